From an optimization exercise on the open Yosys and OpenROAD flow, aimed at a short achievable clock period and few clock cycles; shortcuts taken in it are not production practice. Where RTL was checked, it was by simulation tests only, not by an equivalence proof against the original. The runs stand in the order in which they began. Some may have run side by side, so a run need not build on the results above it, and the first need not be the original design. Some runs may be left out. An edit can pass the tests and still lose a function that they never use. Only the layout flow was run in runs 2, 4, 5, 7 and 9 to 11; the RTL was not checked for function there. No activity file was given, so power comes from the tool's default toggle rates.

===== flow/config.mk =====
export PLATFORM = sky130hd
export DESIGN_NAME = riscvSingle
export DESIGN_NICKNAME = riscvSingle
export VERILOG_FILES = /design/flow/design.v
export SDC_FILE = /design/flow/constraint.sdc
export NUM_CORES = 4
export LEC_CHECK = 0
export CAP_MARGIN = 20
export CORE_MARGIN = 2
export CORE_UTILIZATION = 40
export SLEW_MARGIN = 20

===== flow/constraint.sdc =====
create_clock -name core_clock -period 8.3 [get_ports {clk}]
set_input_delay 1.6600 -clock core_clock [delete_from_list [all_inputs] [get_ports {clk}]]
set_output_delay 1.6600 -clock core_clock [all_outputs]
set_load 0.01 [all_outputs]

===== flow/design.v =====
`default_nettype none
package riscvPkg;
    localparam logic [6:0] opLoad   = 7'd3;
    localparam logic [6:0] opStore  = 7'd35;
    localparam logic [6:0] opRType  = 7'd51;
    localparam logic [6:0] opIType  = 7'd19;
    localparam logic [6:0] opBranch = 7'd99;
    localparam logic [6:0] opJal    = 7'd111;
    localparam logic [2:0] aluAdd = 3'b000;
    localparam logic [2:0] aluSub = 3'b001;
    localparam logic [2:0] aluAnd = 3'b010;
    localparam logic [2:0] aluOr  = 3'b011;
    localparam logic [2:0] aluSlt = 3'b101;
    localparam logic [1:0] immI = 2'd0;
    localparam logic [1:0] immS = 2'd1;
    localparam logic [1:0] immB = 2'd2;
    localparam logic [1:0] immJ = 2'd3;
    localparam logic [1:0] resAlu = 2'd0;
    localparam logic [1:0] resMem = 2'd1;
    localparam logic [1:0] resPc4 = 2'd2;
    typedef union packed {
        struct packed {
            logic [6:0] funct7;
            logic [4:0] rs2;
            logic [4:0] rs1;
            logic [2:0] funct3;
            logic [4:0] rd;
            logic [6:0] opcode;
        } rFmt;
        struct packed {
            logic [11:0] imm;
            logic [4:0]  rs1;
            logic [2:0]  funct3;
            logic [4:0]  rd;
            logic [6:0]  opcode;
        } iFmt;
        struct packed {
            logic [6:0] immHi;
            logic [4:0] rs2;
            logic [4:0] rs1;
            logic [2:0] funct3;
            logic [4:0] immLo;
            logic [6:0] opcode;
        } sFmt;
        struct packed {
            logic       imm12;
            logic [5:0] imm10to5;
            logic [4:0] rs2;
            logic [4:0] rs1;
            logic [2:0] funct3;
            logic [3:0] imm4to1;
            logic       imm11;
            logic [6:0] opcode;
        } bFmt;
        struct packed {
            logic       imm20;
            logic [9:0] imm10to1;
            logic       imm11;
            logic [7:0] imm19to12;
            logic [4:0] rd;
            logic [6:0] opcode;
        } jFmt;
    } instrT;
endpackage
`default_nettype wire
`timescale 1ns/1ps
`default_nettype none
import riscvPkg::*;
module mainDeco (
    input  wire logic [6:0] op,
    output logic            branch,
    output logic            jump,
    output logic [1:0]      resSrc,
    output logic            memWrite,
    output logic            aluSrc,
    output logic [1:0]      immSrc,
    output logic            regWrite,
    output logic [1:0]      aluOp
);
    always_comb
    begin
        branch   = 1'b0;  
        jump     = 1'b0;
        resSrc   = resAlu;
        memWrite = 1'b0;
        aluSrc   = 1'b0;
        immSrc   = immI;
        regWrite = 1'b0;
        aluOp    = 2'b00;
        case (op)
            opLoad:
            begin
                resSrc   = resMem;
                aluSrc   = 1'b1;
                immSrc   = immI;
                regWrite = 1'b1;
            end
            opStore:
            begin
                memWrite = 1'b1;
                aluSrc   = 1'b1;
                immSrc   = immS;
            end
            opRType:
            begin
                regWrite = 1'b1;
                aluOp    = 2'b10;
            end
            opIType:
            begin
                aluSrc   = 1'b1;
                immSrc   = immI;
                regWrite = 1'b1;
                aluOp    = 2'b10;
            end
            opBranch:
            begin
                branch = 1'b1;
                immSrc = immB;
                aluOp  = 2'b01;  
            end
            opJal:
            begin
                jump     = 1'b1;
                resSrc   = resPc4;  
                immSrc   = immJ;
                regWrite = 1'b1;
            end
            default:
            begin
            end
        endcase
    end
endmodule
`default_nettype wire
`timescale 1ns/1ps
`default_nettype none
import riscvPkg::*;
module aluDeco (
    input  wire logic [1:0] aluOp,
    input  wire logic [2:0] funct3,
    input  wire logic       funct7b5,
    input  wire logic       opb5,
    output logic [2:0]      aluControl
);
    logic rTypeSub;
    assign rTypeSub = funct7b5 & opb5;  
    always_comb
    begin
        case (aluOp)
            2'b00: aluControl = aluAdd;  
            2'b01: aluControl = aluSub;  
            2'b10:
            begin
                case (funct3)
                    3'b000:  aluControl = rTypeSub ? aluSub : aluAdd;
                    3'b010:  aluControl = aluSlt;
                    3'b110:  aluControl = aluOr;
                    3'b111:  aluControl = aluAnd;
                    default: aluControl = aluAdd;
                endcase
            end
            default: aluControl = aluAdd;
        endcase
    end
endmodule
`default_nettype wire
`timescale 1ns/1ps
`default_nettype none
module regFile (
    input  wire logic        clk,
    input  wire logic        we,
    input  wire logic [4:0]  ra1,
    input  wire logic [4:0]  ra2,
    input  wire logic [4:0]  wa,
    input  wire logic [31:0] wd,
    output logic [31:0]      rd1,
    output logic [31:0]      rd2
);
    logic [31:0] regs [1:31];  
    always_ff @(posedge clk)
    begin
        if (we && (wa != 5'd0))
        begin
            regs[wa] <= wd;
        end
    end
    always_comb
    begin
        rd1 = 32'd0;
        rd2 = 32'd0;
        if (ra1 != 5'd0)
        begin
            rd1 = regs[ra1];
        end
        if (ra2 != 5'd0)
        begin
            rd2 = regs[ra2];
        end
    end
endmodule
`default_nettype wire
`timescale 1ns/1ps
`default_nettype none
import riscvPkg::*;
module dataPath #(
    parameter logic [31:0] resetPc = 32'h0000_0000
) (
    input  wire logic          clk,
    input  wire logic          arstN,
    input  wire riscvPkg::instrT instr,
    input  wire logic          pcSrc,
    input  wire logic [1:0]    resSrc,
    input  wire logic          aluSrc,
    input  wire logic [1:0]    immSrc,
    input  wire logic [2:0]    aluControl,
    input  wire logic          regWrite,
    input  wire logic [31:0]   readData,
    output logic [31:0]        pc,
    output logic [31:0]        aluResult,
    output logic [31:0]        writeData,
    output logic               zero
);
    logic [31:0] pcNext;
    logic [31:0] pcPlus4;
    logic [31:0] pcTarget;
    logic [31:0] immExt;
    logic [31:0] srcA;
    logic [31:0] srcB;
    logic [31:0] result;
    always_ff @(posedge clk or negedge arstN)
    begin
        if (!arstN)
        begin
            pc <= resetPc;
        end
        else
        begin
            pc <= pcNext;
        end
    end
    assign pcPlus4  = pc + 32'd4;
    assign pcTarget = pc + immExt;  
    assign pcNext   = pcSrc ? pcTarget : pcPlus4;
    always_comb
    begin
        case (immSrc)
            immI: immExt = {{20{instr.iFmt.imm[11]}}, instr.iFmt.imm};
            immS: immExt = {{20{instr.sFmt.immHi[6]}}, instr.sFmt.immHi, instr.sFmt.immLo};
            immB: immExt = {{20{instr.bFmt.imm12}}, instr.bFmt.imm11, instr.bFmt.imm10to5,
                            instr.bFmt.imm4to1, 1'b0};
            default: immExt = {{12{instr.jFmt.imm20}}, instr.jFmt.imm19to12,
                               instr.jFmt.imm11, instr.jFmt.imm10to1, 1'b0};
        endcase
    end
    regFile regs (
        .clk (clk),
        .we  (regWrite),
        .ra1 (instr.rFmt.rs1),
        .ra2 (instr.rFmt.rs2),
        .wa  (instr.rFmt.rd),
        .wd  (result),
        .rd1 (srcA),
        .rd2 (writeData)
    );
    assign srcB = aluSrc ? immExt : writeData;
    always_comb
    begin
        case (aluControl)
            aluAdd:  aluResult = srcA + srcB;
            aluSub:  aluResult = srcA - srcB;
            aluAnd:  aluResult = srcA & srcB;
            aluOr:   aluResult = srcA | srcB;
            aluSlt:  aluResult = {31'd0, $signed(srcA) < $signed(srcB)};
            default: aluResult = 32'd0;
        endcase
    end
    assign zero = (aluResult == 32'd0);
    always_comb
    begin
        case (resSrc)
            resMem:  result = readData;
            resPc4:  result = pcPlus4;
            default: result = aluResult;
        endcase
    end
endmodule
`default_nettype wire
`timescale 1ns/1ps
`default_nettype none
import riscvPkg::*;
module riscvSingle #(
    parameter logic [31:0] resetPc = 32'h0000_0000
) (
    input  wire logic        clk,
    input  wire logic        arstN,
    output logic [31:0]      pc,
    input  wire logic [31:0] instr,
    output logic [31:0]      memAddr,
    output logic [31:0]      memWriteData,
    output logic             memWrite,
    input  wire logic [31:0] memReadData
);
    riscvPkg::instrT instrWord;
    logic        branch;
    logic        jump;
    logic        zero;
    logic        pcSrc;
    logic        aluSrc;
    logic        regWrite;
    logic [1:0]  resSrc;
    logic [1:0]  immSrc;
    logic [1:0]  aluOp;
    logic [2:0]  aluControl;
    assign instrWord = instr;
    mainDeco mDeco (
        .op       (instrWord.rFmt.opcode),
        .branch   (branch),
        .jump     (jump),
        .resSrc   (resSrc),
        .memWrite (memWrite),
        .aluSrc   (aluSrc),
        .immSrc   (immSrc),
        .regWrite (regWrite),
        .aluOp    (aluOp)
    );
    aluDeco aDeco (
        .aluOp      (aluOp),
        .funct3     (instrWord.rFmt.funct3),
        .funct7b5   (instrWord.rFmt.funct7[5]),
        .opb5       (instrWord.rFmt.opcode[5]),
        .aluControl (aluControl)
    );
    assign pcSrc = jump | (branch & zero);  
    dataPath #(
        .resetPc (resetPc)
    ) dPath (
        .clk        (clk),
        .arstN      (arstN),
        .instr      (instrWord),
        .pcSrc      (pcSrc),
        .resSrc     (resSrc),
        .aluSrc     (aluSrc),
        .immSrc     (immSrc),
        .aluControl (aluControl),
        .regWrite   (regWrite),
        .readData   (memReadData),
        .pc         (pc),
        .aluResult  (memAddr),
        .writeData  (memWriteData),
        .zero       (zero)
    );
endmodule
`default_nettype wire

===== flow/run.sh =====
#!/bin/bash
# synth_recipe.tcl (not shown) runs the flow's synth.tcl, then flattens the netlist and writes it again
# the make line also repeats each setting of config.mk as NAME=value (left out here)
make -C /OpenROAD-flow-scripts/flow DESIGN_CONFIG=/design/flow/config.mk WORK_HOME=/design/flow/orfs CLKGATE_MAP_FILE= SYNTH_SCRIPT=/design/flow/synth_recipe.tcl finish

==> impl_metrics.py, run 1 <==
metrics = {
    "outcome": {
        "status": "finished clean",
    },
    "layout": {
        "final_cell_count_no_fill": 6244,
        "drive_above_1_share_pct": 35.33,
        "final_common_cell": "edfxtp_1",
        "nNetsFinal": 4569,
        "final_area_mm2": 0.06893,
        "fillCellCount": 11546,
        "syn_to_final_growth_pct": 23.63,
        "most-common-layout-cells": "edfxtp_1 (992), buf_4 (619), mux4_2 (483)",
        "antenna_cells": 0,
    },
    "cts": {
        "hold_buffers": 0,
        "cts_inserted_buffers": 107,
        "tritoncts": "built",
        "worstSkewPairLatency_ns": 0.78,
        "clock-root-buffer": "clkbuf_16",
        "ctsLongestPathBuffers": 3,
        "clk_pin_slew_worst_paths_ns": 0.06,
        "numClockSinks": 1024,
        "ctsHtreeMaxLevel": 3,
    },
    "timing": {
        "hold_viol": 0,
        "tightest_slew_ns": 1.063,
        "finalSetupTns_ns": 0,
        "relSlewSlack_pct": 28.98,
        "max_freq_mhz": 122.1,
        "setup_slack_ns": 0.1114,
        "finalMaxSlewViolations": 0,
        "clock_skew_ns": 0.08518,
        "setup_viol": 0,
        "period_needed_ns": 8.189,
        "fin_crit_sh_pct": 98.66,
    },
    "place": {
        "place_area_mm2": 0.06467,
        "place_hpwl_um": 136400,
        "dp_cells": 6029,
        "io_buffers": 162,
        "dp_slack_ns": -0.2951,
        "place.gp.congestion": 0.9487,
    },
    "yosys": {
        "avgSynthCellArea_um2": 15.21,
        "synth_seq_area_share_pct": 54.86,
        "syn_nets": 3868,
        "synth_top_cell_by_area": "edfxtp_1",
        "yosysUniqueCellTypes": 91,
        "synth_area_mm2": 0.05576,
        "synth.top_cell.area_share_pct": 53.42,
        "synth-edff-count": 992,
        "synth_area_leaders": "edfxtp_1 (53%), mux4_2 (20%), mux2i_1 (3.1%)",
        "synth_seq_cells": 1024,
        "synth_flop_cell": "edfxtp_1",
        "synthCells": 3665,
        "synthArstFlopShare_pct": 3.125,
        "ys.warnings.count": 4,
    },
    "setup_path": {
        "r2r_setup_slack_ns": 1.58,
        "timing.rr.end": "dPath.pc[19]",
        "crit_chain": "buf_16, buf_4, buf_12, buf_4, mux4_2, mux4_2, mux2i_1, buf_4, nor2_1, a21o_1, ha_4, buf_4, nor2b_1, nand2_2, or4_1, o21a_1, a21oi_1, xnor2_1, a21o_1, clkdlybuf4s50_1",
        "critical_path_arrival_ns": 6.53,
        "max_stage_delay_ns": 0.54,
        "crit_path_top_delay_cell": "or4_1",
        "r2r-start": "dPath.regs.regs[29][0]",
        "startpoint": "instr[20]",
        "path_max_fanout": 11,
        "worstPathRequired_ns": 6.64,
        "path_delay_family": "buffers and inverters",
        "crit_top_cell": "buf_4",
        "end_kind": "output port",
        "rr_worst_depth": 26,
        "critPathLaunchType": "input pin",
        "crit_buf_inv": 7,
        "path_class": "input pin to output port",
    },
    "grt": {
        "antenna_found_initial": 3,
        "grt_overflow_total": 0,
        "grt_max_degree": 75,
        "grt_usage_pct": 27.58,
        "grt_pass1_vias": 38445,
        "grt_pass1_wl_um": 280000,
    },
    "floorplan": {
        "core_area_mm2": 0.1378,
        "dieArea_mm2": 0.1424,
        "pin_count": 163,
        "die_w_um": 377.4,
        "initial_core_util_pct": 40.45,
        "die_y_um": 377.4,
        "rows": 136,
    },
    "routing": {
        "route.detailed.drc": 0,
        "wire_per_inst_um": 31.83,
        "first_iter_violations": 4724,
        "drt_pass1_iterations": 5,
        "drt_wl_total_um": 198700,
        "antenna_left": 0,
        "viasPerCell": 6.207,
        "vias": 38757,
    },
    "pwr": {
        "ir_drop_uv": 168.9,
        "p_leak_nw": 24.67,
        "powerDensity_mw_per_mm2": 231.6,
    },
    "min_path": {
        "hold-path-endpoint": "dPath.pc[0]",
        "min_path_type": "register to register",
        "min_path_cells": 1,
        "hp-start": "dPath.pc[0]",
    },
    "job": {
        "cap_violations": 0,
    },
}
## kinds of logic (layout without fill, tap and decap cells)
kind of cell             count (synthesis)  in the layout  share of synthesized area (%)
AO/OA/AOI/OAI                          685            685                          8.213
flip-flops                            1024           1024                          54.86
multiplexers                           742            742                          24.54
XOR/XNOR                                72             72                          1.131
AND/OR/NAND/NOR                        632            632                          5.504
buffers and inverters                  373           1158                          2.637
adder cells (fa/ha/maj)                137            137                          3.115
## metrics by stage
stage          utilization [%]  total power [mW]  hold slack [ns]
2_1_floorplan                -             8.752           0.5917
3_3_place_gp             46.87             10.99           0.6426
3_5_place_dp             46.92             11.01           0.6421
4_1_cts                  49.63             15.90           0.6617
5_1_grt                  50.01             16.50           0.6636
6_report                 50.01             15.97           0.6593
## report_power, final
part	switching [mW]	internal, mW	total (mW)	leakage (nW)
Sequential	0.0849	6.43	6.52	9.32
Combinational	2.66	1.89	4.55	13.6
Clock	2.09	2.81	4.90	1.72
Total	4.83	11.1	16.0	24.7
## registers in the layout, indices dropped and copies added (netlist names)
signal	count
dPath.regs.regs	992
dPath.pc	32
## worst max path at each step
| stage | to | slack [ns] | cells past startpoint |
|---|---|---|---|
| after global placement | memAddr[26] | -0.35 | 22 |
| after global routing | memAddr[28] | -0.02 | 22 |
| after CTS | memAddr[26] | -0.03 | 23 |
| after detailed placement | memAddr[26] | -0.30 | 22 |
| final | memAddr[19] | 0.11 | 20 |
| after floorplan | memAddr[31] | -0.09 | 20 |
## timing repair
action	CTS	global route
cloned	1	3
pin swaps	3	8
setup endpoints to repair	18	24
setup buffers	3	15
gates resized for setup	32	83
## cells in the mapped netlist (37+ instances only)
cell type and n:
nand3_1 40, xnor2_1 55, a21o_1 49, inv_1 121, clkbuf_1 167, mux2i_1 173, edfxtp_1 992, o21ai_0 93
nand2_1 108, mux4_2 483, buf_1 66, ha_1 134, a21oi_1 226, nor3_1 39, nor2_1 267, o221ai_1 37
mux2_2 58
## cell type report
type / count / area (um2) / share of cell area, %
tap: 1794 / 2245 / 3.256
timing repair buffer: 843 / 7640 / 11.08
clock inverter: 62 / 782.0 / 1.134
sequential: 1024 / 30590 / 44.38
inverter: 122 / 457.9 / 0.6643
clock buffer: 131 / 2768 / 4.015
multi-input combinational: 2268 / 24450 / 35.47
## worst register-to-register path: cells and delay by family (launching register included)
kind	cells	cell delay [ns]
simple gates	7	1.77
fa+ha+maj	2	0.64
compound gates	7	1.74
mux	3	1.10
flops	1	0.40
buf+inv	7	0.97
## routing by layer
layer,track usage [%],wire length (um)
met3,4.830,18920
met2,44.94,94600
met1,37.29,77950
met4,9.638,7241
met5,0,13
Testbench counts, summed over its fixed seeds: cycles 40,722.
==> run 2, diff against run 1 <==
==> flow/design.v (replaced) <==
`default_nettype none
package riscvPkg;
    localparam logic [6:0] opLoad   = 7'd3;
    localparam logic [6:0] opStore  = 7'd35;
    localparam logic [6:0] opRType  = 7'd51;
    localparam logic [6:0] opIType  = 7'd19;
    localparam logic [6:0] opBranch = 7'd99;
    localparam logic [6:0] opJal    = 7'd111;
endpackage
`default_nettype wire
`timescale 1ns/1ps
`default_nettype none
module mainDeco (
    input  wire logic [6:0] op,
    output logic            isLoad,
    output logic            isStore,
    output logic            isRType,
    output logic            isIType,
    output logic            isBranch,
    output logic            isJal
);
    assign isJal    =  op[6] &  op[2];
    assign isBranch =  op[6] & ~op[2];
    assign isStore  = ~op[6] &  op[5] & ~op[4];
    assign isRType  = ~op[6] &  op[5] &  op[4];
    assign isIType  = ~op[6] & ~op[5] &  op[4];
    assign isLoad   = ~op[6] & ~op[5] & ~op[4];
endmodule
`default_nettype wire
`timescale 1ns/1ps
`default_nettype none
module aluDeco (
    input  wire logic       isRType,
    input  wire logic       isIType,
    input  wire logic [2:0] funct3,
    input  wire logic       funct7b5,
    output logic            selAdd,
    output logic            selAnd,
    output logic            selOr,
    output logic            selSlt,
    output logic            invB
);
    logic aluOp;
    assign aluOp  = isRType | isIType;
    assign selAnd = aluOp &  funct3[2] &  funct3[0];
    assign selOr  = aluOp &  funct3[2] & ~funct3[0];
    assign selSlt = aluOp & ~funct3[2] &  funct3[1];
    assign selAdd = ~(selAnd | selOr | selSlt);
    assign invB   = selSlt | (isRType & ~funct3[2] & ~funct3[1] & funct7b5);
endmodule
`default_nettype wire
`timescale 1ns/1ps
`default_nettype none
module regFile (
    input  wire logic        clk,
    input  wire logic        we,
    input  wire logic [4:0]  ra1,
    input  wire logic [4:0]  ra2,
    input  wire logic [4:0]  wa,
    input  wire logic [31:0] wd,
    output logic [31:0]      rd1,
    output logic [31:0]      rd2
);
    logic [31:0] regs [1:31];  
    always_ff @(posedge clk)
    begin
        if (we && (wa != 5'd0))
        begin
            regs[wa] <= wd;
        end
    end
    always_comb
    begin
        rd1 = 32'd0;
        rd2 = 32'd0;
        if (ra1 != 5'd0)
        begin
            rd1 = regs[ra1];
        end
        if (ra2 != 5'd0)
        begin
            rd2 = regs[ra2];
        end
    end
endmodule
`default_nettype wire
`timescale 1ns/1ps
`default_nettype none
module dataPath #(
    parameter logic [31:0] resetPc = 32'h0000_0000
) (
    input  wire logic        clk,
    input  wire logic        arstN,
    input  wire logic [31:0] instr,
    input  wire logic [31:0] readData,
    output logic [31:0]      pc,
    output logic [31:0]      memAddr,
    output logic [31:0]      memWriteData,
    output logic             memWrite
);
    logic [31:0] pcF;
    logic [31:0] irD;
    logic [31:0] pcD;
    logic        validD;
    logic        validE;
    logic [31:0] aE;
    logic [31:0] bE;
    logic        cinE;
    logic        selAddE;
    logic        selAndE;
    logic        selOrE;
    logic        selSltE;
    logic        loadE;
    logic        storeE;
    logic        wrE;
    logic [4:0]  rdE;
    logic        brE;
    logic [31:0] tgtE;
    logic [31:0] stDataE;
    logic [31:0] resM;
    logic [31:0] stDataM;
    logic        storeM;
    logic        loadM;
    logic        wrM;
    logic [4:0]  rdM;
    logic        isLoad, isStore, isRType, isIType, isBranch, isJal;
    logic        selAdd, selAnd, selOr, selSlt, invB;
    logic [4:0]  rs1, rs2, rd;
    logic [31:0] immI, immS, immB, immJ, immD, tgtD, linkD;
    logic        useRs1, useRs2, sameRs;
    logic        stall, redirD, redirE, flushD;
    logic [31:0] rv1, rv2, fw1, fw2, aluRes, wbM;
    logic        fwE1, fwE2, fwM1, fwM2;
    assign rs1 = irD[19:15];
    assign rs2 = irD[24:20];
    assign rd  = irD[11:7];
    mainDeco mDeco (
        .op       (irD[6:0]),
        .isLoad   (isLoad),
        .isStore  (isStore),
        .isRType  (isRType),
        .isIType  (isIType),
        .isBranch (isBranch),
        .isJal    (isJal)
    );
    aluDeco aDeco (
        .isRType  (isRType),
        .isIType  (isIType),
        .funct3   (irD[14:12]),
        .funct7b5 (irD[30]),
        .selAdd   (selAdd),
        .selAnd   (selAnd),
        .selOr    (selOr),
        .selSlt   (selSlt),
        .invB     (invB)
    );
    assign immI = {{20{irD[31]}}, irD[31:20]};
    assign immS = {{20{irD[31]}}, irD[31:25], irD[11:7]};
    assign immB = {{20{irD[31]}}, irD[7], irD[30:25], irD[11:8], 1'b0};
    assign immJ = {{12{irD[31]}}, irD[19:12], irD[20], irD[30:21], 1'b0};
    assign immD = isStore ? immS : immI;
    assign tgtD  = pcD + (isJal ? immJ : immB);
    assign linkD = pcD + 32'd4;
    assign useRs1 = ~isJal;
    assign useRs2 = isRType | isStore | isBranch;
    assign sameRs = (rs1 == rs2);
    regFile regs (
        .clk (clk),
        .we  (wrM),
        .ra1 (rs1),
        .ra2 (rs2),
        .wa  (rdM),
        .wd  (wbM),
        .rd1 (rv1),
        .rd2 (rv2)
    );
    assign fwE1 = validE & wrE & (rdE == rs1);
    assign fwE2 = validE & wrE & (rdE == rs2);
    assign fwM1 = wrM & (rdM == rs1);
    assign fwM2 = wrM & (rdM == rs2);
    assign wbM = loadM ? readData : resM;
    assign fw1 = fwE1 ? aluRes : (fwM1 ? wbM : rv1);
    assign fw2 = fwE2 ? aluRes : (fwM2 ? wbM : rv2);
    assign stall = validD & validE & loadE & wrE &
                   ((useRs1 & (rdE == rs1)) | (useRs2 & (rdE == rs2)));
    logic [31:0] sum;
    logic        lt, eq;
    assign sum    = aE + bE + {31'd0, cinE};
    assign lt     = (aE[31] == bE[31]) ? aE[31] : sum[31];
    assign aluRes = ({32{selAddE}} & sum) |
                    ({32{selAndE}} & (aE & bE)) |
                    ({32{selOrE}}  & (aE | bE)) |
                    {31'd0, selSltE & lt};
    assign eq     = (aE == bE);
    assign redirE = validE & brE & eq;
    assign redirD = validD & (isJal | (isBranch & sameRs));
    assign flushD = redirE;
    always_ff @(posedge clk or negedge arstN)
    begin
        if (!arstN)
        begin
            pcF <= resetPc;
        end
        else if (redirE)
        begin
            pcF <= tgtE;
        end
        else if (redirD)
        begin
            pcF <= tgtD;
        end
        else if (!stall)
        begin
            pcF <= pcF + 32'd4;
        end
    end
    assign pc = pcF;
    always_ff @(posedge clk or negedge arstN)
    begin
        if (!arstN)
        begin
            validD <= 1'b0;
        end
        else if (redirE || redirD)
        begin
            validD <= 1'b0;
        end
        else if (!stall)
        begin
            validD <= 1'b1;
        end
    end
    always_ff @(posedge clk)
    begin
        if (!stall)
        begin
            irD <= instr;
            pcD <= pcF;
        end
    end
    always_ff @(posedge clk or negedge arstN)
    begin
        if (!arstN)
        begin
            validE <= 1'b0;
        end
        else
        begin
            validE <= validD & ~stall & ~flushD;
        end
    end
    always_ff @(posedge clk)
    begin
        aE      <= isJal ? linkD : fw1;
        bE      <= isJal ? 32'd0 : ((isRType | isBranch) ? fw2 : immD) ^ {32{invB}};
        cinE    <= invB;
        selAddE <= selAdd;
        selAndE <= selAnd;
        selOrE  <= selOr;
        selSltE <= selSlt;
        loadE   <= isLoad;
        storeE  <= isStore;
        wrE     <= (isLoad | isRType | isIType | isJal) & (rd != 5'd0);
        rdE     <= rd;
        brE     <= isBranch & ~sameRs;
        tgtE    <= tgtD;
        stDataE <= fw2;
    end
    always_ff @(posedge clk or negedge arstN)
    begin
        if (!arstN)
        begin
            storeM <= 1'b0;
            wrM    <= 1'b0;
        end
        else
        begin
            storeM <= validE & storeE;
            wrM    <= validE & wrE;
        end
    end
    always_ff @(posedge clk)
    begin
        resM    <= aluRes;
        stDataM <= stDataE;
        loadM   <= loadE;
        rdM     <= rdE;
    end
    assign memAddr      = resM;
    assign memWriteData = stDataM;
    assign memWrite     = storeM;
endmodule
`default_nettype wire
`timescale 1ns/1ps
`default_nettype none
module riscvSingle #(
    parameter logic [31:0] resetPc = 32'h0000_0000
) (
    input  wire logic        clk,
    input  wire logic        arstN,
    output logic [31:0]      pc,
    input  wire logic [31:0] instr,
    output logic [31:0]      memAddr,
    output logic [31:0]      memWriteData,
    output logic             memWrite,
    input  wire logic [31:0] memReadData
);
    dataPath #(
        .resetPc (resetPc)
    ) dPath (
        .clk          (clk),
        .arstN        (arstN),
        .instr        (instr),
        .readData     (memReadData),
        .pc           (pc),
        .memAddr      (memAddr),
        .memWriteData (memWriteData),
        .memWrite     (memWrite)
    );
endmodule
`default_nettype wire
--- a/flow/config.mk
+++ b/flow/config.mk
@@ -5,7 +5,9 @@
 export SDC_FILE = /design/flow/constraint.sdc
 export NUM_CORES = 4
 export LEC_CHECK = 0
+export ABC_CLOCK_PERIOD_IN_PS = 2500
 export CAP_MARGIN = 20
 export CORE_MARGIN = 2
-export CORE_UTILIZATION = 40
+export CORE_UTILIZATION = 50
+export SETUP_SLACK_MARGIN = 5
 export SLEW_MARGIN = 20
==> run 2 against run 1 <==
Still clean. Critical path depth down 5. Via count up 4.0%. Power up 26%. Critical endpoint is now dPath.pcF[29]. Largest cell class unchanged.
==> impl_metrics.py, run 2 <==
metrics = {
    "min_path": {
        "min_path_type": "register to register",
        "min_path_cells": 0,
    },
    "yosys": {
        "yosys-top-cells-count": "edfxtp_1 (1053), mux4_2 (548), nor2_1 (229)",
        "synth.top_cell.area_share_pct": 50.11,
        "synth.most_common_cell": "edfxtp_1",
        "synth_seq_area_share_pct": 58.58,
        "yosysUniqueCellTypes": 83,
        "synth_seq_cells": 1311,
        "synth_area_leaders": "edfxtp_1 (50%), mux4_2 (20%), dfxtp_1 (7.0%)",
        "avgSynthCellArea_um2": 15.62,
        "synth-edff-count": 1053,
        "synthArstFlopShare_pct": 2.746,
        "synthCells": 4041,
        "syn_nets": 4206,
        "synth_area_mm2": 0.06310,
        "synth_top_cell_by_area": "edfxtp_1",
        "synth_flop_cell": "edfxtp_1",
        "ys.warnings.count": 2,
    },
    "setup_path": {
        "rr_worst_depth": 15,
        "worstPathRequired_ns": 8.98,
        "max_stage_delay_ns": 0.44,
        "crit_path_top_delay_cell": "edfxtp_1",
        "critical_path_arrival_ns": 4.06,
        "crit_chain": "and2_4, nand2_2, nand2_2, ha_4, inv_2, fa_2, nor2b_2, o31a_1, o41a_1, o211ai_1, a21boi_2, o31ai_4, or4_1, mux2_4, o31ai_2",
        "end_kind": "register",
        "path_class": "register to register",
        "path_max_fanout": 7,
        "crit_top_cell": "nand2_2",
        "critPathLaunchType": "register",
    },
    "grt": {
        "antenna_found_initial": 5,
        "grt_usage_pct": 31.57,
        "grt_max_degree": 85,
        "grt_pass1_vias": 39314,
        "grt_overflow_total": 0,
        "grt_pass1_wl_um": 288200,
    },
    "routing": {
        "vias": 40321,
        "antenna_left": 0,
        "drt_pass1_iterations": 6,
        "route.detailed.drc": 0,
        "first_iter_violations": 4840,
        "wire_per_inst_um": 33.98,
        "viasPerCell": 6.653,
        "drt_wl_total_um": 205900,
    },
    "timing": {
        "relSlewSlack_pct": 21.17,
        "finalMaxSlewViolations": 0,
        "tightest_slew_ns": 1.149,
        "period_needed_ns": 3.384,
        "clock_skew_ns": 0.02736,
        "holdWs_ns": 0.3241,
        "fin_crit_sh_pct": 40.78,
        "setup_slack_ns": 4.916,
        "setup_viol": 0,
        "finalSetupTns_ns": 0,
        "rsz0062_at_grt": "true",
        "max_freq_mhz": 295.5,
        "hold_viol": 0,
    },
    "cts": {
        "ctsLongestPathBuffers": 3,
        "clock-root-buffer": "clkbuf_16",
        "ctsHtreeMaxLevel": 4,
        "cts_inserted_buffers": 143,
        "tritoncts": "built",
        "worstSkewPairLatency_ns": 0.80,
        "clk_pin_slew_worst_paths_ns": 0.06,
        "numClockSinks": 1311,
    },
    "layout": {
        "final_common_cell": "edfxtp_1",
        "drive_above_1_share_pct": 28.87,
        "final_area_mm2": 0.07412,
        "syn_to_final_growth_pct": 17.45,
        "most-common-layout-cells": "edfxtp_1 (1053), mux4_2 (548), dfxtp_1 (204)",
        "largest_register": "dPath.regs.regs",
        "nNetsFinal": 4467,
        "utilization_pct": 59.10,
        "largest_reg_flops": 992,
    },
    "place": {
        "io_buffers": 159,
        "place.gp.congestion": 0.9464,
        "place_area_mm2": 0.06658,
        "place_hpwl_um": 116900,
        "dp_slack_ns": 3.879,
    },
    "pwr": {
        "ir_drop_uv": 181.8,
        "p_leak_nw": 25.54,
        "powerDensity_mw_per_mm2": 271.4,
    },
    "floorplan": {
        "dieArea_mm2": 0.1291,
        "rows": 130,
        "core_area_mm2": 0.1254,
        "die_w_um": 359.3,
        "pin_count": 163,
        "die_y_um": 359.3,
        "initial_core_util_pct": 50.32,
    },
    "outcome": {
        "status": "finished clean",
    },
    "job": {
        "cap_violations": 0,
    },
}
## run 2: cell count changes in the layout (fill, tap and decap cells not counted), sizes merged, moves of 38 or more
| cell | delta |
|---|---|
| nor2 | -39 |
| dfxtp | +222 |
| nand2 | +92 |
| mux2 | -59 |
| clkbuf | +50 |
| clkdlybuf4s50 | -77 |
| dlygate4sd2 | +93 |
| ha | -38 |
| mux4 | +65 |
| a211oi | +50 |
| buf | -472 |
| a21oi | -51 |
| edfxtp | +61 |
## run 2: cell type report
class / instances / area [um2]
inverters: 132 / 519.2
clock buffers: 181 / 3845
clock inverters: 72 / 643.1
repair inverters: 4 / 22.52
fillers: 9632 / 51290
flip-flops and latches: 1311 / 37040
repair buffers: 388 / 4177
multi-input cells: 2322 / 25800
diodes: 1 / 2.502
well taps: 1650 / 2064
## run 2: cells by family after synthesis
logic type               count (synthesis)  synth area share (%)
AO/OA/AOI/OAI                          686                 7.275
XOR/XNOR                               127                 1.763
buffers and inverters                  409                 2.822
AND/OR/NAND/NOR                        660                 4.761
adder cells (fa/ha/maj)                 99                 1.999
multiplexers                           749                 22.80
flip-flops                            1311                 58.58
## run 2: where the power goes
| group | total (mW) | switching (mW) | leakage, nW | internal, mW |
|---|---|---|---|---|
| Sequential | 8.84 | 0.474 | 11.9 | 8.36 |
| Combinational | 5.10 | 3.21 | 11.5 | 1.90 |
| Clock | 6.17 | 2.64 | 2.18 | 3.53 |
| Total | 20.1 | 6.33 | 25.5 | 13.8 |
## run 2: metrics by stage
step | power (mW) | std cells
2_1_floorplan | 11.49 | 4041
3_3_place_gp | 13.39 | 5657
3_5_place_dp | 13.43 | 5657
4_1_cts | 19.86 | 5990
5_1_grt | 20.83 | 6060
6_report | 20.12 | 6061
## run 2: metal layers
metal	part of all wire (%)	track usage (%)	up-vias
met1	38	41.77	21086
met3	9.6	6.681	396
li1	-	-	16813
met5	0.017	0	-
met4	4.4	12.59	4
met2	48	51.28	2022
## run 2: critical path: cells and delay by family, from the launching register on
family,cells,cell delay [ns]
flip-flops,1,0.44
AND/OR/NAND/NOR,5,0.93
buffers and inverters,1,0.04
multiplexers,1,0.28
adder cells (fa/ha/maj),2,0.49
AO/OA/AOI/OAI,6,1.11
## run 2: final timing paths
path                                        start                end  slack [ns]
worst max-delay path                 dPath.irD[6]      dPath.pcF[29]        4.92
worst min-delay path            dPath.stDataE[17]  dPath.stDataM[17]        0.32
worst max register to register       dPath.irD[6]      dPath.pcF[29]        4.92
worst min register to register  dPath.stDataE[17]  dPath.stDataM[17]        0.32
max in group asynchronous                   arstN       dPath.pcF[2]        6.51
min in group asynchronous                   arstN      dPath.pcF[16]        1.07
## run 2: repair_timing
| action | in CTS | in global routing |
|---|---|---|
| resized for setup | 307 | 126 |
| cloned | 17 | 7 |
| hold buffers | 0 | 0 |
| pin swaps | 28 | 55 |
| setup buffers | 63 | 63 |
| endpoints found under the setup margin | 283 | 158 |
==> run 3, diff against run 2 <==
--- a/flow/design.v
+++ b/flow/design.v
@@ -102,6 +102,8 @@
     logic [31:0] irD;
     logic [31:0] pcD;
     logic        validD;
+    logic        predD;
+    logic [31:0] predIrD;
     logic        validE;
     logic [31:0] aE;
     logic [31:0] bE;
@@ -161,8 +163,8 @@
     assign immD = isStore ? immS : immI;
     assign tgtD  = pcD + (isJal ? immJ : immB);
     assign linkD = pcD + 32'd4;
-    assign useRs1 = ~isJal;
-    assign useRs2 = isRType | isStore | isBranch;
+    assign useRs1 = ~isJal & ~(isBranch & sameRs);
+    assign useRs2 = isRType | isStore | (isBranch & ~sameRs);
     assign sameRs = (rs1 == rs2);
     regFile regs (
         .clk (clk),
@@ -193,8 +195,46 @@
                     {31'd0, selSltE & lt};
     assign eq     = (aE == bE);
     assign redirE = validE & brE & eq;
-    assign redirD = validD & (isJal | (isBranch & sameRs));
     assign flushD = redirE;
+    localparam int BtbBits = 4;
+    localparam int BtbN    = 1 << BtbBits;
+    logic [31:0]           btbTgt  [0:BtbN-1];
+    logic [31:0]           btbIr   [0:BtbN-1];
+    logic [31:BtbBits+2]   btbTag  [0:BtbN-1];
+    logic [BtbN-1:0]       btbValid;
+    logic [BtbBits-1:0]    idxF, idxD;
+    logic                  hitF, uncondD, predOk, btbWr;
+    assign idxF = pcF[BtbBits+1:2];
+    assign idxD = pcD[BtbBits+1:2];
+    assign hitF = btbValid[idxF] & (btbTag[idxF] == pcF[31:BtbBits+2]);
+    assign uncondD = isJal | (isBranch & sameRs);
+    assign predOk  = predD & (irD == predIrD);
+    assign redirD  = validD & ~stall & (predD ? ~predOk : uncondD);
+    assign btbWr   = validD & ~flushD & uncondD & ~predOk;
+    always_ff @(posedge clk or negedge arstN)
+    begin
+        if (!arstN)
+        begin
+            btbValid <= '0;
+        end
+        else if (validD & ~flushD & predD & ~predOk & ~uncondD)
+        begin
+            btbValid[idxD] <= 1'b0;
+        end
+        else if (btbWr)
+        begin
+            btbValid[idxD] <= 1'b1;
+        end
+    end
+    always_ff @(posedge clk)
+    begin
+        if (btbWr)
+        begin
+            btbTgt[idxD] <= tgtD;
+            btbIr[idxD]  <= irD;
+            btbTag[idxD] <= pcD[31:BtbBits+2];
+        end
+    end
     always_ff @(posedge clk or negedge arstN)
     begin
         if (!arstN)
@@ -207,11 +247,11 @@
         end
         else if (redirD)
         begin
-            pcF <= tgtD;
+            pcF <= uncondD ? tgtD : linkD;
         end
         else if (!stall)
         begin
-            pcF <= pcF + 32'd4;
+            pcF <= hitF ? btbTgt[idxF] : pcF + 32'd4;
         end
     end
     assign pc = pcF;
@@ -234,8 +274,10 @@
     begin
         if (!stall)
         begin
-            irD <= instr;
-            pcD <= pcF;
+            irD     <= instr;
+            pcD     <= pcF;
+            predD   <= hitF;
+            predIrD <= btbIr[idxF];
         end
     end
     always_ff @(posedge clk or negedge arstN)
==> run 3 against run 2 <==
Sequential share of layout area rose by 5.8 points. Clock power rose by 110%. Still clean. Highest routed layer unchanged. First-iteration DRC count rose by 78%. Cell count rose by 78%. Die area rose by 91%. Worst hold slack improved by 0.0013 ns. Non-clock buffer count rose by 460. Setup slack got worse by 0.45 ns. Critical path type unchanged.
==> impl_metrics.py, run 3 <==
metrics = {
    "layout": {
        "final_cell_count_no_fill": 10765,
        "syn_to_final_growth_pct": 21.34,
        "largest_registers": "dPath.regs.regs: 992 flops, dPath.btbIr: 512 flops, dPath.btbTgt: 512 flops",
        "final_common_cell": "edfxtp_1",
        "largest_register": "dPath.regs.regs",
        "most-common-layout-cells": "edfxtp_1 (2529), mux4_2 (940), buf_4 (373)",
        "drive_above_1_share_pct": 35.46,
        "largest_reg_flops": 992,
        "nNetsFinal": 7515,
    },
    "yosys": {
        "syn_nets": 6758,
        "yosysUniqueCellTypes": 91,
        "synthArstFlopShare_pct": 1.855,
        "synth.top_cell.area_share_pct": 62.75,
        "synth_seq_cells": 2803,
        "synth_area_mm2": 0.1210,
        "synth_flop_cell": "edfxtp_1",
        "synth_top_cell_by_area": "edfxtp_1",
        "yosys-top-cells-count": "edfxtp_1 (2529), mux4_2 (940), nor2_1 (297)",
        "synth_area_leaders": "edfxtp_1 (63%), mux4_2 (17%), dfxtp_1 (3.7%)",
        "synth.most_common_cell": "edfxtp_1",
        "synth_seq_area_share_pct": 67.50,
        "synth-edff-count": 2529,
        "ys.warnings.count": 2,
        "avgSynthCellArea_um2": 18.37,
        "synthCells": 6589,
    },
    "min_path": {
        "hp-start": "dPath.stDataE[24]",
        "min_path_type": "register to register",
    },
    "timing": {
        "clock_skew_ns": 0.07080,
        "setup_viol": 0,
        "hold_viol": 0,
        "fin_crit_sh_pct": 46.23,
        "relSlewSlack_pct": 21.63,
        "finalMaxSlewViolations": 0,
        "rsz0062_at_grt": "true",
        "finalSetupTns_ns": 0,
        "period_needed_ns": 3.837,
        "tightest_slew_ns": 1.143,
        "max_freq_mhz": 260.6,
    },
    "place": {
        "place_hpwl_um": 209500,
        "dp_cells": 9713,
        "place.gp.congestion": 0.9779,
        "io_buffers": 162,
    },
    "cts": {
        "ctsLongestPathBuffers": 4,
        "worstSkewPairLatency_ns": 0.96,
        "hold_buffers": 0,
        "clk_pin_slew_worst_paths_ns": 0.06,
        "ctsHtreeMaxLevel": 5,
        "tritoncts": "built",
        "cts_inserted_buffers": 313,
        "numClockSinks": 2803,
        "clock-root-buffer": "clkbuf_16",
    },
    "routing": {
        "antenna_left": 0,
        "viasPerCell": 6.624,
        "wire_per_inst_um": 37.14,
        "first_iter_violations": 8595,
        "route.detailed.drc": 0,
        "vias": 71309,
        "drt_pass1_iterations": 6,
        "drt_wl_total_um": 399800,
    },
    "grt": {
        "antenna_found_initial": 19,
        "grt_pass1_wl_um": 547600,
        "grt_pass1_vias": 71033,
        "grt_max_degree": 99,
        "grt_overflow_total": 0,
        "grt_usage_pct": 32.02,
    },
    "pwr": {
        "pwr-share-seq_pct": 41.0,
        "p_switching_mw": 14.75,
        "p_clk_share_pct": 28.2,
        "p_int_mw": 31.79,
        "p_leak_nw": 49.20,
        "ir_drop_uv": 185.9,
        "powerDensity_mw_per_mm2": 316.9,
        "sw_frac_of_total_pct": 31.70,
        "pwr-share-comb_pct": 30.8,
    },
    "setup_path": {
        "worstPathRequired_ns": 9.09,
        "critPathLaunchType": "register",
        "critical_path_arrival_ns": 4.63,
        "end_kind": "register",
        "startpoint": "dPath.pcF[3]",
        "r2r-start": "dPath.pcF[3]",
        "path_max_fanout": 8,
        "path_class": "register to register",
    },
    "floorplan": {
        "pin_count": 163,
        "core_area_mm2": 0.2405,
        "rows": 180,
        "die_y_um": 496.0,
        "die_w_um": 496.0,
        "dieArea_mm2": 0.2460,
        "initial_core_util_pct": 50.31,
    },
    "outcome": {
        "status": "finished clean",
    },
    "job": {
        "cap_violations": 0,
    },
}
[run 3: per-stage QoR]
stage	util (%)	hold slack, ns	power [mW]	setup slack [ns]	area, um2
after global routing	61.04	0.3260	47.83	4.376	146800
after detailed placement	52.90	0.3121	30.01	2.970	127200
final	61.05	0.3254	46.53	4.463	146800
after floorplan	-	0.3096	25.53	3.691	121300
after global placement	52.88	0.3155	29.82	3.079	127200
after CTS	59.78	0.3258	45.48	4.569	143800
[run 3: critical path: stages (launching register included)]
cell      delay (ns)
dfrtp_4         0.50
buf_12          0.18
buf_12          0.15
buf_12          0.12
buf_16          0.13
nor2b_4         0.16
a22o_4          0.30
a222oi_1        0.31
a31oi_1         0.22
nor2_2          0.20
nand3_4         0.17
or3_4           0.56
buf_12          0.19
mux2_4          0.31
a21oi_4         0.13
a21oi_2         0.04
[run 3: logic make-up (layout without fill, tap and decap cells)]
logic type / Yosys count / count (layout) / share of synthesized area (%)
DFF: 2803 / 2803 / 67.50
xor gates and xnor gates: 174 / 176 / 1.259
buffers and inverters: 544 / 1515 / 1.880
muxes: 1279 / 1279 / 20.46
and+or+nand+nor: 867 / 877 / 3.338
other: 0 / 8 / 0
adders and majority gates: 103 / 103 / 1.083
AOI/OAI and AO/OA: 819 / 819 / 4.484
[run 3: routing by layer]
layer | GRT usage (%) | wire length (um) | vias up
li1 | - | - | 28697
met3 | 5.447 | 34030 | 968
met1 | 41.61 | 145800 | 37750
met5 | 0 | 95 | -
met2 | 52.62 | 195700 | 3878
met4 | 15.74 | 24190 | 16
[run 3: repair_timing]
action	in CTS	in global routing
setup buffers	271	135
setup endpoints to repair	2204	1749
pin swaps	165	125
gates resized for setup	850	304
cloned	69	28
[run 3: area by class of cell]
| type | count | area [um2] |
|---|---|---|
| Timing Repair inverter | 1 | 5.005 |
| Tap cell | 3185 | 3985 |
| Clock inverter | 137 | 1126 |
| Antenna cell | 8 | 20.02 |
| Sequential cell | 2803 | 81840 |
| Fill cell | 17109 | 93690 |
| Clock buffer | 404 | 8379 |
| Multi-Input combinational cell | 3254 | 40570 |
| Timing Repair Buffer | 848 | 10410 |
| Inverter | 125 | 519.2 |
[run 3: power groups by stage]
stage / Clock, mW / Sequential [mW] / Combinational [mW]
floorplan: 0 / 19.0 / 6.55
global placement: 0 / 19.6 / 10.2
detailed placement: 0 / 19.7 / 10.3
CTS: 13.3 / 19.1 / 13.1
global route: 13.8 / 19.2 / 14.9
finish: 13.1 / 19.1 / 14.3
[run 3: path summary, 6_finish.rpt]
path,endpoint,slack (ns),depth (start not counted)
worst min-delay path,dPath.stDataM[24],0.33,0
worst min register to register,dPath.stDataM[24],0.33,0
min in group asynchronous,dPath.pcF[16],0.98,2
worst max register to register,dPath.pcF[9],4.46,15
max in group asynchronous,dPath.pcF[22],6.59,2
worst max-delay path,dPath.pcF[9],4.46,15
Testbench counts for the RTL of run 3, summed over its fixed seeds: cycles 44,861.
==> run 4, diff against run 3 <==
==> flow/design.v (replaced) <==
`default_nettype none
package riscvPkg;
    localparam logic [6:0] opLoad   = 7'd3;
    localparam logic [6:0] opStore  = 7'd35;
    localparam logic [6:0] opRType  = 7'd51;
    localparam logic [6:0] opIType  = 7'd19;
    localparam logic [6:0] opBranch = 7'd99;
    localparam logic [6:0] opJal    = 7'd111;
endpackage
`default_nettype wire
`timescale 1ns/1ps
`default_nettype none
module mainDeco (
    input  wire logic [31:0] instr,
    output logic             isLoad,
    output logic             isStore,
    output logic             isRType,
    output logic             isIType,
    output logic             isBranch,
    output logic             isJal,
    output logic             sameRs,
    output logic             useRs1,
    output logic             useRs2,
    output logic             regWrite,
    output logic [31:0]      immTgt,
    output logic [31:0]      immOp
);
    logic [6:0] op;
    assign op = instr[6:0];
    assign isJal    =  op[6] &  op[2];
    assign isBranch =  op[6] & ~op[2];
    assign isStore  = ~op[6] &  op[5] & ~op[4];
    assign isRType  = ~op[6] &  op[5] &  op[4];
    assign isIType  = ~op[6] & ~op[5] &  op[4];
    assign isLoad   = ~op[6] & ~op[5] & ~op[4];
    assign sameRs   = (instr[19:15] == instr[24:20]);
    assign useRs1   = ~isJal & ~(isBranch & sameRs);
    assign useRs2   = isRType | isStore | (isBranch & ~sameRs);
    assign regWrite = (isLoad | isRType | isIType | isJal) & (instr[11:7] != 5'd0);
    assign immTgt = op[2] ? {{12{instr[31]}}, instr[19:12], instr[20], instr[30:21], 1'b0}
                          : {{20{instr[31]}}, instr[7], instr[30:25], instr[11:8], 1'b0};
    assign immOp  = isJal   ? 32'd0 :
                    isStore ? {{20{instr[31]}}, instr[31:25], instr[11:7]}
                            : {{20{instr[31]}}, instr[31:20]};
endmodule
`default_nettype wire
`timescale 1ns/1ps
`default_nettype none
module aluDeco (
    input  wire logic       isRType,
    input  wire logic       isIType,
    input  wire logic [2:0] funct3,
    input  wire logic       funct7b5,
    output logic            selAdd,
    output logic            selAnd,
    output logic            selOr,
    output logic            selSlt,
    output logic            invB
);
    logic aluOp;
    assign aluOp  = isRType | isIType;
    assign selAnd = aluOp &  funct3[2] &  funct3[0];
    assign selOr  = aluOp &  funct3[2] & ~funct3[0];
    assign selSlt = aluOp & ~funct3[2] &  funct3[1];
    assign selAdd = ~(selAnd | selOr | selSlt);
    assign invB   = selSlt | (isRType & ~funct3[2] & ~funct3[1] & funct7b5);
endmodule
`default_nettype wire
`timescale 1ns/1ps
`default_nettype none
module regFile (
    input  wire logic        clk,
    input  wire logic        we,
    input  wire logic [4:0]  ra1,
    input  wire logic [4:0]  ra2,
    input  wire logic [4:0]  wa,
    input  wire logic [31:0] wd,
    output logic [31:0]      rd1,
    output logic [31:0]      rd2
);
    logic [31:0] regs [1:31];  
    always_ff @(posedge clk)
    begin
        if (we && (wa != 5'd0))
        begin
            regs[wa] <= wd;
        end
    end
    always_comb
    begin
        rd1 = 32'd0;
        rd2 = 32'd0;
        if (ra1 != 5'd0)
        begin
            rd1 = regs[ra1];
        end
        if (ra2 != 5'd0)
        begin
            rd2 = regs[ra2];
        end
    end
endmodule
`default_nettype wire
`timescale 1ns/1ps
`default_nettype none
module ksAdd #(
    parameter int W = 32
) (
    input  wire logic [W-1:0] a,
    input  wire logic [W-1:0] b,
    input  wire logic         cin,
    output logic [W-1:0]      s
);
    localparam int L = $clog2(W);
    logic [W-1:0]      p;
    logic [L:0][W-1:0] gg;
    logic [L:0][W-1:0] pp;
    assign p     = a ^ b;
    assign gg[0] = (a & b) | {{(W-1){1'b0}}, p[0] & cin};
    assign pp[0] = p;
    for (genvar l = 1; l <= L; l++)
    begin : gLevel
        for (genvar i = 0; i < W; i++)
        begin : gBit
            if (i >= (1 << (l - 1)))
            begin : gCombine
                assign gg[l][i] = gg[l-1][i] | (pp[l-1][i] & gg[l-1][i-(1<<(l-1))]);
                assign pp[l][i] = pp[l-1][i] & pp[l-1][i-(1<<(l-1))];
            end
            else
            begin : gPass
                assign gg[l][i] = gg[l-1][i];
                assign pp[l][i] = pp[l-1][i];
            end
        end
    end
    assign s = p ^ {gg[L][W-2:0], cin};
endmodule
module dataPath #(
    parameter logic [31:0] resetPc = 32'h0000_0000
) (
    input  wire logic        clk,
    input  wire logic        arstN,
    input  wire logic [31:0] instr,
    input  wire logic [31:0] readData,
    output logic [31:0]      pc,
    output logic [31:0]      memAddr,
    output logic [31:0]      memWriteData,
    output logic             memWrite
);
    logic [31:0] pcF;
    logic [31:0] pcPlus4F;
    logic [31:0] tgtF;
    logic        isLoad, isStore, isRType, isIType, isBranch, isJal;
    logic        sameRs, useRs1, useRs2, regWrite;
    logic        selAdd, selAnd, selOr, selSlt, invB;
    logic [31:0] immTgt, immOp;
    logic        uncondF;
    logic        stall, redirE;
    logic [31:0] tgtE;
    mainDeco mDeco (
        .instr    (instr),
        .isLoad   (isLoad),
        .isStore  (isStore),
        .isRType  (isRType),
        .isIType  (isIType),
        .isBranch (isBranch),
        .isJal    (isJal),
        .sameRs   (sameRs),
        .useRs1   (useRs1),
        .useRs2   (useRs2),
        .regWrite (regWrite),
        .immTgt   (immTgt),
        .immOp    (immOp)
    );
    aluDeco aDeco (
        .isRType  (isRType),
        .isIType  (isIType),
        .funct3   (instr[14:12]),
        .funct7b5 (instr[30]),
        .selAdd   (selAdd),
        .selAnd   (selAnd),
        .selOr    (selOr),
        .selSlt   (selSlt),
        .invB     (invB)
    );
    assign pcPlus4F = pcF + 32'd4;
    assign tgtF     = pcF + immTgt;
    assign uncondF  = isJal | (isBranch & sameRs);
    always_ff @(posedge clk or negedge arstN)
    begin
        if (!arstN)
        begin
            pcF <= resetPc;
        end
        else if (redirE)
        begin
            pcF <= tgtE;
        end
        else if (!stall)
        begin
            pcF <= uncondF ? tgtF : pcPlus4F;
        end
    end
    assign pc = pcF;
    logic        validD;
    logic [4:0]  rs1D, rs2D, rdD;
    logic        loadD, storeD, jalD, brD, useImmD, useRs1D, useRs2D, wrD;
    logic        selAddD, selAndD, selOrD, selSltD, invBD;
    logic [31:0] immOpD, linkD, tgtD;
    always_ff @(posedge clk or negedge arstN)
    begin
        if (!arstN)
        begin
            validD <= 1'b0;
        end
        else if (redirE)
        begin
            validD <= 1'b0;
        end
        else if (!stall)
        begin
            validD <= 1'b1;
        end
    end
    always_ff @(posedge clk)
    begin
        if (!stall)
        begin
            rs1D    <= instr[19:15];
            rs2D    <= instr[24:20];
            rdD     <= instr[11:7];
            loadD   <= isLoad;
            storeD  <= isStore;
            jalD    <= isJal;
            brD     <= isBranch & ~sameRs;
            useImmD <= ~(isRType | isBranch);
            useRs1D <= useRs1;
            useRs2D <= useRs2;
            wrD     <= regWrite;
            selAddD <= selAdd;
            selAndD <= selAnd;
            selOrD  <= selOr;
            selSltD <= selSlt;
            invBD   <= invB;
            immOpD  <= immOp ^ {32{invB}};
            linkD   <= pcPlus4F;
            tgtD    <= tgtF;
        end
    end
    logic        validE, loadE, wrE;
    logic [4:0]  rdE;
    logic        wrM, loadM;
    logic [4:0]  rdM;
    logic [31:0] resM;
    logic        wrW;
    logic [4:0]  rdW;
    logic [31:0] wbW;
    logic [31:0] rv1, rv2, fw1, fw2, aluRes, wbM;
    logic        fwE1, fwE2, fwM1, fwM2, fwW1, fwW2;
    regFile regs (
        .clk (clk),
        .we  (wrW),
        .ra1 (rs1D),
        .ra2 (rs2D),
        .wa  (rdW),
        .wd  (wbW),
        .rd1 (rv1),
        .rd2 (rv2)
    );
    assign wbM = loadM ? readData : resM;
    assign fwE1 = validE & wrE & (rdE == rs1D);
    assign fwE2 = validE & wrE & (rdE == rs2D);
    assign fwM1 = wrM & (rdM == rs1D);
    assign fwM2 = wrM & (rdM == rs2D);
    assign fwW1 = wrW & (rdW == rs1D);
    assign fwW2 = wrW & (rdW == rs2D);
    assign fw1 = fwE1 ? aluRes : (fwM1 ? wbM : (fwW1 ? wbW : rv1));
    assign fw2 = fwE2 ? aluRes : (fwM2 ? wbM : (fwW2 ? wbW : rv2));
    assign stall = validD & validE & loadE & wrE &
                   ((useRs1D & (rdE == rs1D)) | (useRs2D & (rdE == rs2D)));
    logic [31:0] aE, bE, stDataE;
    logic        cinE, selAddE, selAndE, selOrE, selSltE, storeE, brE;
    always_ff @(posedge clk or negedge arstN)
    begin
        if (!arstN)
        begin
            validE <= 1'b0;
        end
        else
        begin
            validE <= validD & ~stall & ~redirE;
        end
    end
    always_ff @(posedge clk)
    begin
        aE      <= jalD ? linkD : fw1;
        bE      <= useImmD ? immOpD : (fw2 ^ {32{invBD}});
        cinE    <= invBD;
        selAddE <= selAddD;
        selAndE <= selAndD;
        selOrE  <= selOrD;
        selSltE <= selSltD;
        loadE   <= loadD;
        storeE  <= storeD;
        wrE     <= wrD;
        rdE     <= rdD;
        brE     <= brD;
        tgtE    <= tgtD;
        stDataE <= fw2;
    end
    logic [31:0] sum;
    logic        lt, eq;
    ksAdd #(.W(32)) alu (
        .a   (aE),
        .b   (bE),
        .cin (cinE),
        .s   (sum)
    );
    assign lt     = (aE[31] == bE[31]) ? aE[31] : sum[31];
    assign aluRes = ({32{selAddE}} & sum) |
                    ({32{selAndE}} & (aE & bE)) |
                    ({32{selOrE}}  & (aE | bE)) |
                    {31'd0, selSltE & lt};
    assign eq     = (aE == bE);
    assign redirE = validE & brE & eq;
    logic        storeM;
    logic [31:0] stDataM;
    always_ff @(posedge clk or negedge arstN)
    begin
        if (!arstN)
        begin
            storeM <= 1'b0;
            wrM    <= 1'b0;
        end
        else
        begin
            storeM <= validE & storeE;
            wrM    <= validE & wrE;
        end
    end
    always_ff @(posedge clk)
    begin
        resM    <= aluRes;
        stDataM <= stDataE;
        loadM   <= loadE;
        rdM     <= rdE;
    end
    assign memAddr      = resM;
    assign memWriteData = stDataM;
    assign memWrite     = storeM;
    always_ff @(posedge clk or negedge arstN)
    begin
        if (!arstN)
        begin
            wrW <= 1'b0;
        end
        else
        begin
            wrW <= wrM;
        end
    end
    always_ff @(posedge clk)
    begin
        wbW <= wbM;
        rdW <= rdM;
    end
endmodule
`default_nettype wire
`timescale 1ns/1ps
`default_nettype none
module riscvSingle #(
    parameter logic [31:0] resetPc = 32'h0000_0000
) (
    input  wire logic        clk,
    input  wire logic        arstN,
    output logic [31:0]      pc,
    input  wire logic [31:0] instr,
    output logic [31:0]      memAddr,
    output logic [31:0]      memWriteData,
    output logic             memWrite,
    input  wire logic [31:0] memReadData
);
    dataPath #(
        .resetPc (resetPc)
    ) dPath (
        .clk          (clk),
        .arstN        (arstN),
        .instr        (instr),
        .readData     (memReadData),
        .pc           (pc),
        .memAddr      (memAddr),
        .memWriteData (memWriteData),
        .memWrite     (memWrite)
    );
endmodule
`default_nettype wire
==> run 4 against run 3 <==
Non-clock buffer count fell by 428. Largest cell class unchanged. Worst hold slack got worse by 0.0021 ns. Sequential share of layout area fell by 4.8 points. Via count fell by 43%.
==> impl_metrics.py, run 4 <==
metrics = {
    "outcome": {
        "status": "finished clean",
    },
    "timing": {
        "finalMaxSlewViolations": 0,
        "period_needed_ns": 3.695,
        "clock_skew_ns": 0.02529,
        "fin_crit_sh_pct": 44.51,
        "hold_viol": 0,
        "rsz0062_at_grt": "true",
        "tightest_slew_ns": 1.088,
        "finalSetupTns_ns": 0,
        "setup_viol": 0,
        "max_freq_mhz": 270.7,
        "relSlewSlack_pct": 27.35,
    },
    "grt": {
        "grt_overflow_total": 0,
        "busiest_layer": "met2",
        "grtUsageMet1_pct": 44.09,
        "grt.met2_usage_pct": 49.69,
        "grt_max_degree": 85,
        "grt_pass1_wl_um": 293100,
        "grt_pass1_vias": 39979,
        "use_met3_pct": 4.969,
        "grt_usage_pct": 31.53,
        "antenna_found_initial": 9,
    },
    "layout": {
        "most-common-layout-cells": "edfxtp_1 (1095), mux4_2 (552), dfxtp_1 (236)",
        "nNetsFinal": 4556,
        "largest_reg_flops": 992,
        "seq_area_mm2": 0.03908,
        "largest_register": "dPath.regs.regs",
        "fillCellCount": 9898,
        "syn_to_final_growth_pct": 18.12,
        "final_common_cell": "edfxtp_1",
        "final_area_mm2": 0.07670,
        "multiInputGateArea_mm2": 0.02575,
        "drive_above_1_share_pct": 30.37,
        "final_cell_count_no_fill": 6261,
    },
    "yosys": {
        "synth_top_cell_by_area": "edfxtp_1",
        "synth_flop_cell": "edfxtp_1",
        "ys.warnings.count": 2,
        "synthArstFlopShare_pct": 2.660,
        "synth_seq_area_share_pct": 60.05,
        "synth_area_leaders": "edfxtp_1 (51%), mux4_2 (19%), dfxtp_1 (8.0%)",
        "synthCells": 4104,
        "synth_area_mm2": 0.06494,
        "synth-edff-count": 1095,
        "yosys-top-cells-count": "edfxtp_1 (1095), mux4_2 (552), dfxtp_1 (259)",
        "avgSynthCellArea_um2": 15.82,
        "yosysUniqueCellTypes": 71,
        "synth_seq_cells": 1391,
        "synth.top_cell.area_share_pct": 50.64,
        "synth.most_common_cell": "edfxtp_1",
        "syn_nets": 4268,
    },
    "pwr": {
        "p_leak_nw": 26.49,
        "powerDensity_mw_per_mm2": 282.7,
        "finalPower_mw": 21.69,
        "ir_drop_uv": 201.1,
    },
    "cts": {
        "worstSkewPairLatency_ns": 0.80,
        "ctsHtreeMaxLevel": 4,
        "clk_pin_slew_worst_paths_ns": 0.06,
        "cts_inserted_buffers": 149,
        "ctsLongestPathBuffers": 3,
        "numClockSinks": 1391,
        "tritoncts": "built",
        "clock-root-buffer": "clkbuf_16",
    },
    "place": {
        "io_buffers": 159,
        "place_hpwl_um": 120700,
        "dp_cells": 5814,
        "place_area_mm2": 0.06869,
        "place.gp.congestion": 0.9346,
    },
    "floorplan": {
        "die_w_um": 364.4,
        "rows": 132,
        "dieArea_mm2": 0.1328,
        "pin_count": 163,
        "initial_core_util_pct": 50.28,
        "die_y_um": 364.4,
        "core_area_mm2": 0.1292,
    },
    "routing": {
        "viasPerCell": 6.531,
        "route.detailed.drc": 0,
        "wire_per_inst_um": 33.44,
        "drt_pass1_iterations": 6,
        "drt_wl_total_um": 209400,
        "vias": 40890,
        "first_iter_violations": 5394,
        "antenna_left": 0,
    },
    "setup_path": {
        "path_class": "input pin to register",
        "path_max_fanout": 4,
        "critPathLaunchType": "input pin",
        "rr_worst_depth": 10,
        "worstPathRequired_ns": 8.96,
        "critical_path_arrival_ns": 4.36,
        "end_kind": "register",
    },
    "min_path": {
        "min_path_type": "register to register",
        "min_path_cells": 0,
    },
    "job": {
        "cap_violations": 0,
    },
}
==> run 4: cell types whose count changed after synthesis, moves of 37 or more <==
cell	before	now
clkbuf_1	257	173
edfxtp_1	2529	1095
mux2i_1	268	135
dfxtp_1	222	259
nor2_1	297	225
a211oi_1	116	64
xor2_1	89	51
mux4_2	940	552
==> run 4: path summary, 6_finish.rpt <==
path / slack (ns) / endpoint / start
hold / removal: 0.32 / dPath.tgtE[21] / dPath.tgtD[21]
setup reg to reg: 4.86 / dPath.bE[12] / register
hold reg to reg: 0.32 / dPath.tgtE[21] / dPath.tgtD[21]
max in group asynchronous: 6.93 / dPath.pcF[11] / arstN
min in group asynchronous: 0.87 / dPath.pcF[0] / arstN
setup / recovery: 4.61 / dPath.pcF[25] / instr[10]
==> run 4: per-stage QoR <==
stage               util, %  worst slack, ns  hold slack, ns
floorplan                 -            3.993          0.3096
global placement      53.18            2.635          0.3097
detailed placement    53.18            2.605          0.3121
CTS                   58.56            4.645          0.3193
global route          59.39            4.538          0.3307
finish                59.39            4.605          0.3233
==> run 4: where the power goes <==
part	internal [mW]	switching (mW)
clock	3.84	2.79
sequential	9.02	0.751
combinational	2.15	3.13
total	15.0	6.68
==> run 4: kinds of logic (layout without fill, tap and decap cells) <==
logic type | count (synthesis) | in the layout | share of synthesized area (%)
other | 0 | 2 | 0
adder cells (fa/ha/maj) | 98 | 98 | 1.923
AO/OA/AOI/OAI | 700 | 700 | 6.900
XOR/XNOR | 147 | 147 | 1.983
buffers and inverters | 385 | 798 | 2.547
flip-flops | 1391 | 1391 | 60.05
multiplexers | 741 | 741 | 22.16
AND/OR/NAND/NOR | 642 | 642 | 4.437
==> run 4: area by class of cell <==
cell class / count / area share (%)
sequential: 1391 / 50.95
tap: 1742 / 2.842
clock buffer: 199 / 5.430
timing repair buffer: 420 / 5.783
inverter: 102 / 0.5089
antenna: 2 / 0.006525
multi-input combinational: 2328 / 33.58
clock inverter: 77 / 0.9004
==> run 4: critical path, stage by stage <==
cell and delay, ns:
clkdlybuf4s15_2 0.24, mux2_4 0.30, ha_4 0.24, nor2b_2 0.16, o31a_1 0.30, o31ai_4 0.33
nand3_2 0.16, a31oi_4 0.20, o21ai_4 0.09, buf_4 0.16, a31oi_4 0.18, xnor2_2 0.12
o21ai_1 0.13, nand3_1 0.08
==> run 4: layer usage <==
layer / vias to the layer above / wire, um / part of all wire [%]
li1: 17066 / - / -
met1: 21335 / 82850 / 40
met2: 2102 / 99070 / 47
met3: 387 / 18210 / 8.7
met4: 0 / 9233 / 4.4
met5: - / 0 / 0
==> run 4: repair_timing <==
| item | 4_1_cts | 5_1_grt |
|---|---|---|
| pin swaps | 55 | 90 |
| hold endpoints to repair | 0 | 0 |
| setup endpoints to repair | 261 | 93 |
| cloned | 14 | 4 |
| gates resized for setup | 379 | 127 |
| hold buffers | 0 | 0 |
| setup buffers | 93 | 58 |
==> run 5, diff against run 4 <==
==> flow/design.v (replaced) <==
`default_nettype none
package riscvPkg;
    localparam logic [6:0] opLoad   = 7'd3;
    localparam logic [6:0] opStore  = 7'd35;
    localparam logic [6:0] opRType  = 7'd51;
    localparam logic [6:0] opIType  = 7'd19;
    localparam logic [6:0] opBranch = 7'd99;
    localparam logic [6:0] opJal    = 7'd111;
endpackage
`default_nettype wire
`timescale 1ns/1ps
`default_nettype none
module mainDeco (
    input  wire logic [31:0] instr,
    output logic             isLoad,
    output logic             isStore,
    output logic             isRType,
    output logic             isIType,
    output logic             isBranch,
    output logic             isJal,
    output logic             sameRs,
    output logic             useRs1,
    output logic             useRs2,
    output logic             regWrite,
    output logic [31:0]      immJ,
    output logic [31:0]      immB,
    output logic [31:0]      immOp
);
    logic [6:0] op;
    assign op = instr[6:0];
    assign isJal    =  op[6] &  op[2];
    assign isBranch =  op[6] & ~op[2];
    assign isStore  = ~op[6] &  op[5] & ~op[4];
    assign isRType  = ~op[6] &  op[5] &  op[4];
    assign isIType  = ~op[6] & ~op[5] &  op[4];
    assign isLoad   = ~op[6] & ~op[5] & ~op[4];
    assign sameRs   = (instr[19:15] == instr[24:20]);
    assign useRs1   = ~isJal & ~(isBranch & sameRs);
    assign useRs2   = isRType | isStore | (isBranch & ~sameRs);
    assign regWrite = (isLoad | isRType | isIType | isJal) & (instr[11:7] != 5'd0);
    assign immJ  = {{12{instr[31]}}, instr[19:12], instr[20], instr[30:21], 1'b0};
    assign immB  = {{20{instr[31]}}, instr[7], instr[30:25], instr[11:8], 1'b0};
    assign immOp = isStore ? {{20{instr[31]}}, instr[31:25], instr[11:7]}
                           : {{20{instr[31]}}, instr[31:20]};
endmodule
`default_nettype wire
`timescale 1ns/1ps
`default_nettype none
module aluDeco (
    input  wire logic       isRType,
    input  wire logic       isIType,
    input  wire logic [2:0] funct3,
    input  wire logic       funct7b5,
    output logic            selAdd,
    output logic            selSub,
    output logic            selAnd,
    output logic            selOr,
    output logic            selSlt
);
    logic aluOp;
    assign aluOp  = isRType | isIType;
    assign selAnd = aluOp &  funct3[2] &  funct3[0];
    assign selOr  = aluOp &  funct3[2] & ~funct3[0];
    assign selSlt = aluOp & ~funct3[2] &  funct3[1];
    assign selSub = isRType & ~funct3[2] & ~funct3[1] & funct7b5;
    assign selAdd = ~(selAnd | selOr | selSlt | selSub);
endmodule
`default_nettype wire
`timescale 1ns/1ps
`default_nettype none
module regFile (
    input  wire logic        clk,
    input  wire logic [31:1] we,
    input  wire logic [31:0] wd,
    input  wire logic [31:1] sel1,
    input  wire logic [31:1] sel2,
    output logic [31:0]      rd1,
    output logic [31:0]      rd2
);
    logic [31:0] regs [1:31];
    always_ff @(posedge clk)
    begin
        for (int i = 1; i < 32; i++)
        begin
            if (we[i])
            begin
                regs[i] <= wd;
            end
        end
    end
    always_comb
    begin
        rd1 = 32'd0;
        rd2 = 32'd0;
        for (int i = 1; i < 32; i++)
        begin
            rd1 = rd1 | ({32{sel1[i]}} & regs[i]);
            rd2 = rd2 | ({32{sel2[i]}} & regs[i]);
        end
    end
endmodule
`default_nettype wire
`timescale 1ns/1ps
`default_nettype none
module dataPath #(
    parameter logic [31:0] resetPc = 32'h0000_0000
) (
    input  wire logic        clk,
    input  wire logic        arstN,
    input  wire logic [31:0] instr,
    input  wire logic [31:0] readData,
    output logic [31:0]      pc,
    output logic [31:0]      memAddr,
    output logic [31:0]      memWriteData,
    output logic             memWrite
);
    logic [31:0] pcF;
    logic [31:0] pcOut;
    logic [31:0] pcPlus4F;
    logic [31:0] tgtF, pcRest, pcNext, pcOutNext;
    logic        isLoad, isStore, isRType, isIType, isBranch, isJal;
    logic        sameRs, useRs1, useRs2, regWrite;
    logic        selAdd, selSub, selAnd, selOr, selSlt;
    logic [31:0] immJ, immB, immOp;
    logic        takeF;
    logic        stall, redirE, redirD;
    logic [31:0] tgtFullD;
    logic [31:0] tgtE;
    mainDeco mDeco (
        .instr    (instr),
        .isLoad   (isLoad),
        .isStore  (isStore),
        .isRType  (isRType),
        .isIType  (isIType),
        .isBranch (isBranch),
        .isJal    (isJal),
        .sameRs   (sameRs),
        .useRs1   (useRs1),
        .useRs2   (useRs2),
        .regWrite (regWrite),
        .immJ     (immJ),
        .immB     (immB),
        .immOp    (immOp)
    );
    aluDeco aDeco (
        .isRType  (isRType),
        .isIType  (isIType),
        .funct3   (instr[14:12]),
        .funct7b5 (instr[30]),
        .selAdd   (selAdd),
        .selSub   (selSub),
        .selAnd   (selAnd),
        .selOr    (selOr),
        .selSlt   (selSlt)
    );
    assign pcPlus4F = pcF + 32'd4;
    logic [11:0] lowJ, lowB;
    assign lowJ  = {1'b0, pcF[11:1]} + {1'b0, immJ[11:1]};
    assign lowB  = {1'b0, pcF[11:1]} + {1'b0, immB[11:1]};
    assign tgtF  = {pcF[31:12], instr[3] ? lowJ[10:0] : lowB[10:0], pcF[0]};
    assign takeF  = ~redirE & ~redirD & ~stall & (isJal | (isBranch & sameRs));
    assign pcRest = redirE ? tgtE : (redirD ? tgtFullD : (stall ? pcF : pcPlus4F));
    assign pcNext = takeF ? tgtF : pcRest;
    always_comb
    begin
        case (takeF)
            1'b1:    pcOutNext = tgtF;
            default: pcOutNext = pcRest;
        endcase
    end
    always_ff @(posedge clk or negedge arstN)
    begin
        if (!arstN)
        begin
            pcF   <= resetPc;
            pcOut <= resetPc;
        end
        else
        begin
            pcF   <= pcNext;
            pcOut <= pcOutNext;
        end
    end
    assign pc = pcOut;
    logic        validD;
    logic [4:0]  rdD;
    logic        loadD, storeD, jalD, brD, useImmD, useRs1D, useRs2D, wrD;
    logic        selAddD, selSubD, selAndD, selOrD, selSltD;
    logic [31:0] immOpD, immTgtD, linkD, pcD;
    logic        takenD;
    logic [31:1] oh1D, oh2D;
    logic        fwE1D, fwE2D, fwM1D, fwM2D, fwW1D, fwW2D;
    logic        validE, wrE, wrM;
    logic [4:0]  rdE, rdM;
    always_ff @(posedge clk or negedge arstN)
    begin
        if (!arstN)
        begin
            validD <= 1'b0;
        end
        else if (redirE || redirD)
        begin
            validD <= 1'b0;
        end
        else if (!stall)
        begin
            validD <= 1'b1;
        end
    end
    always_ff @(posedge clk)
    begin
        if (!stall)
        begin
            rdD     <= instr[11:7];
            loadD   <= isLoad;
            storeD  <= isStore;
            jalD    <= isJal;
            brD     <= isBranch & ~sameRs;
            useImmD <= ~(isRType | isBranch);
            useRs1D <= useRs1;
            useRs2D <= useRs2;
            wrD     <= regWrite;
            selAddD <= selAdd;
            selSubD <= selSub;
            selAndD <= selAnd;
            selOrD  <= selOr;
            selSltD <= selSlt;
            immOpD  <= immOp;
            immTgtD <= isJal ? immJ : immB;
            takenD  <= isJal | (isBranch & sameRs);
            for (int i = 1; i < 32; i++)
            begin
                oh1D[i] <= (instr[19:15] == 5'(i));
                oh2D[i] <= (instr[24:20] == 5'(i));
            end
            linkD   <= pcPlus4F;
            pcD     <= pcF;
        end
    end
    always_ff @(posedge clk)
    begin
        if (!stall)
        begin
            fwE1D <= validD & wrD & (rdD == instr[19:15]);
            fwE2D <= validD & wrD & (rdD == instr[24:20]);
            fwM1D <= validE & wrE & (rdE == instr[19:15]);
            fwM2D <= validE & wrE & (rdE == instr[24:20]);
            fwW1D <= wrM & (rdM == instr[19:15]);
            fwW2D <= wrM & (rdM == instr[24:20]);
        end
        else
        begin
            fwE1D <= 1'b0;
            fwE2D <= 1'b0;
            fwM1D <= fwE1D;
            fwM2D <= fwE2D;
            fwW1D <= fwM1D;
            fwW2D <= fwM2D;
        end
    end
    logic        loadE;
    logic        loadM;
    logic [31:0] resM;
    logic [31:1] weW;
    logic [31:0] wbW;
    logic [31:0] rv1, rv2, fw1, fw2, aluRes, wbM;
    logic [11:0] lowD;
    logic        okD;
    regFile regs (
        .clk (clk),
        .we   (weW),
        .wd   (wbW),
        .sel1 (oh1D),
        .sel2 (oh2D),
        .rd1 (rv1),
        .rd2 (rv2)
    );
    assign wbM = loadM ? readData : resM;
    assign fw1 = fwE1D ? aluRes : (fwM1D ? wbM : (fwW1D ? wbW : rv1));
    assign fw2 = fwE2D ? aluRes : (fwM2D ? wbM : (fwW2D ? wbW : rv2));
    assign tgtFullD = pcD + immTgtD;
    assign lowD     = {1'b0, pcD[11:1]} + {1'b0, immTgtD[11:1]};
    assign okD      = (lowD[11] == immTgtD[31]) & (immTgtD[19:12] == {8{immTgtD[31]}});
    assign redirD   = validD & takenD & ~okD;
    assign stall = validD & loadE & ((useRs1D & fwE1D) | (useRs2D & fwE2D));
    logic [31:0] aE, bE, stDataE;
    logic        invAE, selAddE, selSubE, selAndE, selOrE, selSltE, storeE, brE;
    always_ff @(posedge clk or negedge arstN)
    begin
        if (!arstN)
        begin
            validE <= 1'b0;
        end
        else
        begin
            validE <= validD & ~stall & ~redirE;
        end
    end
    always_ff @(posedge clk)
    begin
        aE      <= jalD ? linkD : (fw1 ^ {32{selSubD | selSltD}});
        bE      <= jalD ? 32'd0 : (useImmD ? immOpD : fw2);
        selAddE <= selAddD;
        selSubE <= selSubD;
        invAE   <= selSubD | selSltD;
        selAndE <= selAndD;
        selOrE  <= selOrD;
        selSltE <= selSltD;
        loadE   <= loadD;
        storeE  <= storeD;
        wrE     <= wrD;
        rdE     <= rdD;
        brE     <= brD;
        tgtE    <= tgtFullD;
        stDataE <= fw2;
    end
    logic [31:0] sum, aTrue;
    logic        lt, eq;
    assign sum    = aE + bE;
    assign aTrue  = aE ^ {32{invAE}};
    assign lt     = (aTrue[31] != bE[31]) ? aTrue[31] : ~sum[31];
    assign aluRes = ({32{selAddE}} & sum) |
                    ({32{selSubE}} & ~sum) |
                    ({32{selAndE}} & (aE & bE)) |
                    ({32{selOrE}}  & (aE | bE)) |
                    {31'd0, selSltE & lt};
    assign eq     = (aE == bE);
    assign redirE = validE & brE & eq;
    logic        storeM;
    logic [31:0] stDataM;
    always_ff @(posedge clk or negedge arstN)
    begin
        if (!arstN)
        begin
            storeM <= 1'b0;
            wrM    <= 1'b0;
        end
        else
        begin
            storeM <= validE & storeE;
            wrM    <= validE & wrE;
        end
    end
    always_ff @(posedge clk)
    begin
        resM    <= aluRes;
        stDataM <= stDataE;
        loadM   <= loadE;
        rdM     <= rdE;
    end
    assign memAddr      = resM;
    assign memWriteData = stDataM;
    assign memWrite     = storeM;
    always_ff @(posedge clk or negedge arstN)
    begin
        if (!arstN)
        begin
            weW <= '0;
        end
        else
        begin
            for (int i = 1; i < 32; i++)
            begin
                weW[i] <= wrM & (rdM == 5'(i));
            end
        end
    end
    always_ff @(posedge clk)
    begin
        wbW <= wbM;
    end
endmodule
`default_nettype wire
`timescale 1ns/1ps
`default_nettype none
module riscvSingle #(
    parameter logic [31:0] resetPc = 32'h0000_0000
) (
    input  wire logic        clk,
    input  wire logic        arstN,
    output logic [31:0]      pc,
    input  wire logic [31:0] instr,
    output logic [31:0]      memAddr,
    output logic [31:0]      memWriteData,
    output logic             memWrite,
    input  wire logic [31:0] memReadData
);
    dataPath #(
        .resetPc (resetPc)
    ) dPath (
        .clk          (clk),
        .arstN        (arstN),
        .instr        (instr),
        .readData     (memReadData),
        .pc           (pc),
        .memAddr      (memAddr),
        .memWriteData (memWriteData),
        .memWrite     (memWrite)
    );
endmodule
`default_nettype wire
==> flow/flow/run.sh (new file) <==
#!/bin/bash
# The standard layout, with the port buffers made from a plain buffer
# (sky130_fd_sc_hd__buf_4) instead of the one buffer_ports picks by itself.
# Synthesis is the standard one, unchanged. Each step's output goes to a
# log file of its own in the work folder.
set -euo pipefail
bash standard.sh synth > synth.log 2>&1
bash standard.sh BUFFER_PORTS_ARGS="-buffer_cell sky130_fd_sc_hd__buf_4" finish > layout.log 2>&1
==> flow/standard.sh (new file) <==
#!/bin/bash
# synth_recipe.tcl (not shown) runs the flow's synth.tcl, then flattens the netlist and writes it again
# the make line also repeats each setting of config.mk as NAME=value (left out here)
make -C /OpenROAD-flow-scripts/flow DESIGN_CONFIG=/design/flow/config.mk WORK_HOME=/design/flow/orfs CLKGATE_MAP_FILE= SYNTH_SCRIPT=/design/flow/synth_recipe.tcl "${@:-finish}"
removed: flow/run.sh
==> run 5 against run 4 <==
Synthesized area shrank 2.3%. Die area shrank 2.2%. Register-to-register slack lost 0.16 ns. Clock skew grew 0.012 ns. Maximum frequency grew 2.6%. Cell count grew 8.4%. Critical endpoint is now dPath.bE[18]. Largest power group unchanged.
==> impl_metrics.py, run 5 <==
metrics = {
    "outcome": {
        "status": "finished clean",
    },
    "grt": {
        "antenna_found_initial": 8,
        "grt_pass1_wl_um": 385200,
        "grt_max_degree": 173,
        "grt_pass1_vias": 47853,
        "grt_usage_pct": 43.02,
        "grt_overflow_total": 0,
    },
    "routing": {
        "first_iter_violations": 10640,
        "vias": 51854,
        "route.detailed.drc": 0,
        "viasPerCell": 7.639,
        "wire_per_inst_um": 42.25,
        "drt_wl_total_um": 286800,
        "antenna_left": 0,
        "drt_pass1_iterations": 10,
    },
    "timing": {
        "hold_viol": 0,
        "setup_viol": 0,
        "max_freq_mhz": 277.8,
        "fin_crit_sh_pct": 43.37,
        "rsz0062_at_grt": "true",
        "period_needed_ns": 3.600,
        "tightest_slew_ns": 1.211,
        "setup_slack_ns": 4.700,
        "clock_skew_ns": 0.03726,
        "relSlewSlack_pct": 19.29,
        "finalMaxSlewViolations": 0,
        "finalSetupTns_ns": 0,
    },
    "cts": {
        "clock-root-buffer": "clkbuf_16",
        "ctsHtreeMaxLevel": 4,
        "tritoncts": "built",
        "numClockSinks": 1478,
        "clk_pin_slew_worst_paths_ns": 0.06,
        "worstSkewPairLatency_ns": 0.82,
        "hold_buffers": 0,
        "cts_inserted_buffers": 156,
        "ctsLongestPathBuffers": 3,
    },
    "place": {
        "io_buffers": 160,
        "place_area_mm2": 0.06697,
        "place_hpwl_um": 154600,
        "place.gp.congestion": 0.9585,
        "dp_cells": 6415,
        "dp_slack_ns": 3.622,
    },
    "layout": {
        "most-common-layout-cells": "edfxtp_1 (1160), buf_4 (363), a22oi_1 (330)",
        "largest_register": "dPath.regs.regs",
        "drive_above_1_share_pct": 18.10,
        "nNetsFinal": 5171,
        "largest_reg_flops": 992,
        "final_cell_count_no_fill": 6788,
        "syn_to_final_growth_pct": 17.02,
        "final_area_mm2": 0.07427,
        "fillCellCount": 9894,
        "utilization_pct": 59.07,
        "final_common_cell": "edfxtp_1",
    },
    "setup_path": {
        "path_class": "register to register",
        "end_kind": "register",
        "worstPathRequired_ns": 9.00,
        "path_max_fanout": 28,
        "rr_worst_depth": 9,
        "critPathLaunchType": "register",
        "critical_path_arrival_ns": 4.30,
    },
    "yosys": {
        "yosys-top-cells-count": "edfxtp_1 (1160), a22oi_1 (330), a221oi_1 (324)",
        "synthArstFlopShare_pct": 4.533,
        "synthCells": 4752,
        "synth_area_mm2": 0.06347,
        "avgSynthCellArea_um2": 13.36,
        "synth-edff-count": 1160,
        "synth_seq_cells": 1478,
        "yosysUniqueCellTypes": 80,
        "syn_nets": 4926,
        "synth_seq_area_share_pct": 65.44,
        "synth_flop_cell": "edfxtp_1",
        "synth_top_cell_by_area": "edfxtp_1",
        "synth.top_cell.area_share_pct": 54.88,
        "synth.most_common_cell": "edfxtp_1",
        "synth_area_leaders": "edfxtp_1 (55%), dfxtp_1 (7.9%), a221oi_1 (4.5%)",
        "ys.warnings.count": 3,
    },
    "job": {
        "cap_violations": 0,
    },
    "floorplan": {
        "die_w_um": 360.3,
        "dieArea_mm2": 0.1298,
        "initial_core_util_pct": 50.48,
        "pin_count": 163,
        "rows": 130,
        "die_y_um": 360.3,
        "core_area_mm2": 0.1257,
    },
    "pwr": {
        "pwr-share-comb_pct": 20.4,
        "p_clk_share_pct": 32.4,
        "ir_drop_uv": 220.1,
        "p_switching_mw": 6.946,
        "sw_frac_of_total_pct": 30.99,
        "pwr-share-seq_pct": 47.2,
        "powerDensity_mw_per_mm2": 301.8,
        "p_leak_nw": 26.27,
        "p_int_mw": 15.47,
    },
    "min_path": {
        "min_path_cells": 0,
        "min_path_type": "register to register",
    },
}
==> run 5: cell types whose count changed after synthesis, moves of 29 or more <==
cell and delta:
a221oi_1 +310, a22o_1 +316, a22oi_1 +307, buf_2 -52, clkbuf_1 +95, dfrtp_1 +30, edfxtp_1 +65, mux2i_1 -79
mux4_2 -552, nand3_1 +62, nand4_1 +126, nor2_1 +29, o21ai_0 -40, o32ai_1 +63
==> run 5: power groups by stage <==
| stage | sequential [mW] | clock, mW | combinational, mW |
|---|---|---|---|
| final | 10.6 | 7.26 | 4.58 |
| after global routing | 10.7 | 7.54 | 4.80 |
| after CTS | 10.5 | 7.25 | 4.18 |
| after detailed placement | 10.7 | 0 | 3.93 |
| after global placement | 10.6 | 0 | 3.90 |
| after floorplan | 10.3 | 0 | 2.28 |
==> run 5: layout make-up <==
cell class / count / area, um2 / area share, %
inverter: 113 / 431.7 / 0.5812
sequential: 1478 / 41610 / 56.02
clock inverter: 92 / 975.9 / 1.314
timing repair buffer: 403 / 3346 / 4.505
tap: 1650 / 2064 / 2.780
antenna: 11 / 27.53 / 0.03706
clock buffer: 196 / 4269 / 5.748
multi-input combinational: 2845 / 21550 / 29.01
==> run 5: repair_timing <==
| action | in CTS | in global routing |
|---|---|---|
| endpoints found under the setup margin | 110 | 102 |
| cloned | 2 | 3 |
| pin swaps | 25 | 46 |
| setup buffers | 38 | 31 |
| resized for setup | 113 | 170 |
==> run 5: final timing paths <==
check / from / to / slack [ns]
min in group asynchronous: arstN / dPath.pcOut[26] / 0.77
worst max register to register: dPath.fwW2D / dPath.bE[18] / 4.70
worst min-delay path: dPath.stDataE[18] / dPath.stDataM[18] / 0.30
worst min register to register: dPath.stDataE[18] / dPath.stDataM[18] / 0.30
max in group asynchronous: arstN / dPath.weW[25] / 6.52
worst max-delay path: dPath.fwW2D / dPath.bE[18] / 4.70
==> run 5: per-layer routing <==
layer / routed length, um / GRT usage, % / share of wire (%)
met1: 99520 / 57.11 / 35
met2: 111900 / 57.26 / 39
met3: 50340 / 18.56 / 18
met4: 24770 / 27.49 / 8.6
met5: 333 / 0.4070 / 0.12
==> run 5: cell families (layout without fill, tap and decap cells) <==
| logic type | Yosys count | count (layout) | synth area share [%] |
|---|---|---|---|
| simple gates | 867 | 867 | 6.513 |
| flops | 1478 | 1478 | 65.44 |
| mux | 98 | 98 | 1.628 |
| other cells | 0 | 11 | 0 |
| fa+ha+maj | 108 | 108 | 2.164 |
| buf+inv | 430 | 804 | 2.574 |
| xor+xnor | 140 | 140 | 1.932 |
| compound gates | 1631 | 1632 | 19.75 |
==> run 5: critical path, cell delays in order, from the launching register on <==
cell and delay (ns):
dfxtp_2 0.31, buf_4 0.24, buf_6 0.31, inv_2 0.27
buf_4 0.85, o32ai_1 0.46, o211ai_1 0.44, o21a_1 0.21
nand2b_1 0.07, a21oi_2 0.24
==> run 5: stage by stage <==
stage	hold slack (ns)	total power, mW
3_3_place_gp	0.3106	14.54
4_1_cts	0.3089	21.95
3_5_place_dp	0.3121	14.59
6_report	0.3014	22.41
5_1_grt	0.3204	23.02
2_1_floorplan	0.3096	12.59
==> run 6, diff against run 5 <==
--- a/flow/design.v
+++ b/flow/design.v
@@ -70,7 +70,8 @@
 `default_nettype none
 module regFile (
     input  wire logic        clk,
-    input  wire logic [31:1] we,
+    input  wire logic        we,
+    input  wire logic [4:0]  wa,
     input  wire logic [31:0] wd,
     input  wire logic [31:1] sel1,
     input  wire logic [31:1] sel2,
@@ -80,12 +81,9 @@
     logic [31:0] regs [1:31];
     always_ff @(posedge clk)
     begin
-        for (int i = 1; i < 32; i++)
+        if (we && (wa != 5'd0))
         begin
-            if (we[i])
-            begin
-                regs[i] <= wd;
-            end
+            regs[wa] <= wd;
         end
     end
     always_comb
@@ -155,8 +153,11 @@
     );
     assign pcPlus4F = pcF + 32'd4;
     logic [11:0] lowJ, lowB;
+    logic        okJ, okB;
     assign lowJ  = {1'b0, pcF[11:1]} + {1'b0, immJ[11:1]};
     assign lowB  = {1'b0, pcF[11:1]} + {1'b0, immB[11:1]};
+    assign okJ   = (lowJ[11] == instr[31]) & (instr[19:12] == {8{instr[31]}});
+    assign okB   = (lowB[11] == instr[31]);
     assign tgtF  = {pcF[31:12], instr[3] ? lowJ[10:0] : lowB[10:0], pcF[0]};
     assign takeF  = ~redirE & ~redirD & ~stall & (isJal | (isBranch & sameRs));
     assign pcRest = redirE ? tgtE : (redirD ? tgtFullD : (stall ? pcF : pcPlus4F));
@@ -183,15 +184,12 @@
     end
     assign pc = pcOut;
     logic        validD;
-    logic [4:0]  rdD;
+    logic [4:0]  rs1D, rs2D, rdD;
     logic        loadD, storeD, jalD, brD, useImmD, useRs1D, useRs2D, wrD;
     logic        selAddD, selSubD, selAndD, selOrD, selSltD;
     logic [31:0] immOpD, immTgtD, linkD, pcD;
-    logic        takenD;
+    logic        fixD;
     logic [31:1] oh1D, oh2D;
-    logic        fwE1D, fwE2D, fwM1D, fwM2D, fwW1D, fwW2D;
-    logic        validE, wrE, wrM;
-    logic [4:0]  rdE, rdM;
     always_ff @(posedge clk or negedge arstN)
     begin
         if (!arstN)
@@ -211,6 +209,8 @@
     begin
         if (!stall)
         begin
+            rs1D    <= instr[19:15];
+            rs2D    <= instr[24:20];
             rdD     <= instr[11:7];
             loadD   <= isLoad;
             storeD  <= isStore;
@@ -227,7 +227,7 @@
             selSltD <= selSlt;
             immOpD  <= immOp;
             immTgtD <= isJal ? immJ : immB;
-            takenD  <= isJal | (isBranch & sameRs);
+            fixD    <= (isJal & ~okJ) | (isBranch & sameRs & ~okB);
             for (int i = 1; i < 32; i++)
             begin
                 oh1D[i] <= (instr[19:15] == 5'(i));
@@ -237,52 +237,39 @@
             pcD     <= pcF;
         end
     end
-    always_ff @(posedge clk)
-    begin
-        if (!stall)
-        begin
-            fwE1D <= validD & wrD & (rdD == instr[19:15]);
-            fwE2D <= validD & wrD & (rdD == instr[24:20]);
-            fwM1D <= validE & wrE & (rdE == instr[19:15]);
-            fwM2D <= validE & wrE & (rdE == instr[24:20]);
-            fwW1D <= wrM & (rdM == instr[19:15]);
-            fwW2D <= wrM & (rdM == instr[24:20]);
-        end
-        else
-        begin
-            fwE1D <= 1'b0;
-            fwE2D <= 1'b0;
-            fwM1D <= fwE1D;
-            fwM2D <= fwE2D;
-            fwW1D <= fwM1D;
-            fwW2D <= fwM2D;
-        end
-    end
-    logic        loadE;
-    logic        loadM;
+    logic        validE, loadE, wrE;
+    logic [4:0]  rdE;
+    logic        wrM, loadM;
+    logic [4:0]  rdM;
     logic [31:0] resM;
-    logic [31:1] weW;
+    logic        wrW;
+    logic [4:0]  rdW;
     logic [31:0] wbW;
     logic [31:0] rv1, rv2, fw1, fw2, aluRes, wbM;
-    logic [11:0] lowD;
-    logic        okD;
+    logic        fwE1, fwE2, fwM1, fwM2, fwW1, fwW2;
     regFile regs (
         .clk (clk),
-        .we   (weW),
-        .wd   (wbW),
+        .we  (wrW),
         .sel1 (oh1D),
         .sel2 (oh2D),
+        .wa  (rdW),
+        .wd  (wbW),
         .rd1 (rv1),
         .rd2 (rv2)
     );
     assign wbM = loadM ? readData : resM;
-    assign fw1 = fwE1D ? aluRes : (fwM1D ? wbM : (fwW1D ? wbW : rv1));
-    assign fw2 = fwE2D ? aluRes : (fwM2D ? wbM : (fwW2D ? wbW : rv2));
+    assign fwE1 = validE & wrE & (rdE == rs1D);
+    assign fwE2 = validE & wrE & (rdE == rs2D);
+    assign fwM1 = wrM & (rdM == rs1D);
+    assign fwM2 = wrM & (rdM == rs2D);
+    assign fwW1 = wrW & (rdW == rs1D);
+    assign fwW2 = wrW & (rdW == rs2D);
+    assign fw1 = fwE1 ? aluRes : (fwM1 ? wbM : (fwW1 ? wbW : rv1));
+    assign fw2 = fwE2 ? aluRes : (fwM2 ? wbM : (fwW2 ? wbW : rv2));
     assign tgtFullD = pcD + immTgtD;
-    assign lowD     = {1'b0, pcD[11:1]} + {1'b0, immTgtD[11:1]};
-    assign okD      = (lowD[11] == immTgtD[31]) & (immTgtD[19:12] == {8{immTgtD[31]}});
-    assign redirD   = validD & takenD & ~okD;
-    assign stall = validD & loadE & ((useRs1D & fwE1D) | (useRs2D & fwE2D));
+    assign redirD   = validD & fixD;
+    assign stall = validD & validE & loadE & wrE &
+                   ((useRs1D & (rdE == rs1D)) | (useRs2D & (rdE == rs2D)));
     logic [31:0] aE, bE, stDataE;
     logic        invAE, selAddE, selSubE, selAndE, selOrE, selSltE, storeE, brE;
     always_ff @(posedge clk or negedge arstN)
@@ -355,19 +342,17 @@
     begin
         if (!arstN)
         begin
-            weW <= '0;
+            wrW <= 1'b0;
         end
         else
         begin
-            for (int i = 1; i < 32; i++)
-            begin
-                weW[i] <= wrM & (rdM == 5'(i));
-            end
+            wrW <= wrM;
         end
     end
     always_ff @(posedge clk)
     begin
         wbW <= wbM;
+        rdW <= rdM;
     end
 endmodule
 `default_nettype wire
==> flow/run.sh (new file) <==
#!/bin/bash
# synth_recipe.tcl (not shown) runs the flow's synth.tcl, then flattens the netlist and writes it again
# the make line also repeats each setting of config.mk as NAME=value (left out here)
make -C /OpenROAD-flow-scripts/flow DESIGN_CONFIG=/design/flow/config.mk WORK_HOME=/design/flow/orfs CLKGATE_MAP_FILE= SYNTH_SCRIPT=/design/flow/synth_recipe.tcl finish
removed: flow/flow/run.sh
removed: flow/standard.sh
==> run 6 against run 5 <==
Maximum frequency rose by 2.4%. Clock power fell by 4.7%. Utilization rose by 0.079 points. Count of clock-buffer cells in the layout rose by 13. Die area barely moved. Global-route usage rose by 0.22 points. Combinational power rose by 4%. Final area rose by 0.26%. Setup slack improved by 0.083 ns. Critical path type unchanged. Clock skew fell by 0.0038 ns. Non-clock buffer count rose by 39. Still clean on timing, DRC and antenna. First-iteration DRC count rose by 2.6%.
==> impl_metrics.py, run 6 <==
metrics = {
    "yosys": {
        "syn_nets": 4984,
        "synthArstFlopShare_pct": 2.539,
        "synth_area_mm2": 0.06352,
        "ys.warnings.count": 2,
        "synth_seq_area_share_pct": 64.64,
        "synth_seq_cells": 1457,
        "synth-edff-count": 1170,
        "yosysUniqueCellTypes": 98,
        "avgSynthCellArea_um2": 13.23,
        "synth.top_cell.area_share_pct": 55.31,
        "synthCells": 4803,
        "synth_area_leaders": "edfxtp_1 (55%), dfxtp_1 (7.9%), a22oi_1 (4.1%)",
        "synth.most_common_cell": "edfxtp_1",
        "synth_flop_cell": "edfxtp_1",
        "synth_top_cell_by_area": "edfxtp_1",
        "yosys-top-cells-count": "edfxtp_1 (1170), a22oi_1 (345), a221oi_1 (285)",
    },
    "setup_path": {
        "critical_path_arrival_ns": 3.96,
        "worstPathRequired_ns": 8.74,
        "startpoint": "dPath.wrW",
        "path_class": "register to register",
        "rr_worst_depth": 3,
        "critPathLaunchType": "register",
        "path_max_fanout": 22,
        "end_kind": "register",
        "r2r-start": "dPath.wrW",
    },
    "timing": {
        "max_freq_mhz": 284.4,
        "setup_viol": 0,
        "fin_crit_sh_pct": 42.37,
        "relSlewSlack_pct": 19.20,
        "finalMaxSlewViolations": 0,
        "rsz0062_at_grt": "true",
        "hold_viol": 0,
        "period_needed_ns": 3.517,
        "finalSetupTns_ns": 0,
        "tightest_slew_ns": 1.197,
        "clock_skew_ns": 0.03347,
    },
    "cts": {
        "ctsLongestPathBuffers": 3,
        "numClockSinks": 1457,
        "worstSkewPairLatency_ns": 0.82,
        "tritoncts": "built",
        "ctsHtreeMaxLevel": 4,
        "cts_inserted_buffers": 152,
        "clk_pin_slew_worst_paths_ns": 0.06,
        "clock-root-buffer": "clkbuf_16",
    },
    "place": {
        "place_hpwl_um": 161600,
        "io_buffers": 160,
        "place.gp.congestion": 0.9621,
    },
    "grt": {
        "grt_max_degree": 84,
        "grt_overflow_total": 0,
        "antenna_found_initial": 13,
        "grt_usage_pct": 43.24,
        "grt_pass1_wl_um": 389300,
        "grt_pass1_vias": 48449,
    },
    "pwr": {
        "powerDensity_mw_per_mm2": 296.4,
        "p_leak_nw": 26.16,
        "ir_drop_uv": 212.5,
    },
    "floorplan": {
        "rows": 130,
        "die_y_um": 360.4,
        "die_w_um": 360.4,
        "core_area_mm2": 0.1259,
        "dieArea_mm2": 0.1299,
        "pin_count": 163,
        "initial_core_util_pct": 50.46,
    },
    "routing": {
        "antenna_left": 0,
        "drt_wl_total_um": 287600,
        "drt_pass1_iterations": 11,
        "first_iter_violations": 10921,
        "route.detailed.drc": 0,
        "vias": 52229,
        "wire_per_inst_um": 41.90,
        "viasPerCell": 7.609,
    },
    "layout": {
        "syn_to_final_growth_pct": 17.23,
        "most-common-layout-cells": "edfxtp_1 (1170), a22oi_1 (345), a221oi_1 (285)",
        "drive_above_1_share_pct": 15.84,
        "utilization_pct": 59.15,
        "final_common_cell": "edfxtp_1",
        "nNetsFinal": 5263,
        "fillCellCount": 9992,
        "largest_reg_flops": 992,
        "largest_register": "dPath.regs.regs",
    },
    "job": {
        "cap_violations": 0,
    },
    "min_path": {
        "min_path_cells": 0,
        "min_path_type": "register to register",
        "hp-start": "dPath.stDataE[21]",
    },
    "outcome": {
        "status": "finished clean",
    },
}
[run 6: cell count changes after synthesis, sizes merged, moves of 25 or more]
cell | before | now
a22o | 321 | 283
a222oi | 0 | 64
nor3 | 50 | 94
a21oi | 199 | 147
nor2 | 254 | 282
a211oi | 51 | 76
a221oi | 324 | 285
dfrtp | 67 | 37
o32ai | 64 | 1
[run 6: repair_timing]
| action | in CTS | in global routing |
|---|---|---|
| hold buffers | 0 | 0 |
| pin swaps | 28 | 58 |
| resized for setup | 260 | 150 |
| gates cloned | 2 | 1 |
| setup buffers | 54 | 64 |
| setup endpoints to repair | 271 | 503 |
[run 6: kinds of logic after synthesis]
logic type                 Yosys count  synth area share (%)
AOI/OAI and AO/OA                 1565                 19.08
xor gates and xnor gates           139                 1.916
and+or+nand+nor                    980                 7.437
DFF                               1457                 64.64
adders and majority gates          115                 2.312
buffers and inverters              436                 2.781
muxes                              111                 1.826
[run 6: area by class of cell]
| cell class | instances | area [um2] | share of cell area (%) |
|---|---|---|---|
| Sequential cell | 1457 | 41120 | 55.22 |
| Multi-Input combinational cell | 2912 | 22080 | 29.65 |
| Clock buffer | 209 | 4299 | 5.773 |
| Timing Repair Buffer | 442 | 3754 | 5.040 |
| Tap cell | 1650 | 2064 | 2.772 |
| Clock inverter | 71 | 690.7 | 0.9275 |
| Inverter | 117 | 442.9 | 0.5948 |
| Antenna cell | 6 | 15.01 | 0.02016 |
[run 6: through the flow]
step / hold WS (ns) / power, mW / cell area, um2 / setup WS [ns] / std cells
floorplan: 0.3096 / 12.63 / 63650 / 2.889 / 4803
global placement: 0.3117 / 14.67 / 67470 / 3.137 / 6455
detailed placement: 0.3121 / 14.72 / 67470 / 3.099 / 6455
CTS: 0.3219 / 21.62 / 73310 / 4.774 / 6791
global route: 0.3179 / 22.70 / 74460 / 4.858 / 6861
finish: 0.3131 / 22.07 / 74470 / 4.783 / 6864
[run 6: critical path, cell delays in order (launching register included)]
cell	delay, ns
dfrtp_1	0.91
nand3_1	0.70
nor2_4	0.87
buf_4	0.64
[run 6: where the power goes]
part	switching (mW)	total (mW)	internal, mW
registers	1.04	10.4	9.36
clock network	2.95	6.92	3.97
logic	2.94	4.75	1.82
total	6.92	22.1	15.2
[run 6: routing by layer]
metal,up-vias,track usage (%),share of wire [%]
met2,5438,58.70,39
met1,25245,57.45,35
met4,14,27.61,8.7
met5,-,0.5549,0.060
met3,1479,17.07,17
li1,20053,-,-
[run 6: final timing paths]
kind                                                end  slack (ns)
worst min register to register        dPath.stDataM[21]        0.31
worst max-delay path            dPath.regs.regs[24][12]        4.78
worst max register to register  dPath.regs.regs[24][12]        4.78
max in group asynchronous                dPath.pcOut[4]        6.85
worst min-delay path                  dPath.stDataM[21]        0.31
min in group asynchronous               dPath.pcOut[28]        0.97
Testbench counts for the RTL of run 6, summed over its fixed seeds: cycles 43,395.
==> run 7, diff against run 6 <==
--- a/flow/design.v
+++ b/flow/design.v
@@ -70,8 +70,7 @@
 `default_nettype none
 module regFile (
     input  wire logic        clk,
-    input  wire logic        we,
-    input  wire logic [4:0]  wa,
+    input  wire logic [31:1] we,
     input  wire logic [31:0] wd,
     input  wire logic [31:1] sel1,
     input  wire logic [31:1] sel2,
@@ -81,9 +80,12 @@
     logic [31:0] regs [1:31];
     always_ff @(posedge clk)
     begin
-        if (we && (wa != 5'd0))
+        for (int i = 1; i < 32; i++)
         begin
-            regs[wa] <= wd;
+            if (we[i])
+            begin
+                regs[i] <= wd;
+            end
         end
     end
     always_comb
@@ -153,11 +155,8 @@
     );
     assign pcPlus4F = pcF + 32'd4;
     logic [11:0] lowJ, lowB;
-    logic        okJ, okB;
     assign lowJ  = {1'b0, pcF[11:1]} + {1'b0, immJ[11:1]};
     assign lowB  = {1'b0, pcF[11:1]} + {1'b0, immB[11:1]};
-    assign okJ   = (lowJ[11] == instr[31]) & (instr[19:12] == {8{instr[31]}});
-    assign okB   = (lowB[11] == instr[31]);
     assign tgtF  = {pcF[31:12], instr[3] ? lowJ[10:0] : lowB[10:0], pcF[0]};
     assign takeF  = ~redirE & ~redirD & ~stall & (isJal | (isBranch & sameRs));
     assign pcRest = redirE ? tgtE : (redirD ? tgtFullD : (stall ? pcF : pcPlus4F));
@@ -184,12 +183,22 @@
     end
     assign pc = pcOut;
     logic        validD;
-    logic [4:0]  rs1D, rs2D, rdD;
+    logic [4:0]  rdD;
     logic        loadD, storeD, jalD, brD, useImmD, useRs1D, useRs2D, wrD;
     logic        selAddD, selSubD, selAndD, selOrD, selSltD;
     logic [31:0] immOpD, immTgtD, linkD, pcD;
-    logic        fixD;
-    logic [31:1] oh1D, oh2D;
+    logic        takenD;
+    logic [31:1] oh1F, oh2F;
+    logic [31:0] rv1F, rv2F, rv1D, rv2D, fwOld1, fwOld2;
+    logic        fwE1D, fwE2D, fwM1D, fwM2D, fwW1D, fwW2D, fwX1D, fwX2D;
+    logic        fwE1n, fwE2n, inv1n;
+    logic        p1Sum, n1Sum, p1And, n1And, p1Or, n1Or, p1Slt, n1Slt;
+    logic        q2Sum, q2NSum, q2And, q2Or, q2Slt;
+    logic        wrW;
+    logic [4:0]  rdW;
+    logic [31:0] wbX;
+    logic        validE, wrE, wrM;
+    logic [4:0]  rdE, rdM;
     always_ff @(posedge clk or negedge arstN)
     begin
         if (!arstN)
@@ -209,8 +218,6 @@
     begin
         if (!stall)
         begin
-            rs1D    <= instr[19:15];
-            rs2D    <= instr[24:20];
             rdD     <= instr[11:7];
             loadD   <= isLoad;
             storeD  <= isStore;
@@ -227,49 +234,112 @@
             selSltD <= selSlt;
             immOpD  <= immOp;
             immTgtD <= isJal ? immJ : immB;
-            fixD    <= (isJal & ~okJ) | (isBranch & sameRs & ~okB);
-            for (int i = 1; i < 32; i++)
-            begin
-                oh1D[i] <= (instr[19:15] == 5'(i));
-                oh2D[i] <= (instr[24:20] == 5'(i));
-            end
+            takenD  <= isJal | (isBranch & sameRs);
             linkD   <= pcPlus4F;
             pcD     <= pcF;
         end
     end
-    logic        validE, loadE, wrE;
-    logic [4:0]  rdE;
-    logic        wrM, loadM;
-    logic [4:0]  rdM;
+    always_comb
+    begin
+        for (int i = 1; i < 32; i++)
+        begin
+            oh1F[i] = (instr[19:15] == 5'(i));
+            oh2F[i] = (instr[24:20] == 5'(i));
+        end
+    end
+    assign fwE1n = validD & wrD & (rdD == instr[19:15]);
+    assign fwE2n = validD & wrD & (rdD == instr[24:20]);
+    assign inv1n = selSub | selSlt;
+    always_ff @(posedge clk)
+    begin
+        if (!stall)
+        begin
+            rv1D  <= rv1F;
+            rv2D  <= rv2F;
+            fwE1D <= fwE1n;
+            fwE2D <= fwE2n;
+            p1Sum <= fwE1n & ((selAddD & ~inv1n) | (selSubD & inv1n));
+            n1Sum <= fwE1n & ((selAddD & inv1n) | (selSubD & ~inv1n));
+            p1And <= fwE1n & selAndD & ~inv1n;
+            n1And <= fwE1n & selAndD & inv1n;
+            p1Or  <= fwE1n & selOrD & ~inv1n;
+            n1Or  <= fwE1n & selOrD & inv1n;
+            p1Slt <= fwE1n & selSltD & ~inv1n;
+            n1Slt <= fwE1n & selSltD & inv1n;
+            q2Sum  <= fwE2n & selAddD;
+            q2NSum <= fwE2n & selSubD;
+            q2And  <= fwE2n & selAndD;
+            q2Or   <= fwE2n & selOrD;
+            q2Slt  <= fwE2n & selSltD;
+            fwM1D <= validE & wrE & (rdE == instr[19:15]);
+            fwM2D <= validE & wrE & (rdE == instr[24:20]);
+            fwW1D <= wrM & (rdM == instr[19:15]);
+            fwW2D <= wrM & (rdM == instr[24:20]);
+            fwX1D <= wrW & (rdW == instr[19:15]);
+            fwX2D <= wrW & (rdW == instr[24:20]);
+        end
+        else
+        begin
+            rv1D  <= fwOld1;
+            rv2D  <= fwOld2;
+            fwE1D <= 1'b0;
+            fwE2D <= 1'b0;
+            p1Sum <= 1'b0;
+            n1Sum <= 1'b0;
+            p1And <= 1'b0;
+            n1And <= 1'b0;
+            p1Or  <= 1'b0;
+            n1Or  <= 1'b0;
+            p1Slt <= 1'b0;
+            n1Slt <= 1'b0;
+            q2Sum  <= 1'b0;
+            q2NSum <= 1'b0;
+            q2And  <= 1'b0;
+            q2Or   <= 1'b0;
+            q2Slt  <= 1'b0;
+            fwM1D <= fwE1D;
+            fwM2D <= fwE2D;
+            fwW1D <= 1'b0;
+            fwW2D <= 1'b0;
+            fwX1D <= 1'b0;
+            fwX2D <= 1'b0;
+        end
+    end
+    logic        loadE;
+    logic        loadM;
     logic [31:0] resM;
-    logic        wrW;
-    logic [4:0]  rdW;
+    logic [31:1] weW;
     logic [31:0] wbW;
-    logic [31:0] rv1, rv2, fw1, fw2, aluRes, wbM;
-    logic        fwE1, fwE2, fwM1, fwM2, fwW1, fwW2;
+    logic [31:0] fw2, aluRes, wbM;
+    logic [11:0] lowD;
+    logic        okD;
     regFile regs (
         .clk (clk),
-        .we  (wrW),
-        .sel1 (oh1D),
-        .sel2 (oh2D),
-        .wa  (rdW),
-        .wd  (wbW),
-        .rd1 (rv1),
-        .rd2 (rv2)
+        .we   (weW),
+        .wd   (wbW),
+        .sel1 (oh1F),
+        .sel2 (oh2F),
+        .rd1 (rv1F),
+        .rd2 (rv2F)
     );
     assign wbM = loadM ? readData : resM;
-    assign fwE1 = validE & wrE & (rdE == rs1D);
-    assign fwE2 = validE & wrE & (rdE == rs2D);
-    assign fwM1 = wrM & (rdM == rs1D);
-    assign fwM2 = wrM & (rdM == rs2D);
-    assign fwW1 = wrW & (rdW == rs1D);
-    assign fwW2 = wrW & (rdW == rs2D);
-    assign fw1 = fwE1 ? aluRes : (fwM1 ? wbM : (fwW1 ? wbW : rv1));
-    assign fw2 = fwE2 ? aluRes : (fwM2 ? wbM : (fwW2 ? wbW : rv2));
+    assign fwOld1 = fwM1D ? wbM : (fwW1D ? wbW : (fwX1D ? wbX : rv1D));
+    assign fwOld2 = fwM2D ? wbM : (fwW2D ? wbW : (fwX2D ? wbX : rv2D));
+    logic [31:0] aluFw1, aluFw2, andE, orE;
+    logic        ltE;
+    assign aluFw1 = ({32{p1Sum}} & sumE) | ({32{n1Sum}} & ~sumE) |
+                    ({32{p1And}} & andE) | ({32{n1And}} & ~andE) |
+                    ({32{p1Or}}  & orE)  | ({32{n1Or}}  & ~orE)  |
+                    {{31{n1Slt}}, (p1Slt & ltE) | (n1Slt & ~ltE)};
+    assign aluFw2 = ({32{q2Sum}} & sumE) | ({32{q2NSum}} & ~sumE) |
+                    ({32{q2And}} & andE) | ({32{q2Or}}  & orE) |
+                    {31'd0, q2Slt & ltE};
+    assign fw2    = aluFw2 | ({32{~fwE2D}} & fwOld2);
     assign tgtFullD = pcD + immTgtD;
-    assign redirD   = validD & fixD;
-    assign stall = validD & validE & loadE & wrE &
-                   ((useRs1D & (rdE == rs1D)) | (useRs2D & (rdE == rs2D)));
+    assign lowD     = {1'b0, pcD[11:1]} + {1'b0, immTgtD[11:1]};
+    assign okD      = (lowD[11] == immTgtD[31]) & (immTgtD[19:12] == {8{immTgtD[31]}});
+    assign redirD   = validD & takenD & ~okD;
+    assign stall = validD & loadE & ((useRs1D & fwE1D) | (useRs2D & fwE2D));
     logic [31:0] aE, bE, stDataE;
     logic        invAE, selAddE, selSubE, selAndE, selOrE, selSltE, storeE, brE;
     always_ff @(posedge clk or negedge arstN)
@@ -285,7 +355,7 @@
     end
     always_ff @(posedge clk)
     begin
-        aE      <= jalD ? linkD : (fw1 ^ {32{selSubD | selSltD}});
+        aE      <= jalD ? linkD : (aluFw1 | ({32{~fwE1D}} & (fwOld1 ^ {32{selSubD | selSltD}})));
         bE      <= jalD ? 32'd0 : (useImmD ? immOpD : fw2);
         selAddE <= selAddD;
         selSubE <= selSubD;
@@ -301,16 +371,18 @@
         tgtE    <= tgtFullD;
         stDataE <= fw2;
     end
-    logic [31:0] sum, aTrue;
-    logic        lt, eq;
-    assign sum    = aE + bE;
+    logic [31:0] sumE, aTrue;
+    logic        eq;
+    assign sumE   = aE + bE;
+    assign andE   = aE & bE;
+    assign orE    = aE | bE;
     assign aTrue  = aE ^ {32{invAE}};
-    assign lt     = (aTrue[31] != bE[31]) ? aTrue[31] : ~sum[31];
-    assign aluRes = ({32{selAddE}} & sum) |
-                    ({32{selSubE}} & ~sum) |
-                    ({32{selAndE}} & (aE & bE)) |
-                    ({32{selOrE}}  & (aE | bE)) |
-                    {31'd0, selSltE & lt};
+    assign ltE    = (aTrue[31] != bE[31]) ? aTrue[31] : ~sumE[31];
+    assign aluRes = ({32{selAddE}} & sumE) |
+                    ({32{selSubE}} & ~sumE) |
+                    ({32{selAndE}} & andE) |
+                    ({32{selOrE}}  & orE) |
+                    {31'd0, selSltE & ltE};
     assign eq     = (aE == bE);
     assign redirE = validE & brE & eq;
     logic        storeM;
@@ -342,17 +414,23 @@
     begin
         if (!arstN)
         begin
+            weW <= '0;
             wrW <= 1'b0;
         end
         else
         begin
             wrW <= wrM;
+            for (int i = 1; i < 32; i++)
+            begin
+                weW[i] <= wrM & (rdM == 5'(i));
+            end
         end
     end
     always_ff @(posedge clk)
     begin
         wbW <= wbM;
         rdW <= rdM;
+        wbX <= wbW;
     end
 endmodule
 `default_nettype wire
==> run 7 against run 6 <==
Clock skew shrank 0.0066 ns. Flip-flop and latch count rose by 76. Still clean on timing, DRC and antenna. Combinational power up 5.5%. Final area up 8.4%. Highest routed layer unchanged. Via count is 8.5% higher. Critical endpoint is now dPath.rv1D[1].
==> impl_metrics.py, run 7 <==
metrics = {
    "outcome": {
        "status": "finished clean",
    },
    "layout": {
        "nNetsFinal": 5870,
        "syn_to_final_growth_pct": 19.99,
        "fillCellCount": 10569,
        "final_common_cell": "edfxtp_1",
        "most-common-layout-cells": "edfxtp_1 (1098), a22oi_1 (399), dfxtp_1 (335)",
        "largest_register": "dPath.regs.regs",
        "drive_above_1_share_pct": 17.61,
        "final_cell_count_no_fill": 7609,
        "largest_reg_flops": 992,
    },
    "setup_path": {
        "path_max_fanout": 24,
        "crit_top_cell": "buf_12",
        "critical_path_arrival_ns": 4.16,
        "r2r_setup_slack_ns": 5.02,
        "worstPathRequired_ns": 8.97,
        "end_kind": "register",
        "rr_worst_depth": 10,
        "crit_path_top_delay_cell": "nor3_4",
        "timing.rr.end": "dPath.pcOut[11]",
        "path_class": "input pin to register",
        "max_stage_delay_ns": 0.69,
        "critPathLaunchType": "input pin",
        "r2r-start": "dPath.bE[21]",
        "crit_chain": "dlygate4sd2_1, buf_12, nand2b_4, buf_12, buf_4, nor2_4, buf_8, a22o_1, a221oi_2, nand4_1, nor3_4, nor2_1",
    },
    "routing": {
        "wire_per_inst_um": 39.92,
        "vias": 56651,
        "first_iter_violations": 10709,
        "route.detailed.drc": 0,
        "viasPerCell": 7.445,
        "antenna_left": 0,
        "drt_pass1_iterations": 9,
        "drt_wl_total_um": 303800,
    },
    "grt": {
        "grt_max_degree": 91,
        "antenna_found_initial": 12,
        "grt_overflow_total": 0,
        "grt_usage_pct": 43.17,
        "grt_pass1_vias": 52794,
        "grt_pass1_wl_um": 410800,
    },
    "floorplan": {
        "rows": 134,
        "pin_count": 163,
        "core_area_mm2": 0.1335,
        "dieArea_mm2": 0.1375,
        "die_y_um": 370.8,
        "die_w_um": 370.8,
        "initial_core_util_pct": 50.41,
    },
    "timing": {
        "finalSetupTns_ns": 0,
        "max_freq_mhz": 286.2,
        "hold_viol": 0,
        "rsz0062_at_grt": "true",
        "relSlewSlack_pct": 20.92,
        "clock_skew_ns": 0.02683,
        "finalMaxSlewViolations": 0,
        "setup_viol": 0,
        "fin_crit_sh_pct": 42.09,
        "tightest_slew_ns": 1.186,
        "period_needed_ns": 3.494,
    },
    "pwr": {
        "pwr-share-seq_pct": 46.3,
        "p_switching_mw": 7.075,
        "pwr-share-comb_pct": 21.7,
        "ir_drop_uv": 208.0,
        "powerDensity_mw_per_mm2": 286.1,
        "sw_frac_of_total_pct": 30.63,
        "p_clk_share_pct": 32.1,
        "p_leak_nw": 28.84,
        "p_int_mw": 16.02,
    },
    "yosys": {
        "synth.most_common_cell": "edfxtp_1",
        "syn_nets": 5528,
        "synth_flop_cell": "edfxtp_1",
        "synth_top_cell_by_area": "edfxtp_1",
        "avgSynthCellArea_um2": 12.57,
        "synth-edff-count": 1098,
        "synth_area_leaders": "edfxtp_1 (49%), dfxtp_1 (11%), a22oi_1 (4.5%)",
        "synth_seq_area_share_pct": 62.46,
        "synthCells": 5354,
        "synth_area_mm2": 0.06728,
        "synth.top_cell.area_share_pct": 49.01,
        "ys.warnings.count": 3,
        "yosys-top-cells-count": "edfxtp_1 (1098), a22oi_1 (399), dfxtp_1 (367)",
        "synth_seq_cells": 1533,
        "yosysUniqueCellTypes": 92,
        "synthArstFlopShare_pct": 4.436,
    },
    "min_path": {
        "min_path_type": "register to register",
        "hp-start": "dPath.stDataE[17]",
        "hold-path-endpoint": "dPath.stDataM[17]",
        "min_path_cells": 0,
    },
    "cts": {
        "tritoncts": "built",
        "ctsLongestPathBuffers": 3,
        "cts_inserted_buffers": 161,
        "numClockSinks": 1533,
        "clock-root-buffer": "clkbuf_16",
        "clk_pin_slew_worst_paths_ns": 0.06,
        "worstSkewPairLatency_ns": 0.81,
        "ctsHtreeMaxLevel": 4,
    },
    "place": {
        "place_hpwl_um": 167900,
        "dp_cells": 7069,
        "io_buffers": 160,
        "place.gp.congestion": 0.9673,
    },
    "job": {
        "cap_violations": 0,
    },
}
run 7: cell types whose count changed after synthesis, moves of 66 or more:
cell / before / now
edfxtp_1: 1170 / 1098
dfxtp_1: 250 / 367
mux2i_1: 75 / 208
a211oi_1: 74 / 8
nor2_1: 281 / 358
a21oi_1: 144 / 232
run 7: timing repair:
item                                    CTS  global route
endpoints found under the setup margin  208           106
cloned                                   10             3
setup buffers                           173            46
pin swaps                                88            48
hold buffers                              0             0
gates resized for setup                 416            98
run 7: metal layers:
layer	routed length (um)	GRT usage (%)	up-vias	part of all wire (%)
li1	-	-	21860	-
met1	105900	56.47	27486	35
met2	119300	58.66	5649	39
met3	51450	17.86	1644	17
met4	27030	27.97	12	8.9
met5	123	0.2797	-	0.040
run 7: power by group through the flow:
stage | Clock (mW) | Combinational [mW] | Sequential, mW
floorplan | 0 | 2.56 | 10.7
global placement | 0 | 4.45 | 10.9
detailed placement | 0 | 4.50 | 10.9
CTS | 7.40 | 4.76 | 10.7
global route | 7.71 | 5.31 | 10.8
finish | 7.40 | 5.01 | 10.7
run 7: how the worst max path moves through the flow:
| stage | from | endpoint | slack (ns) | cells past startpoint |
|---|---|---|---|---|
| 2_1_floorplan | instr[3] | dPath.pcOut[10] | 4.30 | 13 |
| 3_3_place_gp | instr[15] | dPath.rv1D[16] | 2.50 | 9 |
| 3_5_place_dp | instr[15] | dPath.rv1D[16] | 2.49 | 9 |
| 4_1_cts | dPath.bE[28] | dPath.pcOut[11] | 4.98 | 11 |
| 5_1_grt | instr[16] | dPath.rv1D[1] | 4.80 | 12 |
| 6_report | instr[16] | dPath.rv1D[1] | 4.81 | 12 |
run 7: per-stage QoR:
step | hold WS [ns] | util, % | power (mW) | setup WS [ns] | cell area, um2
after floorplan | 0.3096 | - | 13.27 | 4.300 | 67480
after global placement | 0.3101 | 53.61 | 15.33 | 2.498 | 71550
after detailed placement | 0.3121 | 53.62 | 15.40 | 2.492 | 71570
after CTS | 0.3159 | 59.73 | 22.83 | 4.980 | 79720
after global routing | 0.3132 | 60.47 | 23.81 | 4.801 | 80700
final | 0.3145 | 60.49 | 23.10 | 4.806 | 80730
run 7: cells by family (layout without fill, tap and decap cells):
kind of cell	count (synthesis)	count (layout)	synth area share (%)
xor gates and xnor gates	173	173	2.274
other	0	15	0
adders and majority gates	109	109	2.059
AOI/OAI and AO/OA	1652	1652	18.52
muxes	265	265	4.049
and+or+nand+nor	1107	1110	7.733
buffers and inverters	515	984	2.909
DFF	1533	1533	62.46
run 7: worst max-delay path, delay by kind of cell:
family / cells / cell delay (ns)
compound gates: 2 / 0.43
buf+inv: 5 / 0.88
simple gates: 5 / 1.15
run 7: layout make-up:
| class | instances | area, um2 | share of cell area, % |
|---|---|---|---|
| diodes | 15 | 37.54 | 0.04650 |
| multi-input cells | 3309 | 24880 | 30.82 |
| well taps | 1768 | 2212 | 2.740 |
| repair buffers | 555 | 5582 | 6.914 |
| clock inverters | 64 | 674.4 | 0.8354 |
| clock buffers | 229 | 4681 | 5.798 |
| flip-flops and latches | 1533 | 42150 | 52.21 |
| inverters | 136 | 515.5 | 0.6386 |
==> run 8, diff against run 7 <==
--- a/flow/design.v
+++ b/flow/design.v
@@ -69,13 +69,13 @@
 `timescale 1ns/1ps
 `default_nettype none
 module regFile (
-    input  wire logic        clk,
-    input  wire logic [31:1] we,
-    input  wire logic [31:0] wd,
-    input  wire logic [31:1] sel1,
-    input  wire logic [31:1] sel2,
-    output logic [31:0]      rd1,
-    output logic [31:0]      rd2
+    input  wire logic            clk,
+    input  wire logic [31:1]     we,
+    input  wire logic [31:0]     wd,
+    input  wire logic [7:0]      lo1,
+    input  wire logic [7:0]      lo2,
+    output logic [3:0][31:0]     cand1,
+    output logic [3:0][31:0]     cand2
 );
     logic [31:0] regs [1:31];
     always_ff @(posedge clk)
@@ -90,12 +90,18 @@
     end
     always_comb
     begin
-        rd1 = 32'd0;
-        rd2 = 32'd0;
-        for (int i = 1; i < 32; i++)
+        for (int g = 0; g < 4; g++)
         begin
-            rd1 = rd1 | ({32{sel1[i]}} & regs[i]);
-            rd2 = rd2 | ({32{sel2[i]}} & regs[i]);
+            cand1[g] = 32'd0;
+            cand2[g] = 32'd0;
+            for (int j = 0; j < 8; j++)
+            begin
+                if (8 * g + j != 0)
+                begin
+                    cand1[g] = cand1[g] | ({32{lo1[j]}} & regs[8*g+j]);
+                    cand2[g] = cand2[g] | ({32{lo2[j]}} & regs[8*g+j]);
+                end
+            end
         end
     end
 endmodule
@@ -188,8 +194,10 @@
     logic        selAddD, selSubD, selAndD, selOrD, selSltD;
     logic [31:0] immOpD, immTgtD, linkD, pcD;
     logic        takenD;
-    logic [31:1] oh1F, oh2F;
-    logic [31:0] rv1F, rv2F, rv1D, rv2D, fwOld1, fwOld2;
+    logic [7:0]       lo1F, lo2F;
+    logic [3:0][31:0] cand1F, cand2F, cand1D, cand2D;
+    logic [3:0]       grp1D, grp2D;
+    logic [31:0]      rv1D, rv2D, fwOld1, fwOld2;
     logic        fwE1D, fwE2D, fwM1D, fwM2D, fwW1D, fwW2D, fwX1D, fwX2D;
     logic        fwE1n, fwE2n, inv1n;
     logic        p1Sum, n1Sum, p1And, n1And, p1Or, n1Or, p1Slt, n1Slt;
@@ -241,10 +249,20 @@
     end
     always_comb
     begin
-        for (int i = 1; i < 32; i++)
+        for (int j = 0; j < 8; j++)
+        begin
+            lo1F[j] = (instr[17:15] == 3'(j));
+            lo2F[j] = (instr[22:20] == 3'(j));
+        end
+    end
+    always_comb
+    begin
+        rv1D = 32'd0;
+        rv2D = 32'd0;
+        for (int g = 0; g < 4; g++)
         begin
-            oh1F[i] = (instr[19:15] == 5'(i));
-            oh2F[i] = (instr[24:20] == 5'(i));
+            rv1D = rv1D | ({32{grp1D[g]}} & cand1D[g]);
+            rv2D = rv2D | ({32{grp2D[g]}} & cand2D[g]);
         end
     end
     assign fwE1n = validD & wrD & (rdD == instr[19:15]);
@@ -254,8 +272,13 @@
     begin
         if (!stall)
         begin
-            rv1D  <= rv1F;
-            rv2D  <= rv2F;
+            cand1D <= cand1F;
+            cand2D <= cand2F;
+            for (int g = 0; g < 4; g++)
+            begin
+                grp1D[g] <= (instr[19:18] == 2'(g));
+                grp2D[g] <= (instr[24:23] == 2'(g));
+            end
             fwE1D <= fwE1n;
             fwE2D <= fwE2n;
             p1Sum <= fwE1n & ((selAddD & ~inv1n) | (selSubD & inv1n));
@@ -280,8 +303,10 @@
         end
         else
         begin
-            rv1D  <= fwOld1;
-            rv2D  <= fwOld2;
+            cand1D[0] <= fwOld1;
+            cand2D[0] <= fwOld2;
+            grp1D     <= 4'b0001;
+            grp2D     <= 4'b0001;
             fwE1D <= 1'b0;
             fwE2D <= 1'b0;
             p1Sum <= 1'b0;
@@ -317,10 +342,10 @@
         .clk (clk),
         .we   (weW),
         .wd   (wbW),
-        .sel1 (oh1F),
-        .sel2 (oh2F),
-        .rd1 (rv1F),
-        .rd2 (rv2F)
+        .lo1   (lo1F),
+        .lo2   (lo2F),
+        .cand1 (cand1F),
+        .cand2 (cand2F)
     );
     assign wbM = loadM ? readData : resM;
     assign fwOld1 = fwM1D ? wbM : (fwW1D ? wbW : (fwX1D ? wbX : rv1D));
==> run 8 against run 7 <==
Die area increased by 11%. Final area increased by 5.3%. Combinational power increased by 13%. Synthesized cell count increased by 9.1%. Still clean. Non-clock buffer count decreased by 198. Critical path type is now register to register. Global-route usage decreased by 8.4 points. Largest power group unchanged. Largest cell class unchanged. Critical endpoint is now dPath.stDataE[29]. Flip-flop and latch count increased by 200. Count of clock-buffer cells in the layout increased by 17. Synthesized area increased by 11%. Cell count increased by 5.5%. Power increased by 10%.
==> impl_metrics.py, run 8 <==
metrics = {
    "routing": {
        "antenna_left": 0,
        "route.detailed.drc": 0,
        "wire_per_inst_um": 33.65,
        "drt_pass1_iterations": 6,
        "vias": 54805,
        "drt_wl_total_um": 270000,
        "first_iter_violations": 7959,
        "viasPerCell": 6.830,
    },
    "grt": {
        "grt_usage_pct": 34.79,
        "grt.met2_usage_pct": 54.93,
        "grt_pass1_wl_um": 380000,
        "use_met3_pct": 8.335,
        "antenna_found_initial": 8,
        "grt_pass1_vias": 52351,
        "busiest_layer": "met2",
        "grtUsageMet1_pct": 46.56,
        "grt_overflow_total": 0,
        "grt_max_degree": 149,
    },
    "setup_path": {
        "path_class": "register to register",
        "critical_path_arrival_ns": 4.03,
        "critPathLaunchType": "register",
        "path_max_fanout": 32,
        "worstPathRequired_ns": 9.00,
        "end_kind": "register",
    },
    "yosys": {
        "synth_area_leaders": "edfxtp_1 (52%), dfxtp_1 (10%), a22oi_1 (10%)",
        "ys.warnings.count": 3,
        "synth.top_cell.area_share_pct": 51.99,
        "synth_area_mm2": 0.07451,
        "yosys-top-cells-count": "edfxtp_1 (1290), a22oi_1 (991), dfxtp_1 (375)",
        "synth_flop_cell": "edfxtp_1",
        "yosysUniqueCellTypes": 94,
        "synth.most_common_cell": "edfxtp_1",
        "synth_top_cell_by_area": "edfxtp_1",
        "synth_seq_area_share_pct": 64.35,
        "synth-edff-count": 1290,
        "synth_seq_cells": 1733,
        "synthArstFlopShare_pct": 3.924,
        "avgSynthCellArea_um2": 12.75,
        "syn_nets": 6016,
        "synthCells": 5842,
    },
    "outcome": {
        "status": "finished clean",
    },
    "timing": {
        "fin_crit_sh_pct": 40.11,
        "hold_viol": 0,
        "finalMaxSlewViolations": 0,
        "setup_viol": 0,
        "finalSetupTns_ns": 0,
        "tightest_slew_ns": 1.122,
        "rsz0062_at_grt": "true",
        "setup_slack_ns": 4.971,
        "relSlewSlack_pct": 24.44,
        "holdWs_ns": 0.3215,
        "period_needed_ns": 3.329,
        "clock_skew_ns": 0.03577,
        "max_freq_mhz": 300.4,
    },
    "place": {
        "io_buffers": 160,
        "dp_slack_ns": 3.185,
        "place.gp.congestion": 0.9593,
        "place_hpwl_um": 146800,
        "dp_cells": 7614,
    },
    "layout": {
        "utilization_pct": 57.52,
        "largest_reg_flops": 992,
        "largest_registers": "dPath.regs.regs: 992 flops, dPath.cand1D: 128 flops, dPath.cand2D: 128 flops",
        "final_common_cell": "edfxtp_1",
        "drive_above_1_share_pct": 11.89,
        "syn_to_final_growth_pct": 14.13,
        "nNetsFinal": 6117,
        "final_cell_count_no_fill": 8024,
        "largest_register": "dPath.regs.regs",
        "most-common-layout-cells": "edfxtp_1 (1290), a22oi_1 (991), nand2_1 (371)",
        "fillCellCount": 11951,
    },
    "pwr": {
        "powerDensity_mw_per_mm2": 300.1,
        "ir_drop_uv": 184.9,
        "p_leak_nw": 29.92,
    },
    "cts": {
        "ctsHtreeMaxLevel": 4,
        "clock-root-buffer": "clkbuf_16",
        "worstSkewPairLatency_ns": 0.83,
        "numClockSinks": 1733,
        "tritoncts": "built",
        "hold_buffers": 0,
        "cts_inserted_buffers": 178,
        "clk_pin_slew_worst_paths_ns": 0.06,
        "ctsLongestPathBuffers": 3,
    },
    "floorplan": {
        "die_y_um": 390.0,
        "dieArea_mm2": 0.1521,
        "initial_core_util_pct": 50.40,
        "rows": 141,
        "pin_count": 163,
        "die_w_um": 390.0,
        "core_area_mm2": 0.1478,
    },
    "job": {
        "cap_violations": 0,
    },
    "min_path": {
        "min_path_type": "register to register",
    },
}
-- run 8: through the flow --
stage	power, mW	area [um2]
final	25.52	85040
after global routing	26.38	85030
after global placement	17.26	78050
after detailed placement	17.33	78080
after floorplan	14.94	74710
after CTS	25.32	84560
-- run 8: cells by family after synthesis --
kind of cell    count (synthesis)  synth area share, %
buf+inv                       607                3.170
flops                        1733                64.35
xor+xnor                      184                2.238
fa+ha+maj                     109                1.849
compound gates               1853                17.49
mux                           272                3.867
simple gates                 1084                7.041
-- run 8: report_power, final --
part           internal [mW]  switching [mW]
logic                   2.09            3.57
clock network           4.44            3.44
registers               11.0           0.967
total                   17.5            7.98
-- run 8: metal layers --
metal,vias up,routed length (um)
met1,27195,102100
met5,-,108
met4,8,12210
met2,3840,122700
li1,23051,-
met3,711,32830
-- run 8: worst paths after layout --
check	start	end	slack, ns	cells past startpoint
max in group asynchronous	arstN	dPath.weW[22]	6.46	2
min reg2reg	dPath.stDataE[24]	dPath.stDataM[24]	0.32	0
min in group asynchronous	arstN	dPath.pcOut[27]	0.65	1
max	dPath.grp2D[1]	dPath.stDataE[29]	4.97	8
max reg2reg	dPath.grp2D[1]	dPath.stDataE[29]	4.97	8
min	dPath.stDataE[24]	dPath.stDataM[24]	0.32	0
-- run 8: area by class of cell --
class,count,area [um2],area share [%]
diodes,4,10.01,0.01177
multi-input cells,3507,24750,29.10
clock buffers,246,4877,5.735
inverters,166,630.6,0.7416
repair buffers,357,3482,4.095
clock inverters,81,807.0,0.9490
well taps,1930,2415,2.840
flip-flops and latches,1733,48070,56.53
-- run 8: what timing repair did --
action | 4_1_cts | 5_1_grt
setup buffers | 50 | 17
pin swaps | 17 | 19
gates cloned | 9 | 3
gates resized for setup | 225 | 74
endpoints found under the setup margin | 393 | 101
-- run 8: worst max-delay path: stages, from the launching register on --
cell     delay, ns
dfxtp_2       0.31
buf_4         0.34
a22oi_1       0.86
nand3_1       0.15
o21ai_0       0.13
o21ai_0       0.09
o21ai_0       0.76
o21ai_0       0.23
a211o_1       0.27
Testbench counts for the RTL of run 8, summed over its fixed seeds: cycles 43,395.
==> run 9, diff against run 8 <==
--- a/flow/design.v
+++ b/flow/design.v
@@ -196,9 +196,11 @@
     logic        takenD;
     logic [7:0]       lo1F, lo2F;
     logic [3:0][31:0] cand1F, cand2F, cand1D, cand2D;
-    logic [3:0]       grp1D, grp2D;
-    logic [31:0]      rv1D, rv2D, fwOld1, fwOld2;
-    logic        fwE1D, fwE2D, fwM1D, fwM2D, fwW1D, fwW2D, fwX1D, fwX2D;
+    logic [3:0]       sC1, sC2;
+    logic             sMld1, sMld2, sMalu1, sMalu2, sW1, sW2, sX1, sX2;
+    logic [31:0]      fwOld1, fwOld2;
+    logic        fwE1D, fwE2D;
+    logic        fwM1n, fwM2n, fwW1n, fwW2n, fwX1n, fwX2n;
     logic        fwE1n, fwE2n, inv1n;
     logic        p1Sum, n1Sum, p1And, n1And, p1Or, n1Or, p1Slt, n1Slt;
     logic        q2Sum, q2NSum, q2And, q2Or, q2Slt;
@@ -257,16 +259,24 @@
     end
     always_comb
     begin
-        rv1D = 32'd0;
-        rv2D = 32'd0;
+        fwOld1 = ({32{sMld1}} & readData) | ({32{sMalu1}} & resM) |
+                 ({32{sW1}} & wbW) | ({32{sX1}} & wbX);
+        fwOld2 = ({32{sMld2}} & readData) | ({32{sMalu2}} & resM) |
+                 ({32{sW2}} & wbW) | ({32{sX2}} & wbX);
         for (int g = 0; g < 4; g++)
         begin
-            rv1D = rv1D | ({32{grp1D[g]}} & cand1D[g]);
-            rv2D = rv2D | ({32{grp2D[g]}} & cand2D[g]);
+            fwOld1 = fwOld1 | ({32{sC1[g]}} & cand1D[g]);
+            fwOld2 = fwOld2 | ({32{sC2[g]}} & cand2D[g]);
         end
     end
     assign fwE1n = validD & wrD & (rdD == instr[19:15]);
     assign fwE2n = validD & wrD & (rdD == instr[24:20]);
+    assign fwM1n = validE & wrE & (rdE == instr[19:15]);
+    assign fwM2n = validE & wrE & (rdE == instr[24:20]);
+    assign fwW1n = wrM & (rdM == instr[19:15]);
+    assign fwW2n = wrM & (rdM == instr[24:20]);
+    assign fwX1n = wrW & (rdW == instr[19:15]);
+    assign fwX2n = wrW & (rdW == instr[24:20]);
     assign inv1n = selSub | selSlt;
     always_ff @(posedge clk)
     begin
@@ -276,9 +286,17 @@
             cand2D <= cand2F;
             for (int g = 0; g < 4; g++)
             begin
-                grp1D[g] <= (instr[19:18] == 2'(g));
-                grp2D[g] <= (instr[24:23] == 2'(g));
+                sC1[g] <= (instr[19:18] == 2'(g)) & ~(fwM1n | fwW1n | fwX1n);
+                sC2[g] <= (instr[24:23] == 2'(g)) & ~(fwM2n | fwW2n | fwX2n);
             end
+            sMld1  <= fwM1n & loadE;
+            sMld2  <= fwM2n & loadE;
+            sMalu1 <= fwM1n & ~loadE;
+            sMalu2 <= fwM2n & ~loadE;
+            sW1    <= fwW1n & ~fwM1n;
+            sW2    <= fwW2n & ~fwM2n;
+            sX1    <= fwX1n & ~fwW1n & ~fwM1n;
+            sX2    <= fwX2n & ~fwW2n & ~fwM2n;
             fwE1D <= fwE1n;
             fwE2D <= fwE2n;
             p1Sum <= fwE1n & ((selAddD & ~inv1n) | (selSubD & inv1n));
@@ -294,19 +312,21 @@
             q2And  <= fwE2n & selAndD;
             q2Or   <= fwE2n & selOrD;
             q2Slt  <= fwE2n & selSltD;
-            fwM1D <= validE & wrE & (rdE == instr[19:15]);
-            fwM2D <= validE & wrE & (rdE == instr[24:20]);
-            fwW1D <= wrM & (rdM == instr[19:15]);
-            fwW2D <= wrM & (rdM == instr[24:20]);
-            fwX1D <= wrW & (rdW == instr[19:15]);
-            fwX2D <= wrW & (rdW == instr[24:20]);
         end
         else
         begin
             cand1D[0] <= fwOld1;
             cand2D[0] <= fwOld2;
-            grp1D     <= 4'b0001;
-            grp2D     <= 4'b0001;
+            sC1       <= {3'b000, ~fwE1D};
+            sC2       <= {3'b000, ~fwE2D};
+            sMld1     <= fwE1D & loadE;
+            sMld2     <= fwE2D & loadE;
+            sMalu1    <= fwE1D & ~loadE;
+            sMalu2    <= fwE2D & ~loadE;
+            sW1       <= 1'b0;
+            sW2       <= 1'b0;
+            sX1       <= 1'b0;
+            sX2       <= 1'b0;
             fwE1D <= 1'b0;
             fwE2D <= 1'b0;
             p1Sum <= 1'b0;
@@ -322,12 +342,6 @@
             q2And  <= 1'b0;
             q2Or   <= 1'b0;
             q2Slt  <= 1'b0;
-            fwM1D <= fwE1D;
-            fwM2D <= fwE2D;
-            fwW1D <= 1'b0;
-            fwW2D <= 1'b0;
-            fwX1D <= 1'b0;
-            fwX2D <= 1'b0;
         end
     end
     logic        loadE;
@@ -348,8 +362,6 @@
         .cand2 (cand2F)
     );
     assign wbM = loadM ? readData : resM;
-    assign fwOld1 = fwM1D ? wbM : (fwW1D ? wbW : (fwX1D ? wbX : rv1D));
-    assign fwOld2 = fwM2D ? wbM : (fwW2D ? wbW : (fwX2D ? wbX : rv2D));
     logic [31:0] aluFw1, aluFw2, andE, orE;
     logic        ltE;
     assign aluFw1 = ({32{p1Sum}} & sumE) | ({32{n1Sum}} & ~sumE) |
==> run 9 against run 8 <==
Largest power group unchanged. Critical path depth stayed put. Register-to-register slack better by 0.05 ns. Utilization increased by 0.20 points.
==> impl_metrics.py, run 9 <==
metrics = {
    "min_path": {
        "min_path_type": "register to register",
    },
    "timing": {
        "setup_viol": 0,
        "hold_viol": 0,
        "setup_slack_ns": 4.951,
        "max_freq_mhz": 298.6,
        "tightest_slew_ns": 1.258,
        "finalMaxSlewViolations": 0,
        "clock_skew_ns": 0.03583,
        "period_needed_ns": 3.349,
        "relSlewSlack_pct": 15.96,
        "rsz0062_at_grt": "true",
        "holdWs_ns": 0.3236,
        "finalSetupTns_ns": 0,
        "fin_crit_sh_pct": 40.35,
    },
    "yosys": {
        "synthArstFlopShare_pct": 3.919,
        "synth_area_leaders": "edfxtp_1 (52%), a22oi_1 (12%), dfxtp_1 (10%)",
        "synth_comb_area_leader": "compound AO/OA/AOI/OAI gates",
        "synth_seq_cells": 1735,
        "synthCells": 5622,
        "yosys.area_share.adder_pct": 1.863,
        "synth.most_common_cell": "edfxtp_1",
        "avgSynthCellArea_um2": 13.14,
        "synth_seq_area_share_pct": 64.96,
        "synth_xor_xnor_area_share_pct": 2.117,
        "synth_area_mm2": 0.07387,
        "synth_top_cell_by_area": "edfxtp_1",
        "yosys.area_share.simple_pct": 6.420,
        "ys.warnings.count": 3,
        "yosysUniqueCellTypes": 85,
        "synth.top_cell.area_share_pct": 52.44,
        "synth-edff-count": 1290,
        "synthMuxAreaShare_pct": 3.958,
        "synth_flop_cell": "edfxtp_1",
        "yosys-top-cells-count": "edfxtp_1 (1290), a22oi_1 (1151), dfxtp_1 (377)",
        "syn_nets": 5796,
        "synth_compound_area_share_pct": 17.64,
    },
    "layout": {
        "final_common_cell": "edfxtp_1",
        "drive_above_1_share_pct": 13.72,
        "antenna_cells": 0,
        "largest_reg_flops": 992,
        "most-common-layout-cells": "edfxtp_1 (1290), a22oi_1 (1151), dfxtp_1 (311)",
        "largest_registers": "dPath.regs.regs: 992 flops, dPath.cand1D: 128 flops, dPath.cand2D: 128 flops",
        "utilization_pct": 57.72,
        "largest_register": "dPath.regs.regs",
        "final_area_mm2": 0.08492,
        "nNetsFinal": 5890,
        "final_cell_count_no_fill": 7798,
        "syn_to_final_growth_pct": 14.96,
    },
    "grt": {
        "grt_max_degree": 157,
        "grt_overflow_total": 0,
        "grt_pass1_vias": 52988,
        "grt_pass1_wl_um": 396400,
        "antenna_found_initial": 13,
        "grt_usage_pct": 37.10,
    },
    "place": {
        "dp_cells": 7391,
        "dp_slack_ns": 3.192,
        "place_area_mm2": 0.07745,
        "place.gp.congestion": 0.9407,
        "io_buffers": 160,
        "place_hpwl_um": 153900,
    },
    "pwr": {
        "finalPower_mw": 25.97,
        "powerDensity_mw_per_mm2": 305.8,
        "p_leak_nw": 29.55,
        "ir_drop_uv": 233.4,
    },
    "outcome": {
        "status": "finished clean",
    },
    "floorplan": {
        "initial_core_util_pct": 50.20,
        "rows": 141,
        "die_y_um": 388.4,
        "pin_count": 163,
        "die_w_um": 388.4,
        "core_area_mm2": 0.1471,
        "dieArea_mm2": 0.1508,
    },
    "cts": {
        "ctsHtreeMaxLevel": 4,
        "numClockSinks": 1735,
        "ctsLongestPathBuffers": 3,
        "clock-root-buffer": "clkbuf_16",
        "clk_pin_slew_worst_paths_ns": 0.06,
        "worstSkewPairLatency_ns": 0.83,
        "cts_inserted_buffers": 178,
        "tritoncts": "built",
    },
    "routing": {
        "viasPerCell": 7.102,
        "vias": 55380,
        "antenna_left": 0,
        "route.detailed.drc": 0,
        "drt_wl_total_um": 289900,
        "wire_per_inst_um": 37.18,
        "drt_pass1_iterations": 7,
        "first_iter_violations": 8348,
    },
    "setup_path": {
        "critical_path_arrival_ns": 4.01,
        "critPathLaunchType": "input pin",
        "path_max_fanout": 56,
        "path_class": "input pin to register",
        "end_kind": "register",
        "worstPathRequired_ns": 8.96,
    },
    "job": {
        "cap_violations": 0,
    },
}
==> run 9: metal layers <==
layer	track usage (%)	share of wire, %	vias up
li1	-	-	22527
met1	47.46	36	27428
met2	56.62	44	4403
met3	11.63	14	1002
met4	19.63	6.1	20
met5	0	0.063	-
==> run 9: power by group <==
group	internal (mW)	switching (mW)	total, mW	leakage, nW
clock	4.90	3.45	8.35	2.98
combinational	2.02	3.26	5.28	10.4
sequential	11.1	1.25	12.3	16.2
total	18.0	7.96	26.0	29.6
==> run 9: timing repair <==
item,CTS,global route
setup buffers,40,20
gates resized for setup,293,107
pin swaps,14,26
cloned,9,5
hold buffers,0,0
setup endpoints to repair,417,168
hold endpoints to repair,0,0
==> run 9: kinds of logic after synthesis <==
group | Yosys count
compound gates | 1793
flops | 1735
simple gates | 936
buf+inv | 591
mux | 282
xor+xnor | 176
fa+ha+maj | 109
==> run 9: worst max-delay path, cell delays in order <==
cell	delay (ns)
buf_6	0.28
clkinv_1	0.12
buf_4	0.24
nor3_4	0.33
buf_12	0.17
buf_6	0.76
a22oi_1	0.21
nand4_1	0.14
==> run 9: area by class of cell <==
type / instances / area, um2
fillers: 11737 / 62210
flip-flops and latches: 1735 / 48260
multi-input cells: 3304 / 24400
clock buffers: 245 / 5064
repair buffers: 327 / 3098
well taps: 1930 / 2415
clock inverters: 87 / 1041
inverters: 170 / 650.6
==> run 9: worst paths after layout <==
kind                             startpoint          endpoint  slack [ns]  cells after the start
hold / removal             dPath.stDataE[0]  dPath.stDataM[0]        0.32                      0
hold reg to reg            dPath.stDataE[0]  dPath.stDataM[0]        0.32                      0
setup / recovery                  instr[22]  dPath.cand2D[96]        4.95                      8
max in group asynchronous             arstN     dPath.weW[15]        6.45                      2
min in group asynchronous             arstN   dPath.pcOut[21]        0.76                      1
setup reg to reg               dPath.bE[25]   dPath.pcOut[19]        5.02                     12
==> run 10, diff against run 9 <==
--- a/flow/design.v
+++ b/flow/design.v
@@ -163,7 +163,9 @@
     logic [11:0] lowJ, lowB;
     assign lowJ  = {1'b0, pcF[11:1]} + {1'b0, immJ[11:1]};
     assign lowB  = {1'b0, pcF[11:1]} + {1'b0, immB[11:1]};
-    assign tgtF  = {pcF[31:12], instr[3] ? lowJ[10:0] : lowB[10:0], pcF[0]};
+    assign tgtF  = {pcF[31:12],
+                    ({11{instr[3]}} & lowJ[10:0]) | ({11{~instr[3]}} & lowB[10:0]),
+                    pcF[0]};
     assign takeF  = ~redirE & ~redirD & ~stall & (isJal | (isBranch & sameRs));
     assign pcRest = redirE ? tgtE : (redirD ? tgtFullD : (stall ? pcF : pcPlus4F));
     assign pcNext = takeF ? tgtF : pcRest;
==> run 10 against run 9 <==
Critical path depth is 1 lower. Synthesized area rose by 0.59%. Global-route usage grew 0.84 points. Via count grew 2.4%. Power grew 0.38%. Final area increased by 0.44%. First-iteration DRC count rose by 2.3%. Setup slack better by 0.0027 ns. Routed wire length grew 1.9%. Clock power decreased by 3.6%. Flip-flop and latch count stayed put. Critical endpoint is now dPath.cand2D[53]. Highest routed layer unchanged.
==> impl_metrics.py, run 10 <==
metrics = {
    "outcome": {
        "status": "finished clean",
    },
    "yosys": {
        "syn_nets": 5856,
        "yosysUniqueCellTypes": 79,
        "synth_area_leaders": "edfxtp_1 (52%), a22oi_1 (11%), dfxtp_1 (10%)",
        "synthArstFlopShare_pct": 3.919,
        "synth.most_common_cell": "edfxtp_1",
        "synth-edff-count": 1290,
        "synth_area_mm2": 0.07431,
        "synth_flop_cell": "edfxtp_1",
        "synth.top_cell.area_share_pct": 52.13,
        "synth_seq_area_share_pct": 64.58,
        "avgSynthCellArea_um2": 13.09,
        "ys.warnings.count": 3,
        "yosys-top-cells-count": "edfxtp_1 (1290), a22oi_1 (1135), clkbuf_1 (382)",
        "synthCells": 5677,
        "synth_top_cell_by_area": "edfxtp_1",
        "synth_seq_cells": 1735,
    },
    "timing": {
        "finalSetupTns_ns": 0,
        "hold_viol": 0,
        "rsz0062_at_grt": "true",
        "relSlewSlack_pct": 7.205,
        "max_freq_mhz": 298.9,
        "clock_skew_ns": 0.03849,
        "finalMaxSlewViolations": 0,
        "setup_slack_ns": 4.954,
        "period_needed_ns": 3.346,
        "fin_crit_sh_pct": 40.31,
        "tightest_slew_ns": 1.390,
        "setup_viol": 0,
    },
    "routing": {
        "route.detailed.drc": 0,
        "first_iter_violations": 8543,
        "drt_wl_total_um": 295500,
        "drt_pass1_iterations": 9,
        "vias": 56705,
        "antenna_left": 0,
        "viasPerCell": 7.171,
        "wire_per_inst_um": 37.37,
    },
    "setup_path": {
        "max_stage_delay_ns": 0.54,
        "crit_path_top_delay_cell": "buf_4",
        "critical_path_arrival_ns": 4.03,
        "end_kind": "register",
        "worstPathRequired_ns": 8.99,
        "path_class": "input pin to register",
        "path_max_fanout": 50,
        "critPathLaunchType": "input pin",
        "crit_top_cell": "buf_4",
        "rr_worst_depth": 13,
        "crit_chain": "buf_4, nand2b_2, nor2_4, buf_4, buf_8, a22oi_1, nand4_1",
    },
    "cts": {
        "ctsLongestPathBuffers": 3,
        "hold_buffers": 0,
        "tritoncts": "built",
        "ctsHtreeMaxLevel": 4,
        "numClockSinks": 1735,
        "cts_inserted_buffers": 180,
        "clk_pin_slew_worst_paths_ns": 0.07,
        "worstSkewPairLatency_ns": 0.84,
        "clock-root-buffer": "clkbuf_16",
    },
    "floorplan": {
        "dieArea_mm2": 0.1517,
        "die_y_um": 389.5,
        "core_area_mm2": 0.1477,
        "initial_core_util_pct": 50.32,
        "pin_count": 163,
        "rows": 141,
        "die_w_um": 389.5,
    },
    "layout": {
        "fillCellCount": 11768,
        "nNetsFinal": 5992,
        "largest_register": "dPath.regs.regs",
        "largest_registers": "dPath.regs.regs: 992 flops, dPath.cand1D: 128 flops, dPath.cand2D: 128 flops",
        "drive_above_1_share_pct": 14.20,
        "multiInputGateArea_mm2": 0.02474,
        "most-common-layout-cells": "edfxtp_1 (1290), a22oi_1 (1135), dfxtp_1 (307)",
        "utilization_pct": 57.76,
        "seq_area_mm2": 0.04826,
        "final_common_cell": "edfxtp_1",
        "largest_reg_flops": 992,
        "syn_to_final_growth_pct": 14.79,
        "final_area_mm2": 0.08529,
    },
    "place": {
        "dp_slack_ns": 3.307,
        "place_hpwl_um": 158700,
        "io_buffers": 160,
        "place_area_mm2": 0.07777,
        "place.gp.congestion": 0.9523,
    },
    "job": {
        "cap_violations": 0,
    },
    "grt": {
        "grt_usage_pct": 37.94,
        "grt_pass1_vias": 53482,
        "grt_overflow_total": 0,
        "grt_max_degree": 123,
        "grt_pass1_wl_um": 406200,
        "antenna_found_initial": 14,
    },
    "min_path": {
        "min_path_type": "register to register",
        "min_path_cells": 0,
    },
    "pwr": {
        "ir_drop_uv": 220.7,
        "powerDensity_mw_per_mm2": 305.7,
        "p_leak_nw": 30.06,
    },
}
==> run 10: cell count changes after synthesis, moves of 16 or more <==
cell,delta
mux2i_1,-17
clkbuf_1,+16
buf_1,-17
a41oi_1,+20
a22oi_1,-16
mux2_2,+19
a21o_1,+23
==> run 10: kinds of logic after synthesis <==
logic type,after synthesis,synth area share (%)
buffers and inverters,592,3.021
flip-flops,1735,64.58
multiplexers,289,4.146
AND/OR/NAND/NOR,984,6.719
AO/OA/AOI/OAI,1788,17.53
adder cells (fa/ha/maj),114,1.947
XOR/XNOR,175,2.063
==> run 10: worst paths after layout <==
check / from / endpoint / slack (ns)
max: instr[20] / dPath.cand2D[53] / 4.95
min: dPath.stDataE[11] / dPath.stDataM[11] / 0.32
max reg2reg: dPath.aE[4] / dPath.aE[0] / 5.03
min reg2reg: dPath.stDataE[11] / dPath.stDataM[11] / 0.32
max in group asynchronous: arstN / dPath.weW[31] / 6.47
min in group asynchronous: arstN / dPath.pcOut[26] / 0.72
==> run 10: metrics by stage <==
step	total power [mW]	hold WS, ns	std cells
after floorplan	15.09	0.3096	5677
final	26.07	0.3238	7907
after global placement	17.48	0.3101	7444
after detailed placement	17.54	0.3121	7444
after CTS	25.66	0.3253	7853
after global routing	26.89	0.3304	7897
==> run 10: area by class of cell <==
class	instances	share of cell area [%]
Inverter	170	0.7995
Tap cell	1930	2.831
Antenna cell	11	0.03227
Sequential cell	1735	56.58
Timing Repair Buffer	359	3.904
Clock buffer	241	5.934
Clock inverter	94	0.9110
Timing Repair inverter	1	0.01027
Multi-Input combinational cell	3366	29.00
==> run 10: repair_timing <==
| action | CTS | global route |
|---|---|---|
| pin swaps | 10 | 37 |
| setup buffers | 58 | 38 |
| cloned | 16 | 5 |
| resized for setup | 304 | 81 |
| endpoints found under the setup margin | 625 | 192 |
==> run 10: power by group <==
part / internal, mW / leakage [nW] / switching [mW]
clock network: 4.57 / 2.87 / 3.48
registers: 11.1 / 16.2 / 1.30
logic: 2.21 / 11.0 / 3.42
==> run 10: per-layer routing <==
metal	vias to the layer above	routed length [um]	GRT usage, %
met4	16	18360	20.38
met3	1027	40490	11.83
li1	22894	-	-
met5	-	118	0
met1	28209	105700	48.24
met2	4559	130800	58.11
==> run 10: critical path: cells and delay by family <==
| family | cells | cell delay (ns) |
|---|---|---|
| buf+inv | 3 | 1.28 |
| compound gates | 1 | 0.21 |
| simple gates | 3 | 0.79 |
==> run 11, diff against run 10 <==
--- a/flow/design.v
+++ b/flow/design.v
@@ -72,10 +72,10 @@
     input  wire logic            clk,
     input  wire logic [31:1]     we,
     input  wire logic [31:0]     wd,
-    input  wire logic [7:0]      lo1,
-    input  wire logic [7:0]      lo2,
-    output logic [3:0][31:0]     cand1,
-    output logic [3:0][31:0]     cand2
+    input  wire logic [3:0]      lo1,
+    input  wire logic [3:0]      lo2,
+    output logic [7:0][31:0]     cand1,
+    output logic [7:0][31:0]     cand2
 );
     logic [31:0] regs [1:31];
     always_ff @(posedge clk)
@@ -90,16 +90,16 @@
     end
     always_comb
     begin
-        for (int g = 0; g < 4; g++)
+        for (int g = 0; g < 8; g++)
         begin
             cand1[g] = 32'd0;
             cand2[g] = 32'd0;
-            for (int j = 0; j < 8; j++)
+            for (int j = 0; j < 4; j++)
             begin
-                if (8 * g + j != 0)
+                if (4 * g + j != 0)
                 begin
-                    cand1[g] = cand1[g] | ({32{lo1[j]}} & regs[8*g+j]);
-                    cand2[g] = cand2[g] | ({32{lo2[j]}} & regs[8*g+j]);
+                    cand1[g] = cand1[g] | ({32{lo1[j]}} & regs[4*g+j]);
+                    cand2[g] = cand2[g] | ({32{lo2[j]}} & regs[4*g+j]);
                 end
             end
         end
@@ -163,9 +163,7 @@
     logic [11:0] lowJ, lowB;
     assign lowJ  = {1'b0, pcF[11:1]} + {1'b0, immJ[11:1]};
     assign lowB  = {1'b0, pcF[11:1]} + {1'b0, immB[11:1]};
-    assign tgtF  = {pcF[31:12],
-                    ({11{instr[3]}} & lowJ[10:0]) | ({11{~instr[3]}} & lowB[10:0]),
-                    pcF[0]};
+    assign tgtF  = {pcF[31:12], instr[3] ? lowJ[10:0] : lowB[10:0], pcF[0]};
     assign takeF  = ~redirE & ~redirD & ~stall & (isJal | (isBranch & sameRs));
     assign pcRest = redirE ? tgtE : (redirD ? tgtFullD : (stall ? pcF : pcPlus4F));
     assign pcNext = takeF ? tgtF : pcRest;
@@ -196,9 +194,9 @@
     logic        selAddD, selSubD, selAndD, selOrD, selSltD;
     logic [31:0] immOpD, immTgtD, linkD, pcD;
     logic        takenD;
-    logic [7:0]       lo1F, lo2F;
-    logic [3:0][31:0] cand1F, cand2F, cand1D, cand2D;
-    logic [3:0]       sC1, sC2;
+    logic [3:0]       lo1F, lo2F;
+    logic [7:0][31:0] cand1F, cand2F, cand1D, cand2D;
+    logic [7:0]       sC1, sC2;
     logic             sMld1, sMld2, sMalu1, sMalu2, sW1, sW2, sX1, sX2;
     logic [31:0]      fwOld1, fwOld2;
     logic        fwE1D, fwE2D;
@@ -253,10 +251,10 @@
     end
     always_comb
     begin
-        for (int j = 0; j < 8; j++)
+        for (int j = 0; j < 4; j++)
         begin
-            lo1F[j] = (instr[17:15] == 3'(j));
-            lo2F[j] = (instr[22:20] == 3'(j));
+            lo1F[j] = (instr[16:15] == 2'(j));
+            lo2F[j] = (instr[21:20] == 2'(j));
         end
     end
     always_comb
@@ -265,7 +263,7 @@
                  ({32{sW1}} & wbW) | ({32{sX1}} & wbX);
         fwOld2 = ({32{sMld2}} & readData) | ({32{sMalu2}} & resM) |
                  ({32{sW2}} & wbW) | ({32{sX2}} & wbX);
-        for (int g = 0; g < 4; g++)
+        for (int g = 0; g < 8; g++)
         begin
             fwOld1 = fwOld1 | ({32{sC1[g]}} & cand1D[g]);
             fwOld2 = fwOld2 | ({32{sC2[g]}} & cand2D[g]);
@@ -286,10 +284,10 @@
         begin
             cand1D <= cand1F;
             cand2D <= cand2F;
-            for (int g = 0; g < 4; g++)
+            for (int g = 0; g < 8; g++)
             begin
-                sC1[g] <= (instr[19:18] == 2'(g)) & ~(fwM1n | fwW1n | fwX1n);
-                sC2[g] <= (instr[24:23] == 2'(g)) & ~(fwM2n | fwW2n | fwX2n);
+                sC1[g] <= (instr[19:17] == 3'(g)) & ~(fwM1n | fwW1n | fwX1n);
+                sC2[g] <= (instr[24:22] == 3'(g)) & ~(fwM2n | fwW2n | fwX2n);
             end
             sMld1  <= fwM1n & loadE;
             sMld2  <= fwM2n & loadE;
@@ -319,8 +317,8 @@
         begin
             cand1D[0] <= fwOld1;
             cand2D[0] <= fwOld2;
-            sC1       <= {3'b000, ~fwE1D};
-            sC2       <= {3'b000, ~fwE2D};
+            sC1       <= {7'd0, ~fwE1D};
+            sC2       <= {7'd0, ~fwE2D};
             sMld1     <= fwE1D & loadE;
             sMld2     <= fwE2D & loadE;
             sMalu1    <= fwE1D & ~loadE;
@@ -439,14 +437,26 @@
             wrM    <= validE & wrE;
         end
     end
+    logic [31:0] addrNext, addrM;
+    always_comb
+    begin
+        case (1'b1)
+            selSubE: addrNext = ~sumE;
+            selAndE: addrNext = andE;
+            selOrE:  addrNext = orE;
+            selSltE: addrNext = {31'd0, ltE};
+            default: addrNext = sumE;
+        endcase
+    end
     always_ff @(posedge clk)
     begin
+        addrM   <= addrNext;
         resM    <= aluRes;
         stDataM <= stDataE;
         loadM   <= loadE;
         rdM     <= rdE;
     end
-    assign memAddr      = resM;
+    assign memAddr      = addrM;
     assign memWriteData = stDataM;
     assign memWrite     = storeM;
     always_ff @(posedge clk or negedge arstN)
==> run 11 against run 10 <==
Routed wire length fell by 3.6%. Flip-flop and latch count up 296. Synthesized area grew 16%. Count of clock-buffer cells in the layout grew 46. Critical path depth stayed put. Global-route usage fell by 5.6 points. Power increased by 13%. Synthesized cell count decreased by 3.8%. Setup slack worse by 0.021 ns. Die area increased by 16%. Highest routed layer unchanged.
==> impl_metrics.py, run 11 <==
metrics = {
    "outcome": {
        "status": "finished clean",
    },
    "floorplan": {
        "dieArea_mm2": 0.1755,
        "pin_count": 163,
        "initial_core_util_pct": 50.24,
        "die_w_um": 418.9,
        "die_y_um": 418.9,
        "rows": 152,
        "core_area_mm2": 0.1714,
    },
    "grt": {
        "grt_pass1_wl_um": 396800,
        "grt_pass1_vias": 52438,
        "grt_overflow_total": 0,
        "grt_usage_pct": 32.31,
        "grt_max_degree": 110,
        "antenna_found_initial": 19,
    },
    "min_path": {
        "hold-path-endpoint": "dPath.stDataM[27]",
        "min_path_cells": 0,
        "hp-start": "dPath.stDataE[27]",
        "min_path_type": "register to register",
    },
    "pwr": {
        "p_clk_share_pct": 32.5,
        "pwr-share-comb_pct": 20.1,
        "pwr-share-seq_pct": 47.4,
        "ir_drop_uv": 185.8,
        "sw_frac_of_total_pct": 30.07,
        "p_switching_mw": 8.895,
        "p_leak_nw": 34.65,
        "p_int_mw": 20.69,
        "powerDensity_mw_per_mm2": 299.7,
    },
    "cts": {
        "tritoncts": "built",
        "worstSkewPairLatency_ns": 0.87,
        "ctsHtreeMaxLevel": 4,
        "clk_pin_slew_worst_paths_ns": 0.06,
        "ctsLongestPathBuffers": 3,
        "cts_inserted_buffers": 208,
        "numClockSinks": 2031,
        "clock-root-buffer": "clkbuf_16",
        "hold_buffers": 0,
    },
    "routing": {
        "highest_layer": "met5",
        "antenna_left": 0,
        "wire_per_inst_um": 34.93,
        "dr_wl_met2_um": 135500,
        "met1_length_um": 106900,
        "wl_met3_um": 26340,
        "vias": 54102,
        "route.detailed.drc": 0,
        "viasPerCell": 6.633,
        "drt_pass1_iterations": 7,
        "first_iter_violations": 6972,
        "drt_wl_total_um": 284900,
    },
    "layout": {
        "most-common-layout-cells": "edfxtp_1 (1546), mux4_2 (448), a22oi_1 (418)",
        "multiInputGateArea_mm2": 0.02833,
        "final_cell_count_no_fill": 8156,
        "drive_above_1_share_pct": 23.65,
        "largest_registers": "dPath.regs.regs: 992 flops, dPath.cand1D: 256 flops, dPath.cand2D: 256 flops",
        "fillCellCount": 13047,
        "seq_area_mm2": 0.05663,
        "final_common_cell": "edfxtp_1",
        "syn_to_final_growth_pct": 14.66,
        "largest_reg_flops": 992,
        "nNetsFinal": 5829,
        "largest_register": "dPath.regs.regs",
    },
    "setup_path": {
        "critical_path_arrival_ns": 4.13,
        "timing.rr.end": "dPath.resM[29]",
        "rr_worst_depth": 11,
        "end_kind": "register",
        "worstPathRequired_ns": 9.06,
        "r2r_setup_slack_ns": 4.95,
        "critPathLaunchType": "input pin",
        "r2r-start": "dPath.bE[6]",
        "path_max_fanout": 3,
        "path_class": "input pin to register",
    },
    "yosys": {
        "synth_top_cell_by_area": "edfxtp_1",
        "synth.top_cell.area_share_pct": 53.93,
        "yosysUniqueCellTypes": 84,
        "synth_seq_area_share_pct": 65.60,
        "synth_seq_cells": 2031,
        "synthArstFlopShare_pct": 3.348,
        "synth.most_common_cell": "edfxtp_1",
        "avgSynthCellArea_um2": 15.76,
        "synth_area_leaders": "edfxtp_1 (54%), mux4_2 (12%), dfxtp_1 (9.7%)",
        "ys.warnings.count": 3,
        "yosys-top-cells-count": "edfxtp_1 (1546), mux4_2 (448), a22oi_1 (418)",
        "synth_area_mm2": 0.08609,
        "synth_flop_cell": "edfxtp_1",
        "synth-edff-count": 1546,
        "synthCells": 5463,
        "syn_nets": 5638,
    },
    "place": {
        "dp_cells": 7669,
        "place.gp.congestion": 0.9293,
        "io_buffers": 160,
        "place_hpwl_um": 165000,
    },
    "job": {
        "cap_violations": 0,
    },
    "timing": {
        "finalSetupTns_ns": 0,
        "rsz0062_at_grt": "true",
        "hold_viol": 0,
        "setup_viol": 0,
        "period_needed_ns": 3.367,
        "finalMaxSlewViolations": 0,
        "relSlewSlack_pct": 21.18,
        "fin_crit_sh_pct": 40.56,
        "max_freq_mhz": 297.0,
        "tightest_slew_ns": 1.182,
        "clock_skew_ns": 0.03308,
        "holdWs_ns": 0.3246,
    },
}
==> run 11: changes by cell type in the layout (fill, tap and decap cells not counted), sizes merged, moves of 47 or more <==
cell    previous run  this run
a22oi           1135       418
mux4               6       448
edfxtp          1290      1546
nand4            250        83
mux2i            193       125
clkbuf           247       295
mux2              90       137
==> run 11: critical path, stage by stage <==
cell and delay (ns):
clkdlybuf4s50_1 0.67, a22oi_1 0.29, nand4_1 0.11, nor2_1 0.84, xnor2_1 0.20, o2111ai_1 0.12
o22a_1 0.21
==> run 11: cells by family after synthesis <==
| logic type | count (synthesis) | synth area share [%] |
|---|---|---|
| flops | 2031 | 65.60 |
| compound gates | 1113 | 9.316 |
| simple gates | 805 | 4.322 |
| mux | 710 | 14.97 |
| buf+inv | 521 | 2.385 |
| xor+xnor | 174 | 1.796 |
| fa+ha+maj | 109 | 1.610 |
==> run 11: area by class of cell <==
class                      count  share of cell area (%)
sequential                  2031                   57.37
multi-input combinational   2911                   28.70
clock buffer                 287                   5.968
timing repair buffer         361                   3.254
tap                         2310                   2.928
clock inverter               108                   1.209
inverter                     141                  0.5527
antenna                        7                 0.01775
==> run 11: how the worst max path moves through the flow <==
stage | start | to | slack, ns | cells after the start
2_1_floorplan | instr[21] | dPath.pcOut[11] | 4.12 | 16
3_3_place_gp | instr[23] | dPath.pcOut[11] | 3.27 | 12
3_5_place_dp | instr[23] | dPath.pcOut[11] | 3.29 | 11
4_1_cts | dPath.aE[0] | dPath.addrM[14] | 4.98 | 10
5_1_grt | dPath.aE[0] | dPath.aE[18] | 4.91 | 11
6_report | memReadData[30] | dPath.aE[30] | 4.93 | 7
==> run 11: metrics by stage <==
stage	area [um2]	total power, mW	worst slack, ns	utilization, %
2_1_floorplan	86380	17.00	4.120	-
3_3_place_gp	90180	19.46	3.272	52.63
3_5_place_dp	90210	19.53	3.292	52.64
4_1_cts	97990	29.33	4.979	57.19
5_1_grt	98690	30.60	4.910	57.59
6_report	98710	29.58	4.933	57.60
==> run 11: timing repair <==
action,4_1_cts,5_1_grt
setup endpoints to repair,457,270
pin swaps,27,40
setup buffers,58,25
gates resized for setup,239,110
gates cloned,0,2
==> run 11: power by group through the flow <==
stage / sequential (mW) / combinational [mW] / clock [mW]
final: 14.0 / 5.95 / 9.61
after global routing: 14.1 / 6.32 / 10.1
after CTS: 14.0 / 5.59 / 9.73
after detailed placement: 14.3 / 5.23 / 0
after global placement: 14.2 / 5.21 / 0
after floorplan: 13.8 / 3.24 / 0
==> run 11: layer usage <==
layer / GRT usage (%) / vias to the layer above
li1: - / 22217
met4: 16.67 / 10
met2: 51.93 / 3054
met1: 41.45 / 28103
met5: 0 / -
met3: 6.965 / 718

## separate check: timing with driven ports
How much do the figures lean on ideal ports? The routed layouts below were timed once more, with nothing changed but the port constraints.
Step 1 sets driving cells, clkbuf_16 on the clock port and buf_2 on the other inputs (assumed; they add their load-dependent delay and slew).
Step 2 adds t to the input delays and takes it off the output delays; t is the mean of the earliest and latest rising clock arrival at the registers after step 1. Input paths then give back, and output paths get back, about the clock's delay inside the block.
Three values: ideal ports, drivers, drivers and shift; two values: the first two.
| run | shift t [ns] | setup slack, ns | slew at the worst register clock pin (ns) | worst slew at a driven data input, ns |
|---|---|---|---|---|
| run 1 | 0.818 | 0.111 / -0.007 / -0.007 | 0.07 / 0.07 | 0.14 |
| run 2 | 0.859 | 4.916 / 4.916 / 4.121 | 0.06 / 0.06 | 0.05 |
| run 3 | 1.013 | 4.463 / 4.463 / 4.040 | 0.07 / 0.07 | 0.19 |
| run 4 | 0.858 | 4.605 / 4.605 / 3.747 | 0.07 / 0.07 | 0.09 |
| run 5 | 0.871 | 4.700 / 4.700 / 4.056 | 0.07 / 0.07 | 0.14 |
| run 6 | 0.870 | 4.783 / 4.783 / 4.217 | 0.07 / 0.07 | 0.10 |
| run 7 | 0.879 | 4.806 / 4.770 / 3.891 | 0.07 / 0.07 | 0.14 |
| run 8 | 0.903 | 4.971 / 4.957 / 4.143 | 0.07 / 0.07 | 0.06 |
| run 9 | 0.900 | 4.951 / 4.901 / 4.096 | 0.07 / 0.07 | 0.11 |
| run 10 | 0.912 | 4.954 / 4.939 / 4.074 | 0.07 / 0.07 | 0.30 |
| run 11 | 0.937 | 4.933 / 4.949 / 4.057 | 0.07 / 0.07 | 0.26 |
Met with ideal ports but missed after step 2: setup timing in run 1. For run 7, which loses most, drivers alone change the setup slack by -0.036 ns; drivers and shift together by -0.915 ns.
